This design comes from an exercise in tuning for small area on the open sky130 flow, not from production work.
At most, simulation tests tie the RTL to the original design; equivalence was not proved.
Runs are listed by start time; runs that overlapped did not see each other's results, and the first one shown may already differ from the original design.
Not every run is shown, and edits may drop behaviour that the tests do not exercise.
For runs 2, 3, 5 and 8, only the layout was checked, not whether the RTL still works.
Power and IR drop assume default switching activity.

**design/flow/design.v**
```verilog
`timescale 1ns/1ps
package rv_core_pkg;
	typedef enum logic [6:0] {
		opc_lui    = 7'b0110111,
		opc_auipc  = 7'b0010111,
		opc_jal    = 7'b1101111,
		opc_jalr   = 7'b1100111,
		opc_branch = 7'b1100011,
		opc_load   = 7'b0000011,
		opc_store  = 7'b0100011,
		opc_op_imm = 7'b0010011,
		opc_op     = 7'b0110011
	} opcode_e;
	typedef struct packed {
		logic [6:0] funct7;
		logic [4:0] rs2;
		logic [4:0] rs1;
		logic [2:0] funct3;
		logic [4:0] rd;
		opcode_e    opcode;
	} insn_r_t;
	typedef struct packed {
		logic [11:0] imm12;
		logic [4:0]  rs1;
		logic [2:0]  funct3;
		logic [4:0]  rd;
		opcode_e     opcode;
	} insn_i_t;
	typedef union packed {
		insn_r_t r;
		insn_i_t i;
	} insn_u;
	typedef enum logic [2:0] {
		cls_alu, cls_lui, cls_auipc, cls_jump, cls_jumpr, cls_branch, cls_load, cls_store
	} op_class_e;
endpackage
`timescale 1ns/1ps
module rv_decode (
	input  rv_core_pkg::insn_u    insn,
	input  logic                  insn_valid,
	input  logic [32-1:0]   insn_addr,
	input  logic [32-1:0]   rs1_rdata,
	input  logic [32-1:0]   rs2_rdata,
	output logic [5-1:0] rs1_addr,
	output logic [5-1:0] rs2_addr,
	output logic [5-1:0] rd_addr,
	output logic                  rs1_request,
	output logic                  rs2_request,
	output logic                  rd_request,
	output logic                  illegal,
	output rv_core_pkg::op_class_e stage_op_class,
	output logic [2:0]            stage_funct3,
	output logic                  stage_alt,
	output logic                  stage_imm_op,
	output logic [32-1:0]   stage_imm,
	output logic [32-1:0]   stage_rs1_val,
	output logic [32-1:0]   stage_rs2_val,
	output logic [32-1:0]   stage_pc
);
	logic [32-1:0] imm_i;
	logic [32-1:0] imm_s;
	logic [32-1:0] imm_b;
	logic [32-1:0] imm_u;
	logic [32-1:0] imm_j;
	logic [6:0]          funct7;
	logic [2:0]          funct3;
	rv_core_pkg::op_class_e           op_class;
	logic                use_rs1;
	logic                use_rs2;
	logic                use_rd;
	logic                use_imm;
	logic                legal;
	logic                valid_insn;
	assign funct7 = insn.r.funct7;
	assign funct3 = insn.r.funct3;
	assign imm_i = {{20{insn[31]}}, insn.i.imm12};
	assign imm_s = {{20{insn[31]}}, insn[31:25], insn[11:7]};
	assign imm_b = {{20{insn[31]}}, insn[7], insn[30:25], insn[11:8], 1'b0};
	assign imm_u = {insn[31:12], 12'b0};
	assign imm_j = {{12{insn[31]}}, insn[19:12], insn[20], insn[30:21], 1'b0};
	always_comb begin
		op_class = rv_core_pkg::cls_alu;
		use_rs1  = 1'b0;
		use_rs2  = 1'b0;
		use_rd   = 1'b0;
		use_imm  = 1'b0;
		legal    = 1'b0;
		case (insn.r.opcode)
			rv_core_pkg::opc_lui: begin
				op_class = rv_core_pkg::cls_lui;
				use_rd   = 1'b1;
				legal    = 1'b1;
			end
			rv_core_pkg::opc_auipc: begin
				op_class = rv_core_pkg::cls_auipc;
				use_rd   = 1'b1;
				legal    = 1'b1;
			end
			rv_core_pkg::opc_jal: begin
				op_class = rv_core_pkg::cls_jump;
				use_rd   = 1'b1;
				legal    = 1'b1;
			end
			rv_core_pkg::opc_jalr: begin
				op_class = rv_core_pkg::cls_jumpr;
				use_rs1  = 1'b1;
				use_rd   = 1'b1;
				use_imm  = 1'b1;
				legal    = (funct3 == 3'b000);
			end
			rv_core_pkg::opc_branch: begin
				op_class = rv_core_pkg::cls_branch;
				use_rs1  = 1'b1;
				use_rs2  = 1'b1;
				legal    = (funct3[2:1] != 2'b01);  
			end
			rv_core_pkg::opc_load: begin
				op_class = rv_core_pkg::cls_load;
				use_rs1  = 1'b1;
				use_rd   = 1'b1;
				use_imm  = 1'b1;
				legal    = (funct3[1:0] != 2'b11) && (funct3 != 3'b110);
			end
			rv_core_pkg::opc_store: begin
				op_class = rv_core_pkg::cls_store;
				use_rs1  = 1'b1;
				use_rs2  = 1'b1;
				use_imm  = 1'b1;
				legal    = (funct3[2] == 1'b0) && (funct3[1:0] != 2'b11);
			end
			rv_core_pkg::opc_op_imm: begin
				use_rs1 = 1'b1;
				use_rd  = 1'b1;
				use_imm = 1'b1;
				case (funct3)
					3'b001:  legal = (funct7 == 7'b0000000);  
					3'b101:  legal = (funct7 == 7'b0000000) || (funct7 == 7'b0100000);
					default: legal = 1'b1;
				endcase
			end
			rv_core_pkg::opc_op: begin
				use_rs1 = 1'b1;
				use_rs2 = 1'b1;
				use_rd  = 1'b1;
				legal   = (funct7 == 7'b0000000) ||
					((funct7 == 7'b0100000) && ((funct3 == 3'b000) || (funct3 == 3'b101)));
			end
			default: legal = 1'b0;
		endcase
	end
	assign illegal    = !legal;
	assign valid_insn = insn_valid && legal;
	assign rs1_addr = use_rs1 ? insn.r.rs1 : '0;
	assign rs2_addr = use_rs2 ? insn.r.rs2 : '0;
	assign rd_addr  = use_rd ? insn.r.rd : '0;
	assign rs1_request = valid_insn && (rs1_addr != '0);
	assign rs2_request = valid_insn && (rs2_addr != '0);
	assign rd_request  = valid_insn && (rd_addr != '0);
	assign stage_op_class = valid_insn ? op_class : rv_core_pkg::cls_alu;
	assign stage_funct3   = funct3;
	assign stage_alt      = funct7[5] && ((insn.r.opcode == rv_core_pkg::opc_op) || (funct3 == 3'b101));
	assign stage_imm_op   = use_imm;
	assign stage_imm      = (op_class == rv_core_pkg::cls_lui || op_class == rv_core_pkg::cls_auipc) ? imm_u :
		(op_class == rv_core_pkg::cls_jump)   ? imm_j :
		(op_class == rv_core_pkg::cls_branch) ? imm_b :
		(op_class == rv_core_pkg::cls_store)  ? imm_s : imm_i;
	assign stage_rs1_val  = (rs1_addr == '0) ? '0 : rs1_rdata;
	assign stage_rs2_val  = (rs2_addr == '0) ? '0 : rs2_rdata;
	assign stage_pc       = insn_addr;
endmodule
`timescale 1ns/1ps
module rv_execute (
	input  rv_core_pkg::op_class_e stage_op_class,
	input  logic [2:0]          stage_funct3,
	input  logic                stage_alt,
	input  logic                stage_imm_op,
	input  logic [32-1:0] stage_imm,
	input  logic [32-1:0] stage_rs1_val,
	input  logic [32-1:0] stage_rs2_val,
	input  logic [32-1:0] stage_pc,
	output logic [32-1:0] alu_res,
	output logic [32-1:0] pc_next
);
	logic [32-1:0] opb;
	logic [32-1:0] sum;
	logic [32-1:0] diff;
	logic [32-1:0] alu_val;
	logic [32-1:0] pc_plus4;
	logic [32-1:0] pc_target;
	logic [4:0]          shamt;
	logic                lt;
	logic                ltu;
	logic                eq;
	logic                cmp;
	logic                taken;
	assign opb   = stage_imm_op ? stage_imm : stage_rs2_val;
	assign shamt = opb[4:0];
	assign sum  = stage_rs1_val + opb;  
	assign diff = stage_rs1_val - opb;
	assign eq   = (stage_rs1_val == opb);
	assign lt   = ($signed(stage_rs1_val) < $signed(opb));
	assign ltu  = (stage_rs1_val < opb);
	always_comb begin
		case (stage_funct3)
			3'b000:  alu_val = stage_alt ? diff : sum;
			3'b001:  alu_val = stage_rs1_val << shamt;
			3'b010:  alu_val = {{(32-1){1'b0}}, lt};
			3'b011:  alu_val = {{(32-1){1'b0}}, ltu};
			3'b100:  alu_val = stage_rs1_val ^ opb;
			3'b101:  alu_val = stage_alt ? $unsigned($signed(stage_rs1_val) >>> shamt) :
				stage_rs1_val >> shamt;
			3'b110:  alu_val = stage_rs1_val | opb;
			default: alu_val = stage_rs1_val & opb;
		endcase
	end
	assign pc_plus4  = stage_pc + 32'd4;
	assign pc_target = stage_pc + stage_imm;
	always_comb begin
		case (stage_funct3[2:1])
			2'b00:   cmp = eq;
			2'b10:   cmp = lt;
			2'b11:   cmp = ltu;
			default: cmp = 1'b0;
		endcase
	end
	assign taken = cmp ^ stage_funct3[0];
	always_comb begin
		case (stage_op_class)
			rv_core_pkg::cls_alu:   alu_res = alu_val;
			rv_core_pkg::cls_lui:   alu_res = stage_imm;
			rv_core_pkg::cls_auipc: alu_res = pc_target;
			rv_core_pkg::cls_jump:  alu_res = pc_plus4;  
			rv_core_pkg::cls_jumpr: alu_res = pc_plus4;
			default:   alu_res = sum;
		endcase
	end
	always_comb begin
		case (stage_op_class)
			rv_core_pkg::cls_jump:   pc_next = pc_target & 32'hFFFF_FFFE;
			rv_core_pkg::cls_jumpr:  pc_next = sum & 32'hFFFF_FFFE;
			rv_core_pkg::cls_branch: pc_next = taken ? (pc_target & 32'hFFFF_FFFE) : pc_plus4;
			default:    pc_next = pc_plus4;
		endcase
	end
endmodule
`timescale 1ns/1ps
module rv_mem_stage (
	input  rv_core_pkg::op_class_e  stage_op_class,
	input  logic [2:0]              stage_funct3,
	input  logic [32-1:0]     stage_rs2_val,
	input  logic [32-1:0]     alu_res,
	input  logic [32-1:0]     mem_rdata,
	output logic                    mem_valid,
	output logic [32-1:0]     mem_addr,
	output logic [32-1:0]     mem_wdata,
	output logic [32/8-1:0]   mem_wstrb,
	output logic [32/8-1:0]   mem_rmask,
	output logic [32-1:0]     rd_wdata
);
	logic                  is_load;
	logic                  is_store;
	logic [32/8-1:0] size_mask;
	logic [32-1:0]   load_ext;
	assign is_load  = (stage_op_class == rv_core_pkg::cls_load);
	assign is_store = (stage_op_class == rv_core_pkg::cls_store);
	always_comb begin
		case (stage_funct3[1:0])
			2'b00:   size_mask = 4'b0001;
			2'b01:   size_mask = 4'b0011;
			2'b10:   size_mask = 4'b1111;
			default: size_mask = 4'b0000;
		endcase
	end
	assign mem_valid = is_load || is_store;
	assign mem_addr  = mem_valid ? alu_res : '0;
	assign mem_wdata = is_store ? stage_rs2_val : '0;
	assign mem_wstrb = is_store ? size_mask : '0;
	assign mem_rmask = is_load ? size_mask : '0;
	always_comb begin
		case (stage_funct3)
			3'b000:  load_ext = {{24{mem_rdata[7]}}, mem_rdata[7:0]};
			3'b001:  load_ext = {{16{mem_rdata[15]}}, mem_rdata[15:0]};
			3'b100:  load_ext = {24'b0, mem_rdata[7:0]};
			3'b101:  load_ext = {16'b0, mem_rdata[15:0]};
			default: load_ext = mem_rdata;
		endcase
	end
	assign rd_wdata = is_load ? load_ext : alu_res;
endmodule
`timescale 1ns/1ps
module rv_comb_core (
	input  logic                  clk,
	input  logic                  arst_n,
	output logic [32-1:0]   insn_addr,
	input  logic [32-1:0]   insn,
	input  logic                  insn_valid,
	output logic                  insn_complete,
	output logic                  trap,
	output logic [5-1:0] rs1_addr,
	output logic [5-1:0] rs2_addr,
	output logic [5-1:0] rd_addr,
	output logic                  rs1_request,
	output logic                  rs2_request,
	output logic                  rd_request,
	input  logic [32-1:0]   rs1_rdata,
	input  logic [32-1:0]   rs2_rdata,
	output logic [32-1:0]   rd_wdata,
	input  logic                  rs1_ready,
	input  logic                  rs2_ready,
	input  logic                  rd_ready,
	output logic                  mem_valid,
	input  logic                  mem_ready,
	output logic [32-1:0]   mem_addr,
	output logic [32-1:0]   mem_wdata,
	output logic [32/8-1:0] mem_wstrb,
	output logic [32/8-1:0] mem_rmask,
	input  logic [32-1:0]   mem_rdata
);
	logic [32-1:0] pc;
	logic [32-1:0] pc_next;
	logic [32-1:0] alu_res;
	logic                illegal;
	rv_core_pkg::op_class_e stage_op_class;
	logic [2:0]             stage_funct3;
	logic                   stage_alt;
	logic                   stage_imm_op;
	logic [32-1:0]    stage_imm;
	logic [32-1:0]    stage_rs1_val;
	logic [32-1:0]    stage_rs2_val;
	logic [32-1:0]    stage_pc;
	rv_decode u_decode (
		.insn        (insn),
		.insn_valid  (insn_valid),
		.insn_addr   (pc),
		.rs1_rdata   (rs1_rdata),
		.rs2_rdata   (rs2_rdata),
		.rs1_addr    (rs1_addr),
		.rs2_addr    (rs2_addr),
		.rd_addr     (rd_addr),
		.rs1_request (rs1_request),
		.rs2_request (rs2_request),
		.rd_request  (rd_request),
		.illegal     (illegal),
		.stage_op_class (stage_op_class),
		.stage_funct3   (stage_funct3),
		.stage_alt      (stage_alt),
		.stage_imm_op   (stage_imm_op),
		.stage_imm      (stage_imm),
		.stage_rs1_val  (stage_rs1_val),
		.stage_rs2_val  (stage_rs2_val),
		.stage_pc       (stage_pc)
	);
	rv_execute u_execute (
		.stage_op_class (stage_op_class),
		.stage_funct3   (stage_funct3),
		.stage_alt      (stage_alt),
		.stage_imm_op   (stage_imm_op),
		.stage_imm      (stage_imm),
		.stage_rs1_val  (stage_rs1_val),
		.stage_rs2_val  (stage_rs2_val),
		.stage_pc       (stage_pc),
		.alu_res (alu_res),
		.pc_next (pc_next)
	);
	rv_mem_stage u_mem_stage (
		.stage_op_class (stage_op_class),
		.stage_funct3   (stage_funct3),
		.stage_rs2_val  (stage_rs2_val),
		.alu_res   (alu_res),
		.mem_rdata (mem_rdata),
		.mem_valid (mem_valid),
		.mem_addr  (mem_addr),
		.mem_wdata (mem_wdata),
		.mem_wstrb (mem_wstrb),
		.mem_rmask (mem_rmask),
		.rd_wdata  (rd_wdata)
	);
	assign insn_complete = insn_valid &&
		(!rs1_request || rs1_ready) && (!rs2_request || rs2_ready) &&
		(!rd_request || rd_ready) && (!mem_valid || mem_ready);
	assign trap = insn_valid && illegal;
	always_ff @(posedge clk or negedge arst_n) begin
		if (!arst_n) begin
			pc <= 32'h0000_0000;
		end else if (insn_complete && !trap) begin
			pc <= pc_next;  
		end
	end
	assign insn_addr = pc;
endmodule
```
**design/flow/run.sh**
```bash
#!/bin/bash
# synth_recipe.tcl (not shown) runs the flow's synth.tcl, then flattens the netlist and writes it again
# the make line also repeats each setting of config.mk as NAME=value (left out here)
make -C /OpenROAD-flow-scripts/flow DESIGN_CONFIG=/design/flow/config.mk WORK_HOME=/design/flow/orfs CLKGATE_MAP_FILE= SYNTH_SCRIPT=/design/flow/synth_recipe.tcl finish
```
**design/flow/config.mk**
```make
export PLATFORM = sky130hd
export DESIGN_NAME = rv_comb_core
export DESIGN_NICKNAME = rv_comb_core
export VERILOG_FILES = /design/flow/design.v
export SDC_FILE = /design/flow/constraint.sdc
export NUM_CORES = 4
export LEC_CHECK = 0
export CAP_MARGIN = 20
export CORE_MARGIN = 2
export CORE_UTILIZATION = 40
export SETUP_SLACK_MARGIN = 0.2
export SLEW_MARGIN = 20
```
**design/flow/constraint.sdc**
```tcl
create_clock -name core_clock -period 13.0 [get_ports {clk}]
set_input_delay 2.6000 -clock core_clock [delete_from_list [all_inputs] [get_ports {clk}]]
set_output_delay 2.6000 -clock core_clock [all_outputs]
set_load 0.01 [all_outputs]
```
==> reports/metrics.csv, run 1 <==
stage;metric;value;unit
hold_path;min_to;pc[31];
timing;max-slew-margin-rel;11.7;%
global_routing;antenna_found_initial;2;
cts;cts_tree;done;
die;rows;74;
synth;synth_area;16700;sq um
route;viasPerCell;7.00;
critical_path;critPathLaunchType;input port;
critical_path;critPathArrivalTime;9.71;ns
route;num_vias;22600;
cts;cts_buffers;5;
route;wire_per_inst;30.8;um
cts;cts_resized;0;
critical_path;path_max_fanout;25;
timing;rsz0062_at_grt;false;
synth;yosys.area.top_type_share;9.97;%
cells_and_area;post-route-cell-area;20000;sq um
critical_path;slowest_stage;and4bb_1;
route;drtIter0Drc;3499;
hold_path;hold_depth;2;
cells_and_area;fillers;4321;
route;drc;0;
global_routing;grt_max_degree;58;
timing;hold_viol_final;0;
cts;postCtsSetupRepairBufs;0;
placement;gp_congestion;1.08;
route;ant_nets;0;
global_routing;first_global_vias;20800;
global_routing;grt_pass1_wl;145000;um
cells_and_area;n_antenna_cell;0;
placement;io_buffers;290;
timing;period_share;94.7;%
synth;synth_top_area_cell;ha_1;
timing;finalMaxSlewViolations;0;
cts;clk_latency;0.30;ns
cells_and_area;regMostFlops;pc;
placement;place_ws;1.08;ns
synth;ys_seq_elements;31;
synth;syn_inst;2547;
critical_path;r2r_cells;11;
die;die-width;208;um
cells_and_area;drive_above_1_share;5.63;%
synth;synth_most_common_cell;nor2_1;
synth;synth-main-ff-cell;dfrtp_1;
die;die_area;43400;sq um
synth;postSynthAreaPerCell;6.55;sq um
synth;synthArstFlopShare;100;%
synth;synth_edf_count;0;
global_routing;grt_usage;44.1;%
synth;synth_area_leaders;ha_1 (10%), a21oi_1 (6.5%), nor2_1 (5.6%), nand2_1 (5.4%), o21ai_0 (4.9%);
die;io_pins;292;
critical_path;crit_required;10.40;ns
cts;htree_levels;2;
power;p_leak;7.68;nW
cts;cts.sinks;31;
route;drtPass1Iterations;8;
die;die_h;208;um
cts;cts-root-buf;clkbuf_16;
placement;place_hpwl;79200;um
critical_path;r2r_start;pc[5];
cells_and_area;reg.largest.list;pc: 31 flops;
timing;finalCriticalPeriod;12.31;ns
hold_path;hold_class;register to register;
critical_path;worstSetupPathType;input port to primary output;
cells_and_area;fin_nets;2969;
cells_and_area;syn2layout_area_growth;19.7;%
power;power_density;49.7;nW/um^2
status;outcome;timing/DRC/antenna clean;
cts;ctsHoldBuffers;0;
timing;final-setup-viol-count;0;
timing;postLayoutSetupSlackWorst;0.686;ns
critical_path;r2r_slack;8.58;ns
synth;yosys-top-cells-count;nor2_1 (249), nand2_1 (242), a21oi_1 (216);
global_routing;overflow;0;
timing;max_freq;81.2;MHz
die;core-area;41000;sq um
critical_path;timing.rr.end;pc[27];
cells_and_area;largest_reg_flops;31;
route;routed_wirelength;99700;um
critical_path;critPathCaptureType;primary output;
hold_path;hp-start;pc[31];
critical_path;crit_chain;clkdlybuf4s50_1 > and4bb_1 > nand3_1 > nor2_4 > nand2_1 > o21ai_0 > ha_1 > nand2_1 > inv_1 > a221o_1 > a311o_1 > nor2_1 > nand3_1 > a311o_1 > a211o_1 > a31oi_1 > o22a_1 > and2_1 > clkdlybuf4s50_1;
flow_run;maxCapViolCount;0;
timing;worstMarginPinSlew;1.31;ns
die;initial_core_util;40.7;%
critical_path;slowest_delay;0.71;ns
cts;clk_path_buf_depth;2;
synth;ys_types;110;
timing;tns;0;ns
cts;clk_pin_slew;0.06;ns
power;ir_drop;0.0627;mV
timing;finClkSkew;0.00439;ns
synth;synth.yosys.warnings;4;
placement;place_area;19800;sq um
synth;synth_seq_area_share;4.65;%
## area by class of cell
cell class,count,area [sq um],area share [%]
clock buffer,6,139,0.696
clock inverter,2,35.0,0.175
inverter,132,503,2.52
multi-input combinational,2180,14500,72.7
sequential,31,776,3.89
tap,532,666,3.33
timing repair buffer,348,3340,16.7
## layer usage
layer  vias to the layer above  share of wire (%)  GRT usage, %
met5                         -              0.011             0
met4                         2                6.8          24.2
met3                       348                 12          9.57
met2                      1823                 41          65.9
met1                     10700                 40          58.8
li1                       9789                  -             -
## worst max-delay path: cells and delay by family
kind,cells,cell delay (ns)
compound gates,7,2.77
simple gates,8,2.62
buf+inv,3,1.25
fa+ha+maj,1,0.44
## layout by cell type, fill, tap and decap left out, drive strengths merged, types with 13 or more instances in the layout
cell	Yosys	layout
clkdlybuf4s50	0	290
nor2	252	252
nand2	243	243
a21oi	222	222
o21ai	171	171
ha	133	133
inv	132	132
xnor2	83	83
mux2i	83	83
nor3	78	78
nand3	75	75
and3	69	69
a211oi	69	69
buf	79	58
o211ai	46	46
a21o	44	44
and2	42	42
o221ai	36	36
o22ai	34	34
a31oi	33	33
dfrtp	31	31
a221oi	31	31
nand4	27	27
xor2	27	27
nor2b	27	27
o2111ai	25	25
nand2b	21	21
o31ai	21	21
nor4	20	20
or2	17	17
mux2	16	16
or3	15	15
a211o	15	15
o21bai	14	14
o21a	13	13
## report_power, final
part,switching (mW),internal (mW)
logic,0.417,0.275
clock network,0.0534,0.0955
registers,0.0372,0.113
total,0.508,0.483
## worst max-delay path by stage
| stage | from | endpoint | slack (ns) | cells past startpoint |
|---|---|---|---|---|
| 5_1_grt | insn[2] | rd_wdata[28] | 0.59 | 19 |
| 4_1_cts | insn[2] | mem_addr[27] | 1.07 | 19 |
| 3_3_place_gp | insn[2] | mem_addr[27] | 1.08 | 19 |
| 2_1_floorplan | insn[3] | rd_wdata[24] | 3.06 | 24 |
| 3_5_place_dp | insn[2] | mem_addr[27] | 1.08 | 19 |
| 6_report | insn[2] | mem_addr[27] | 0.69 | 19 |
## stage by stage
stage               power, mW  util [%]  instances  hold slack, ns
CTS                     0.962      48.7       3231           0.620
global placement        0.808      48.3       3223           0.612
detailed placement      0.811      48.3       3223           0.609
floorplan               0.531         -       2548           0.600
finish                  0.991      48.7       3231           0.623
global route             1.03      48.7       3231           0.663
## kinds of logic (layout without fill, tap and decap cells)
| group | count (synthesis) | in the layout | share of synthesized area [%] |
|---|---|---|---|
| other | 1 | 2 | 0.0225 |
| adder cells (fa/ha/maj) | 136 | 136 | 10.3 |
| AND/OR/NAND/NOR | 920 | 920 | 26.7 |
| buffers and inverters | 337 | 488 | 8.74 |
| multiplexers | 102 | 102 | 6.64 |
| XOR/XNOR | 110 | 110 | 5.77 |
| flip-flops | 31 | 31 | 4.65 |
| AO/OA/AOI/OAI | 910 | 910 | 37.2 |
==> inputs of run 2 (changes only) <==
==> design/flow/design.v (replaced) <==
`timescale 1ns/1ps
module rv_comb_core (
	input  logic        clk,
	input  logic        arst_n,
	output logic [31:0] insn_addr,
	input  logic [31:0] insn,
	input  logic        insn_valid,
	output logic        insn_complete,
	output logic        trap,
	output logic [4:0]  rs1_addr,
	output logic [4:0]  rs2_addr,
	output logic [4:0]  rd_addr,
	output logic        rs1_request,
	output logic        rs2_request,
	output logic        rd_request,
	input  logic [31:0] rs1_rdata,
	input  logic [31:0] rs2_rdata,
	output logic [31:0] rd_wdata,
	input  logic        rs1_ready,
	input  logic        rs2_ready,
	input  logic        rd_ready,
	output logic        mem_valid,
	input  logic        mem_ready,
	output logic [31:0] mem_addr,
	output logic [31:0] mem_wdata,
	output logic [3:0]  mem_wstrb,
	output logic [3:0]  mem_rmask,
	input  logic [31:0] mem_rdata
);
	logic [31:1] pc;
	logic [31:0] pc_full;
	assign pc_full = {pc, 1'b0};
	assign insn_addr = pc_full;
	logic [4:0] o;
	logic [2:0] f3;
	logic [6:0] f7;
	assign o  = insn[6:2];
	assign f3 = insn[14:12];
	assign f7 = insn[31:25];
	logic op_lui, op_auipc, op_jal, op_jalr, op_branch, op_load, op_store, op_imm, op_reg;
	assign op_lui    = (o == 5'b01101);
	assign op_auipc  = (o == 5'b00101);
	assign op_jal    = (o == 5'b11011);
	assign op_jalr   = (o == 5'b11001);
	assign op_branch = (o == 5'b11000);
	assign op_load   = (o == 5'b00000);
	assign op_store  = (o == 5'b01000);
	assign op_imm    = (o == 5'b00100);
	assign op_reg    = (o == 5'b01100);
	logic legal;
	always_comb begin
		legal = 1'b0;
		if (insn[1:0] == 2'b11) begin
			if (op_lui || op_auipc || op_jal) legal = 1'b1;
			if (op_jalr && f3 == 3'b000) legal = 1'b1;
			if (op_branch && f3[2:1] != 2'b01) legal = 1'b1;
			if (op_load && f3[1:0] != 2'b11 && f3 != 3'b110) legal = 1'b1;
			if (op_store && !f3[2] && f3[1:0] != 2'b11) legal = 1'b1;
			if (op_imm && (f3[1:0] != 2'b01 || f7 == 7'b0000000 || (f3[2] && f7 == 7'b0100000))) legal = 1'b1;
			if (op_reg && (f7 == 7'b0000000 || (f7 == 7'b0100000 && (f3 == 3'b000 || f3 == 3'b101)))) legal = 1'b1;
		end
	end
	logic v;
	assign v = insn_valid && legal;
	assign trap = insn_valid && !legal;
	logic use_rs1, use_rs2, use_rd;
	assign use_rs1 = op_jalr || op_branch || op_load || op_store || op_imm || op_reg;
	assign use_rs2 = op_branch || op_store || op_reg;
	assign use_rd  = op_lui || op_auipc || op_jal || op_jalr || op_load || op_imm || op_reg;
	logic nz1, nz2, nzd;
	assign nz1 = |insn[19:15];
	assign nz2 = |insn[24:20];
	assign nzd = |insn[11:7];
	assign rs1_addr = insn[19:15];
	assign rs2_addr = insn[24:20];
	assign rd_addr  = insn[11:7];
	assign rs1_request = v && use_rs1 && nz1;
	assign rs2_request = v && use_rs2 && nz2;
	assign rd_request  = v && use_rd && nzd;
	assign mem_valid   = v && (op_load || op_store);
	assign insn_complete = insn_valid &&
		(!rs1_request || rs1_ready) && (!rs2_request || rs2_ready) &&
		(!rd_request || rd_ready) && (!mem_valid || mem_ready);
	logic d_lui, d_auipc, d_jal, d_jalr, d_branch, d_load, d_alu, d_reg, d_store;
	assign d_lui    = o[3] & o[2] & o[0];
	assign d_auipc  = ~o[3] & o[2] & o[0];
	assign d_jal    = o[1];
	assign d_jalr   = o[4] & o[0] & ~o[1];
	assign d_branch = o[4] & ~o[0];
	assign d_load   = ~o[4] & ~o[3] & ~o[2];
	assign d_store  = ~o[4] & o[3] & ~o[2];
	assign d_alu    = o[2] & ~o[0];
	assign d_reg    = o[3] & o[2] & ~o[0];
	logic a_rs1, a_pc;
	assign a_rs1 = nz1 & ~o[0] | d_jalr & nz1;
	assign a_pc  = o[0] & ~(o[3] & o[2]) & ~d_jalr;
	logic [31:0] a;
	assign a = (rs1_rdata & {32{a_rs1}}) | (pc_full & {32{a_pc}});
	logic [31:0] r2;
	assign r2 = rs2_rdata & {32{nz2}};
	logic imm_u, imm_j, imm_uj;
	assign imm_u  = o[2] & o[0];
	assign imm_j  = o[1];
	assign imm_uj = imm_u | imm_j;
	logic [31:0] imm_a;
	assign imm_a[0]     = imm_uj ? 1'b0 : d_store ? insn[7] : insn[20];
	assign imm_a[4:1]   = imm_u ? 4'b0 : d_store ? insn[11:8] : insn[24:21];
	assign imm_a[10:5]  = imm_u ? 6'b0 : insn[30:25];
	assign imm_a[11]    = imm_u ? 1'b0 : imm_j ? insn[20] : insn[31];
	assign imm_a[19:12] = imm_uj ? insn[19:12] : {8{insn[31]}};
	assign imm_a[31:20] = imm_u ? insn[31:20] : {12{insn[31]}};
	logic b_reg;
	assign b_reg = d_reg | d_branch;
	logic [31:0] b;
	assign b = b_reg ? r2 : imm_a;
	logic sub;
	assign sub = d_branch | (d_alu & ((f3[2:1] == 2'b01) | (d_reg & (f3 == 3'b000) & insn[30])));
	logic [31:0] bb, p, g, sum;
	logic [32:0] c;
	assign bb = b ^ {32{sub}};
	assign p  = a ^ bb;
	assign g  = a & bb;
	assign c[0] = sub;
	genvar i;
	generate
		for (i = 0; i < 32; i = i + 1) begin : g_alu
			assign c[i+1] = g[i] | (p[i] & c[i]);
		end
	endgenerate
	assign sum = p ^ c[31:0];
	logic ltu, lt, eq, lts, taken;
	assign ltu = ~c[32];
	assign lt  = ltu ^ a[31] ^ b[31];
	assign eq  = &p;
	assign lts = (d_branch ? f3[1] : f3[0]) ? ltu : lt;
	assign taken = ((f3[2] ? lts : eq)) ^ f3[0];
	logic [4:0]  shamt;
	logic        sleft, sfill;
	logic [31:0] sin, s0, s1, s2, s3, s4, shl;
	assign shamt = b[4:0];
	assign sleft = ~f3[2];
	assign sfill = insn[30] & a[31] & f3[2];
	generate
		for (i = 0; i < 32; i = i + 1) begin : g_rev
			assign sin[i] = sleft ? a[31-i] : a[i];
			assign shl[i] = s4[31-i];
		end
	endgenerate
	assign s0 = shamt[0] ? {sfill, sin[31:1]} : sin;
	assign s1 = shamt[1] ? {{2{sfill}}, s0[31:2]} : s0;
	assign s2 = shamt[2] ? {{4{sfill}}, s1[31:4]} : s1;
	assign s3 = shamt[3] ? {{8{sfill}}, s2[31:8]} : s2;
	assign s4 = shamt[4] ? {{16{sfill}}, s3[31:16]} : s3;
	logic [31:0] imm_p;
	assign imm_p[4:2]   = d_branch ? insn[11:9] : 3'b001;
	assign imm_p[0]     = 1'b0;
	assign imm_p[1]     = d_branch & insn[8];
	assign imm_p[10:5]  = insn[30:25] & {6{d_branch}};
	assign imm_p[11]    = d_branch & insn[7];
	assign imm_p[31:12] = {20{d_branch & insn[31]}};
	logic [31:0] pt;
	logic [32:1] pc_c;
	assign pt[0] = 1'b0;
	assign pc_c[1] = 1'b0;
	generate
		for (i = 1; i < 32; i = i + 1) begin : g_pca
			assign pt[i] = pc_full[i] ^ imm_p[i] ^ pc_c[i];
			assign pc_c[i+1] = (pc_full[i] & imm_p[i]) | ((pc_full[i] ^ imm_p[i]) & pc_c[i]);
		end
	endgenerate
	logic        en;
	logic [31:1] inc;
	logic [32:2] ic;
	assign en = insn_complete && !trap;
	assign inc[1] = pc[1];
	assign ic[2] = en;
	generate
		for (i = 2; i < 32; i = i + 1) begin : g_inc
			assign inc[i] = pc[i] ^ ic[i];
			assign ic[i+1] = pc[i] & ic[i];
		end
	endgenerate
	logic [31:0] ld;
	logic        lsign;
	assign lsign = ~f3[2] & (f3[0] ? mem_rdata[15] : mem_rdata[7]);
	assign ld[7:0]   = mem_rdata[7:0];
	assign ld[15:8]  = (f3[1:0] == 2'b00) ? {8{lsign}} : mem_rdata[15:8];
	assign ld[31:16] = f3[1] ? mem_rdata[31:16] : {16{lsign}};
	always_comb begin
		if (d_load) rd_wdata = ld;
		else if (d_jal | d_jalr) rd_wdata = pt;
		else if (o[0]) rd_wdata = sum;  
		else begin
			case (f3)
				3'b000:  rd_wdata = sum;
				3'b001:  rd_wdata = shl;
				3'b010, 3'b011: rd_wdata = {31'b0, lts};
				3'b100:  rd_wdata = p;
				3'b101:  rd_wdata = s4;
				3'b110:  rd_wdata = p | g;
				default: rd_wdata = g;
			endcase
		end
	end
	logic [3:0] msk;
	assign msk = {f3[1], f3[1], f3[1] | f3[0], 1'b1};
	assign mem_addr  = sum;
	assign mem_wdata = r2;
	assign mem_wstrb = d_store ? msk : 4'b0;
	assign mem_rmask = d_store ? 4'b0 : msk;
	logic [31:1] pc_d;
	always_comb begin
		if (en & (d_jal | d_jalr)) pc_d = sum[31:1];
		else if (en & d_branch & taken) pc_d = pt[31:1];
		else pc_d = inc;
	end
	always_ff @(posedge clk or negedge arst_n) begin
		if (!arst_n) pc <= 31'b0;
		else pc <= pc_d;
	end
endmodule
==> design/flow/flow/run.sh (new file) <==
#!/bin/bash
# Own layout flow: the standard flow, with two changes:
#  - synthesis maps with our own ABC script (flow/area.abc: area recovery under a delay target)
#    instead of ORFS's speed script, and leaves full/half adders to ABC rather than extracting
#    them first; everything else in synthesis is the standard script;
#  - ports are buffered with the smallest buffer (buf_1) instead of the default choice.
set -euo pipefail
W=$PWD
# Synthesis script: synth_recipe.tcl with the abc command given our own ABC script
{
  head -n 1 synth_recipe.tcl
  cat <<EOT
proc extract_fa {args} {}
proc abc {args} {
  set i [lsearch -exact \$args -script]
  if {\$i >= 0} { set args [lreplace \$args \$i [expr {\$i + 1}]] }
  set j [lsearch -exact \$args -D]
  if {\$j >= 0} { set args [lreplace \$args \$j [expr {\$j + 1}]] }
  yosys abc -script $W/flow/area.abc {*}\$args
}
EOT
  tail -n +2 synth_recipe.tcl
} > own_synth.tcl
sed "s#SYNTH_SCRIPT=[^ ]*#SYNTH_SCRIPT=$W/own_synth.tcl#" standard.sh > own_standard.sh
export BUFFER_PORTS_ARGS="-buffer_cell sky130_fd_sc_hd__buf_1"
bash own_standard.sh > own_flow.log 2>&1
==> design/flow/flow/area.abc (new file) <==
strash
dch -f
map -D 7000
buffer -c
upsize -D 7000
dnsize -D 7000
topo
==> design/flow/standard.sh (new file) <==
#!/bin/bash
# synth_recipe.tcl (not shown) runs the flow's synth.tcl, then flattens the netlist and writes it again
# the make line also repeats each setting of config.mk as NAME=value (left out here)
make -C /OpenROAD-flow-scripts/flow DESIGN_CONFIG=/design/flow/config.mk WORK_HOME=/design/flow/orfs CLKGATE_MAP_FILE= SYNTH_SCRIPT=/design/flow/synth_recipe.tcl "${@:-finish}"
removed: design/flow/run.sh
==> reports/metrics.csv, run 2 <==
stage;metric;value;unit;change
placement;place_hpwl;42400;um;-46%
critical_path;r2r_cells;76;;+65
die;io_pins;292;;unchanged
timing;rsz0062_at_grt;true;;
power;power_density;136;nW/um^2;+170%
cells_and_area;syn2layout_area_growth;23.9;%;
global_routing;grt_usage;39.1;%;-5.0 points
timing;worstMarginPinSlew;1.16;ns;-0.153 ns
critical_path;slowest_delay;0.32;ns;-0.39 ns
route;wire_per_inst;21.7;um;-30%
die;initial_core_util;40.6;%;-0.080 points
power;p_total;1.66;mW;+68%
critical_path;critPathArrivalTime;9.94;ns;+0.23 ns
global_routing;antenna_found_initial;1;;-1
route;wl_met2;23000;um;-44%
power;p_leak;5.58;nW;-27%
timing;final-setup-viol-count;0;;unchanged
cts;clk_path_buf_depth;2;;unchanged
synth;synth_most_common_cell;nand2_1;;
cells_and_area;fin_nets;2291;;-23%
hold_path;hold_class;register to register;;
placement;gp_congestion;1.03;;-4.8%
synth;synth_area;9850;sq um;-41%
cts;clk_pin_slew;0.07;ns;about the same
status;outcome;timing/DRC/antenna clean;;
synth;postSynthAreaPerCell;5.21;sq um;-21%
cells_and_area;regMostFlops;pc;;
placement;io_buffers;290;;unchanged
cts;clk_latency;0.30;ns;about the same
route;highest_layer;met4;;
timing;finalCriticalPeriod;12.54;ns;+0.231 ns
cts;cts_buffers;5;;unchanged
timing;finalMaxSlewViolations;0;;unchanged
timing;hold_viol_final;0;;unchanged
timing;finClkSkew;0.0128;ns;+0.00845 ns
global_routing;overflow;0;;unchanged
die;die_area;25900;sq um;-40%
route;drc;0;;unchanged
global_routing;grt_pass1_wl;77700;um;-46%
global_routing;grt_max_degree;43;;-26%
cells_and_area;fillers;2706;;-37%
global_routing;first_global_vias;13000;;-38%
route;drtPass1Iterations;6;;-2
route;routed_wirelength;53900;um;-46%
synth;ys_types;43;;-61%
die;die-width;161;um;-23%
cts;cts.sinks;31;;unchanged
cells_and_area;drive_above_1_share;11.2;%;+5.5 points
die;core-area;24200;sq um;-41%
cells_and_area;reg.largest.list;pc: 31 flops;;
critical_path;worstSetupPathType;input port to primary output;;
hold_path;hold_depth;2;;unchanged
critical_path;crit_top_cell;nand2_2;;
synth;synth_seq_area_share;7.88;%;+3.2 points
route;wl_met3;5930;um;-52%
flow_run;maxCapViolCount;0;;unchanged
synth;synthArstFlopShare;100;%;unchanged
cts;cts-root-buf;clkbuf_16;;
cells_and_area;mostFrequentLayoutCells;nand2_1 (362), buf_1 (280), o21ai_0 (249);;
timing;period_share;96.5;%;+1.8 points
die;die_h;161;um;-23%
critical_path;crit_required;10.40;ns;about the same
synth;yosys.area.top_type_share;15.3;%;+5.3 points
cells_and_area;post-route-util;50.3;%;+1.6 points
critical_path;critPathCaptureType;primary output;;
cts;ctsHoldBuffers;0;;unchanged
cells_and_area;largest_reg_flops;31;;unchanged
synth;synth_top_area_cell;nand2_1;;
synth;synth_edf_count;0;;unchanged
timing;max-slew-margin-rel;21.8;%;+10 points
synth;synth-main-ff-cell;dfrtp_1;;
synth;synth_area_leaders;nand2_1 (15%), o21ai_0 (14%), inv_1 (9.4%), nor2_1 (8.5%), dfrtp_1 (7.9%);;
synth;ys_seq_elements;31;;unchanged
route;num_vias;14600;;-35%
synth;synth.yosys.warnings;1;;-3
cts;cts_tree;done;;
route;drtIter0Drc;1644;;-53%
route;wl_met1;22100;um;-44%
synth;syn_inst;1891;;-26%
route;viasPerCell;5.90;;-16%
critical_path;slowest_stage;o21ai_4;;
route;ant_nets;0;;unchanged
synth;yosys-top-cells-count;nand2_1 (401), o21ai_0 (272), inv_1 (247);;
timing;max_freq;79.7;MHz;-1.8%
die;rows;57;;-23%
cells_and_area;n_antenna_cell;0;;unchanged
critical_path;path_max_fanout;5;;-80%
power;ir_drop;0.0914;mV;+46%
critical_path;critPathLaunchType;input port;;
cells_and_area;final_common_cell;nand2_1;;
cts;htree_levels;2;;unchanged
run 2: changes by cell type after synthesis, moves of 42 or more:
cell and delta:
nand2_1 +159, ha_1 -133, inv_1 +119, o21ai_0 +110, mux2i_1 -76, a21oi_1 -70
and3_1 -69, a211oi_1 -56, nor3_1 -54, xnor2_1 -54, a22oi_1 +52, a21o_1 -43
xor2_1 +42
run 2: cells by family after synthesis:
logic type                Yosys count  synth area share, %
other                               1               0.0381
buffers and inverters             379                 15.3
AOI/OAI and AO/OA                 634                 37.1
xor gates and xnor gates           98                 8.72
DFF                                31                 7.88
and+or+nand+nor                   744                 30.6
muxes                               4                0.407
run 2: area by class of cell:
type / instances / area (sq um) / area share [%]
Sequential cell: 31 / 776 / 6.36
Tap cell: 324 / 405 / 3.32
Clock inverter: 2 / 12.5 / 0.103
Inverter: 252 / 958 / 7.86
Clock buffer: 6 / 129 / 1.06
Timing Repair Buffer: 385 / 1930 / 15.8
Multi-Input combinational cell: 1481 / 7990 / 65.5
run 2: final timing paths:
kind	endpoint	slack [ns]	start
min	pc[1]	0.73	pc[1]
max	rd_wdata[0]	0.46	insn[14]
max reg2reg	pc[25]	4.27	pc[2]
max in group asynchronous	pc[2]	9.92	arst_n
min reg2reg	pc[1]	0.73	pc[1]
min in group asynchronous	pc[25]	2.44	arst_n
run 2: layer usage:
layer | vias to the layer above | GRT usage [%]
met5 | - | 0
met4 | 0 | 17.7
met3 | 135 | 5.27
met2 | 942 | 58.9
met1 | 6720 | 55.2
li1 | 6850 | -
run 2: report_power, final:
part	switching, mW	leakage (nW)	internal [mW]
combinational	0.892	5.14	0.431
clock	0.0567	0.0669	0.0711
sequential	0.0728	0.375	0.138
total	1.02	5.58	0.640
run 2: critical path, delay by kind of cell:
family / cells / cell delay, ns
AO/OA/AOI/OAI: 15 / 1.87
XOR/XNOR: 3 / 0.45
buffers and inverters: 2 / 0.32
AND/OR/NAND/NOR: 57 / 4.69
run 2: timing repair:
item | in CTS | in global routing
gates resized for setup | 21 | 166
pin swaps | 2 | 48
setup endpoints to repair | 4 | 20
gates cloned | 0 | 1
setup buffers | 1 | 30
run 2: per-stage QoR:
stage          area (sq um)  TNS (ns)  instances  hold slack, ns  worst slack, ns
3_3_place_gp          11300  -0.00650       2441           0.673         -0.00650
2_1_floorplan          9850         0       1891           0.628             1.31
4_1_cts               11500         0       2450           0.706            0.237
5_1_grt               12200    -0.116       2481           0.784           -0.116
6_report              12200         0       2481           0.726            0.455
3_5_place_dp          11300    -0.359       2441           0.677           -0.226
==> inputs of run 3 (changes only) <==
--- a/design/flow/design.v
+++ b/design/flow/design.v
@@ -93,7 +93,14 @@
 	assign d_reg    = o[3] & o[2] & ~o[0];
-	logic a_rs1, a_pc;
-	assign a_rs1 = nz1 & ~o[0] | d_jalr & nz1;
+	logic a_rs1, a_rev, a_pc, sleft;
+	assign sleft = d_alu & (f3 == 3'b001);
+	assign a_rs1 = nz1 & (~o[0] | d_jalr) & ~sleft;
+	assign a_rev = nz1 & sleft;
 	assign a_pc  = o[0] & ~(o[3] & o[2]) & ~d_jalr;
 	logic [31:0] a;
-	assign a = (rs1_rdata & {32{a_rs1}}) | (pc_full & {32{a_pc}});
+	genvar i;
+	generate
+		for (i = 0; i < 32; i = i + 1) begin : g_opa
+			assign a[i] = (rs1_rdata[i] & a_rs1) | (rs1_rdata[31-i] & a_rev) | (pc_full[i] & a_pc);
+		end
+	endgenerate
 	logic [31:0] r2;
@@ -122,7 +129,13 @@
 	assign g  = a & bb;
+	logic [7:0] gg, gp;
 	assign c[0] = sub;
-	genvar i;
-	generate
-		for (i = 0; i < 32; i = i + 1) begin : g_alu
-			assign c[i+1] = g[i] | (p[i] & c[i]);
+	generate
+		for (i = 0; i < 8; i = i + 1) begin : g_grp
+			assign gg[i] = g[4*i+3] | (p[4*i+3] & g[4*i+2]) | (p[4*i+3] & p[4*i+2] & g[4*i+1]) |
+				(p[4*i+3] & p[4*i+2] & p[4*i+1] & g[4*i]);
+			assign gp[i] = &p[4*i+3:4*i];
+			assign c[4*i+1] = g[4*i] | (p[4*i] & c[4*i]);
+			assign c[4*i+2] = g[4*i+1] | (p[4*i+1] & c[4*i+1]);
+			assign c[4*i+3] = g[4*i+2] | (p[4*i+2] & c[4*i+2]);
+			assign c[4*i+4] = gg[i] | (gp[i] & c[4*i]);
 		end
@@ -137,6 +150,5 @@
 	logic [4:0]  shamt;
-	logic        sleft, sfill;
-	logic [31:0] sin, s0, s1, s2, s3, s4, shl;
+	logic        sfill;
+	logic [31:0] s0, s1, s2, s3, s4, shl;
 	assign shamt = b[4:0];
-	assign sleft = ~f3[2];
 	assign sfill = insn[30] & a[31] & f3[2];
@@ -144,3 +156,2 @@
 		for (i = 0; i < 32; i = i + 1) begin : g_rev
-			assign sin[i] = sleft ? a[31-i] : a[i];
 			assign shl[i] = s4[31-i];
@@ -148,3 +159,3 @@
 	endgenerate
-	assign s0 = shamt[0] ? {sfill, sin[31:1]} : sin;
+	assign s0 = shamt[0] ? {sfill, a[31:1]} : a;
 	assign s1 = shamt[1] ? {{2{sfill}}, s0[31:2]} : s0;
==> design/flow/flow/area.abc (replaced) <==
strash
dc2
balance
 rewrite
 refactor
 balance
 rewrite
 rewrite -z
 balance
 refactor -z
 rewrite -z
 balance
dch -f
amap
topo
--- a/design/flow/config.mk
+++ b/design/flow/config.mk
@@ -10,3 +10,3 @@
 export CORE_UTILIZATION = 40
-export SETUP_SLACK_MARGIN = 0.2
+export SETUP_SLACK_MARGIN = 0.1
 export SLEW_MARGIN = 20
==> reports/metrics.csv, run 3 <==
stage;metric;value;unit;change
timing;hold_viol_final;0;;unchanged
route;drtIter0Drc;2046;;+24%
cells_and_area;fillers;2332;;-14%
timing;max-slew-margin-rel;25.8;%;+4.0 points
route;highest_layer;met4;;
cts;clk_latency;0.30;ns;about the same
cells_and_area;n_antenna_cell;0;;unchanged
critical_path;critPathCaptureType;primary output;;
die;io_pins;292;;unchanged
global_routing;overflow;0;;unchanged
critical_path;crit_required;10.40;ns;about the same
cells_and_area;multiInputGateArea;7330;sq um;-8.1%
timing;final-setup-viol-count;0;;unchanged
cts;clk_pin_slew;0.06;ns;about the same
critical_path;r2r_slack;4.44;ns;+0.17 ns
cells_and_area;syn2layout_area_growth;32.6;%;
timing;worst_hold_slack;0.778;ns;+0.0521 ns
synth;synth_area;8420;sq um;-14%
power;ir_drop;0.0765;mV;-16%
placement;place_ws;0.0586;ns;+0.284 ns
global_routing;grt_max_degree;40;;-7.0%
route;num_vias;14100;;-4.1%
synth;synth_top_area_cell;nor2_1;;
route;wl_met3;6080;um;+2.6%
cells_and_area;largest_reg_flops;31;;unchanged
status;outcome;timing/DRC/antenna clean;;
die;die_h;149;um;-7.3%
route;wl_met1;18700;um;-15%
power;p_total;1.57;mW;-5.7%
cells_and_area;fin_nets;2000;;-13%
synth;synth_seq_area_share;9.21;%;+1.3 points
cells_and_area;drive_above_1_share;11.7;%;+0.51 points
cts;cts-root-buf;clkbuf_16;;
synth;yosys.area.top_type_share;11.4;%;-3.9 points
timing;finalCriticalPeriod;12.46;ns;-0.0886 ns
critical_path;critPathArrivalTime;9.86;ns;-0.08 ns
route;drc;0;;unchanged
global_routing;first_global_vias;12000;;-7.3%
cells_and_area;mostFrequentLayoutCells;buf_1 (279), nor2_1 (235), nand2_1 (171);;
cts;cts.sinks;31;;unchanged
synth;ys_seq_elements;31;;unchanged
cells_and_area;reg.largest.list;pc: 31 flops;;
placement;gp_congestion;1.02;;-1.3%
route;ant_nets;0;;unchanged
cells_and_area;post-route-util;53.6;%;+3.4 points
critical_path;slowest_stage;a2111oi_4;;
power;power_density;140;nW/um^2;+3.0%
synth;synth_comb_area_leader;compound AO/OA/AOI/OAI gates;;
timing;postLayoutSetupSlackWorst;0.544;ns;+0.0886 ns
synth;synth-main-ff-cell;dfrtp_1;;
cts;cts_buffers;5;;unchanged
die;core-area;20800;sq um;-14%
synth;postSynthAreaPerCell;5.67;sq um;+8.8%
route;viasPerCell;6.56;;+11%
timing;finalMaxSlewViolations;0;;unchanged
global_routing;grt_usage;43.6;%;+4.6 points
synth;synth_xor_area_share;0;%;-8.7 points
synth;synth_most_common_cell;nor2_1;;
synth;synthArstFlopShare;100;%;unchanged
cells_and_area;final_common_cell;buf_1;;
global_routing;grt_pass1_wl;72900;um;-6.3%
critical_path;critPathLaunchType;input port;;
global_routing;antenna_found_initial;0;;-1
route;wire_per_inst;24.2;um;+11%
synth;synthSimpleGateAreaFrac;26.1;%;-4.5 points
critical_path;slowest_delay;0.36;ns;+0.04 ns
timing;finClkSkew;0.00570;ns;-0.00714 ns
die;die_area;22200;sq um;-14%
synth;synthMuxAreaShare;0;%;-0.41 points
die;initial_core_util;40.4;%;-0.16 points
cts;clk_path_buf_depth;2;;unchanged
synth;synth_compound_area_share;55.2;%;+18 points
timing;worstMarginPinSlew;1.11;ns;-0.0545 ns
timing;tns;0;ns;unchanged
die;rows;53;;-7.0%
power;p_leak;3.98;nW;-29%
flow_run;maxCapViolCount;0;;unchanged
critical_path;path_max_fanout;6;;+1
synth;synth_edf_count;0;;unchanged
cells_and_area;regMostFlops;pc;;
die;die-width;149;um;-7.3%
timing;period_share;95.8;%;-0.68 points
route;drtPass1Iterations;8;;+2
cts;ctsHoldBuffers;0;;unchanged
route;routed_wirelength;51700;um;-3.9%
synth;synth_fa_ha_area_share;0;%;unchanged
cells_and_area;regArea;776;sq um;unchanged
critical_path;worstSetupPathType;input port to primary output;;
placement;io_buffers;290;;unchanged
hold_path;hold_class;register to register;;
route;wl_met2;23000;um;+0.13%
cts;cts_tree;done;;
synth;syn_inst;1486;;-21%
synth;synth_area_leaders;nor2_1 (11%), o21ai_0 (11%), a21oi_1 (9.9%), dfrtp_1 (9.2%), nand2_1 (8.2%);;
synth;synth.yosys.warnings;1;;unchanged
placement;place_hpwl;40000;um;-5.6%
synth;yosys-top-cells-count;nor2_1 (256), o21ai_0 (189), nand2_1 (185);;
timing;max_freq;80.3;MHz;+0.71%
cts;htree_levels;2;;unchanged
synth;ys_types;36;;-16%
[run 3: path summary, 6_finish.rpt]
kind,to,cells after the start,from
max,rd_wdata[0],56,insn[6]
min,pc[1],2,pc[1]
max reg2reg,pc[1],53,pc[1]
min reg2reg,pc[1],2,pc[1]
max in group asynchronous,pc[12],1,arst_n
min in group asynchronous,pc[1],1,arst_n
[run 3: critical path, delay by kind of cell]
family	cells	cell delay, ns
buffers and inverters	7	0.72
AOI/OAI and AO/OA	14	3.02
and+or+nand+nor	35	3.53
[run 3: where the power goes]
part	leakage, nW	internal [mW]	switching (mW)
Clock	0.0868	0.0955	0.0525
Combinational	3.55	0.408	0.784
Sequential	0.345	0.141	0.0863
Total	3.98	0.644	0.923
[run 3: logic make-up (layout without fill, tap and decap cells)]
logic type,count (synthesis),count (layout)
other,1,1
and+or+nand+nor,534,534
AOI/OAI and AO/OA,726,726
buffers and inverters,194,574
DFF,31,31
[run 3: metrics by stage]
step	cell area (sq um)	std cells
after global placement	10500	2112
after global routing	11200	2141
after CTS	10600	2120
after detailed placement	10500	2112
final	11200	2141
after floorplan	8540	1486
[run 3: cell type report]
class                           instances  share of cell area (%)
Tap cell                              275                    3.08
Clock buffer                            6                    1.24
Timing Repair Buffer                  391                    16.8
Inverter                              175                    5.97
Sequential cell                        31                    6.95
Multi-Input combinational cell       1261                    65.7
Clock inverter                          2                   0.314
[run 3: timing repair]
item	CTS	global route
gates cloned	0	0
resized for setup	2	130
setup buffers	0	21
pin swaps	0	55
endpoints found under the setup margin	2	9
[run 3: per-layer routing]
metal	track usage, %	vias up
met2	69.9	1076
met5	0	-
met3	9.08	223
met4	28.7	0
met1	52.9	6356
li1	-	6398
==> inputs of run 4 (changes only) <==
--- a/design/flow/design.v
+++ b/design/flow/design.v
@@ -129,2 +129,6 @@
 	assign g  = a & bb;
+	logic kill;
+	logic [31:0] gk;
+	assign kill = d_alu & f3[2] & ~(f3[1:0] == 2'b01);
+	assign gk = g & {32{~kill}};
 	logic [7:0] gg, gp;
@@ -133,8 +137,8 @@
 		for (i = 0; i < 8; i = i + 1) begin : g_grp
-			assign gg[i] = g[4*i+3] | (p[4*i+3] & g[4*i+2]) | (p[4*i+3] & p[4*i+2] & g[4*i+1]) |
-				(p[4*i+3] & p[4*i+2] & p[4*i+1] & g[4*i]);
+			assign gg[i] = gk[4*i+3] | (p[4*i+3] & gk[4*i+2]) | (p[4*i+3] & p[4*i+2] & gk[4*i+1]) |
+				(p[4*i+3] & p[4*i+2] & p[4*i+1] & gk[4*i]);
 			assign gp[i] = &p[4*i+3:4*i];
-			assign c[4*i+1] = g[4*i] | (p[4*i] & c[4*i]);
-			assign c[4*i+2] = g[4*i+1] | (p[4*i+1] & c[4*i+1]);
-			assign c[4*i+3] = g[4*i+2] | (p[4*i+2] & c[4*i+2]);
+			assign c[4*i+1] = gk[4*i] | (p[4*i] & c[4*i]);
+			assign c[4*i+2] = gk[4*i+1] | (p[4*i+1] & c[4*i+1]);
+			assign c[4*i+3] = gk[4*i+2] | (p[4*i+2] & c[4*i+2]);
 			assign c[4*i+4] = gg[i] | (gp[i] & c[4*i]);
@@ -208,5 +212,5 @@
 				3'b010, 3'b011: rd_wdata = {31'b0, lts};
-				3'b100:  rd_wdata = p;
+				3'b100:  rd_wdata = sum;
 				3'b101:  rd_wdata = s4;
-				3'b110:  rd_wdata = p | g;
+				3'b110:  rd_wdata = sum | g;
 				default: rd_wdata = g;
==> reports/metrics.csv, run 4 <==
stage;metric;value;unit;change
status;outcome;timing/DRC/antenna clean;;
critical_path;crit_top_cell;nand2_1;;
cts;clk_pin_slew;0.07;ns;about the same
die;die-width;147;um;-1.3%
timing;finalMaxSlewViolations;0;;unchanged
synth;ys_types;40;;+11%
timing;tns;0;ns;unchanged
cells_and_area;fillers;2182;;-6.4%
timing;max_freq;79.9;MHz;-0.53%
route;viasPerCell;6.42;;-2.1%
die;io_pins;292;;unchanged
power;p_leak;3.74;nW;-5.9%
critical_path;timing.rr.end;pc[31];;
cts;cts_buffers;5;;unchanged
critical_path;path_max_fanout;10;;+4
cts;clk_latency;0.31;ns;about the same
route;num_vias;13400;;-4.5%
global_routing;overflow;0;;unchanged
global_routing;grt_max_degree;45;;+13%
synth;yosys-top-cells-count;nor2_1 (246), o21ai_0 (210), clkinv_1 (169);;
cts;cts.sinks;31;;unchanged
cells_and_area;mostFrequentLayoutCells;buf_1 (285), nor2_1 (233), o21ai_0 (175);;
synth;synthArstFlopShare;100;%;unchanged
critical_path;slowest_stage;a2111oi_2;;
cells_and_area;fin_nets;1954;;-2.3%
cells_and_area;syn2layout_area_growth;31.9;%;
critical_path;critPathLaunchType;input port;;
die;core-area;20200;sq um;-3.1%
cells_and_area;n_antenna_cell;0;;unchanged
placement;place_ws;-0.339;ns;-0.398 ns
global_routing;grt_usage;42.6;%;-1.0 points
critical_path;r2r_slack;4.87;ns;+0.43 ns
die;initial_core_util;40.6;%;+0.21 points
global_routing;first_global_vias;12100;;+0.86%
synth;synth_seq_area_share;9.46;%;+0.25 points
cts;clk_path_buf_depth;2;;unchanged
synth;yosys.area.top_type_share;12.8;%;+1.4 points
synth;synth.yosys.warnings;1;;unchanged
timing;hold_viol_final;0;;unchanged
die;rows;52;;-1.9%
power;ir_drop;0.0714;mV;-6.7%
critical_path;r2r_start;pc[1];;
synth;synth_area_leaders;o21ai_0 (13%), nor2_1 (11%), o22ai_1 (11%), dfrtp_1 (9.5%), a21oi_1 (9.2%);;
die;die_area;21700;sq um;-2.6%
route;drc;0;;unchanged
flow_run;maxCapViolCount;0;;unchanged
cts;ctsHoldBuffers;0;;unchanged
critical_path;crit_required;10.40;ns;about the same
cells_and_area;multiInputGateArea;7040;sq um;-4.1%
cells_and_area;reg.largest.list;pc: 31 flops;;
synth;synth-main-ff-cell;dfrtp_1;;
placement;io_buffers;290;;unchanged
cts;cts-root-buf;clkbuf_16;;
route;drtIter0Drc;1548;;-24%
hold_path;hold_depth;2;;unchanged
cells_and_area;final_common_cell;buf_1;;
cells_and_area;drive_above_1_share;10.6;%;-1.1 points
synth;synth_top_area_cell;o21ai_0;;
hold_path;hold_class;register to register;;
synth;ys_seq_elements;31;;unchanged
critical_path;slowest_delay;0.38;ns;+0.02 ns
timing;worstMarginPinSlew;1.10;ns;-0.00571 ns
timing;finalCriticalPeriod;12.52;ns;+0.0666 ns
route;wire_per_inst;23.3;um;-3.7%
synth;syn_inst;1447;;-2.6%
power;power_density;134;nW/um^2;-4.7%
critical_path;worst-path-buf-inv;9;;+2
route;ant_nets;0;;unchanged
cells_and_area;regMostFlops;pc;;
timing;period_share;96.3;%;+0.51 points
global_routing;grt_pass1_wl;71000;um;-2.6%
timing;max-slew-margin-rel;26.2;%;+0.38 points
cells_and_area;post-route-util;53.6;%;about the same
timing;finClkSkew;0.0163;ns;+0.0106 ns
route;drtPass1Iterations;9;;+1
cells_and_area;regArea;776;sq um;unchanged
critical_path;r2r_cells;48;;-9.4%
synth;postSynthAreaPerCell;5.67;sq um;about the same
synth;synth_area;8200;sq um;-2.6%
critical_path;critPathTopFamily;compound AO/OA/AOI/OAI gates;;
timing;rsz0062_at_grt;true;;
placement;gp_congestion;1.11;;+9.0%
die;die_h;147;um;-1.3%
cells_and_area;largest_reg_flops;31;;unchanged
hold_path;min_to;pc[1];;
hold_path;hp-start;pc[1];;
cts;htree_levels;2;;unchanged
global_routing;antenna_found_initial;0;;unchanged
critical_path;worstSetupPathType;input port to primary output;;
timing;final-setup-viol-count;0;;unchanged
synth;synth_edf_count;0;;unchanged
critical_path;critPathCaptureType;primary output;;
timing;postLayoutSetupSlackWorst;0.477;ns;-0.0666 ns
synth;synth_most_common_cell;nor2_1;;
cts;cts_tree;done;;
placement;place_hpwl;37400;um;-6.6%
route;routed_wirelength;48600;um;-6.0%
critical_path;critPathArrivalTime;9.92;ns;+0.06 ns
[run 4: cell type report]
class | instances | area share (%)
clock inverters | 1 | 0.0695
inverters | 169 | 6.32
well taps | 270 | 3.13
repair buffers | 384 | 16.8
multi-input cells | 1228 | 65.1
clock buffers | 7 | 1.41
flip-flops and latches | 31 | 7.18
[run 4: worst max-delay path by stage]
stage | start | cells after the start | slack [ns] | end
3_5_place_dp | insn[6] | 70 | -0.34 | rd_wdata[31]
6_report | insn[2] | 48 | 0.48 | rd_wdata[0]
3_3_place_gp | insn[6] | 70 | 0.08 | rd_wdata[31]
4_1_cts | insn[6] | 70 | 0.04 | rd_wdata[31]
5_1_grt | insn[4] | 49 | 0.03 | rd_wdata[0]
2_1_floorplan | insn[20] | 47 | -0.12 | rd_wdata[31]
[run 4: cells by family after synthesis]
family	synth area share (%)
AO/OA/AOI/OAI	55.8
AND/OR/NAND/NOR	25.3
buffers and inverters	9.48
flip-flops	9.46
other	0.0457
[run 4: repair_timing]
action,in CTS,in global routing
pin swaps,0,25
resized for setup,11,82
endpoints found under the setup margin,5,14
cloned,0,0
setup buffers,0,18
endpoints found under the hold margin,0,0
[run 4: worst min-delay path: stages (launching register included)]
cell and delay, ns:
dfrtp_1 0.41, clkinv_1 0.08, o22ai_1 0.08
[run 4: per-layer routing]
| metal | GRT usage [%] | routed length [um] | share of wire, % | up-vias |
|---|---|---|---|---|
| li1 | - | - | - | 6235 |
| met1 | 55.0 | 19100 | 39 | 6081 |
| met3 | 8.07 | 5320 | 11 | 183 |
| met4 | 25.9 | 3180 | 6.5 | 0 |
| met5 | 0 | 0 | 0 | - |
| met2 | 65.9 | 21000 | 43 | 926 |
[run 4: through the flow]
step	area (sq um)	std cells	hold slack, ns	total power, mW
6_report	10800	2090	0.620	1.45
5_1_grt	10800	2090	0.658	1.55
4_1_cts	10500	2072	0.611	1.37
3_5_place_dp	10300	2064	0.601	1.22
3_3_place_gp	10300	2064	0.604	1.21
2_1_floorplan	8390	1447	0.605	0.865
[run 4: power breakdown]
group | switching (mW) | internal (mW) | leakage [nW] | total (mW)
Clock | 0.0658 | 0.0822 | 0.0761 | 0.148
Sequential | 0.0652 | 0.140 | 0.350 | 0.205
Combinational | 0.714 | 0.379 | 3.32 | 1.09
Total | 0.845 | 0.601 | 3.74 | 1.45
==> inputs of run 5 (changes only) <==
--- a/design/flow/design.v
+++ b/design/flow/design.v
@@ -129,6 +129,2 @@
 	assign g  = a & bb;
-	logic kill;
-	logic [31:0] gk;
-	assign kill = d_alu & f3[2] & ~(f3[1:0] == 2'b01);
-	assign gk = g & {32{~kill}};
 	logic [7:0] gg, gp;
@@ -137,8 +133,8 @@
 		for (i = 0; i < 8; i = i + 1) begin : g_grp
-			assign gg[i] = gk[4*i+3] | (p[4*i+3] & gk[4*i+2]) | (p[4*i+3] & p[4*i+2] & gk[4*i+1]) |
-				(p[4*i+3] & p[4*i+2] & p[4*i+1] & gk[4*i]);
+			assign gg[i] = g[4*i+3] | (p[4*i+3] & g[4*i+2]) | (p[4*i+3] & p[4*i+2] & g[4*i+1]) |
+				(p[4*i+3] & p[4*i+2] & p[4*i+1] & g[4*i]);
 			assign gp[i] = &p[4*i+3:4*i];
-			assign c[4*i+1] = gk[4*i] | (p[4*i] & c[4*i]);
-			assign c[4*i+2] = gk[4*i+1] | (p[4*i+1] & c[4*i+1]);
-			assign c[4*i+3] = gk[4*i+2] | (p[4*i+2] & c[4*i+2]);
+			assign c[4*i+1] = g[4*i] | (p[4*i] & c[4*i]);
+			assign c[4*i+2] = g[4*i+1] | (p[4*i+1] & c[4*i+1]);
+			assign c[4*i+3] = g[4*i+2] | (p[4*i+2] & c[4*i+2]);
 			assign c[4*i+4] = gg[i] | (gp[i] & c[4*i]);
@@ -212,5 +208,5 @@
 				3'b010, 3'b011: rd_wdata = {31'b0, lts};
-				3'b100:  rd_wdata = sum;
+				3'b100:  rd_wdata = p;
 				3'b101:  rd_wdata = s4;
-				3'b110:  rd_wdata = sum | g;
+				3'b110:  rd_wdata = p | g;
 				default: rd_wdata = g;
--- a/design/flow/flow/run.sh
+++ b/design/flow/flow/run.sh
@@ -5,3 +5,4 @@
 #    them first; everything else in synthesis is the standard script;
-#  - ports are buffered with the smallest buffer (buf_1) instead of the default choice.
+#  - ports are buffered with the smallest buffer (buf_1) instead of the default choice;
+#  - the clock tree uses small clock buffers and no dummy loads.
 set -euo pipefail
@@ -25,2 +26,4 @@
 export BUFFER_PORTS_ARGS="-buffer_cell sky130_fd_sc_hd__buf_1"
+# Clock tree: the design has 31 flip-flops, so small clock buffers and no dummy loads
+export CTS_ARGS="-sink_clustering_enable -repair_clock_nets -buf_list {sky130_fd_sc_hd__clkbuf_4 sky130_fd_sc_hd__clkbuf_8} -dont_use_dummy_load"
 bash own_standard.sh > own_flow.log 2>&1
--- a/design/flow/config.mk
+++ b/design/flow/config.mk
@@ -10,2 +10,3 @@
 export CORE_UTILIZATION = 40
+export GPL_TIMING_DRIVEN = 0
 export SETUP_SLACK_MARGIN = 0.1
==> reports/metrics.csv, run 5 <==
stage;metric;value;unit;change
route;ant_nets;0;;unchanged
synth;synth_seq_area_share;9.21;%;-0.25 points
power;p_sw;0.995;mW;+18%
timing;final-setup-viol-count;0;;unchanged
cells_and_area;fillers;2069;;-5.2%
power;p_leak;4.61;nW;+23%
route;wl_met2;24000;um;+14%
route;num_vias;15100;;+12%
critical_path;slowest_stage;o22ai_1;;
placement;gp_congestion;1.00;;-9.9%
cells_and_area;syn2layout_area_growth;48.8;%;
cells_and_area;mostFrequentLayoutCells;buf_1 (278), nor2_1 (222), buf_4 (178);;
cts;clk_path_buf_depth;2;;unchanged
timing;postLayoutSetupSlackWorst;0.181;ns;-0.296 ns
die;die_h;149;um;+1.3%
synth;postSynthAreaPerCell;5.67;sq um;about the same
route;drtPass1Iterations;8;;-1
power;p_seq_share;13.3;%;-0.9 points
synth;synth_top_area_cell;nor2_1;;
cts;cts_tree;done;;
synth;synth_most_common_cell;nor2_1;;
timing;finalMaxSlewViolations;0;;unchanged
die;core-area;20800;sq um;+3.2%
critical_path;critPathLaunchType;input port;;
timing;hold_viol_final;0;;unchanged
critical_path;slowest_delay;0.57;ns;+0.19 ns
placement;place_ws;-3.99;ns;-3.65 ns
critical_path;crit_top_cell;buf_4;;
synth;ys_types;36;;-10%
timing;finalCriticalPeriod;12.82;ns;+0.296 ns
synth;yosys.area.top_type_share;11.4;%;-1.4 points
synth;ys_seq_elements;31;;unchanged
timing;period_share;98.6;%;+2.3 points
die;io_pins;292;;unchanged
synth;syn_inst;1486;;+2.7%
cts;htree_levels;2;;unchanged
global_routing;grt_usage;46.9;%;+4.3 points
route;wl_met3;8120;um;+53%
die;die_area;22200;sq um;+2.6%
cts;clk_latency;0.32;ns;about the same
synth;synth_edf_count;0;;unchanged
cts;clk_pin_slew;0.06;ns;about the same
synth;synth_area;8420;sq um;+2.7%
flow_run;maxCapViolCount;0;;unchanged
power;ir_drop;0.0775;mV;+8.6%
synth;synth-main-ff-cell;dfrtp_1;;
cells_and_area;stdcell_count;2249;;+7.6%
route;wire_per_inst;25.0;um;+7.5%
critical_path;path_max_fanout;18;;+8
placement;dp.cells;2063;;-0.048%
placement;io_buffers;290;;unchanged
timing;worst_hold_slack;0.708;ns;+0.0876 ns
synth;synth_area_leaders;nor2_1 (11%), o21ai_0 (11%), a21oi_1 (9.9%), dfrtp_1 (9.2%), nand2_1 (8.2%);;
cts;cts.sinks;31;;unchanged
hold_path;hold_class;register to register;;
global_routing;first_global_vias;13300;;+9.7%
power;internal_power;0.703;mW;+17%
route;wl_met1;19500;um;+2.4%
critical_path;critPathCaptureType;primary output;;
route;routed_wirelength;56200;um;+16%
timing;max-slew-margin-rel;18.5;%;-7.7 points
cells_and_area;largest_reg_flops;31;;unchanged
critical_path;worstSetupPathType;input port to primary output;;
cells_and_area;final_common_cell;buf_1;;
cells_and_area;fin_nets;2110;;+8.0%
critical_path;critPathArrivalTime;10.22;ns;+0.30 ns
timing;finClkSkew;0.0165;ns;+0.000186 ns
route;drc;0;;unchanged
cells_and_area;reg.largest.list;pc: 31 flops;;
status;outcome;timing/DRC/antenna clean;;
synth;yosys-top-cells-count;nor2_1 (256), o21ai_0 (189), nand2_1 (185);;
route;highest_layer;met4;;
synth;synthArstFlopShare;100;%;unchanged
cts;cts_buffers;5;;unchanged
power;combPwrFrac;82.1;%;+6.5 points
cts;ctsHoldBuffers;0;;unchanged
cells_and_area;post-route-cell-area;12500;sq um;+16%
die;rows;53;;+1.9%
cells_and_area;drive_above_1_share;19.1;%;+8.5 points
critical_path;crit_required;10.40;ns;about the same
route;viasPerCell;6.71;;+4.4%
die;die-width;149;um;+1.3%
cts;cts-root-buf;clkbuf_8;;
global_routing;grt_pass1_wl;78800;um;+11%
power;power_density;135;nW/um^2;+1.3%
global_routing;grt_max_degree;39;;-13%
cells_and_area;regMostFlops;pc;;
synth;synth.yosys.warnings;1;;unchanged
die;initial_core_util;40.4;%;-0.21 points
route;drtIter0Drc;2246;;+45%
placement;place_area;10200;sq um;-0.64%
timing;tns;0;ns;unchanged
global_routing;antenna_found_initial;3;;+3
timing;max_freq;78.0;MHz;-2.3%
timing;worstMarginPinSlew;1.21;ns;+0.115 ns
placement;place_hpwl;38100;um;+1.9%
power;clock_power_share;4.6;%;-5.6 points
global_routing;overflow;0;;unchanged
timing;rsz0062_at_grt;false;;
power;swShare;58.6;%;+0.17 points
## run 5: cell types whose count changed after synthesis, moves of 10 or more
cell      previous run  this run
nor4_1               5        16
a211oi_1            13        23
o21ai_0            210       189
a22oi_1             30        48
a21oi_1            151       167
o22ai_1            147       105
nor2_1             246       256
nand2_1            156       185
o22a_1              37        49
## run 5: cell families (layout without fill, tap and decap cells)
family	count (synthesis)	in the layout	share of synthesized area (%)
DFF	31	31	9.21
buffers and inverters	194	672	9.49
AOI/OAI and AO/OA	726	733	55.2
other	1	2	0.0445
and+or+nand+nor	534	536	26.1
## run 5: worst paths after layout
check,from,slack (ns),to,depth (start not counted)
min reg2reg,pc[1],0.71,pc[1],2
max,insn[4],0.18,rd_wdata[16],59
max reg2reg,pc[2],3.12,pc[31],89
min in group asynchronous,arst_n,2.15,pc[31],1
max in group asynchronous,arst_n,10.41,pc[12],2
min,pc[1],0.71,pc[1],2
## run 5: cell type report
| cell class | instances | area [sq um] | share of cell area, % |
|---|---|---|---|
| sequential | 31 | 776 | 6.19 |
| antenna | 1 | 2.50 | 0.0200 |
| clock buffer | 5 | 68.8 | 0.549 |
| buffer | 19 | 143 | 1.14 |
| timing repair buffer | 468 | 2640 | 21.1 |
| multi-input combinational | 1270 | 7740 | 61.7 |
| tap | 275 | 344 | 2.75 |
| timing repair inverter | 5 | 32.5 | 0.260 |
| inverter | 175 | 788 | 6.29 |
## run 5: worst max-delay path: cells and delay by family
| kind | cells | cell delay, ns |
|---|---|---|
| compound gates | 9 | 1.87 |
| buf+inv | 31 | 4.06 |
| simple gates | 19 | 1.68 |
## run 5: metrics by stage
step	power [mW]	utilization, %
after floorplan	0.902	-
after global placement	1.26	47.9
after detailed placement	1.28	49.1
after CTS	1.54	56.7
after global routing	1.79	60.2
final	1.70	60.2
## run 5: layer usage
metal	vias up	global-route usage, %
li1	6624	-
met1	6755	54.0
met2	1330	72.6
met3	376	18.3
met4	0	30.2
met5	-	0
## run 5: power groups by stage
stage | sequential (mW) | combinational [mW] | clock, mW
final | 0.226 | 1.39 | 0.0784
after global routing | 0.228 | 1.48 | 0.0813
after CTS | 0.219 | 1.24 | 0.0778
after detailed placement | 0.220 | 1.06 | 0
after global placement | 0.219 | 1.05 | 0
after floorplan | 0.212 | 0.690 | 0
## run 5: what timing repair did
item                                    in CTS  in global routing
endpoints found under the setup margin      73                 29
setup buffers                              122                 41
pin swaps                                   51                 46
gates cloned                                13                  1
hold endpoints to repair                     0                  0
gates resized for setup                    138                109
==> inputs of run 6 (changes only) <==
--- a/design/flow/design.v
+++ b/design/flow/design.v
@@ -129,2 +129,6 @@
 	assign g  = a & bb;
+	logic kill;
+	logic [31:0] gk;
+	assign kill = d_alu & f3[2] & ~(f3[1:0] == 2'b01);
+	assign gk = g & {32{~kill}};
 	logic [7:0] gg, gp;
@@ -133,8 +137,8 @@
 		for (i = 0; i < 8; i = i + 1) begin : g_grp
-			assign gg[i] = g[4*i+3] | (p[4*i+3] & g[4*i+2]) | (p[4*i+3] & p[4*i+2] & g[4*i+1]) |
-				(p[4*i+3] & p[4*i+2] & p[4*i+1] & g[4*i]);
+			assign gg[i] = gk[4*i+3] | (p[4*i+3] & gk[4*i+2]) | (p[4*i+3] & p[4*i+2] & gk[4*i+1]) |
+				(p[4*i+3] & p[4*i+2] & p[4*i+1] & gk[4*i]);
 			assign gp[i] = &p[4*i+3:4*i];
-			assign c[4*i+1] = g[4*i] | (p[4*i] & c[4*i]);
-			assign c[4*i+2] = g[4*i+1] | (p[4*i+1] & c[4*i+1]);
-			assign c[4*i+3] = g[4*i+2] | (p[4*i+2] & c[4*i+2]);
+			assign c[4*i+1] = gk[4*i] | (p[4*i] & c[4*i]);
+			assign c[4*i+2] = gk[4*i+1] | (p[4*i+1] & c[4*i+1]);
+			assign c[4*i+3] = gk[4*i+2] | (p[4*i+2] & c[4*i+2]);
 			assign c[4*i+4] = gg[i] | (gp[i] & c[4*i]);
@@ -208,5 +212,5 @@
 				3'b010, 3'b011: rd_wdata = {31'b0, lts};
-				3'b100:  rd_wdata = p;
+				3'b100:  rd_wdata = sum;
 				3'b101:  rd_wdata = s4;
-				3'b110:  rd_wdata = p | g;
+				3'b110:  rd_wdata = sum | g;
 				default: rd_wdata = g;
--- a/design/flow/flow/run.sh
+++ b/design/flow/flow/run.sh
@@ -6,3 +6,4 @@
 #  - ports are buffered with the smallest buffer (buf_1) instead of the default choice;
-#  - the clock tree uses small clock buffers and no dummy loads.
+#  - the clock tree uses small clock buffers and no dummy loads;
+#  - after global routing, gates with timing slack to spare are downsized.
 set -euo pipefail
@@ -27,2 +28,4 @@
 # Clock tree: the design has 31 flip-flops, so small clock buffers and no dummy loads
+# After global routing, downsize gates off the critical paths (repair_timing -recover_power)
+export RECOVER_POWER=100
 export CTS_ARGS="-sink_clustering_enable -repair_clock_nets -buf_list {sky130_fd_sc_hd__clkbuf_4 sky130_fd_sc_hd__clkbuf_8} -dont_use_dummy_load"
--- a/design/flow/config.mk
+++ b/design/flow/config.mk
@@ -10,3 +10,2 @@
 export CORE_UTILIZATION = 40
-export GPL_TIMING_DRIVEN = 0
 export SETUP_SLACK_MARGIN = 0.1
==> reports/metrics.csv, run 6 <==
stage;metric;value;unit;change
critical_path;crit_top_cell;nand2_1;;
timing;finalCriticalPeriod;12.44;ns;-0.383 ns
route;ant_nets;0;;unchanged
critical_path;crit_required;10.40;ns;about the same
timing;rsz0062_at_grt;false;;
status;outcome;complete, but fails checks;;
timing;hold_viol_final;0;;unchanged
critical_path;critPathArrivalTime;9.84;ns;-0.38 ns
cells_and_area;final_common_cell;buf_1;;
critical_path;critPathCaptureType;primary output;;
cells_and_area;syn2layout_area_growth;30.1;%;
synth;synth.yosys.warnings;1;;unchanged
cells_and_area;n_antenna_cell;0;;-1
synth;ys_seq_elements;31;;unchanged
synth;synth_seq_area_share;9.46;%;+0.25 points
placement;io_buffers;290;;unchanged
timing;finalMaxSlewViolations;62;;+62
cells_and_area;largest_reg_flops;31;;unchanged
cts;cts-root-buf;clkbuf_8;;
synth;synth_xor_area_share;0;%;unchanged
critical_path;worstSetupPathType;input port to primary output;;
synth;postSynthAreaPerCell;5.67;sq um;about the same
route;viasPerCell;6.40;;-4.6%
synth;synth_most_common_cell;nor2_1;;
synth;synthSimpleGateAreaFrac;25.3;%;-0.82 points
route;drc;0;;unchanged
synth;ys_types;40;;+11%
timing;max-slew-margin-rel;-42.4;%;-61 points
placement;place_hpwl;37400;um;-1.9%
cells_and_area;drive_above_1_share;9.74;%;-9.3 points
synth;synth_compound_area_share;55.8;%;+0.58 points
die;die_area;21700;sq um;-2.6%
route;routed_wirelength;48400;um;-14%
hold_path;min_to;pc[1];;
global_routing;grt_max_degree;45;;+15%
route;wire_per_inst;23.2;um;-7.2%
synth;synth_edf_count;0;;unchanged
placement;place_ws;-0.339;ns;+3.65 ns
critical_path;slowest_stage;a2111oi_2;;
die;die_h;147;um;-1.3%
timing;finClkSkew;0.0267;ns;+0.0102 ns
global_routing;overflow;0;;unchanged
synth;synth_top_area_cell;o21ai_0;;
critical_path;slowest_delay;0.38;ns;-0.19 ns
synth;synth_fa_ha_area_share;0;%;unchanged
die;die-width;147;um;-1.3%
synth;yosys.area.top_type_share;12.8;%;+1.4 points
critical_path;r2r_slack;3.85;ns;+0.73 ns
cells_and_area;regMostFlops;pc;;
global_routing;grt_pass1_wl;71000;um;-9.9%
synth;synth-main-ff-cell;dfrtp_1;;
global_routing;first_global_vias;12200;;-8.7%
synth;synthMuxAreaShare;0;%;unchanged
hold_path;hold_depth;2;;unchanged
hold_path;hp-start;pc[1];;
timing;final-setup-viol-count;0;;unchanged
synth;yosys-top-cells-count;nor2_1 (246), o21ai_0 (210), clkinv_1 (169);;
cells_and_area;mostFrequentLayoutCells;buf_1 (280), nor2_1 (233), o21ai_0 (174);;
flow_run;maxCapViolCount;2;;+2
cells_and_area;reg.largest.list;pc: 31 flops;;
cts;cts_buffers;5;;unchanged
cts;cts_tree;done;;
critical_path;path_max_fanout;6;;-12
power;power_density;130;nW/um^2;-4.1%
global_routing;grt_usage;42.6;%;-4.3 points
synth;synth_area_leaders;o21ai_0 (13%), nor2_1 (11%), o22ai_1 (11%), dfrtp_1 (9.5%), a21oi_1 (9.2%);;
die;rows;52;;-1.9%
power;p_leak;3.66;nW;-20%
synth;synth_comb_area_leader;compound AO/OA/AOI/OAI gates;;
timing;period_share;95.7;%;-2.9 points
status;so_faults;capacitance limit, slew limit;;
cts;clk_pin_slew;0.09;ns;+0.03 ns
cts;cts.sinks;31;;unchanged
power;p_total;1.39;mW;-18%
hold_path;hold_class;register to register;;
route;drtPass1Iterations;9;;+1
die;io_pins;292;;unchanged
critical_path;timing.rr.end;pc[10];;
route;drtIter0Drc;1485;;-34%
cts;ctsHoldBuffers;0;;unchanged
power;ir_drop;0.0708;mV;-8.6%
die;initial_core_util;40.6;%;+0.21 points
timing;postLayoutSetupSlackWorst;0.564;ns;+0.383 ns
cts;clk_latency;0.34;ns;+0.02 ns
cts;clk_path_buf_depth;2;;unchanged
die;core-area;20200;sq um;-3.1%
critical_path;r2r_start;pc[1];;
synth;syn_inst;1447;;-2.6%
timing;max_freq;80.4;MHz;+3.1%
timing;worstMarginPinSlew;2.14;ns;+0.921 ns
synth;synth_area;8200;sq um;-2.6%
critical_path;r2r_cells;49;;-45%
route;num_vias;13400;;-11%
cts;htree_levels;2;;unchanged
global_routing;antenna_found_initial;0;;-3
placement;gp_congestion;1.11;;+11%
critical_path;critPathLaunchType;input port;;
cells_and_area;fin_nets;1954;;-7.4%
synth;synthArstFlopShare;100;%;unchanged
-- run 6: cell types whose count changed after synthesis, sizes merged, moves of 11 or more --
cell,delta
nor4,-11
o21ai,+21
o22a,-12
nand2,-29
a22oi,-18
o22ai,+42
a21oi,-16
-- run 6: routing by layer --
metal	GRT usage, %	vias up	wire length [um]
li1	-	6240	-
met1	54.3	6042	19000
met2	65.6	889	20800
met3	9.01	180	5300
met4	26.5	0	3320
met5	0	-	0
-- run 6: kinds of logic after synthesis --
logic type             after synthesis
buffers and inverters              188
other                                1
DFF                                 31
and+or+nand+nor                    497
AOI/OAI and AO/OA                  730
-- run 6: worst max path at each step --
| stage | depth (start not counted) | endpoint | startpoint |
|---|---|---|---|
| floorplan | 47 | rd_wdata[31] | insn[20] |
| global placement | 70 | rd_wdata[31] | insn[6] |
| detailed placement | 70 | rd_wdata[31] | insn[6] |
| CTS | 70 | rd_wdata[31] | insn[6] |
| global route | 49 | rd_wdata[0] | insn[4] |
| finish | 50 | rd_wdata[0] | insn[20] |
-- run 6: power by group --
group / leakage [nW] / internal (mW) / switching [mW]
clock: 0.0359 / 0.0350 / 0.0563
combinational: 3.28 / 0.377 / 0.712
sequential: 0.350 / 0.140 / 0.0656
-- run 6: cell type report --
cell class	instances	area [sq um]
Multi-Input combinational cell	1228	7010
Inverter	169	683
Fill cell	2202	9510
Tap cell	270	338
Sequential cell	31	776
Clock buffer	5	68.8
Timing Repair Buffer	384	1780
-- run 6: metrics by stage --
| stage | hold WS [ns] | std cells | area, sq um | util (%) | TNS (ns) |
|---|---|---|---|---|---|
| 2_1_floorplan | 0.605 | 1447 | 8390 | - | -0.130 |
| 3_3_place_gp | 0.604 | 2064 | 10300 | 51.0 | 0 |
| 3_5_place_dp | 0.601 | 2064 | 10300 | 51.0 | -0.689 |
| 4_1_cts | 0.613 | 2069 | 10400 | 51.4 | 0 |
| 5_1_grt | 0.662 | 2087 | 10700 | 52.9 | 0 |
| 6_report | 0.625 | 2087 | 10700 | 52.9 | 0 |
-- run 6: worst max-delay path: cells and delay by family --
kind | cells | cell delay [ns]
compound gates | 25 | 4.22
simple gates | 18 | 2.11
buf+inv | 7 | 0.86
-- run 6: repair_timing --
item,CTS,global route
gates cloned,0,0
setup endpoints to repair,5,14
gates resized for setup,11,84
setup buffers,0,18
pin swaps,0,27
==> inputs of run 7 (changes only) <==
--- a/design/flow/config.mk
+++ b/design/flow/config.mk
@@ -7,6 +7,6 @@
 export LEC_CHECK = 0
-export CAP_MARGIN = 20
+export CAP_MARGIN = 0
 export CORE_MARGIN = 2
 export CORE_UTILIZATION = 40
-export SETUP_SLACK_MARGIN = 0.1
-export SLEW_MARGIN = 20
+export SETUP_SLACK_MARGIN = 0.05
+export SLEW_MARGIN = 0
==> reports/metrics.csv, run 7 <==
stage;metric;value;unit;change
timing;hold_viol_final;0;;unchanged
cells_and_area;drive_above_1_share;9.27;%;-0.47 points
critical_path;path_max_fanout;18;;+12
synth;synth_fa_ha_area_share;0;%;unchanged
global_routing;antenna_found_initial;0;;unchanged
cts;cts_buffers;5;;unchanged
hold_path;hold_class;register to register;;
synth;synth_area_leaders;o21ai_0 (13%), nor2_1 (11%), o22ai_1 (11%), dfrtp_1 (9.5%), a21oi_1 (9.2%);;
global_routing;use_met2;66.5;%;+0.86 points
placement;place_hpwl;37500;um;+0.34%
global_routing;grt_pass1_wl;70800;um;-0.30%
critical_path;slowest_delay;0.36;ns;-0.02 ns
synth;synth_xor_area_share;0;%;unchanged
route;drtIter0Drc;1744;;+17%
cts;clk_pin_slew;0.08;ns;about the same
cells_and_area;final_common_cell;buf_1;;
placement;io_buffers;290;;unchanged
synth;synth_comb_area_leader;compound AO/OA/AOI/OAI gates;;
route;ant_nets;0;;unchanged
global_routing;busiest_layer;met2;;
synth;synthArstFlopShare;100;%;unchanged
die;initial_core_util;40.6;%;unchanged
synth;synth-main-ff-cell;dfrtp_1;;
timing;worstMarginPinSlew;2.35;ns;+0.210 ns
cts;clk_latency;0.33;ns;about the same
status;so_faults;capacitance limit, slew limit;;
synth;yosys.area.top_type_share;12.8;%;unchanged
route;drc;0;;unchanged
critical_path;crit_required;10.40;ns;about the same
cells_and_area;regMostFlops;pc;;
global_routing;overflow;0;;unchanged
synth;synth_edf_count;0;;unchanged
synth;synth_compound_area_share;55.8;%;unchanged
synth;syn_inst;1447;;unchanged
cts;cts-root-buf;clkbuf_8;;
route;routed_wirelength;48600;um;+0.45%
synth;synthSimpleGateAreaFrac;25.3;%;unchanged
critical_path;crit_top_cell;nand2_1;;
global_routing;grt_util_met1;55.8;%;+1.5 points
timing;finClkSkew;0.0201;ns;-0.00667 ns
cells_and_area;post-route-util;52.7;%;-0.15 points
timing;finalMaxSlewViolations;60;;-3.2%
global_routing;grt.met3_usage;7.52;%;-1.5 points
critical_path;slowest_stage;a2111oi_2;;
placement;place_area;10300;sq um;about the same
cells_and_area;fillers;2272;;+3.2%
die;die_area;21700;sq um;unchanged
cells_and_area;largest_reg_flops;31;;unchanged
timing;period_share;95.8;%;+0.12 points
synth;synth.yosys.warnings;1;;unchanged
cells_and_area;reg.largest.list;pc: 31 flops;;
route;viasPerCell;6.45;;+0.89%
route;drtPass1Iterations;8;;-1
cells_and_area;fin_nets;1949;;-0.26%
cells_and_area;n_antenna_cell;0;;unchanged
critical_path;critPathCaptureType;primary output;;
synth;postSynthAreaPerCell;5.67;sq um;unchanged
route;wire_per_inst;23.4;um;+0.69%
die;rows;52;;unchanged
cells_and_area;post-route-cell-area;10600;sq um;-0.28%
cts;clk_path_buf_depth;2;;unchanged
synth;synth_top_area_cell;o21ai_0;;
cells_and_area;mostFrequentLayoutCells;buf_1 (283), nor2_1 (235), o21ai_0 (176);;
flow_run;maxCapViolCount;2;;unchanged
synth;yosys-top-cells-count;nor2_1 (246), o21ai_0 (210), clkinv_1 (169);;
cts;cts_tree;done;;
critical_path;critPathLaunchType;input port;;
timing;worst_hold_slack;0.623;ns;-0.00271 ns
synth;synthMuxAreaShare;0;%;unchanged
placement;gp_congestion;1.11;;-0.41%
cts;cts.sinks;31;;unchanged
synth;synth_seq_area_share;9.46;%;unchanged
power;ir_drop;0.0755;mV;+6.6%
synth;synth_area;8200;sq um;unchanged
cells_and_area;syn2layout_area_growth;29.7;%;
die;io_pins;292;;unchanged
critical_path;worstSetupPathType;input port to primary output;;
power;p_total;1.37;mW;-0.81%
timing;max-slew-margin-rel;-56.4;%;-14 points
global_routing;first_global_vias;11900;;-2.4%
timing;finalCriticalPeriod;12.45;ns;+0.0153 ns
timing;max_freq;80.3;MHz;-0.12%
route;num_vias;13400;;+0.65%
synth;ys_seq_elements;31;;unchanged
status;outcome;complete, but fails checks;;
die;core-area;20200;sq um;unchanged
timing;final-setup-viol-count;0;;unchanged
global_routing;grt_usage;42.5;%;-0.11 points
power;power_density;129;nW/um^2;-0.52%
synth;synth_most_common_cell;nor2_1;;
die;die_h;147;um;unchanged
global_routing;grt_max_degree;45;;unchanged
critical_path;critPathArrivalTime;9.85;ns;about the same
timing;tns;0;ns;unchanged
power;p_leak;3.64;nW;-0.53%
synth;ys_types;40;;unchanged
cts;htree_levels;2;;unchanged
die;die-width;147;um;unchanged
-- run 7: stage by stage --
stage	setup WS (ns)	cells
finish	0.549	2082
global route	-0.0163	2082
CTS	0.0490	2070
detailed placement	-0.237	2063
global placement	0.0498	2063
floorplan	-0.122	1447
-- run 7: worst max-delay path: cells and delay by family --
family / cells / cell delay (ns)
compound gates: 23 / 4.28
simple gates: 16 / 1.86
buf+inv: 8 / 1.10
-- run 7: kinds of logic (layout without fill, tap and decap cells) --
group / count (synthesis) / after routing
AO/OA/AOI/OAI: 730 / 730
buffers and inverters: 188 / 553
other: 1 / 1
flip-flops: 31 / 31
AND/OR/NAND/NOR: 497 / 497
-- run 7: repair_timing --
action,CTS,global route
setup endpoints to repair,4,13
pin swaps,2,21
endpoints found under the hold margin,0,0
gates resized for setup,11,84
setup buffers,2,12
hold buffers,0,0
-- run 7: layer usage --
metal / up-vias / wire, um
met4: 0 / 2960
met2: 896 / 21200
met3: 157 / 5350
li1: 6217 / -
met5: - / 0
met1: 6168 / 19100
-- run 7: power breakdown --
group | leakage [nW] | switching (mW) | internal, mW
Clock | 0.0359 | 0.0494 | 0.0348
Combinational | 3.26 | 0.712 | 0.374
Sequential | 0.350 | 0.0647 | 0.140
-- run 7: area by class of cell --
| cell class | count | area, sq um | area share, % |
|---|---|---|---|
| Multi-Input combinational cell | 1228 | 7020 | 66.0 |
| Timing Repair Buffer | 379 | 1750 | 16.4 |
| Sequential cell | 31 | 776 | 7.30 |
| Clock buffer | 5 | 68.8 | 0.647 |
| Inverter | 169 | 683 | 6.43 |
| Tap cell | 270 | 338 | 3.18 |
-- run 7: final timing paths --
check	startpoint	to	slack, ns	depth (start not counted)
setup reg to reg	pc[1]	pc[18]	3.45	48
setup / recovery	insn[19]	rd_wdata[0]	0.55	47
min in group asynchronous	arst_n	pc[1]	2.98	1
max in group asynchronous	arst_n	pc[24]	8.67	1
hold / removal	pc[1]	pc[1]	0.62	2
hold reg to reg	pc[1]	pc[1]	0.62	2
==> inputs of run 8 (changes only) <==
--- a/design/flow/design.v
+++ b/design/flow/design.v
@@ -105,4 +105,2 @@
 	endgenerate
-	logic [31:0] r2;
-	assign r2 = rs2_rdata & {32{nz2}};
 	logic imm_u, imm_j, imm_uj;
@@ -111,13 +109,19 @@
 	assign imm_uj = imm_u | imm_j;
-	logic [31:0] imm_a;
-	assign imm_a[0]     = imm_uj ? 1'b0 : d_store ? insn[7] : insn[20];
-	assign imm_a[4:1]   = imm_u ? 4'b0 : d_store ? insn[11:8] : insn[24:21];
-	assign imm_a[10:5]  = imm_u ? 6'b0 : insn[30:25];
-	assign imm_a[11]    = imm_u ? 1'b0 : imm_j ? insn[20] : insn[31];
-	assign imm_a[19:12] = imm_uj ? insn[19:12] : {8{insn[31]}};
-	assign imm_a[31:20] = imm_u ? insn[31:20] : {12{insn[31]}};
-	logic b_reg;
-	assign b_reg = d_reg | d_branch;
-	logic [31:0] b;
-	assign b = b_reg ? r2 : imm_a;
+	logic e_r2, e_is, e_ij, e_s, e_hi, e_sg;
+	assign e_r2 = nz2 & (d_reg | d_branch);        
+	assign e_is = ~(d_reg | d_branch) & ~imm_u & ~d_store;  
+	assign e_ij = ~(d_reg | d_branch) & ~imm_u & ~imm_j & ~d_store;  
+	assign e_s  = d_store;                         
+	assign e_hi = ~(d_reg | d_branch) & ~imm_u;    
+	assign e_sg = ~(d_reg | d_branch) & ~imm_uj;   
+	logic [31:0] r2, b;
+	assign r2 = rs2_rdata & {32{nz2}};
+	assign b[0]     = (rs2_rdata[0] & e_r2) | (insn[20] & e_ij) | (insn[7] & e_s);
+	assign b[4:1]   = (rs2_rdata[4:1] & {4{e_r2}}) | (insn[24:21] & {4{e_is}}) | (insn[11:8] & {4{e_s}});
+	assign b[10:5]  = (rs2_rdata[10:5] & {6{e_r2}}) | (insn[30:25] & {6{e_hi}});
+	assign b[11]    = (rs2_rdata[11] & e_r2) | (insn[31] & e_sg) | (insn[20] & imm_j & ~(d_reg | d_branch));
+	assign b[19:12] = (rs2_rdata[19:12] & {8{e_r2}}) | ({8{insn[31]}} & {8{e_sg}}) |
+		(insn[19:12] & {8{imm_uj & ~(d_reg | d_branch)}});
+	assign b[31:20] = (rs2_rdata[31:20] & {12{e_r2}}) | ({12{insn[31]}} & {12{~(d_reg | d_branch) & ~imm_u}}) |
+		(insn[31:20] & {12{imm_u}});
 	logic sub;
@@ -197,24 +201,17 @@
 	endgenerate
-	logic [31:0] ld;
-	logic        lsign;
+	logic lsign, l_h, l_w, f_b, f_h;
 	assign lsign = ~f3[2] & (f3[0] ? mem_rdata[15] : mem_rdata[7]);
-	assign ld[7:0]   = mem_rdata[7:0];
-	assign ld[15:8]  = (f3[1:0] == 2'b00) ? {8{lsign}} : mem_rdata[15:8];
-	assign ld[31:16] = f3[1] ? mem_rdata[31:16] : {16{lsign}};
-	always_comb begin
-		if (d_load) rd_wdata = ld;
-		else if (d_jal | d_jalr) rd_wdata = pt;
-		else if (o[0]) rd_wdata = sum;  
-		else begin
-			case (f3)
-				3'b000:  rd_wdata = sum;
-				3'b001:  rd_wdata = shl;
-				3'b010, 3'b011: rd_wdata = {31'b0, lts};
-				3'b100:  rd_wdata = sum;
-				3'b101:  rd_wdata = s4;
-				3'b110:  rd_wdata = sum | g;
-				default: rd_wdata = g;
-			endcase
-		end
-	end
+	assign l_h = d_load & (f3[1] | f3[0]);
+	assign l_w = d_load & f3[1];
+	assign f_b = d_load & ~f3[1] & ~f3[0] & lsign;
+	assign f_h = d_load & ~f3[1] & lsign;
+	logic e_link, e_sum, e_g, e_shr, e_shl, e_slt;
+	assign e_link = o[4] & o[0];
+	assign e_sum  = (o[2] & o[0]) | (d_alu & ~f3[0] & ~(f3[1] & ~f3[2]));
+	assign e_g    = d_alu & f3[2] & f3[1];
+	assign e_shr  = d_alu & f3[2] & ~f3[1] & f3[0];
+	assign e_shl  = d_alu & ~f3[2] & ~f3[1] & f3[0];
+	assign e_slt  = d_alu & ~f3[2] & f3[1];
+	assign rd_wdata = {mem_rdata[31:16] & {16{l_w}} | {16{f_h}}, mem_rdata[15:8] & {8{l_h}} | {8{f_b}}, mem_rdata[7:0] & {8{d_load}}} | (pt & {32{e_link}}) | (sum & {32{e_sum}}) |
+		(g & {32{e_g}}) | (s4 & {32{e_shr}}) | (shl & {32{e_shl}}) | {31'b0, lts & e_slt};
 	logic [3:0] msk;
@@ -225,8 +222,7 @@
 	assign mem_rmask = d_store ? 4'b0 : msk;
+	logic e_j, e_bt;
 	logic [31:1] pc_d;
-	always_comb begin
-		if (en & (d_jal | d_jalr)) pc_d = sum[31:1];
-		else if (en & d_branch & taken) pc_d = pt[31:1];
-		else pc_d = inc;
-	end
+	assign e_j  = en & o[4] & o[0];
+	assign e_bt = en & d_branch & taken;
+	assign pc_d = (sum[31:1] & {31{e_j}}) | (pt[31:1] & {31{e_bt}}) | (inc & {31{~(e_j | e_bt)}});
 	always_ff @(posedge clk or negedge arst_n) begin
--- a/design/flow/flow/run.sh
+++ b/design/flow/flow/run.sh
@@ -1,3 +1,3 @@
 #!/bin/bash
-# Own layout flow: the standard flow, with two changes:
+# Own layout flow: the standard flow, with these changes:
 #  - synthesis maps with our own ABC script (flow/area.abc: area recovery under a delay target)
@@ -6,4 +6,3 @@
 #  - ports are buffered with the smallest buffer (buf_1) instead of the default choice;
-#  - the clock tree uses small clock buffers and no dummy loads;
-#  - after global routing, gates with timing slack to spare are downsized.
+#  - the clock tree uses small clock buffers and no dummy loads.
 set -euo pipefail
@@ -28,4 +27,2 @@
 # Clock tree: the design has 31 flip-flops, so small clock buffers and no dummy loads
-# After global routing, downsize gates off the critical paths (repair_timing -recover_power)
-export RECOVER_POWER=100
 export CTS_ARGS="-sink_clustering_enable -repair_clock_nets -buf_list {sky130_fd_sc_hd__clkbuf_4 sky130_fd_sc_hd__clkbuf_8} -dont_use_dummy_load"
--- a/design/flow/config.mk
+++ b/design/flow/config.mk
@@ -7,3 +7,3 @@
 export LEC_CHECK = 0
-export CAP_MARGIN = 0
+export CAP_MARGIN = 20
 export CORE_MARGIN = 2
@@ -11,2 +11,2 @@
 export SETUP_SLACK_MARGIN = 0.05
-export SLEW_MARGIN = 0
+export SLEW_MARGIN = 20
==> reports/metrics.csv, run 8 <==
stage;metric;value;unit;change
synth;synth_seq_area_share;10.2;%;+0.78 points
critical_path;slowest_delay;0.42;ns;+0.06 ns
cells_and_area;n_antenna_cell;0;;unchanged
die;core-area;18600;sq um;-7.6%
power;clock_power_share;8.3;%;+2.2 points
cts;cts_buffers;5;;unchanged
die;io_pins;292;;unchanged
critical_path;timing.rr.end;pc[31];;
cells_and_area;mostFrequentLayoutCells;buf_1 (285), nor2_1 (202), clkinv_1 (178);;
hold_path;hp-start;pc[1];;
synth;synthArstFlopShare;100;%;unchanged
placement;place_area;9560;sq um;-6.9%
cts;cts-root-buf;clkbuf_8;;
power;ir_drop;0.0581;mV;-23%
power;swShare;59.3;%;-0.85 points
critical_path;r2r_cells;46;;-4.2%
critical_path;r2r_slack;4.38;ns;+0.93 ns
cts;htree_levels;2;;unchanged
route;wire_per_inst;23.3;um;-0.24%
power;internal_power;0.426;mW;-22%
power;combPwrFrac;76.0;%;-3.0 points
placement;dp.cells;1862;;-9.7%
critical_path;critPathLaunch;insn[30];;
synth;yosys.area.top_type_share;11.2;%;-1.6 points
cells_and_area;stdcell_count;1876;;-9.9%
synth;synth_most_common_cell;nor2_1;;
cts;cts.sinks;31;;unchanged
route;drtIter0Drc;1323;;-24%
timing;rsz0062_at_grt;false;;
cts;cts_tree;done;;
die;initial_core_util;40.6;%;about the same
cts;clk_latency;0.33;ns;about the same
critical_path;slowest_stage;o311ai_4;;
timing;max_freq;80.6;MHz;+0.33%
timing;period_share;95.5;%;-0.31 points
power;power_density;104;nW/um^2;-19%
global_routing;grt_max_degree;42;;-6.7%
cts;clk_path_buf_depth;2;;unchanged
global_routing;grt_usage;41.6;%;-0.93 points
synth;yosys-top-cells-count;nor2_1 (226), clkinv_1 (201), o21ai_0 (152);;
synth;synth_area_leaders;nor2_1 (11%), dfrtp_1 (10%), o21ai_0 (10%), clkinv_1 (10%), o221ai_1 (9.2%);;
die;die-width;142;um;-3.8%
synth;ys_seq_elements;31;;unchanged
critical_path;crit_required;10.40;ns;about the same
cells_and_area;drive_above_1_share;12.2;%;+2.9 points
timing;finalMaxSlewViolations;0;;-100%
synth;postSynthAreaPerCell;5.90;sq um;+4.1%
route;viasPerCell;6.55;;+1.5%
flow_run;maxCapViolCount;0;;-2
power;p_total;1.05;mW;-24%
global_routing;overflow;0;;unchanged
timing;postLayoutSetupSlackWorst;0.589;ns;+0.0408 ns
power;p_leak;3.41;nW;-6.5%
die;rows;50;;-3.8%
placement;place_hpwl;34100;um;-9.2%
route;num_vias;12300;;-8.5%
cells_and_area;syn2layout_area_growth;32.4;%;
critical_path;path_max_fanout;5;;-13
power;p_sw;0.620;mW;-25%
timing;finClkSkew;0.0189;ns;-0.00119 ns
die;die_h;142;um;-3.8%
synth;synth_top_area_cell;nor2_1;;
cells_and_area;post-route-util;53.8;%;+1.1 points
route;ant_nets;0;;unchanged
timing;hold_viol_final;0;;unchanged
placement;gp_congestion;1.07;;-2.9%
timing;final-setup-viol-count;0;;unchanged
hold_path;min_to;pc[1];;
synth;synth-main-ff-cell;dfrtp_1;;
die;die_area;20100;sq um;-7.4%
cells_and_area;final_common_cell;buf_1;;
critical_path;worstSetupPathType;input port to primary output;;
synth;synth.yosys.warnings;1;;unchanged
timing;worstMarginPinSlew;1.14;ns;-1.20 ns
cells_and_area;reg.largest.list;pc: 31 flops;;
global_routing;first_global_vias;11000;;-7.5%
route;routed_wirelength;43700;um;-10%
hold_path;hold_class;register to register;;
critical_path;critPathCaptureType;primary output;;
power;p_seq_share;15.7;%;+0.8 points
route;drtPass1Iterations;9;;+1
timing;finalCriticalPeriod;12.41;ns;-0.0408 ns
cts;ctsHoldBuffers;0;;unchanged
synth;ys_types;44;;+10%
cells_and_area;fin_nets;1779;;-8.7%
synth;synth_edf_count;0;;unchanged
timing;max-slew-margin-rel;23.6;%;+80 points
global_routing;antenna_found_initial;0;;unchanged
cells_and_area;largest_reg_flops;31;;unchanged
global_routing;grt_pass1_wl;64100;um;-9.5%
status;outcome;timing/DRC/antenna clean;;
synth;syn_inst;1285;;-11%
placement;io_buffers;290;;unchanged
hold_path;hold_depth;2;;unchanged
cts;clk_pin_slew;0.09;ns;about the same
synth;synth_area;7580;sq um;-7.6%
placement;place_ws;-0.665;ns;-0.428 ns
cells_and_area;regMostFlops;pc;;
critical_path;crit_top_cell;nand2_1;;
cells_and_area;fillers;2023;;-11%
cells_and_area;post-route-cell-area;10000;sq um;-5.6%
route;drc;0;;unchanged
critical_path;critPathLaunchType;input port;;
critical_path;critPathArrivalTime;9.81;ns;-0.04 ns
critical_path;r2r_start;pc[3];;
run 8: cell types whose count changed after synthesis, moves of 7 or more:
cell,before,now
or2_0,11,4
a211oi_1,13,3
o21ai_0,210,152
nand2_1,156,114
nor2_1,246,226
clkinv_1,169,201
a21oi_1,151,92
a221oi_1,9,20
o221ai_1,18,80
o22a_1,37,26
nor2b_1,32,22
a31oi_1,22,4
o22ai_1,147,105
o211ai_1,2,19
run 8: critical path: cells and delay by family:
family	cells	cell delay (ns)
compound gates	26	4.34
buf+inv	9	1.55
simple gates	11	1.33
run 8: what timing repair did:
item | CTS | global route
endpoints found under the setup margin | 3 | 17
resized for setup | 5 | 117
hold endpoints to repair | 0 | 0
setup buffers | 1 | 7
pin swaps | 1 | 11
gates cloned | 0 | 1
run 8: power groups by stage:
stage          Combinational, mW  Clock [mW]  Sequential, mW
2_1_floorplan              0.471           0           0.163
3_3_place_gp               0.741           0           0.164
3_5_place_dp               0.741           0           0.164
4_1_cts                    0.746      0.0861           0.162
5_1_grt                    0.858      0.0879           0.167
6_report                   0.795      0.0872           0.164
run 8: cell families (layout without fill, tap and decap cells):
logic type / after synthesis / in the layout / synth area share [%]
and+or+nand+nor: 416 / 416 / 22.7
AOI/OAI and AO/OA: 617 / 617 / 55.2
buffers and inverters: 220 / 577 / 11.8
DFF: 31 / 31 / 10.2
other: 1 / 1 / 0.0495
run 8: metal layers:
layer	GRT usage, %	share of wire [%]
met4	19.6	5.5
met5	0	0
met1	56.1	40
met3	7.69	12
met2	64.1	43
run 8: cell type report:
cell class | instances | area, sq um | share of cell area (%)
well taps | 234 | 293 | 2.92
multi-input cells | 1034 | 6360 | 63.4
flip-flops and latches | 31 | 776 | 7.73
clock buffers | 5 | 68.8 | 0.686
inverters | 201 | 773 | 7.70
repair buffers | 371 | 1760 | 17.6
run 8: how the worst max path moves through the flow:
stage	endpoint	slack (ns)	cells past startpoint
3_3_place_gp	pc[31]	-0.76	69
2_1_floorplan	rd_wdata[31]	-0.19	44
6_report	rd_wdata[31]	0.59	46
3_5_place_dp	pc[31]	-0.66	69
5_1_grt	pc[31]	0.03	69
4_1_cts	rd_wdata[31]	0.07	69
run 8: metrics by stage:
| stage | hold slack, ns | setup TNS [ns] |
|---|---|---|
| final | 0.564 | 0 |
| after floorplan | 0.567 | -0.193 |
| after CTS | 0.561 | 0 |
| after global routing | 0.587 | 0 |
| after detailed placement | 0.539 | -1.40 |
| after global placement | 0.539 | -1.71 |
==> inputs of run 9 (changes only) <==
--- a/design/flow/design.v
+++ b/design/flow/design.v
@@ -105,2 +105,4 @@
 	endgenerate
+	logic [31:0] r2;
+	assign r2 = rs2_rdata & {32{nz2}};
 	logic imm_u, imm_j, imm_uj;
@@ -109,19 +111,13 @@
 	assign imm_uj = imm_u | imm_j;
-	logic e_r2, e_is, e_ij, e_s, e_hi, e_sg;
-	assign e_r2 = nz2 & (d_reg | d_branch);        
-	assign e_is = ~(d_reg | d_branch) & ~imm_u & ~d_store;  
-	assign e_ij = ~(d_reg | d_branch) & ~imm_u & ~imm_j & ~d_store;  
-	assign e_s  = d_store;                         
-	assign e_hi = ~(d_reg | d_branch) & ~imm_u;    
-	assign e_sg = ~(d_reg | d_branch) & ~imm_uj;   
-	logic [31:0] r2, b;
-	assign r2 = rs2_rdata & {32{nz2}};
-	assign b[0]     = (rs2_rdata[0] & e_r2) | (insn[20] & e_ij) | (insn[7] & e_s);
-	assign b[4:1]   = (rs2_rdata[4:1] & {4{e_r2}}) | (insn[24:21] & {4{e_is}}) | (insn[11:8] & {4{e_s}});
-	assign b[10:5]  = (rs2_rdata[10:5] & {6{e_r2}}) | (insn[30:25] & {6{e_hi}});
-	assign b[11]    = (rs2_rdata[11] & e_r2) | (insn[31] & e_sg) | (insn[20] & imm_j & ~(d_reg | d_branch));
-	assign b[19:12] = (rs2_rdata[19:12] & {8{e_r2}}) | ({8{insn[31]}} & {8{e_sg}}) |
-		(insn[19:12] & {8{imm_uj & ~(d_reg | d_branch)}});
-	assign b[31:20] = (rs2_rdata[31:20] & {12{e_r2}}) | ({12{insn[31]}} & {12{~(d_reg | d_branch) & ~imm_u}}) |
-		(insn[31:20] & {12{imm_u}});
+	logic [31:0] imm_a;
+	assign imm_a[0]     = imm_uj ? 1'b0 : d_store ? insn[7] : insn[20];
+	assign imm_a[4:1]   = imm_u ? 4'b0 : d_store ? insn[11:8] : insn[24:21];
+	assign imm_a[10:5]  = imm_u ? 6'b0 : insn[30:25];
+	assign imm_a[11]    = imm_u ? 1'b0 : imm_j ? insn[20] : insn[31];
+	assign imm_a[19:12] = imm_uj ? insn[19:12] : {8{insn[31]}};
+	assign imm_a[31:20] = imm_u ? insn[31:20] : {12{insn[31]}};
+	logic b_reg;
+	assign b_reg = d_reg | d_branch;
+	logic [31:0] b;
+	assign b = b_reg ? r2 : imm_a;
 	logic sub;
@@ -201,9 +197,10 @@
 	endgenerate
-	logic lsign, l_h, l_w, f_b, f_h;
+	logic [31:0] ld;
+	logic        lsign;
 	assign lsign = ~f3[2] & (f3[0] ? mem_rdata[15] : mem_rdata[7]);
-	assign l_h = d_load & (f3[1] | f3[0]);
-	assign l_w = d_load & f3[1];
-	assign f_b = d_load & ~f3[1] & ~f3[0] & lsign;
-	assign f_h = d_load & ~f3[1] & lsign;
-	logic e_link, e_sum, e_g, e_shr, e_shl, e_slt;
+	assign ld[7:0]   = mem_rdata[7:0];
+	assign ld[15:8]  = (f3[1:0] == 2'b00) ? {8{lsign}} : mem_rdata[15:8];
+	assign ld[31:16] = f3[1] ? mem_rdata[31:16] : {16{lsign}};
+	logic e_ld, e_link, e_sum, e_g, e_shr, e_shl, e_slt;
+	assign e_ld   = d_load;
 	assign e_link = o[4] & o[0];
@@ -214,3 +211,3 @@
 	assign e_slt  = d_alu & ~f3[2] & f3[1];
-	assign rd_wdata = {mem_rdata[31:16] & {16{l_w}} | {16{f_h}}, mem_rdata[15:8] & {8{l_h}} | {8{f_b}}, mem_rdata[7:0] & {8{d_load}}} | (pt & {32{e_link}}) | (sum & {32{e_sum}}) |
+	assign rd_wdata = (ld & {32{e_ld}}) | (pt & {32{e_link}}) | (sum & {32{e_sum}}) |
 		(g & {32{e_g}}) | (s4 & {32{e_shr}}) | (shl & {32{e_shl}}) | {31'b0, lts & e_slt};
==> reports/metrics.csv, run 9 <==
stage;metric;value;unit;change
synth;synth_most_common_cell;nor2_1;;
hold_path;hp-start;pc[1];;
timing;finClkSkew;0.0101;ns;-0.00882 ns
critical_path;worst-path-buf-inv;4;;-5
hold_path;min_to;pc[1];;
power;p_leak;3.38;nW;-0.73%
synth;synth_seq_area_share;10.1;%;-0.17 points
hold_path;hold_depth;2;;unchanged
synth;synth_top_area_cell;nor2_1;;
cts;clk_path_buf_depth;2;;unchanged
timing;finalCriticalPeriod;12.47;ns;+0.0602 ns
hold_path;hold_class;register to register;;
synth;ys_seq_elements;31;;unchanged
route;routed_wirelength;44500;um;+1.7%
timing;postLayoutSetupSlackWorst;0.529;ns;-0.0602 ns
placement;dp.cells;1925;;+3.4%
critical_path;worstSetupPathType;input port to primary output;;
power;ir_drop;0.0648;mV;+11%
placement;gp_congestion;1.03;;-3.6%
synth;synth.yosys.warnings;1;;unchanged
cells_and_area;mostFrequentLayoutCells;buf_1 (286), nor2_1 (222), clkinv_1 (163);;
flow_run;maxCapViolCount;0;;unchanged
critical_path;crit_top_cell;nand2_1;;
cells_and_area;regMostFlops;pc;;
critical_path;slowest_delay;0.56;ns;+0.14 ns
synth;synth_area;7710;sq um;+1.7%
cells_and_area;largest_reg_flops;31;;unchanged
route;num_vias;12400;;+0.67%
synth;synth-main-ff-cell;dfrtp_1;;
die;initial_core_util;40.9;%;+0.29 points
die;die_h;143;um;+0.83%
global_routing;antenna_found_initial;0;;unchanged
critical_path;slowest_stage;a222oi_1;;
synth;yosys-top-cells-count;nor2_1 (233), clkinv_1 (172), o21ai_0 (167);;
cells_and_area;fin_nets;1811;;+1.8%
global_routing;first_global_vias;10800;;-1.6%
critical_path;critPathCaptureType;primary output;;
critical_path;crit_required;10.40;ns;about the same
cells_and_area;final_common_cell;buf_1;;
die;die_area;20400;sq um;+1.7%
route;drtIter0Drc;1845;;+39%
critical_path;r2r_start;pc[1];;
route;ant_nets;0;;unchanged
die;io_pins;292;;unchanged
synth;synth_area_leaders;nor2_1 (11%), o21ai_0 (11%), dfrtp_1 (10%), o22ai_1 (9.3%), clkinv_1 (8.4%);;
global_routing;grt_pass1_wl;64100;um;unchanged
power;power_density;102;nW/um^2;-2.2%
timing;period_share;95.9;%;+0.46 points
route;drtPass1Iterations;9;;unchanged
synth;synth_edf_count;0;;unchanged
synth;ys_types;41;;-6.8%
die;core-area;18800;sq um;+1.0%
cts;cts.sinks;31;;unchanged
cts;clk_pin_slew;0.07;ns;-0.02 ns
critical_path;critPathTopFamily;compound AO/OA/AOI/OAI gates;;
timing;max-slew-margin-rel;36.0;%;+12 points
global_routing;overflow;0;;unchanged
timing;max_freq;80.2;MHz;-0.48%
route;wire_per_inst;23.0;um;-1.4%
cells_and_area;stdcell_count;1935;;+3.1%
placement;place_ws;-0.0392;ns;+0.625 ns
cells_and_area;syn2layout_area_growth;28.6;%;
route;viasPerCell;6.39;;-2.4%
timing;rsz0062_at_grt;true;;
status;outcome;timing/DRC/antenna clean;;
timing;finalMaxSlewViolations;0;;unchanged
placement;io_buffers;290;;unchanged
timing;final-setup-viol-count;0;;unchanged
route;drc;0;;unchanged
timing;worstMarginPinSlew;0.960;ns;-0.181 ns
die;rows;50;;unchanged
timing;tns;0;ns;unchanged
synth;postSynthAreaPerCell;5.82;sq um;-1.3%
critical_path;path_max_fanout;6;;+1
synth;syn_inst;1324;;+3.0%
power;p_total;1.01;mW;-3.5%
die;die-width;143;um;+0.83%
critical_path;critPathArrivalTime;9.87;ns;+0.06 ns
cts;cts_buffers;5;;unchanged
global_routing;grt_usage;41.6;%;+0.077 points
synth;synthArstFlopShare;100;%;unchanged
global_routing;grt_max_degree;41;;-2.4%
critical_path;timing.rr.end;pc[19];;
cells_and_area;reg.largest.list;pc: 31 flops;;
cells_and_area;drive_above_1_share;8.36;%;-3.8 points
synth;yosys.area.top_type_share;11.3;%;+0.15 points
cts;cts-root-buf;clkbuf_8;;
timing;worst_hold_slack;0.605;ns;+0.0412 ns
timing;hold_viol_final;0;;unchanged
placement;place_hpwl;35200;um;+3.4%
critical_path;r2r_slack;4.70;ns;+0.32 ns
cts;clk_latency;0.31;ns;-0.02 ns
cts;htree_levels;2;;unchanged
cts;cts_tree;done;;
critical_path;r2r_cells;44;;-4.3%
critical_path;critPathLaunchType;input port;;
==> run 9: cell types whose count changed after synthesis, moves of 10 or more <==
cell,delta
o221ai_1,-31
clkinv_1,-29
nand2_1,+19
a21oi_1,+17
a221oi_1,-17
o21ai_0,+15
or2_0,+15
nor2b_1,+14
o22ai_1,+10
==> run 9: cell type report <==
type                       count  area (sq um)
fill                        2076          8920
multi-input combinational   1102          6430
timing repair buffer         364          1650
sequential                    31           776
inverter                     172           657
tap                          260           325
clock buffer                   5          68.8
antenna                        1          2.50
==> run 9: what timing repair did <==
action | in CTS | in global routing
gates cloned | 0 | 0
gates resized for setup | 3 | 72
hold buffers | 0 | 0
setup buffers | 0 | 4
pin swaps | 0 | 10
endpoints found under the setup margin | 1 | 14
==> run 9: power breakdown <==
group          internal (mW)  switching [mW]
registers              0.122          0.0395
clock network         0.0346          0.0444
logic                  0.253           0.517
total                  0.410           0.601
==> run 9: worst min-delay path, delay by kind of cell, from the launching register on <==
kind / cells / cell delay [ns]
DFF: 1 / 0.43
and+or+nand+nor: 1 / 0.07
AOI/OAI and AO/OA: 1 / 0.07
==> run 9: worst max path at each step <==
stage	startpoint	slack (ns)	cells after the start	to
global route	insn[13]	-0.03	46	rd_wdata[0]
CTS	insn[6]	0.11	69	rd_wdata[31]
detailed placement	insn[6]	-0.04	69	rd_wdata[31]
global placement	insn[6]	0.20	69	rd_wdata[31]
floorplan	insn[20]	0.08	44	rd_wdata[0]
finish	insn[3]	0.53	44	rd_wdata[0]
==> run 9: layer usage <==
metal | up-vias | track usage, % | routed length, um
met3 | 127 | 9.79 | 5290
met1 | 5591 | 56.3 | 18100
met4 | 0 | 17.6 | 2050
li1 | 5739 | - | -
met2 | 915 | 63.3 | 19100
met5 | - | 0 | 0
==> run 9: cell families (layout without fill, tap and decap cells) <==
logic type             after synthesis  after routing  share of synthesized area, %
AND/OR/NAND/NOR                    480            480                          26.7
other                                1              2                        0.0487
flip-flops                          31             31                          10.1
buffers and inverters              191            541                          10.2
AO/OA/AOI/OAI                      621            621                          52.9
==> run 9: per-stage QoR <==
| stage | cell area, sq um | utilization [%] |
|---|---|---|
| 6_report | 9910 | 52.6 |
| 2_1_floorplan | 7790 | - |
| 5_1_grt | 9910 | 52.6 |
| 3_3_place_gp | 9600 | 51.0 |
| 3_5_place_dp | 9600 | 51.0 |
| 4_1_cts | 9680 | 51.4 |
==> inputs of run 10 (changes only) <==
--- a/design/flow/design.v
+++ b/design/flow/design.v
@@ -134,3 +134,3 @@
 	logic [7:0] gg, gp;
-	assign c[0] = sub;
+	logic       hg, hp;
 	generate
@@ -143,5 +143,15 @@
 			assign c[4*i+3] = gk[4*i+2] | (p[4*i+2] & c[4*i+2]);
-			assign c[4*i+4] = gg[i] | (gp[i] & c[4*i]);
-		end
-	endgenerate
+		end
+	endgenerate
+	assign hg = gg[3] | (gp[3] & gg[2]) | (gp[3] & gp[2] & gg[1]) | (gp[3] & gp[2] & gp[1] & gg[0]);
+	assign hp = &gp[3:0];
+	assign c[0]  = sub;
+	assign c[4]  = gg[0] | (gp[0] & c[0]);
+	assign c[8]  = gg[1] | (gp[1] & c[4]);
+	assign c[12] = gg[2] | (gp[2] & c[8]);
+	assign c[16] = hg | (hp & c[0]);
+	assign c[20] = gg[4] | (gp[4] & c[16]);
+	assign c[24] = gg[5] | (gp[5] & c[20]);
+	assign c[28] = gg[6] | (gp[6] & c[24]);
+	assign c[32] = gg[7] | (gp[7] & c[28]);
 	assign sum = p ^ c[31:0];
==> design/flow/flow/area.abc (replaced) <==
strash
balance
rewrite
refactor
balance
rewrite
rewrite -z
balance
refactor -z
rewrite -z
balance
dc2
balance
rewrite
refactor
balance
rewrite
rewrite -z
balance
refactor -z
rewrite -z
balance
dch -f
amap
topo
==> reports/metrics.csv, run 10 <==
stage;metric;value;unit;change
route;drtPass1Iterations;9;;unchanged
die;die-width;143;um;about the same
critical_path;r2r_cells;38;;-14%
cells_and_area;syn2layout_area_growth;24.8;%;
critical_path;crit_top_cell;nand2_1;;
cts;cts-root-buf;clkbuf_8;;
critical_path;r2r_start;pc[1];;
cells_and_area;mostFrequentLayoutCells;buf_1 (286), nor2_1 (201), o21ai_0 (175);;
status;outcome;timing/DRC/antenna clean;;
timing;finalCriticalPeriod;12.26;ns;-0.214 ns
synth;ys_types;41;;unchanged
global_routing;overflow;0;;unchanged
synth;ys_seq_elements;31;;unchanged
timing;tns;0;ns;unchanged
critical_path;r2r_slack;4.77;ns;+0.07 ns
cts;cts.sinks;31;;unchanged
synth;synth.yosys.warnings;1;;unchanged
critical_path;worstSetupPathType;input port to primary output;;
die;io_pins;292;;unchanged
critical_path;critPathCaptureType;primary output;;
synth;synth-main-ff-cell;dfrtp_1;;
cells_and_area;stdcell_count;1908;;-1.4%
route;viasPerCell;6.46;;+1.1%
timing;period_share;94.3;%;-1.6 points
timing;hold_viol_final;0;;unchanged
global_routing;grt_pass1_wl;65100;um;+1.6%
power;internal_power;0.411;mW;+0.32%
synth;yosys.area.top_type_share;12.7;%;+1.4 points
critical_path;critPathLaunchType;input port;;
global_routing;grt_usage;42.3;%;+0.65 points
power;power_density;109;nW/um^2;+6.4%
cells_and_area;fillers;2088;;+0.58%
synth;synth_top_area_cell;o21ai_0;;
synth;synth_area;7710;sq um;about the same
synth;synth_seq_area_share;10.1;%;about the same
synth;synthArstFlopShare;100;%;unchanged
die;die_area;20400;sq um;about the same
cts;clk_latency;0.32;ns;about the same
route;num_vias;12300;;-0.35%
global_routing;grt_max_degree;39;;-4.9%
power;ir_drop;0.0638;mV;-1.5%
timing;final-setup-viol-count;0;;unchanged
die;initial_core_util;40.9;%;about the same
critical_path;slowest_stage;a21oi_2;;
cts;clk_pin_slew;0.07;ns;about the same
cells_and_area;fin_nets;1785;;-1.4%
hold_path;hp-start;pc[1];;
power;combPwrFrac;76.0;%;-0.2 points
cells_and_area;drive_above_1_share;6.13;%;-2.2 points
cells_and_area;reg.largest.list;pc: 31 flops;;
timing;max_freq;81.6;MHz;+1.7%
synth;yosys-top-cells-count;nor2_1 (209), o21ai_0 (196), clkinv_1 (157);;
synth;synth_area_leaders;o21ai_0 (13%), o22ai_1 (10%), nor2_1 (10%), dfrtp_1 (10%), clkinv_1 (7.6%);;
die;die_h;143;um;about the same
cts;clk_path_buf_depth;2;;unchanged
power;p_sw;0.633;mW;+5.3%
hold_path;hold_depth;2;;unchanged
placement;io_buffers;290;;unchanged
synth;synth_edf_count;0;;unchanged
power;p_seq_share;16.2;%;+0.2 points
route;ant_nets;0;;unchanged
critical_path;path_max_fanout;18;;+12
route;wire_per_inst;23.5;um;+2.2%
flow_run;maxCapViolCount;0;;unchanged
synth;syn_inst;1318;;-0.45%
placement;place_hpwl;35100;um;-0.26%
critical_path;slowest_delay;0.27;ns;-0.29 ns
global_routing;antenna_found_initial;0;;unchanged
route;drtIter0Drc;1544;;-16%
critical_path;critPathLaunch;insn[4];;
cts;cts_buffers;5;;unchanged
cells_and_area;largest_reg_flops;31;;unchanged
route;drc;0;;unchanged
timing;worstMarginPinSlew;1.01;ns;+0.0515 ns
die;rows;50;;unchanged
critical_path;worstSetupPathDepth;43;;-2.3%
hold_path;hold_class;register to register;;
timing;rsz0062_at_grt;false;;
cells_and_area;final_common_cell;buf_1;;
cts;htree_levels;2;;unchanged
synth;synth_most_common_cell;nor2_1;;
power;p_leak;3.24;nW;-4.1%
timing;finalMaxSlewViolations;0;;unchanged
cts;cts_tree;done;;
critical_path;critPathTopFamily;compound AO/OA/AOI/OAI gates;;
critical_path;crit_required;10.40;ns;about the same
timing;max-slew-margin-rel;32.5;%;-3.4 points
power;clock_power_share;7.9;%;about the same
synth;postSynthAreaPerCell;5.85;sq um;+0.44%
critical_path;critPathArrivalTime;9.66;ns;-0.21 ns
route;routed_wirelength;44800;um;+0.82%
cells_and_area;n_antenna_cell;0;;-1
placement;gp_congestion;1.05;;+1.8%
timing;finClkSkew;0.0102;ns;+0.000152 ns
global_routing;first_global_vias;10900;;+0.69%
die;core-area;18800;sq um;unchanged
power;swShare;60.6;%;+1.2 points
cells_and_area;regMostFlops;pc;;
placement;dp.cells;1901;;-1.2%
critical_path;worst-path-buf-inv;8;;+4
[run 10: cell count changes in the layout (fill, tap and decap cells not counted), moves of 8 or more]
cell,before,now
o32ai_1,9,1
a21oi_1,102,93
o21ai_0,150,175
clkinv_1,163,153
o22ai_1,113,126
or4_1,10,0
a2111oi_0,2,10
a211oi_1,1,9
buf_4,74,53
nand2_1,129,145
nor2_1,222,201
[run 10: final timing paths]
| path | endpoint |
|---|---|
| hold / removal | pc[1] |
| setup / recovery | rd_wdata[0] |
| setup reg to reg | pc[24] |
| min in group asynchronous | pc[26] |
| hold reg to reg | pc[1] |
| max in group asynchronous | pc[17] |
[run 10: what timing repair did]
item                       CTS  global route
setup endpoints to repair    1             9
resized for setup            2            52
setup buffers                0             2
pin swaps                    0             7
hold buffers                 0             0
hold endpoints to repair     0             0
[run 10: through the flow]
step                      area [sq um]  total power [mW]  util, %  hold slack (ns)  worst slack (ns)
after global placement            9440             0.920     50.1            0.558             0.259
after CTS                         9510              1.00     50.5            0.603             0.155
after detailed placement          9440             0.919     50.1            0.582            0.0270
after global routing              9620              1.11     51.1            0.639            0.0622
after floorplan                   7730             0.640        -            0.567             0.204
final                             9620              1.04     51.1            0.625             0.743
[run 10: kinds of logic after synthesis]
family / Yosys count / synth area share, %
AOI/OAI and AO/OA: 657 / 55.4
and+or+nand+nor: 453 / 24.9
other: 1 / 0.0487
buffers and inverters: 176 / 9.50
DFF: 31 / 10.1
[run 10: routing by layer]
metal  vias to the layer above  share of wire (%)  track usage (%)
li1                       5695                  -                -
met1                      5648                 40             55.3
met2                       845                 43             66.0
met3                       141                 13             11.9
met4                         0                4.6             16.3
met5                         -                  0                0
[run 10: power groups by stage]
stage	clock network (mW)	registers, mW	logic, mW
floorplan	0	0.167	0.473
global placement	0	0.168	0.752
detailed placement	0	0.168	0.751
CTS	0.0823	0.166	0.756
global route	0.0845	0.171	0.855
finish	0.0822	0.169	0.793
[run 10: cell type report]
| class | count | area (sq um) | share of cell area (%) |
|---|---|---|---|
| Tap cell | 260 | 325 | 3.38 |
| Inverter | 157 | 593 | 6.17 |
| Clock buffer | 5 | 68.8 | 0.715 |
| Sequential cell | 31 | 776 | 8.07 |
| Multi-Input combinational cell | 1111 | 6350 | 66.0 |
| Timing Repair Buffer | 344 | 1500 | 15.6 |
[run 10: tightest hold or removal path, delay by kind of cell, from the launching register on]
kind             cells  cell delay, ns
AND/OR/NAND/NOR      1            0.07
flip-flops           1            0.43
AO/OA/AOI/OAI        1            0.08
==> inputs of run 11 (changes only) <==
--- a/design/flow/config.mk
+++ b/design/flow/config.mk
@@ -10,3 +10,3 @@
 export CORE_UTILIZATION = 40
-export SETUP_SLACK_MARGIN = 0.05
+export SETUP_SLACK_MARGIN = -0.1
 export SLEW_MARGIN = 20
==> reports/metrics.csv, run 11 <==
stage;metric;value;unit;change
synth;yosys-top-cells-count;nor2_1 (209), o21ai_0 (196), clkinv_1 (157);;
global_routing;grt_usage;42.3;%;about the same
timing;finalMaxSlewViolations;0;;unchanged
timing;finalCriticalPeriod;12.41;ns;+0.151 ns
critical_path;slowest_delay;0.73;ns;+0.46 ns
timing;final-setup-viol-count;0;;unchanged
route;viasPerCell;6.43;;-0.43%
placement;gp_congestion;1.05;;unchanged
die;rows;50;;unchanged
timing;max-slew-margin-rel;32.4;%;-0.11 points
route;num_vias;12300;;-0.49%
cells_and_area;drive_above_1_share;5.77;%;-0.36 points
global_routing;first_global_vias;10900;;-0.055%
cts;cts_tree;done;;
placement;place_ws;0.0270;ns;unchanged
die;core-area;18800;sq um;unchanged
critical_path;slowest_stage;a222oi_1;;
synth;synth_top_area_cell;o21ai_0;;
placement;place_hpwl;35100;um;unchanged
synth;ys_seq_elements;31;;unchanged
cts;clk_pin_slew;0.08;ns;about the same
route;drc;0;;unchanged
synth;yosys.area.top_type_share;12.7;%;unchanged
power;ir_drop;0.0638;mV;-0.12%
global_routing;grt_pass1_wl;65100;um;about the same
timing;finClkSkew;0.0127;ns;+0.00243 ns
timing;tns;0;ns;unchanged
critical_path;critPathLaunchType;input port;;
global_routing;overflow;0;;unchanged
critical_path;critPathCaptureType;primary output;;
global_routing;antenna_found_initial;1;;+1
placement;io_buffers;290;;unchanged
critical_path;path_max_fanout;22;;+4
cells_and_area;reg.largest.list;pc: 31 flops;;
cts;cts.sinks;31;;unchanged
critical_path;worstSetupPathType;input port to primary output;;
critical_path;crit_top_cell;nand2_1;;
synth;synth_seq_area_share;10.1;%;unchanged
flow_run;maxCapViolCount;0;;unchanged
synth;synth_area_leaders;o21ai_0 (13%), o22ai_1 (10%), nor2_1 (10%), dfrtp_1 (10%), clkinv_1 (7.6%);;
synth;synth_edf_count;0;;unchanged
synth;synth_most_common_cell;nor2_1;;
route;drtPass1Iterations;9;;unchanged
hold_path;hold_class;register to register;;
critical_path;critPathArrivalTime;9.81;ns;+0.15 ns
power;power_density;109;nW/um^2;about the same
route;wire_per_inst;23.5;um;about the same
synth;synth_area;7710;sq um;unchanged
cts;cts_buffers;5;;unchanged
cells_and_area;regMostFlops;pc;;
power;p_leak;3.23;nW;-0.31%
synth;synth.yosys.warnings;1;;unchanged
die;io_pins;292;;unchanged
route;ant_nets;0;;unchanged
cts;cts-root-buf;clkbuf_8;;
cells_and_area;stdcell_count;1907;;-0.052%
die;initial_core_util;40.9;%;unchanged
cells_and_area;fillers;2094;;+0.29%
die;die_area;20400;sq um;unchanged
cells_and_area;n_antenna_cell;0;;unchanged
placement;place_area;9440;sq um;unchanged
cts;clk_path_buf_depth;2;;unchanged
die;die-width;143;um;unchanged
cells_and_area;mostFrequentLayoutCells;buf_1 (287), nor2_1 (202), o21ai_0 (179);;
cells_and_area;final_common_cell;buf_1;;
timing;period_share;95.4;%;+1.2 points
synth;synth-main-ff-cell;dfrtp_1;;
synth;postSynthAreaPerCell;5.85;sq um;unchanged
timing;postLayoutSetupSlackWorst;0.592;ns;-0.151 ns
cells_and_area;largest_reg_flops;31;;unchanged
cells_and_area;post-route-cell-area;9600;sq um;-0.22%
timing;hold_viol_final;0;;unchanged
cts;ctsHoldBuffers;0;;unchanged
cts;clk_latency;0.32;ns;about the same
status;outcome;timing/DRC/antenna clean;;
critical_path;crit_required;10.40;ns;about the same
placement;dp.cells;1901;;unchanged
global_routing;grt_max_degree;39;;unchanged
synth;ys_types;41;;unchanged
timing;worstMarginPinSlew;1.01;ns;+0.00159 ns
cells_and_area;syn2layout_area_growth;24.5;%;
die;die_h;143;um;unchanged
synth;syn_inst;1318;;unchanged
route;routed_wirelength;44800;um;about the same
cts;htree_levels;2;;unchanged
cells_and_area;fin_nets;1784;;-0.056%
timing;max_freq;80.6;MHz;-1.2%
route;drtIter0Drc;1598;;+3.5%
synth;synthArstFlopShare;100;%;unchanged
-- run 11: changes by cell type in the layout (fill, tap and decap cells not counted), sizes merged --
| cell | change |
|---|---|
| clkbuf | -1 |
-- run 11: power by group --
part	switching, mW	internal, mW
sequential	0.0461	0.123
combinational	0.539	0.252
clock	0.0472	0.0347
total	0.632	0.410
-- run 11: worst max-delay path, delay by kind of cell --
family          cells  cell delay (ns)
compound gates     15             3.40
simple gates       18             2.54
buf+inv             6             1.25
-- run 11: path summary, 6_finish.rpt --
check                          from     endpoint  slack [ns]  cells after the start
setup / recovery           insn[12]  rd_wdata[0]        0.59                     39
hold / removal                pc[1]        pc[1]        0.62                      2
setup reg to reg              pc[1]        pc[1]        4.71                     38
hold reg to reg               pc[1]        pc[1]        0.62                      2
max in group asynchronous    arst_n       pc[13]        9.92                      1
min in group asynchronous    arst_n       pc[26]        2.43                      1
-- run 11: repair_timing --
action / CTS / global route
gates resized for setup: 0 / 45
setup buffers: 0 / 1
endpoints found under the setup margin: 0 / 7
-- run 11: cell families (layout without fill, tap and decap cells) --
| group | Yosys count | in the layout | share of synthesized area (%) |
|---|---|---|---|
| other cells | 1 | 1 | 0.0487 |
| flops | 31 | 31 | 10.1 |
| compound gates | 657 | 657 | 55.4 |
| buf+inv | 176 | 505 | 9.50 |
| simple gates | 453 | 453 | 24.9 |
-- run 11: stage by stage --
step | hold slack (ns) | total power [mW] | utilization [%]
after floorplan | 0.567 | 0.640 | -
after global placement | 0.558 | 0.920 | 50.1
final | 0.622 | 1.04 | 51.0
after detailed placement | 0.582 | 0.919 | 50.1
after global routing | 0.639 | 1.11 | 51.0
after CTS | 0.603 | 1.00 | 50.5
-- run 11: cell type report --
class	instances	area (sq um)	share of cell area, %
Clock buffer	5	68.8	0.717
Timing Repair Buffer	343	1490	15.6
Sequential cell	31	776	8.08
Tap cell	260	325	3.39
Multi-Input combinational cell	1111	6340	66.1
Inverter	157	593	6.18
-- run 11: routing by layer --
layer	wire length [um]	track usage, %	vias to the layer above
li1	-	-	5696
met1	17600	55.3	5571
met2	19300	66.3	881
met3	6030	11.7	121
met4	1840	15.7	0
met5	0	0	-
==> inputs of run 12 (changes only) <==
--- a/design/flow/flow/run.sh
+++ b/design/flow/flow/run.sh
@@ -6,3 +6,4 @@
 #  - ports are buffered with the smallest buffer (buf_1) instead of the default choice;
-#  - the clock tree uses small clock buffers and no dummy loads.
+#  - the clock tree uses small clock buffers and no dummy loads;
+#  - timing is repaired after global routing only, not also after clock tree synthesis.
 set -euo pipefail
@@ -28,2 +29,5 @@
 export CTS_ARGS="-sink_clustering_enable -repair_clock_nets -buf_list {sky130_fd_sc_hd__clkbuf_4 sky130_fd_sc_hd__clkbuf_8} -dont_use_dummy_load"
+# No timing repair right after clock tree synthesis: the repair after global routing,
+# with better parasitics, does it
+export SKIP_CTS_REPAIR_TIMING=1
 bash own_standard.sh > own_flow.log 2>&1
--- a/design/flow/config.mk
+++ b/design/flow/config.mk
@@ -10,3 +10,3 @@
 export CORE_UTILIZATION = 40
-export SETUP_SLACK_MARGIN = -0.1
+export SETUP_SLACK_MARGIN = 0.0
 export SLEW_MARGIN = 20
==> reports/metrics.csv, run 12 <==
stage;metric;value;unit;change
status;outcome;timing/DRC/antenna clean;;
critical_path;timing.rr.end;pc[5];;
route;wl_met2;19300;um;+0.19%
cts;clk_latency;0.31;ns;about the same
synth;syn_inst;1318;;unchanged
critical_path;crit_top_cell;nand2_1;;
power;power_density;109;nW/um^2;about the same
timing;final-setup-viol-count;0;;unchanged
route;routed_wirelength;44800;um;about the same
power;swShare;60.6;%;about the same
cts;clk_pin_slew;0.08;ns;about the same
critical_path;critPathLaunch;insn[12];;
timing;finClkSkew;0.0107;ns;-0.00196 ns
cts;htree_levels;2;;unchanged
route;ant_nets;0;;unchanged
critical_path;r2r_start;pc[1];;
cells_and_area;drive_above_1_share;6.01;%;+0.24 points
die;core-area;18800;sq um;unchanged
synth;synth.yosys.warnings;1;;unchanged
cts;cts_buffers;5;;unchanged
critical_path;worstSetupPathType;input port to primary output;;
power;p_seq_share;16.2;%;about the same
timing;finalCriticalPeriod;12.26;ns;-0.143 ns
hold_path;min_to;pc[1];;
cells_and_area;fin_nets;1785;;+0.056%
placement;gp_congestion;1.05;;unchanged
route;wl_met1;18000;um;+2.0%
power;p_total;1.04;mW;+0.13%
cells_and_area;largest_reg_flops;31;;unchanged
hold_path;hp-start;pc[1];;
critical_path;critPathArrivalTime;9.66;ns;-0.15 ns
die;die_h;143;um;unchanged
critical_path;slowest_delay;0.71;ns;-0.02 ns
power;ir_drop;0.0639;mV;+0.29%
synth;ys_seq_elements;31;;unchanged
die;rows;50;;unchanged
route;wl_met3;5550;um;-8.0%
global_routing;grt_usage;42.3;%;unchanged
cells_and_area;mostFrequentLayoutCells;buf_1 (286), nor2_1 (202), o21ai_0 (176);;
power;internal_power;0.411;mW;+0.11%
critical_path;crit_required;10.40;ns;about the same
route;drtIter0Drc;1644;;+2.9%
cts;cts.sinks;31;;unchanged
synth;synth_edf_count;0;;unchanged
cells_and_area;n_antenna_cell;0;;unchanged
flow_run;maxCapViolCount;0;;unchanged
synth;yosys.area.top_type_share;12.7;%;unchanged
timing;period_share;94.3;%;-1.1 points
cts;cts_tree;done;;
hold_path;hold_class;register to register;;
power;p_leak;3.24;nW;+0.31%
synth;synth_seq_area_share;10.1;%;unchanged
cells_and_area;syn2layout_area_growth;24.7;%;
synth;synthArstFlopShare;100;%;unchanged
global_routing;overflow;0;;unchanged
critical_path;slowest_stage;a222oi_1;;
die;die_area;20400;sq um;unchanged
timing;max_freq;81.5;MHz;+1.2%
timing;rsz0062_at_grt;false;;
synth;synth_area;7710;sq um;unchanged
hold_path;hold_depth;2;;unchanged
route;drc;0;;unchanged
route;viasPerCell;6.46;;+0.39%
route;drtPass1Iterations;8;;-1
cts;cts-root-buf;clkbuf_8;;
synth;postSynthAreaPerCell;5.85;sq um;unchanged
cts;clk_path_buf_depth;2;;unchanged
critical_path;path_max_fanout;22;;unchanged
critical_path;r2r_cells;38;;unchanged
placement;place_hpwl;35100;um;unchanged
synth;synth-main-ff-cell;dfrtp_1;;
cells_and_area;fillers;2092;;-0.096%
synth;synth_area_leaders;o21ai_0 (13%), o22ai_1 (10%), nor2_1 (10%), dfrtp_1 (10%), clkinv_1 (7.6%);;
timing;tns;0;ns;unchanged
global_routing;grt_pass1_wl;65100;um;unchanged
die;die-width;143;um;unchanged
global_routing;first_global_vias;10900;;unchanged
die;initial_core_util;40.9;%;unchanged
timing;hold_viol_final;0;;unchanged
critical_path;critPathLaunchType;input port;;
timing;worstMarginPinSlew;0.999;ns;-0.0140 ns
synth;synth_top_area_cell;o21ai_0;;
critical_path;r2r_slack;4.90;ns;+0.19 ns
synth;yosys-top-cells-count;nor2_1 (209), o21ai_0 (196), clkinv_1 (157);;
timing;max-slew-margin-rel;32.7;%;+0.23 points
synth;ys_types;41;;unchanged
route;highest_layer;met4;;
power;p_sw;0.633;mW;+0.15%
power;combPwrFrac;76.0;%;about the same
cells_and_area;reg.largest.list;pc: 31 flops;;
route;num_vias;12300;;+0.44%
die;io_pins;292;;unchanged
global_routing;grt_max_degree;39;;unchanged
placement;io_buffers;290;;unchanged
power;clock_power_share;7.8;%;about the same
timing;finalMaxSlewViolations;0;;unchanged
global_routing;antenna_found_initial;1;;unchanged
cells_and_area;regMostFlops;pc;;
route;wire_per_inst;23.5;um;about the same
critical_path;critPathCaptureType;primary output;;
synth;synth_most_common_cell;nor2_1;;
cells_and_area;final_common_cell;buf_1;;
## run 12: worst max-delay path by stage
| stage | end |
|---|---|
| 2_1_floorplan | rd_wdata[27] |
| 3_3_place_gp | rd_wdata[31] |
| 3_5_place_dp | rd_wdata[31] |
| 4_1_cts | rd_wdata[31] |
| 5_1_grt | rd_wdata[31] |
| 6_report | rd_wdata[0] |
## run 12: per-stage QoR
step | util [%] | cell area (sq um) | setup slack (ns) | instances | hold slack, ns
after detailed placement | 50.1 | 9440 | 0.0270 | 1901 | 0.582
final | 51.0 | 9610 | 0.735 | 1908 | 0.616
after global routing | 51.0 | 9610 | 0.0143 | 1908 | 0.639
after global placement | 50.1 | 9440 | 0.259 | 1901 | 0.558
after floorplan | - | 7730 | 0.204 | 1318 | 0.567
after CTS | 50.5 | 9500 | 0.00827 | 1906 | 0.603
## run 12: area by class of cell
type | count | area (sq um) | share of cell area [%]
clock buffers | 5 | 68.8 | 0.716
multi-input cells | 1111 | 6350 | 66.0
flip-flops and latches | 31 | 776 | 8.07
well taps | 260 | 325 | 3.38
repair buffers | 344 | 1500 | 15.6
inverters | 157 | 593 | 6.17
## run 12: metal layers
layer	GRT usage (%)	vias up
met3	11.7	131
met4	15.7	0
met5	0	-
met2	66.3	851
li1	-	5704
met1	55.3	5637
## run 12: cells by family after synthesis
| family | Yosys count | share of synthesized area [%] |
|---|---|---|
| AO/OA/AOI/OAI | 657 | 55.4 |
| AND/OR/NAND/NOR | 453 | 24.9 |
| buffers and inverters | 176 | 9.50 |
| flip-flops | 31 | 10.1 |
| other | 1 | 0.0487 |
## run 12: critical path, delay by kind of cell
| kind | cells | cell delay (ns) |
|---|---|---|
| compound gates | 15 | 3.25 |
| simple gates | 18 | 2.50 |
| buf+inv | 6 | 1.29 |
## run 12: power by group through the flow
stage / Clock, mW / Combinational (mW) / Sequential [mW]
3_5_place_dp: 0 / 0.751 / 0.168
3_3_place_gp: 0 / 0.752 / 0.168
4_1_cts: 0.0823 / 0.755 / 0.166
6_report: 0.0815 / 0.793 / 0.169
2_1_floorplan: 0 / 0.473 / 0.167
5_1_grt: 0.0845 / 0.854 / 0.171
==> inputs of run 13 (changes only) <==
--- a/design/flow/flow/run.sh
+++ b/design/flow/flow/run.sh
@@ -2,3 +2,3 @@
 # Own layout flow: the standard flow, with these changes:
-#  - synthesis maps with our own ABC script (flow/area.abc: area recovery under a delay target)
+#  - synthesis maps with our own area-oriented ABC script (flow/area.abc)
 #    instead of ORFS's speed script, and leaves full/half adders to ABC rather than extracting
@@ -6,4 +6,3 @@
 #  - ports are buffered with the smallest buffer (buf_1) instead of the default choice;
-#  - the clock tree uses small clock buffers and no dummy loads;
-#  - timing is repaired after global routing only, not also after clock tree synthesis.
+#  - the clock tree uses small clock buffers and no dummy loads.
 set -euo pipefail
@@ -29,5 +28,2 @@
 export CTS_ARGS="-sink_clustering_enable -repair_clock_nets -buf_list {sky130_fd_sc_hd__clkbuf_4 sky130_fd_sc_hd__clkbuf_8} -dont_use_dummy_load"
-# No timing repair right after clock tree synthesis: the repair after global routing,
-# with better parasitics, does it
-export SKIP_CTS_REPAIR_TIMING=1
 bash own_standard.sh > own_flow.log 2>&1
--- a/design/flow/config.mk
+++ b/design/flow/config.mk
@@ -10,3 +10,3 @@
 export CORE_UTILIZATION = 40
-export SETUP_SLACK_MARGIN = 0.0
+export SETUP_SLACK_MARGIN = -0.1
 export SLEW_MARGIN = 20
==> reports/metrics.csv, run 13 <==
stage;metric;value;unit;change
status;outcome;timing/DRC/antenna clean;;
critical_path;timing.rr.end;pc[1];;
power;clock_power_share;7.9;%;about the same
synth;synthArstFlopShare;100;%;unchanged
placement;place_hpwl;35100;um;unchanged
synth;ys_types;41;;unchanged
power;internal_power;0.410;mW;-0.10%
timing;finalMaxSlewViolations;0;;unchanged
cells_and_area;fin_nets;1784;;-0.056%
cts;clk_path_buf_depth;2;;unchanged
global_routing;grt_max_degree;39;;unchanged
synth;synth-main-ff-cell;dfrtp_1;;
die;rows;50;;unchanged
critical_path;crit_top_cell;nand2_1;;
synth;ys_seq_elements;31;;unchanged
cells_and_area;stdcell_count;1907;;-0.052%
timing;final-setup-viol-count;0;;unchanged
route;drc;0;;unchanged
global_routing;antenna_found_initial;1;;unchanged
cells_and_area;reg.largest.list;pc: 31 flops;;
cells_and_area;regMostFlops;pc;;
critical_path;slowest_stage;a222oi_1;;
timing;worstMarginPinSlew;1.01;ns;+0.0140 ns
cts;cts-root-buf;clkbuf_8;;
placement;place_area;9440;sq um;unchanged
cts;clk_pin_slew;0.08;ns;about the same
route;drtPass1Iterations;9;;+1
cells_and_area;n_antenna_cell;0;;unchanged
hold_path;hold_class;register to register;;
critical_path;slowest_delay;0.73;ns;+0.02 ns
synth;synth_seq_area_share;10.1;%;unchanged
synth;yosys-top-cells-count;nor2_1 (209), o21ai_0 (196), clkinv_1 (157);;
power;p_leak;3.23;nW;-0.31%
cts;cts_tree;done;;
power;p_sw;0.632;mW;-0.15%
critical_path;worstSetupPathType;input port to primary output;;
route;viasPerCell;6.43;;-0.39%
critical_path;critPathLaunchType;input port;;
timing;max-slew-margin-rel;32.4;%;-0.23 points
die;die-width;143;um;unchanged
cells_and_area;syn2layout_area_growth;24.5;%;
timing;finalCriticalPeriod;12.41;ns;+0.143 ns
cts;cts_buffers;5;;unchanged
cts;ctsHoldBuffers;0;;
cts;htree_levels;2;;unchanged
timing;period_share;95.4;%;+1.1 points
synth;yosys.area.top_type_share;12.7;%;unchanged
route;ant_nets;0;;unchanged
power;combPwrFrac;75.9;%;about the same
cts;cts.sinks;31;;unchanged
power;power_density;109;nW/um^2;about the same
die;die_h;143;um;unchanged
critical_path;r2r_slack;4.71;ns;-0.19 ns
critical_path;crit_required;10.40;ns;about the same
die;initial_core_util;40.9;%;unchanged
placement;place_ws;0.0270;ns;unchanged
cells_and_area;mostFrequentLayoutCells;buf_1 (287), nor2_1 (202), o21ai_0 (179);;
global_routing;grt_pass1_wl;65100;um;unchanged
synth;postSynthAreaPerCell;5.85;sq um;unchanged
cells_and_area;drive_above_1_share;5.77;%;-0.24 points
cts;clk_latency;0.32;ns;about the same
die;io_pins;292;;unchanged
critical_path;critPathCaptureType;primary output;;
timing;hold_viol_final;0;;unchanged
cells_and_area;final_common_cell;buf_1;;
critical_path;path_max_fanout;22;;unchanged
route;wire_per_inst;23.5;um;about the same
route;num_vias;12300;;-0.44%
synth;synth_area_leaders;o21ai_0 (13%), o22ai_1 (10%), nor2_1 (10%), dfrtp_1 (10%), clkinv_1 (7.6%);;
flow_run;maxCapViolCount;0;;unchanged
critical_path;critPathArrivalTime;9.81;ns;+0.15 ns
placement;dp.cells;1901;;unchanged
cells_and_area;post-route-cell-area;9600;sq um;-0.17%
die;core-area;18800;sq um;unchanged
critical_path;crit_end;rd_wdata[0];;
critical_path;critPathLaunch;insn[12];;
synth;synth_area;7710;sq um;unchanged
global_routing;first_global_vias;10900;;unchanged
synth;syn_inst;1318;;unchanged
synth;synth_top_area_cell;o21ai_0;;
timing;postLayoutSetupSlackWorst;0.592;ns;-0.143 ns
timing;max_freq;80.6;MHz;-1.2%
global_routing;grt_usage;42.3;%;unchanged
timing;finClkSkew;0.0127;ns;+0.00196 ns
synth;synth_most_common_cell;nor2_1;;
route;routed_wirelength;44800;um;about the same
synth;synth.yosys.warnings;1;;unchanged
synth;synth_edf_count;0;;unchanged
critical_path;r2r_start;pc[1];;
placement;gp_congestion;1.05;;unchanged
placement;io_buffers;290;;unchanged
power;swShare;60.6;%;about the same
power;p_seq_share;16.3;%;about the same
power;ir_drop;0.0638;mV;-0.29%
critical_path;r2r_cells;38;;unchanged
route;drtIter0Drc;1598;;-2.8%
global_routing;overflow;0;;unchanged
die;die_area;20400;sq um;unchanged
cells_and_area;largest_reg_flops;31;;unchanged
## run 13: timing repair
| action | 4_1_cts | 5_1_grt |
|---|---|---|
| resized for setup | 0 | 45 |
| endpoints found under the setup margin | 0 | 7 |
| hold endpoints to repair | 0 | 0 |
| setup buffers | 0 | 1 |
## run 13: critical path, delay by kind of cell
family | cells | cell delay, ns
buffers and inverters | 6 | 1.25
AOI/OAI and AO/OA | 15 | 3.40
and+or+nand+nor | 18 | 2.54
## run 13: cell type report
class	count	area, sq um
fill	2094	9230
multi-input combinational	1111	6340
timing repair buffer	343	1490
sequential	31	776
inverter	157	593
tap	260	325
clock buffer	5	68.8
## run 13: worst min path at each step
stage	depth (start not counted)	from	end
floorplan	2	pc[1]	pc[1]
global placement	2	pc[1]	pc[1]
detailed placement	2	pc[1]	pc[1]
CTS	2	pc[1]	pc[1]
global route	2	pc[1]	pc[1]
finish	2	pc[1]	pc[1]
## run 13: cell families (layout without fill, tap and decap cells)
family	after synthesis	count (layout)	share of synthesized area, %
flops	31	31	10.1
buf+inv	176	505	9.50
other cells	1	1	0.0487
simple gates	453	453	24.9
compound gates	657	657	55.4
## run 13: power by group through the flow
stage	registers (mW)	logic [mW]	clock network, mW
floorplan	0.167	0.473	0
global placement	0.168	0.752	0
detailed placement	0.168	0.751	0
CTS	0.166	0.755	0.0823
global route	0.171	0.853	0.0845
finish	0.169	0.791	0.0819
## run 13: routing by layer
layer | vias to the layer above | wire (um) | track usage [%] | part of all wire [%]
li1 | 5696 | - | - | -
met1 | 5571 | 17600 | 55.3 | 39
met2 | 881 | 19300 | 66.3 | 43
met3 | 121 | 6030 | 11.7 | 13
met4 | 0 | 1840 | 15.7 | 4.1
met5 | - | 0 | 0 | 0
## run 13: stage by stage
step | setup TNS (ns) | utilization [%] | total power, mW | hold slack, ns
after floorplan | 0 | - | 0.640 | 0.567
after global placement | 0 | 50.1 | 0.920 | 0.558
after detailed placement | 0 | 50.1 | 0.919 | 0.582
after CTS | 0 | 50.5 | 1.00 | 0.603
after global routing | -0.123 | 51.0 | 1.11 | 0.639
final | 0 | 51.0 | 1.04 | 0.622
==> inputs of run 14 (changes only) <==
--- a/design/flow/config.mk
+++ b/design/flow/config.mk
@@ -7,3 +7,3 @@
 export LEC_CHECK = 0
-export CAP_MARGIN = 20
+export CAP_MARGIN = 5
 export CORE_MARGIN = 2
@@ -11,2 +11,2 @@
 export SETUP_SLACK_MARGIN = -0.1
-export SLEW_MARGIN = 20
+export SLEW_MARGIN = 5
==> reports/metrics.csv, run 14 <==
stage;metric;value;unit;change
synth;ys_seq_elements;31;;unchanged
cts;cts_buffers;5;;unchanged
critical_path;r2r_slack;4.71;ns;about the same
placement;io_buffers;290;;unchanged
timing;period_share;95.4;%;unchanged
route;num_vias;12300;;unchanged
critical_path;critPathArrivalTime;9.81;ns;about the same
global_routing;grt_max_degree;39;;unchanged
timing;max_freq;80.6;MHz;unchanged
cells_and_area;reg.largest.list;pc: 31 flops;;
timing;finClkSkew;0.0127;ns;unchanged
timing;finalCriticalPeriod;12.41;ns;unchanged
power;ir_drop;0.0638;mV;unchanged
power;power_density;109;nW/um^2;unchanged
cells_and_area;largest_reg_flops;31;;unchanged
placement;place_hpwl;35100;um;unchanged
critical_path;critPathCaptureType;primary output;;
hold_path;hp-start;pc[1];;
synth;ys_types;41;;unchanged
die;io_pins;292;;unchanged
hold_path;min_to;pc[1];;
global_routing;antenna_found_initial;1;;unchanged
route;drtPass1Iterations;9;;unchanged
cts;cts-root-buf;clkbuf_8;;
cells_and_area;mostFrequentLayoutCells;buf_1 (287), nor2_1 (202), o21ai_0 (179);;
timing;final-setup-viol-count;0;;unchanged
die;die-width;143;um;unchanged
synth;synth_most_common_cell;nor2_1;;
critical_path;r2r_start;pc[1];;
critical_path;crit_required;10.40;ns;about the same
synth;synth_area;7710;sq um;unchanged
timing;max-slew-margin-rel;32.4;%;unchanged
cts;cts_tree;done;;
critical_path;critPathLaunchType;input port;;
die;die_h;143;um;unchanged
cells_and_area;regMostFlops;pc;;
route;drc;0;;unchanged
synth;yosys.area.top_type_share;12.7;%;unchanged
cts;cts.sinks;31;;unchanged
route;drtIter0Drc;1598;;unchanged
cts;clk_pin_slew;0.08;ns;about the same
timing;tns;0;ns;unchanged
hold_path;hold_class;register to register;;
critical_path;critPathTopFamily;compound AO/OA/AOI/OAI gates;;
hold_path;hold_depth;2;;unchanged
critical_path;r2r_cells;38;;unchanged
route;wire_per_inst;23.5;um;unchanged
synth;synth_area_leaders;o21ai_0 (13%), o22ai_1 (10%), nor2_1 (10%), dfrtp_1 (10%), clkinv_1 (7.6%);;
timing;finalMaxSlewViolations;0;;unchanged
die;initial_core_util;40.9;%;unchanged
cells_and_area;n_antenna_cell;0;;unchanged
cts;clk_path_buf_depth;2;;unchanged
die;rows;50;;unchanged
status;outcome;timing/DRC/antenna clean;;
synth;synth_top_area_cell;o21ai_0;;
route;routed_wirelength;44800;um;unchanged
cells_and_area;drive_above_1_share;5.77;%;unchanged
global_routing;overflow;0;;unchanged
cts;htree_levels;2;;unchanged
die;core-area;18800;sq um;unchanged
die;die_area;20400;sq um;unchanged
critical_path;worstSetupPathType;input port to primary output;;
global_routing;first_global_vias;10900;;unchanged
cells_and_area;stdcell_count;1907;;unchanged
route;ant_nets;0;;unchanged
cts;clk_latency;0.32;ns;about the same
timing;worstMarginPinSlew;1.01;ns;unchanged
critical_path;timing.rr.end;pc[1];;
synth;synth_edf_count;0;;unchanged
placement;dp.cells;1901;;unchanged
timing;hold_viol_final;0;;unchanged
critical_path;slowest_stage;a222oi_1;;
critical_path;crit_top_cell;nand2_1;;
critical_path;slowest_delay;0.73;ns;about the same
critical_path;path_max_fanout;22;;unchanged
synth;synth-main-ff-cell;dfrtp_1;;
flow_run;maxCapViolCount;0;;unchanged
cells_and_area;fin_nets;1784;;unchanged
synth;synthArstFlopShare;100;%;unchanged
synth;yosys-top-cells-count;nor2_1 (209), o21ai_0 (196), clkinv_1 (157);;
cells_and_area;syn2layout_area_growth;24.5;%;unchanged
placement;gp_congestion;1.05;;unchanged
synth;synth_seq_area_share;10.1;%;unchanged
synth;synth.yosys.warnings;1;;unchanged
global_routing;grt_usage;42.3;%;unchanged
synth;postSynthAreaPerCell;5.85;sq um;unchanged
critical_path;worst-path-buf-inv;6;;unchanged
global_routing;grt_pass1_wl;65100;um;unchanged
synth;syn_inst;1318;;unchanged
power;p_total;1.04;mW;unchanged
power;p_leak;3.23;nW;unchanged
cells_and_area;final_common_cell;buf_1;;
route;viasPerCell;6.43;;unchanged
run 14: cell counts after synthesis:
Identical to the previous run, type by type.
run 14: worst reg2reg max path, delay by kind of cell, from the launching register on:
| family | cells | cell delay [ns] |
|---|---|---|
| compound gates | 19 | 4.37 |
| buf+inv | 3 | 1.39 |
| flops | 1 | 0.43 |
| simple gates | 16 | 2.00 |
run 14: metal layers:
layer / part of all wire (%) / track usage [%] / vias to the layer above / routed length [um]
met5: 0 / 0 / - / 0
met4: 4.1 / 15.7 / 0 / 1840
met3: 13 / 11.7 / 121 / 6030
met2: 43 / 66.3 / 881 / 19300
met1: 39 / 55.3 / 5571 / 17600
li1: - / - / 5696 / -
run 14: area by class of cell:
cell class	instances	area, sq um
Clock buffer	5	68.8
Multi-Input combinational cell	1111	6340
Sequential cell	31	776
Tap cell	260	325
Inverter	157	593
Fill cell	2094	9230
Timing Repair Buffer	343	1490
run 14: cells by family after synthesis:
group / share of synthesized area (%)
compound gates: 55.4
simple gates: 24.9
buf+inv: 9.50
flops: 10.1
other cells: 0.0487
run 14: power by group:
group | internal, mW | switching (mW)
logic | 0.252 | 0.539
clock network | 0.0347 | 0.0472
registers | 0.123 | 0.0461
run 14: how the worst max path moves through the flow:
stage / from / endpoint / slack, ns / cells after the start
after floorplan: insn[22] / rd_wdata[27] / 0.20 / 34
after global placement: insn[6] / rd_wdata[31] / 0.26 / 68
after detailed placement: insn[6] / rd_wdata[31] / 0.03 / 69
after CTS: insn[6] / rd_wdata[31] / 0.008 / 69
after global routing: insn[6] / rd_wdata[31] / -0.07 / 68
final: insn[12] / rd_wdata[0] / 0.59 / 39
run 14: timing repair:
| action | 4_1_cts | 5_1_grt |
|---|---|---|
| endpoints found under the hold margin | 0 | 0 |
| setup buffers | 0 | 1 |
| gates resized for setup | 0 | 45 |
| setup endpoints to repair | 0 | 7 |
| hold buffers | 0 | 0 |
run 14: stage by stage:
| step | util (%) | instance area [sq um] | setup slack, ns | hold WS [ns] |
|---|---|---|---|---|
| 6_report | 51.0 | 9600 | 0.592 | 0.622 |
| 5_1_grt | 51.0 | 9600 | -0.0730 | 0.639 |
| 4_1_cts | 50.5 | 9500 | 0.00827 | 0.603 |
| 3_5_place_dp | 50.1 | 9440 | 0.0270 | 0.582 |
| 3_3_place_gp | 50.1 | 9440 | 0.259 | 0.558 |
| 2_1_floorplan | - | 7730 | 0.204 | 0.567 |
==> inputs of run 15 (changes only) <==
--- a/design/flow/flow/run.sh
+++ b/design/flow/flow/run.sh
@@ -6,3 +6,4 @@
 #  - ports are buffered with the smallest buffer (buf_1) instead of the default choice;
-#  - the clock tree uses small clock buffers and no dummy loads.
+#  - the clock tree uses small clock buffers and no dummy loads;
+#  - timing is repaired after global routing only, not also after clock tree synthesis.
 set -euo pipefail
@@ -28,2 +29,5 @@
 export CTS_ARGS="-sink_clustering_enable -repair_clock_nets -buf_list {sky130_fd_sc_hd__clkbuf_4 sky130_fd_sc_hd__clkbuf_8} -dont_use_dummy_load"
+# No timing repair right after clock tree synthesis: the repair after global routing,
+# with better parasitics, does it
+export SKIP_CTS_REPAIR_TIMING=1
 bash own_standard.sh > own_flow.log 2>&1
--- a/design/flow/flow/area.abc
+++ b/design/flow/flow/area.abc
@@ -11,3 +11,12 @@
 balance
-dc2
+balance
+rewrite
+refactor
+balance
+rewrite
+rewrite -z
+balance
+refactor -z
+rewrite -z
+balance
 balance
--- a/design/flow/config.mk
+++ b/design/flow/config.mk
@@ -7,3 +7,3 @@
 export LEC_CHECK = 0
-export CAP_MARGIN = 5
+export CAP_MARGIN = 20
 export CORE_MARGIN = 2
@@ -11,2 +11,2 @@
 export SETUP_SLACK_MARGIN = -0.1
-export SLEW_MARGIN = 5
+export SLEW_MARGIN = 20
==> reports/metrics.csv, run 15 <==
stage;metric;value;unit;change
placement;io_buffers;290;;unchanged
cts;clk_latency;0.33;ns;about the same
placement;dp.cells;1889;;-0.63%
global_routing;first_global_vias;11100;;+2.2%
synth;yosys-top-cells-count;nor2_1 (234), o21ai_0 (188), clkinv_1 (161);;
hold_path;hold_class;register to register;;
synth;yosys.area.top_type_share;12.2;%;-0.49 points
die;io_pins;292;;unchanged
synth;synth_edf_count;0;;unchanged
global_routing;grt_pass1_wl;64700;um;-0.54%
hold_path;min_to;pc[14];;
timing;final-setup-viol-count;0;;unchanged
critical_path;critPathCaptureType;primary output;;
timing;hold_viol_final;0;;unchanged
cells_and_area;final_common_cell;buf_1;;
route;routed_wirelength;45100;um;+0.55%
cells_and_area;stdcell_count;1896;;-0.58%
power;power_density;108;nW/um^2;-0.85%
status;outcome;timing/DRC/antenna clean;;
cts;cts.sinks;31;;unchanged
cells_and_area;largest_reg_flops;31;;unchanged
route;drtPass1Iterations;14;;+5
synth;synth_top_area_cell;o21ai_0;;
die;die_h;143;um;-0.12%
cts;cts_tree;done;;
synth;synth.yosys.warnings;1;;unchanged
critical_path;slowest_delay;0.70;ns;-0.03 ns
synth;ys_types;42;;+2.4%
global_routing;antenna_found_initial;0;;-1
critical_path;crit_required;10.40;ns;about the same
timing;finalCriticalPeriod;12.38;ns;-0.0299 ns
route;ant_nets;0;;unchanged
timing;max_freq;80.8;MHz;+0.24%
synth;synth_area;7690;sq um;-0.24%
cts;clk_pin_slew;0.07;ns;about the same
critical_path;worst-path-buf-inv;2;;-4
cts;cts_buffers;5;;unchanged
critical_path;critPathLaunchType;input port;;
synth;synth_seq_area_share;10.1;%;+0.025 points
cts;cts-root-buf;clkbuf_8;;
cells_and_area;fin_nets;1799;;+0.84%
die;initial_core_util;41.0;%;about the same
cts;clk_path_buf_depth;2;;unchanged
die;die-width;143;um;-0.12%
hold_path;hp-start;pc[14];;
synth;ys_seq_elements;31;;unchanged
cells_and_area;fillers;2133;;+1.9%
flow_run;maxCapViolCount;0;;unchanged
critical_path;critPathTopFamily;compound AO/OA/AOI/OAI gates;;
route;drtIter0Drc;1605;;+0.44%
cells_and_area;n_antenna_cell;0;;unchanged
synth;synthArstFlopShare;100;%;unchanged
synth;synth_area_leaders;o21ai_0 (12%), nor2_1 (11%), dfrtp_1 (10%), o22ai_1 (9.8%), clkinv_1 (7.9%);;
power;p_leak;3.21;nW;-0.61%
route;drc;0;;unchanged
die;rows;50;;unchanged
cells_and_area;regMostFlops;pc;;
power;ir_drop;0.0831;mV;+30%
critical_path;crit_top_cell;nand2_1;;
timing;worstMarginPinSlew;1.09;ns;+0.0733 ns
placement;place_hpwl;34700;um;-1.4%
global_routing;grt_max_degree;34;;-13%
die;core-area;18800;sq um;-0.33%
cells_and_area;mostFrequentLayoutCells;buf_1 (284), nor2_1 (228), o21ai_0 (169);;
hold_path;hold_depth;2;;unchanged
timing;finalMaxSlewViolations;0;;unchanged
route;viasPerCell;6.65;;+3.4%
cts;htree_levels;2;;unchanged
global_routing;overflow;0;;unchanged
critical_path;worstSetupPathType;input port to primary output;;
critical_path;r2r_start;pc[3];;
route;num_vias;12600;;+2.8%
timing;period_share;95.2;%;-0.23 points
placement;gp_congestion;1.00;;-4.6%
critical_path;r2r_slack;4.73;ns;+0.02 ns
synth;synth_most_common_cell;nor2_1;;
synth;synth-main-ff-cell;dfrtp_1;;
critical_path;slowest_stage;nor2_2;;
global_routing;grt_usage;41.9;%;-0.33 points
timing;max-slew-margin-rel;27.6;%;-4.9 points
die;die_area;20300;sq um;-0.24%
timing;finClkSkew;0.0150;ns;+0.00236 ns
synth;syn_inst;1327;;+0.68%
synth;postSynthAreaPerCell;5.79;sq um;-0.92%
critical_path;r2r_cells;34;;-11%
route;wire_per_inst;23.8;um;+1.1%
critical_path;critPathArrivalTime;9.78;ns;-0.03 ns
critical_path;timing.rr.end;pc[8];;
cells_and_area;syn2layout_area_growth;25.0;%;
cells_and_area;drive_above_1_share;6.74;%;+0.97 points
cells_and_area;post-route-util;51.2;%;+0.26 points
critical_path;path_max_fanout;18;;-18%
power;p_total;1.04;mW;-0.68%
cells_and_area;reg.largest.list;pc: 31 flops;;
## run 15: how the worst max path moves through the flow
stage | from | end | slack (ns) | cells after the start
2_1_floorplan | insn[6] | rd_wdata[30] | -0.02 | 34
3_3_place_gp | insn[6] | rd_wdata[31] | 0.18 | 69
3_5_place_dp | insn[6] | rd_wdata[31] | -0.04 | 69
4_1_cts | insn[6] | rd_wdata[31] | -0.06 | 69
5_1_grt | insn[6] | rd_wdata[31] | -0.18 | 68
6_report | insn[2] | rd_wdata[0] | 0.62 | 36
## run 15: power by group
part	total [mW]	switching (mW)	internal, mW	leakage (nW)
Sequential	0.167	0.0435	0.123	0.386
Combinational	0.785	0.533	0.252	2.79
Clock	0.0835	0.0488	0.0348	0.0359
## run 15: cell families after synthesis
kind of cell | Yosys count | synth area share (%)
AO/OA/AOI/OAI | 654 | 55.3
AND/OR/NAND/NOR | 461 | 24.9
flip-flops | 31 | 10.1
buffers and inverters | 180 | 9.72
other | 1 | 0.0488
## run 15: layout make-up
class                   count  area (sq um)  area share [%]
multi-input cells        1116          6330            65.9
repair buffers            349          1540            16.0
flip-flops and latches     31           776            8.07
inverters                 161           604            6.29
well taps                 234           293            3.05
clock buffers               5          68.8           0.716
## run 15: metrics by stage
stage / cell area, sq um / setup slack [ns] / hold WS [ns] / TNS [ns]
CTS: 9490 / -0.0604 / 0.644 / -0.0604
finish: 9610 / 0.622 / 0.652 / 0
global placement: 9420 / 0.180 / 0.622 / 0
global route: 9610 / -0.181 / 0.680 / -0.339
detailed placement: 9420 / -0.0366 / 0.625 / -0.0366
floorplan: 7710 / -0.0226 / 0.617 / -0.0380
## run 15: worst register-to-register path: cells and delay by family, from the launching register on
family	cells	cell delay, ns
compound gates	16	4.34
simple gates	16	2.09
buf+inv	2	1.26
flops	1	0.45
## run 15: metal layers
layer / GRT usage (%) / vias up / share of wire (%)
met4: 21.5 / 0 / 5.4
met2: 64.0 / 954 / 43
li1: - / 5753 / -
met5: 0 / - / 0
met3: 9.69 / 162 / 12
met1: 55.2 / 5743 / 39

==> port drivers added, routing unchanged <==
Ports are ideal in the flow. The routed layouts listed here were re-timed in OpenROAD. Step 1, drivers: a clkbuf_16 drives clk and a buf_2 each remaining input, both assumed. Step 2 also shifts input and output timing later by t, the mid clock arrival at the registers, as if the neighbouring blocks saw the same clock. a / b / c = ideal / step 1 / step 2; a / b = the first two.
run | t, ns | setup slack, ns | latest minus earliest clock arrival (ns) | worst data-port slew with drivers (ns) | cell pins on the clock port's net
run 1 | 0.338 | 0.686 / 0.659 / 0.659 | 0.004 / 0.004 | 0.06 | 1
run 2 | 0.340 | 0.455 / 0.414 / 0.414 | 0.013 / 0.013 | 0.07 | 1
run 3 | 0.336 | 0.544 / 0.521 / 0.521 | 0.005 / 0.006 | 0.06 | 1
run 4 | 0.354 | 0.477 / 0.455 / 0.455 | 0.016 / 0.016 | 0.06 | 1
run 5 | 0.351 | 0.181 / 0.150 / 0.150 | 0.016 / 0.017 | 0.09 | 1
run 6 | 0.371 | 0.564 / 0.544 / 0.544 | 0.027 / 0.027 | 0.06 | 1
run 7 | 0.366 | 0.549 / 0.521 / 0.380 | 0.020 / 0.020 | 0.06 | 1
run 8 | 0.361 | 0.589 / 0.559 / 0.559 | 0.019 / 0.019 | 0.04 | 1
run 9 | 0.349 | 0.529 / 0.504 / 0.461 | 0.010 / 0.010 | 0.05 | 1
run 10 | 0.356 | 0.743 / 0.710 / 0.710 | 0.010 / 0.010 | 0.07 | 1
run 11 | 0.355 | 0.592 / 0.556 / 0.556 | 0.012 / 0.013 | 0.07 | 1
run 12 | 0.350 | 0.735 / 0.697 / 0.697 | 0.010 / 0.011 | 0.07 | 1
run 13 | 0.355 | 0.592 / 0.556 / 0.556 | 0.012 / 0.013 | 0.07 | 1
run 14 | 0.355 | 0.592 / 0.556 / 0.556 | 0.012 / 0.013 | 0.07 | 1
run 15 | 0.363 | 0.622 / 0.596 / 0.548 | 0.015 / 0.015 | 0.04 | 1
The setup slack of run 7, which loses most, moves by -0.028 ns with the drivers and by -0.169 ns with both steps.
